This is an optimization exercise on Yosys and OpenROAD, whose aim is small area, a short achievable clock period and few clock cycles, not a production implementation. At most, simulation tests tie the RTL to the original design; equivalence was not proved. The runs stand in the order in which they began. Some may have run side by side, so a run need not build on the results above it, and the first need not be the original design. Some runs may be left out. An edit can pass the tests and still lose a function that they never use. Only the layout flow was run in runs 7 to 10 and 13 to 15; the RTL was not checked for function there. Power is estimated from default activity; no workload was simulated.

===== design/flow/config.mk =====
export PLATFORM = sky130hd
export DESIGN_NAME = evs_finder_top
export DESIGN_NICKNAME = evs_finder_top
export VERILOG_FILES = /design/flow/design.v
export SDC_FILE = /design/flow/constraint.sdc
export NUM_CORES = 4
export LEC_CHECK = 0
export CAP_MARGIN = 20
export CORE_MARGIN = 2
export CORE_UTILIZATION = 40
export SLEW_MARGIN = 20

===== design/flow/constraint.sdc =====
create_clock -name core_clock -period 5.0 [get_ports {clk}]
set_input_delay 1.0000 -clock core_clock [delete_from_list [all_inputs] [get_ports {clk}]]
set_output_delay 1.0000 -clock core_clock [all_outputs]
set_load 0.01 [all_outputs]

===== design/flow/design.v =====
package evs_pkg;
  localparam logic [1:0] K_WT  = 2'd0;   
  localparam logic [1:0] K_GW  = 2'd1;   
  localparam logic [1:0] K_RT  = 2'd2;   
  localparam logic [1:0] K_SGL = 2'd3;   
endpackage
`timescale 1ns/1ps
module evs_finder_top (
  input  logic        clk,
  input  logic        reset,
  input  logic        cmd_start,
  input  logic [2:0]  cmd_op,
  input  logic [41:0] cmd_adr_target,
  input  logic [41:0] cmd_adr_search,
  input  logic [9:0]  cmd_threshold,
  input  logic [9:0]  cmd_wait_cycles,
  input  logic [3:0]  cmd_evs_wanted,
  input  logic [15:0] cmd_guess_limit,
  input  logic        cmd_large_page,
  output logic        mem_req_valid,
  output logic        mem_req_write,
  output logic [41:0] mem_req_addr,
  input  logic        mem_ack,
  input  logic [3:0]  evs_rd_index,
  output logic        op_done,
  output logic [9:0]  op_timing,
  output logic [3:0]  evs_count,
  output logic [41:0] evs_rd_data
);
  logic [41:0] target_q;
  logic [25:0] base_x;
  logic [15:0] end_q;        
  logic [9:0]  thr_q;
  logic [9:0]  wait_q;
  logic [3:0]  need_q;       
  logic        large_q;
  logic        idle;         
  logic        start;        
  logic        waitack;      
  logic        waitw;        
  logic        is_wb;        
  logic [1:0]  kind;         
  logic        req_valid;
  logic        req_write;
  logic [9:0]  lat;          
  logic [16:0] g;            
  logic [3:0]  count;
  logic [16:0] slot [15];
  logic [41:0] addr_q;
  logic        slow;
  logic        at_limit;
  logic        wait_hit;
  logic        rt_ack;
  logic        found;
  logic        rt_done;
  logic [9:0]  lat_inc;
  logic [16:0] rb_g;
  logic [16:0] g_inc;
  logic [16:0] sel_g;
  logic [25:0] hi_p1;
  logic [25:0] hi_sel;
  logic [41:0] gaddr;
  logic [15:0] srch_mid;
  assign slow     = (lat >= thr_q);
  assign at_limit = (g[15:0] == end_q);
  assign wait_hit = ((is_wb ? g[9:0] : lat) == wait_q);
  assign rt_ack   = waitack && mem_ack && (kind == evs_pkg::K_RT);
  assign found    = rt_ack && slow;
  assign rt_done  = rt_ack && ((slow && count == need_q) || at_limit);
  assign lat_inc  = (lat == 10'h3FF) ? lat : lat + 10'd1;
  assign g_inc    = g + 17'd1;
  always_comb begin
    rb_g = slot[14];
    for (int k = 0; k < 15; k++) begin
      if (evs_rd_index == 4'(k)) rb_g = slot[k];
    end
  end
  assign hi_p1[20:0]  = base_x[20:0] + 21'd1;
  assign hi_p1[25:21] = base_x[25:21] + {4'd0, large_q && (&base_x[20:0])};
  assign sel_g  = idle ? rb_g : ((kind == evs_pkg::K_RT) ? g_inc : g);
  assign hi_sel = sel_g[16] ? hi_p1 : base_x;
  assign gaddr  = large_q ? {hi_sel, sel_g[15:0]}
                          : {hi_sel[20:0], sel_g[15:0], base_x[25:21]};
  assign srch_mid = cmd_large_page ? cmd_adr_search[15:0] : cmd_adr_search[20:5];
  always_ff @(posedge clk) begin
    if (idle && cmd_start) begin
      target_q <= cmd_adr_target;
      base_x   <= cmd_large_page ? cmd_adr_search[41:16]
                                 : {cmd_adr_search[4:0], cmd_adr_search[41:21]};
      end_q    <= srch_mid + cmd_guess_limit;
      thr_q    <= cmd_threshold;
      wait_q   <= cmd_wait_cycles;
      need_q   <= (cmd_evs_wanted == 4'd0) ? 4'd0 : cmd_evs_wanted - 4'd1;
      large_q  <= cmd_large_page;
      is_wb    <= (cmd_op == 3'd2);
    end
  end
  always_ff @(posedge clk) begin
    if (reset) begin
      idle      <= 1'b1;
      start     <= 1'b0;
      waitack   <= 1'b0;
      waitw     <= 1'b0;
      req_valid <= 1'b0;
      lat       <= '0;
      count     <= '0;
    end else begin
      req_valid <= 1'b0;
      if (idle && cmd_start) begin
        count <= '0;
        if (!cmd_op[2]) begin
          idle  <= 1'b0;
          start <= 1'b1;
        end
      end
      if (start) begin
        start     <= 1'b0;
        waitack   <= 1'b1;
        req_valid <= 1'b1;
        lat       <= 10'd1;
      end
      if (waitack) begin
        if (!mem_ack) begin
          lat <= lat_inc;
        end else begin
          case (kind)
            evs_pkg::K_WT, evs_pkg::K_GW: begin
              waitack <= 1'b0;
              waitw   <= 1'b1;
              lat     <= '0;
            end
            evs_pkg::K_RT: begin
              if (found) count <= count + 4'd1;
              if (rt_done) begin
                waitack <= 1'b0;
                idle    <= 1'b1;
              end else begin
                req_valid <= 1'b1;
                lat       <= 10'd1;
              end
            end
            default: begin
              waitack <= 1'b0;
              if (is_wb) waitw <= 1'b1;
              else       idle  <= 1'b1;
            end
          endcase
        end
      end
      if (waitw) begin
        if (wait_hit) begin
          waitw <= 1'b0;
          if (kind == evs_pkg::K_SGL) begin
            idle <= 1'b1;
          end else begin
            waitack   <= 1'b1;
            req_valid <= 1'b1;
            lat       <= 10'd1;
          end
        end else if (!is_wb) begin
          lat <= lat_inc;
        end
      end
    end
  end
  always_ff @(posedge clk) begin
    if (idle && cmd_start) begin
      kind      <= (cmd_op == 3'd0) ? evs_pkg::K_WT : evs_pkg::K_SGL;
      req_write <= (cmd_op != 3'd3);
      g         <= {1'b0, srch_mid};
    end else if (waitack && mem_ack) begin
      if (kind == evs_pkg::K_WT) kind <= evs_pkg::K_GW;
      if (kind == evs_pkg::K_GW) kind <= evs_pkg::K_RT;
      if (kind == evs_pkg::K_RT) begin
        kind      <= slow ? evs_pkg::K_WT : evs_pkg::K_GW;
        req_write <= 1'b1;
        g         <= g_inc;
      end
      if (kind == evs_pkg::K_SGL) g <= '0;
    end else if (waitw) begin
      req_write <= (kind == evs_pkg::K_GW);
      if (is_wb) g <= g_inc;
    end
  end
  always_ff @(posedge clk) begin
    for (int k = 0; k < 15; k++) begin
      if (found && count == 4'(k)) slot[k] <= g;
    end
  end
  always_ff @(posedge clk) begin
    if (idle) begin
      addr_q <= gaddr;
    end else if (start) begin
      addr_q <= target_q;
    end else if (waitw) begin
      addr_q <= (kind == evs_pkg::K_GW) ? gaddr : target_q;
    end else if (waitack && kind == evs_pkg::K_RT) begin
      addr_q <= slow && mem_ack ? target_q : gaddr;
    end
  end
  assign op_done       = idle;
  assign op_timing     = lat;
  assign evs_count     = count;
  assign evs_rd_data   = addr_q;
  assign mem_req_valid = req_valid;
  assign mem_req_write = req_write;
  assign mem_req_addr  = addr_q;
endmodule

===== design/flow/run.sh =====
#!/bin/bash
# synth_recipe.tcl (not shown) runs the flow's synth.tcl, then flattens the netlist and writes it again
# the make line also repeats each setting of config.mk as NAME=value (left out here)
make -C /OpenROAD-flow-scripts/flow DESIGN_CONFIG=/design/flow/config.mk WORK_HOME=/design/flow/orfs CLKGATE_MAP_FILE= SYNTH_SCRIPT=/design/flow/synth_recipe.tcl finish

==> summary.md, run 1 <==
| Metric | Value |
|---|---|
| Layout cell share with drive strength beyond 1 | `between 10% and 20%` |
| Max-cap viol count | `0` |
| First-pass GRT wire length | `106000 um` |
| Final setup vio count | `0` |
| Number of global-route vias before repair | `16100` |
| Pre-antenna DRT Iters | `5` |
| Cell variety after synth | `88` |
| Vias per inst | `~5.9` |
| Largest net degree at the start of global routing | `84` |
| Setup bufs post-CTS | `0` |
| Min Tclk post-route | `~4.1 ns` |
| Period utilisation layout | `about four fifths` |
| DR iter-0 viols | `~2200` |
| Cell area after synthesis | `22700 um^2` |
| Power Density | `about 350 nW/um^2` |
| Average cell area after synthesis | `11.8 um^2` |
| CTS tree | `done` |
| Starting Density | `about two fifths` |
| Synthesized net count | `roughly 2100` |
| Sequential area share after synthesis | `about three fifths` |
| Largest family of logic cells by synthesized area | `compound AO/OA/AOI/OAI gates` |
| P_leak | `slightly above 9 nW` |
| Critical Path End Type | `flip-flop` |
| Most used DFF post-synth | `edfxtp_1` |
| Seq cells post-synth | `446` |
| Met2 GRT Util | `37.2%` |
| Gr ovfl total | `0` |
| R2R Path End | `addr_q[40]` |
| Crit path capture | `addr_q[40]` |
| Commonest non-fill, non-tap cells in the layout | `426 x edfxtp_1, 232 x clkdlybuf4s50_1, 148 x nor2_1, 137 x nand2_1, 99 x o21ai_0` |
| Via count | `17100` |
| Full die area | `~59000 um^2` |
| CTS root buf | `clkbuf_16` |
| Worst skew pair latency | `~0.6 ns` |
| Clk buf depth | `3` |
| Final HPWL from detailed placement | `just over 50000 um` |
| Antenna Nets Post-Route | `0` |
| Max VDD drop | `~0.23 mV` |
| DIE HEIGHT | `between 200 and 250 um` |
| Syn. warnings | `2` |
| Clock Pin Slew Worst Setup and Hold Paths | `0.06 ns` |
| Fillers | `between 5000 and 6000` |
| Top Usage Layer GRT | `met2` |
| CP max FO | `12` |
| Total power | `~9.5 mW` |
| Worst reg2reg path startpoint | `base_x[2]` |
| Adder-Cell Fraction of Synth Area | `2.35%` |
| Routability Congestion | `about 0.96` |
| CP Launch Point | `evs_rd_index[3]` |
| Max_slew headroom | `22.3%` |
| Number of core rows | `87` |
| CTS buffer count | `slightly below 50` |
| Core ar. | `between 50000 and 60000 um^2` |
| Final Hold Vio Count | `0` |
| Unrepaired setup endpoints after global routing | `no` |
| Port Buffers | `about 240` |
| Reg2reg setup slack | `approximately 1.3 ns` |
| Initial antenna violation count | `0` |
| Final Non-Filler Cells | `around 2900` |
| Synthesized instance count | `roughly 1900` |
| CP Data Arrival Time | `approximately 4.4 ns` |
| Post_cts resized | `0` |
| Max-slew violations | `0` |
| Met3 Use GR | `around 4.3%` |
| Met1 GRT Util | `roughly 35%` |
| # DRC | `0` |
| CP required | `approximately 5.3 ns` |
| Drt wl/cell | `~25 um` |
| Slew @ Worst Pin | `~1.2 ns` |
| IO Pins | `approximately 240` |
| Diodes inserted | `0` |
| Setup TNS | `0 ns` |
| Reg area | `~13000 um^2` |
| Reg2reg path depth | `14` |
| Startpoint Class | `input port` |
| Cts hold-fix bufs | `0` |
| Worst setup path class | `in2reg` |
| F_max | `roughly 240 MHz` |
| Multiplexer area fraction after synthesis | `under 10%` |
| Total Routed Length | `~70000 um` |
| Footprint of the multi-input gates | `8480 um^2` |
| Simple-gate share of the synthesized area | `around an eighth` |
| Commonest non-fill, non-tap cell in the layout | `edfxtp_1` |
| Area growth syn-to-layout | `20.1%` |
| Clock Skew | `0.0117 ns` |
| H-tree levels | `2` |
| Nets | `around 2300` |
| Async set-reset flop share out of synthesis | `0%` |
| Die Wd | `roughly 240 um` |
| Clock Sinks | `446` |
| Post-synthesis xor/xnor area fraction | `3.09%` |
| Worst min-delay path class | `reg2reg` |
| GRT Total Usage | `around a quarter` |
| Post-synthesis compound-gate area fraction | `about an eighth` |
| Number of synthesized flops with an enable pin | `around 430` |
| Placed Cells incl. Taps | `between 2000 and 3000` |
| Status | `no timing/DRC/antenna violations` |
layout make-up:
type / instances / share of cell area, %
clock buffer: 61 / 4.70
inverter: 44 / 0.616
timing repair buffer: 316 / 10.9
multi-input combinational: 1261 / 31.1
clock inverter: 24 / 0.744
tap: 756 / 3.47
sequential: 446 / 48.4
worst max-delay path: stages:
cell	delay (ns)
clkdlybuf4s50_1	0.59
buf_4	0.24
clkinv_1	0.36
a222oi_1	0.76
a2111oi_4	0.17
buf_4	0.23
o21ai_0	0.36
mux2i_1	0.35
o311a_1	0.23
a21oi_1	0.07
per-layer routing:
metal	part of all wire, %	wire [um]
met5	0	0
met4	2.8	1990
met3	9.1	6570
met2	45	32500
met1	43	31000
cell usage after synthesis, drive strengths merged (19+ instances only):
master  count  share of area (%)
edfxtp    426                 56
nor2      150                2.5
nand2     137                2.3
o21ai     109                2.5
a21oi      98                2.2
buf        91                2.6
clkbuf     75                1.2
mux2       69                3.4
nor3       61                1.4
xnor2      53                2.0
mux2i      44                1.9
nand3      44               0.97
inv        42               0.70
ha         41                2.3
nor2b      31               0.86
nand4      30               0.86
o22ai      29               0.80
a31oi      27               0.74
xor2       27                1.0
nand2b     26               0.72
nor4       24               0.76
a211oi     20               0.68
dfxtp      20                1.8
and3       19               0.52
sequential cells by signal (all words and copies together), names as in the netlist, 2 cells and up:
| name | flops |
|---|---|
| count | 4 |
| wait_q | 10 |
| target_q | 42 |
| slot | 255 |
| g | 17 |
| thr_q | 10 |
| kind | 2 |
| need_q | 4 |
| base_x | 26 |
| end_q | 16 |
| lat | 10 |
| addr_q | 42 |
how the worst min path moves through the flow:
stage                 start         end  slack [ns]  cells past startpoint
2_1_floorplan  target_q[21]  addr_q[21]        0.49                      2
3_3_place_gp    target_q[3]   addr_q[3]        0.51                      2
3_5_place_dp    target_q[6]   addr_q[6]        0.51                      2
4_1_cts         target_q[3]   addr_q[3]        0.54                      2
5_1_grt         target_q[9]   addr_q[9]        0.56                      1
6_report       target_q[22]  addr_q[22]        0.53                      2
cells by family (layout without fill, tap and decap cells):
family | count (synthesis) | after routing
flops | 446 | 446
fa+ha+maj | 42 | 42
compound gates | 441 | 441
simple gates | 575 | 575
buf+inv | 210 | 445
mux | 123 | 123
xor+xnor | 80 | 80
through the flow:
stage | area [um^2] | hold WS, ns | util [%] | worst slack [ns]
2_1_floorplan | 22700 | 0.495 | - | 0.0199
3_3_place_gp | 25800 | 0.511 | 45.8 | 0.564
3_5_place_dp | 25800 | 0.513 | 45.8 | 0.438
4_1_cts | 27200 | 0.536 | 48.4 | 1.03
5_1_grt | 27200 | 0.560 | 48.4 | 0.787
6_report | 27200 | 0.534 | 48.4 | 0.905
report_power, final:
group          internal [mW]  switching (mW)  leakage (nW)
clock network           1.96            1.49         0.720
registers               4.35           0.152          4.16
logic                  0.674           0.870          4.39
total                   6.98            2.51          9.27
Testbench counts, summed over its fixed seeds: cycles 144,010.
==> run 2: changes to the inputs <==
--- a/design/flow/config.mk
+++ b/design/flow/config.mk
@@ -5,7 +5,9 @@
 export SDC_FILE = /design/flow/constraint.sdc
 export NUM_CORES = 4
 export LEC_CHECK = 0
+export ABC_CLOCK_PERIOD_IN_PS = 3000
 export CAP_MARGIN = 20
 export CORE_MARGIN = 2
 export CORE_UTILIZATION = 40
+export SETUP_SLACK_MARGIN = 1.5
 export SLEW_MARGIN = 20
==> summary.md, run 2 <==
| Metric | Value |
|---|---|
| CP max FO | `38 (was 12)` |
| Port Buffers | `236 (unchanged)` |
| Total Routed Length | `72300 um (was 72100 um)` |
| Syn. warnings | `2 (unchanged)` |
| Diodes inserted | `0 (unchanged)` |
| F_max | `287 MHz (was 244 MHz)` |
| Crit-path max cell delay | `0.40 ns (was 0.76 ns)` |
| DR iter-0 viols | `1811 (was 2165)` |
| Placed Cells incl. Taps | `2823 (unchanged)` |
| Hold_ws | `0.529 ns (was 0.534 ns)` |
| Period utilisation layout | `69.7% (was 81.9%)` |
| Max layer used | `met5 (was met4)` |
| Async set-reset flop share out of synthesis | `0% (unchanged)` |
| Clock Skew | `0.0235 ns (was 0.0117 ns)` |
| Clk buf depth | `3 (unchanged)` |
| Drt wl/cell | `24.7 um (was 24.8 um)` |
| Worst min-delay path class | `reg2reg (unchanged)` |
| Final Hold Vio Count | `0 (unchanged)` |
| Total power | `9.75 mW (was 9.49 mW)` |
| P_leak | `9.41 nW (was 9.27 nW)` |
| Number of core rows | `87 (unchanged)` |
| Synthesized net count | `2095 (unchanged)` |
| Fillers | `5064 (was 5009)` |
| Max reg flops | `255 (unchanged)` |
| Antenna Nets Post-Route | `0 (unchanged)` |
| Pre-antenna DRT Iters | `8 (was 5)` |
| Cell variety after synth | `88 (unchanged)` |
| GRT Total Usage | `23.9% (was 24.0%)` |
| Area growth syn-to-layout | `21.4% (was 20.1%)` |
| Reg area | `13200 um^2 (about the same)` |
| Max-slew violations | `0 (unchanged)` |
| Finished Cell Area | `27500 um^2 (was 27200 um^2)` |
| Synthesized instance count | `1917 (unchanged)` |
| Most frequent cell after synthesis | `edfxtp_1 (unchanged)` |
| DP Area | `25800 um^2 (unchanged)` |
| CP required | `5.34 ns (was 5.29 ns)` |
| CTS root buf | `clkbuf_16 (unchanged)` |
| Slew @ Worst Pin | `1.10 ns (was 1.16 ns)` |
| H-tree levels | `2 (unchanged)` |
| Via count | `17000 (was 17100)` |
| Met2 wire length | `33100 um (was 32500 um)` |
| Full die area | `58600 um^2 (unchanged)` |
| Largest net degree at the start of global routing | `76 (was 84)` |
| Min Tclk post-route | `3.48 ns (was 4.09 ns)` |
| Synth cell count leaders | `426 x edfxtp_1, 148 x nor2_1, 137 x nand2_1 (unchanged)` |
| M1 WL | `31200 um (was 31000 um)` |
| Initial antenna violation count | `2 (was 0)` |
| CP top delay family | `compound AO/OA/AOI/OAI gates (unchanged)` |
| CTS buffer count | `50 (was 49)` |
| Unrepaired setup endpoints after global routing | `no (unchanged)` |
| Max-cap viol count | `0 (unchanged)` |
| Clock Pin Slew Worst Setup and Hold Paths | `0.06 ns (about the same)` |
| Footprint of the multi-input gates | `8540 um^2 (was 8480 um^2)` |
| Most used DFF post-synth | `edfxtp_1 (unchanged)` |
| Worst setup path class | `in2reg (unchanged)` |
| Critical Path End Type | `flip-flop (unchanged)` |
| CTS tree | `done (unchanged)` |
| Number of global-route vias before repair | `16600 (was 16100)` |
| Largest area contributor in the netlist | `edfxtp_1 (unchanged)` |
| Worst skew pair latency | `0.60 ns (was 0.59 ns)` |
| Worst path slowest cell | `a221o_1 (was a222oi_1)` |
| Setup TNS | `0 ns (unchanged)` |
| Average cell area after synthesis | `11.8 um^2 (unchanged)` |
| Number of synthesized flops with an enable pin | `426 (unchanged)` |
| CP Data Arrival Time | `3.82 ns (was 4.38 ns)` |
| Vias per inst | `5.82 (was 5.89)` |
| IO Pins | `237 (unchanged)` |
| Status | `no timing/DRC/antenna violations (unchanged)` |
| Layout cell share with drive strength beyond 1 | `13.4% (was 11.8%)` |
| Cell area after synthesis | `22700 um^2 (unchanged)` |
| Clock Sinks | `446 (unchanged)` |
| Regs by FF count | `slot (255), addr_q (42), target_q (42) (unchanged)` |
| Max VDD drop | `0.236 mV (was 0.235 mV)` |
| # DRC | `0 (unchanged)` |
| WL met3 | `6010 um (was 6570 um)` |
| Die Wd | `242 um (unchanged)` |
| Seq cells post-synth | `446 (unchanged)` |
| Starting Density | `40.3% (unchanged)` |
| Final core utilization | `48.9% (was 48.4%)` |
| Power Density | `354 nW/um^2 (was 349 nW/um^2)` |
| Ranking of synthesized cells by area | `edfxtp_1 56%, mux2_2 3.3%, nor2_1 2.4% (unchanged)` |
| DIE HEIGHT | `242 um (unchanged)` |
| Worst-path cell chain | `buf_6, buf_12, buf_4, mux2_2, a222oi_1, o221ai_1, a31oi_1, mux2i_1, a221o_1 (was clkdlybuf4s50_1, buf_4, clkinv_1, a222oi_1, a2111oi_4, buf_4, o21ai_0, mux2i_1, o311a_1, a21oi_1)` |
| Max_slew headroom | `25.7% (was 22.3%)` |
| Buf+Inv Stages, Crit Path | `3 (was 4)` |
| Final Non-Filler Cells | `2925 (was 2908)` |
| Core ar. | `56300 um^2 (unchanged)` |
| Top reg by flops | `slot (unchanged)` |
| Post-Place Worst Slack | `0.462 ns (was 0.438 ns)` |
| Synth top area share | `56.4% (unchanged)` |
| Gr ovfl total | `0 (unchanged)` |
| First-pass GRT wire length | `106000 um (about the same)` |
| Final setup vio count | `0 (unchanged)` |
| Sequential area share after synthesis | `58.2% (unchanged)` |
| Commonest non-fill, non-tap cells in the layout | `426 x edfxtp_1, 231 x clkdlybuf4s50_1, 146 x nor2_1, 137 x nand2_1, 98 x a21oi_1 (was 426 x edfxtp_1, 232 x clkdlybuf4s50_1, 148 x nor2_1, 137 x nand2_1, 99 x o21ai_0)` |
| Nets | `2306 (was 2296)` |
| Final HPWL from detailed placement | `50500 um (about the same)` |
| Commonest non-fill, non-tap cell in the layout | `edfxtp_1 (unchanged)` |
| Routability Congestion | `0.918 (was 0.956)` |
| Startpoint Class | `input port (unchanged)` |
| Final setup margin | `1.52 ns (was 0.905 ns)` |
-- run 2: per-layer routing --
layer | vias to the layer above | global-route usage, %
li1 | 7682 | -
met1 | 8394 | 33.8
met2 | 823 | 37.3
met3 | 114 | 4.60
met4 | 2 | 6.95
met5 | - | 0
-- run 2: what timing repair did --
item | 4_1_cts | 5_1_grt
hold buffers | 0 | 0
setup buffers | 3 | 6
pin swaps | 3 | 2
gates resized for setup | 16 | 12
endpoints found under the setup margin | 28 | 274
-- run 2: where the power goes --
| group | leakage [nW] | switching [mW] | total, mW | internal [mW] |
|---|---|---|---|---|
| clock | 0.798 | 1.54 | 3.69 | 2.15 |
| combinational | 4.45 | 0.887 | 1.57 | 0.686 |
| sequential | 4.16 | 0.141 | 4.49 | 4.35 |
-- run 2: cell type report --
type                    count  area share, %
repair buffers            325           11.1
clock inverters            38           1.30
inverters                  44          0.613
flip-flops and latches    446           47.9
well taps                 756           3.44
clock buffers              55           4.61
multi-input cells        1261           31.0
-- run 2: final timing paths --
path	startpoint	endpoint	slack [ns]	cells past startpoint
hold reg to reg	target_q[2]	addr_q[2]	0.53	2
setup reg to reg	base_x[4]	addr_q[41]	1.63	14
hold / removal	target_q[2]	addr_q[2]	0.53	2
setup / recovery	evs_rd_index[0]	addr_q[10]	1.52	9
-- run 2: tightest hold or removal path: stages (launching register included) --
cell and delay (ns):
edfxtp_1 0.32, nand2_1 0.05, o21ai_0 0.06
-- run 2: logic make-up (layout without fill, tap and decap cells) --
| family | Yosys count | in the layout | share of synthesized area, % |
|---|---|---|---|
| compound gates | 441 | 441 | 12.8 |
| xor+xnor | 80 | 80 | 3.09 |
| fa+ha+maj | 42 | 42 | 2.35 |
| buf+inv | 210 | 462 | 4.60 |
| flops | 446 | 446 | 58.2 |
| mux | 123 | 123 | 6.36 |
| simple gates | 575 | 575 | 12.6 |
==> run 3: changes to the inputs <==
==> design/flow/config.mk (replaced) <==
export PLATFORM = sky130hd
export DESIGN_NAME = evs_finder_top
export DESIGN_NICKNAME = evs_finder_top
export VERILOG_FILES = /design/flow/design.v
export SDC_FILE = /design/flow/constraint.sdc
export NUM_CORES = 4
export LEC_CHECK = 0
export CAP_MARGIN = 20
export CORE_MARGIN = 2
export CORE_UTILIZATION = 60
export SETUP_SLACK_MARGIN = 1.5
export SLEW_MARGIN = 20
==> summary.md, run 3 <==
| Metric | Value |
|---|---|
| Max-slew violations | `0 (unchanged)` |
| CTS buffer count | `46 (was 50)` |
| Max VDD drop | `0.252 mV (was 0.236 mV)` |
| Port Buffers | `236 (unchanged)` |
| Largest net degree at the start of global routing | `75 (was 76)` |
| Synthesized instance count | `1917 (unchanged)` |
| Crit-path max cell delay | `0.62 ns (was 0.40 ns)` |
| Power Density | `344 nW/um^2 (was 354 nW/um^2)` |
| Max reg flops | `255 (unchanged)` |
| CP Data Arrival Time | `3.80 ns (was 3.82 ns)` |
| Number of core rows | `71 (was 87)` |
| Min Tclk post-route | `3.46 ns (was 3.48 ns)` |
| Post-Place Worst Slack | `0.440 ns (was 0.462 ns)` |
| Total power | `9.28 mW (was 9.75 mW)` |
| Commonest non-fill, non-tap cell in the layout | `edfxtp_1 (unchanged)` |
| Antenna Nets Post-Route | `0 (unchanged)` |
| Core ar. | `37500 um^2 (was 56300 um^2)` |
| Cell area after synthesis | `22700 um^2 (unchanged)` |
| Pre-antenna DRT Iters | `6 (was 8)` |
| IO Pins | `237 (unchanged)` |
| Ranking of synthesized cells by area | `edfxtp_1 56%, mux2_2 3.3%, nor2_1 2.4% (unchanged)` |
| Worst skew pair latency | `0.60 ns (about the same)` |
| Worst reg2reg path startpoint | `g[0] (was base_x[4])` |
| Final Hold Vio Count | `0 (unchanged)` |
| Layout cell share with drive strength beyond 1 | `12.5% (was 13.4%)` |
| R2R Path End | `addr_q[37] (was addr_q[41])` |
| Max_slew headroom | `20.4% (was 25.7%)` |
| Seq cells post-synth | `446 (unchanged)` |
| Diodes inserted | `0 (unchanged)` |
| Cell variety after synth | `88 (unchanged)` |
| Synth cell count leaders | `426 x edfxtp_1, 148 x nor2_1, 137 x nand2_1 (unchanged)` |
| Nets | `2298 (was 2306)` |
| Max-cap viol count | `0 (unchanged)` |
| Reg2reg setup slack | `1.73 ns (was 1.63 ns)` |
| Clock Pin Slew Worst Setup and Hold Paths | `0.06 ns (about the same)` |
| Reg2reg path depth | `11 (was 14)` |
| Total Routed Length | `68200 um (was 72300 um)` |
| Sequential area share after synthesis | `58.2% (unchanged)` |
| Period utilisation layout | `69.3% (was 69.7%)` |
| DIE HEIGHT | `198 um (was 242 um)` |
| Full die area | `39400 um^2 (was 58600 um^2)` |
| Via count | `17300 (was 17000)` |
| Top reg by flops | `slot (unchanged)` |
| CTS root buf | `clkbuf_16 (unchanged)` |
| # DRC | `0 (unchanged)` |
| Synthesized net count | `2095 (unchanged)` |
| Slew @ Worst Pin | `1.18 ns (was 1.10 ns)` |
| Crit path capture | `addr_q[12] (was addr_q[10])` |
| Most used DFF post-synth | `edfxtp_1 (unchanged)` |
| Status | `no timing/DRC/antenna violations (unchanged)` |
| P_leak | `9.28 nW (was 9.41 nW)` |
| Die Wd | `198 um (was 242 um)` |
| Area growth syn-to-layout | `19.0% (was 21.4%)` |
| DR iter-0 viols | `2125 (was 1811)` |
| Unrepaired setup endpoints after global routing | `yes (was no)` |
| Synth top area share | `56.4% (unchanged)` |
| Clk buf depth | `3 (unchanged)` |
| Final setup vio count | `0 (unchanged)` |
| Syn. warnings | `2 (unchanged)` |
| Clock Sinks | `446 (unchanged)` |
| Gr ovfl total | `0 (unchanged)` |
| Starting Density | `60.5% (was 40.3%)` |
| Worst path slowest cell | `mux4_2 (was a221o_1)` |
| Async set-reset flop share out of synthesis | `0% (unchanged)` |
| Number of synthesized flops with an enable pin | `426 (unchanged)` |
| Fillers | `2682 (was 5064)` |
| Most frequent cell after synthesis | `edfxtp_1 (unchanged)` |
| Startpoint Class | `input port (unchanged)` |
| Regs by FF count | `slot (255), addr_q (42), target_q (42) (unchanged)` |
| Final HPWL from detailed placement | `46100 um (was 50500 um)` |
| Average cell area after synthesis | `11.8 um^2 (unchanged)` |
| CP required | `5.33 ns (was 5.34 ns)` |
| H-tree levels | `2 (unchanged)` |
| Critical Path End Type | `flip-flop (unchanged)` |
| Clock Skew | `0.0145 ns (was 0.0235 ns)` |
| Routability Congestion | `0.946 (was 0.918)` |
| Worst setup path class | `in2reg (unchanged)` |
| Initial antenna violation count | `2 (unchanged)` |
| Setup TNS | `0 ns (unchanged)` |
| Drt wl/cell | `25.6 um (was 24.7 um)` |
| Vias per inst | `6.49 (was 5.82)` |
| Worst min-delay path class | `reg2reg (unchanged)` |
| CTS tree | `done (unchanged)` |
| F_max | `289 MHz (was 287 MHz)` |
| Worst-path cell chain | `buf_6, buf_4, mux4_2, o221ai_1, a21oi_1, a2111oi_2, buf_4, o31ai_1, o21ai_0, a21oi_1 (was buf_6, buf_12, buf_4, mux2_2, a222oi_1, o221ai_1, a31oi_1, mux2i_1, a221o_1)` |
| First-pass GRT wire length | `101000 um (was 106000 um)` |
| CP Launch Point | `evs_rd_index[0] (unchanged)` |
| Largest area contributor in the netlist | `edfxtp_1 (unchanged)` |
| Number of global-route vias before repair | `16300 (was 16600)` |
| GRT Total Usage | `34.5% (was 23.9%)` |
| Hold_ws | `0.533 ns (was 0.529 ns)` |
| Commonest non-fill, non-tap cells in the layout | `426 x edfxtp_1, 230 x clkdlybuf4s50_1, 146 x nor2_1, 137 x nand2_1, 99 x o21ai_0 (was 426 x edfxtp_1, 231 x clkdlybuf4s50_1, 146 x nor2_1, 137 x nand2_1, 98 x a21oi_1)` |
| Final setup margin | `1.54 ns (was 1.52 ns)` |
| CP max FO | `35 (was 38)` |
| Final core utilization | `72.0% (was 48.9%)` |
## run 3: cell type report
class                      count  area (um^2)  area share [%]
sequential                   446        13200            48.9
multi-input combinational   1263         8600            31.9
timing repair buffer         319         3020            11.2
clock buffer                  60         1200            4.46
tap                          511          639            2.37
inverter                      44          168           0.621
clock inverter                20          158           0.584
## run 3: metrics by stage
stage	area, um^2	std cells
after floorplan	22700	1917
after global placement	25400	2573
after detailed placement	25400	2573
after CTS	26800	2655
after global routing	27000	2663
final	27000	2663
## run 3: how the worst min path moves through the flow
stage	slack (ns)	startpoint	depth (start not counted)	end
2_1_floorplan	0.49	target_q[21]	2	addr_q[21]
3_3_place_gp	0.51	target_q[3]	2	addr_q[3]
3_5_place_dp	0.51	target_q[8]	2	addr_q[8]
4_1_cts	0.53	target_q[3]	2	addr_q[3]
5_1_grt	0.56	target_q[6]	2	addr_q[6]
6_report	0.53	target_q[3]	2	addr_q[3]
## run 3: what timing repair did
| action | in CTS | in global routing |
|---|---|---|
| cloned | 1 | 1 |
| setup endpoints to repair | 27 | 289 |
| setup buffers | 1 | 7 |
| pin swaps | 1 | 4 |
| hold buffers | 0 | 0 |
| resized for setup | 16 | 22 |
## run 3: logic make-up after synthesis
| family | after synthesis | synth area share (%) |
|---|---|---|
| flops | 446 | 58.2 |
| buf+inv | 210 | 4.60 |
| mux | 123 | 6.36 |
| xor+xnor | 80 | 3.09 |
| simple gates | 575 | 12.6 |
| fa+ha+maj | 42 | 2.35 |
| compound gates | 441 | 12.8 |
## run 3: worst max-delay path: cells and delay by family
family	cells	cell delay (ns)
AOI/OAI and AO/OA	6	1.28
buffers and inverters	3	0.84
muxes	1	0.62
## run 3: report_power, final
group	total (mW)	internal, mW	switching (mW)	leakage (nW)
Clock	3.22	1.76	1.47	0.653
Combinational	1.56	0.685	0.878	4.46
Sequential	4.49	4.35	0.143	4.16
## run 3: metal layers
metal	vias up	GRT usage, %	share of wire, %
met4	4	9.65	2.7
met5	-	0	0.034
met1	8410	49.7	41
li1	7667	-	-
met2	1075	53.7	46
met3	135	6.88	11
==> run 4: changes to the inputs <==
--- a/design/flow/config.mk
+++ b/design/flow/config.mk
@@ -8,5 +8,5 @@
 export CAP_MARGIN = 20
 export CORE_MARGIN = 2
 export CORE_UTILIZATION = 60
-export SETUP_SLACK_MARGIN = 1.5
+export SETUP_SLACK_MARGIN = 2.5
 export SLEW_MARGIN = 20
==> summary.md, run 4 <==
| Metric | Value |
|---|---|
| Max_slew headroom | `22.7% (was 20.4%)` |
| Clock Skew | `0.0264 ns (was 0.0145 ns)` |
| GRT Total Usage | `39.3% (was 34.5%)` |
| Largest area contributor in the netlist | `edfxtp_1 (unchanged)` |
| Routability Congestion | `0.893 (was 0.946)` |
| Worst skew pair latency | `0.60 ns (about the same)` |
| Setup TNS | `0 ns (unchanged)` |
| Worst reg2reg path startpoint | `slot[4][16] (was g[0])` |
| Starting Density | `60.5% (unchanged)` |
| Max-cap viol count | `0 (unchanged)` |
| Vias per inst | `6.82 (was 6.49)` |
| CP max FO | `5 (was 35)` |
| Area growth syn-to-layout | `41.2% (was 19.0%)` |
| Number of core rows | `71 (unchanged)` |
| DIE HEIGHT | `198 um (unchanged)` |
| CP required | `5.33 ns (about the same)` |
| Final setup vio count | `0 (unchanged)` |
| Synthesized net count | `2095 (unchanged)` |
| Largest net degree at the start of global routing | `93 (was 75)` |
| Min-Delay Endpoint | `addr_q[22] (was addr_q[3])` |
| Full die area | `39400 um^2 (unchanged)` |
| H-tree levels | `2 (unchanged)` |
| Post-Place Worst Slack | `0.341 ns (was 0.440 ns)` |
| Power Density | `312 nW/um^2 (was 344 nW/um^2)` |
| DP Area | `25700 um^2 (was 25400 um^2)` |
| Startpoint Class | `input port (unchanged)` |
| Synth top area share | `56.4% (unchanged)` |
| Most frequent cell after synthesis | `edfxtp_1 (unchanged)` |
| Clock Sinks | `446 (unchanged)` |
| Regs by FF count | `slot (255), addr_q (42), target_q (42) (unchanged)` |
| Port Buffers | `236 (unchanged)` |
| Clk buf depth | `3 (unchanged)` |
| Hold depth | `2 (unchanged)` |
| CTS tree | `done (unchanged)` |
| Slew @ Worst Pin | `1.16 ns (was 1.18 ns)` |
| Max-slew violations | `0 (unchanged)` |
| Commonest non-fill, non-tap cell in the layout | `edfxtp_1 (unchanged)` |
| Worst min-delay path class | `reg2reg (unchanged)` |
| Layout cell share with drive strength beyond 1 | `32.2% (was 12.5%)` |
| Antenna Nets Post-Route | `0 (unchanged)` |
| Seq cells post-synth | `446 (unchanged)` |
| Gr ovfl total | `0 (unchanged)` |
| Max VDD drop | `0.321 mV (was 0.252 mV)` |
| Final core utilization | `85.4% (was 72.0%)` |
| Pre-antenna DRT Iters | `8 (was 6)` |
| Critical Path End Type | `flip-flop (unchanged)` |
| Total Routed Length | `82100 um (was 68200 um)` |
| Nets | `2520 (was 2298)` |
| Drt wl/cell | `28.5 um (was 25.6 um)` |
| Sequential area share after synthesis | `58.2% (unchanged)` |
| Top reg by flops | `slot (unchanged)` |
| R2R Path End | `addr_q[38] (was addr_q[37])` |
| Reg2reg setup slack | `1.97 ns (was 1.73 ns)` |
| Period utilisation layout | `63.5% (was 69.3%)` |
| Final setup margin | `1.82 ns (was 1.54 ns)` |
| F_max | `315 MHz (was 289 MHz)` |
| Clock Pin Slew Worst Setup and Hold Paths | `0.07 ns (was 0.06 ns)` |
| Worst hold path startpoint | `target_q[22] (was target_q[3])` |
| CTS buffer count | `46 (unchanged)` |
| Number of global-route vias before repair | `18500 (was 16300)` |
| Finished Cell Area | `32000 um^2 (was 27000 um^2)` |
| Max reg flops | `255 (unchanged)` |
| Reg2reg path depth | `10 (was 11)` |
| First-pass GRT wire length | `114000 um (was 101000 um)` |
| Status | `no timing/DRC/antenna violations (unchanged)` |
| CTS root buf | `clkbuf_16 (unchanged)` |
| Core ar. | `37500 um^2 (unchanged)` |
| Number of synthesized flops with an enable pin | `426 (unchanged)` |
| Min Tclk post-route | `3.18 ns (was 3.46 ns)` |
| Worst setup path class | `in2reg (unchanged)` |
| Hold_ws | `0.536 ns (was 0.533 ns)` |
| DR iter-0 viols | `3236 (was 2125)` |
| Cell variety after synth | `88 (unchanged)` |
| Average cell area after synthesis | `11.8 um^2 (unchanged)` |
| IO Pins | `237 (unchanged)` |
| Synth cell count leaders | `426 x edfxtp_1, 148 x nor2_1, 137 x nand2_1 (unchanged)` |
| Via count | `19700 (was 17300)` |
| Commonest non-fill, non-tap cells in the layout | `426 x edfxtp_1, 170 x buf_4, 128 x clkdlybuf4s50_1, 117 x nand2_1, 115 x nor2_1 (was 426 x edfxtp_1, 230 x clkdlybuf4s50_1, 146 x nor2_1, 137 x nand2_1, 99 x o21ai_0)` |
| Async set-reset flop share out of synthesis | `0% (unchanged)` |
| # DRC | `0 (unchanged)` |
| Ranking of synthesized cells by area | `edfxtp_1 56%, mux2_2 3.3%, nor2_1 2.4% (unchanged)` |
| P_leak | `11.7 nW (was 9.28 nW)` |
| CP Data Arrival Time | `3.51 ns (was 3.80 ns)` |
| Synthesized instance count | `1917 (unchanged)` |
| Final HPWL from detailed placement | `45500 um (was 46100 um)` |
| Most used DFF post-synth | `edfxtp_1 (unchanged)` |
| Unrepaired setup endpoints after global routing | `yes (unchanged)` |
| Die Wd | `198 um (unchanged)` |
| Syn. warnings | `2 (unchanged)` |
| Initial antenna violation count | `2 (unchanged)` |
| Final Hold Vio Count | `0 (unchanged)` |
| Cell area after synthesis | `22700 um^2 (unchanged)` |
-- run 4: cell types whose count changed in the layout (fill, tap and decap cells not counted), moves of 17 or more --
cell,delta
nor2_4,+25
dlygate4sd2_1,+79
ha_1,-17
buf_6,+42
o21ai_0,-32
nor2_1,-31
mux2_2,-21
nand2_1,-20
buf_12,+50
buf_4,+94
ha_4,+17
mux2_4,+23
clkdlybuf4s50_1,-102
-- run 4: cell type report --
type	instances	area, um^2
multi-input cells	1265	10500
flip-flops and latches	446	13200
fillers	1877	5460
well taps	511	639
repair inverters	1	8.76
repair buffers	538	5970
diodes	1	2.50
clock buffers	63	1270
inverters	44	216
clock inverters	16	171
-- run 4: cell families after synthesis --
logic type | Yosys count | share of synthesized area [%]
flip-flops | 446 | 58.2
buffers and inverters | 210 | 4.60
AO/OA/AOI/OAI | 441 | 12.8
adder cells (fa/ha/maj) | 42 | 2.35
multiplexers | 123 | 6.36
XOR/XNOR | 80 | 3.09
AND/OR/NAND/NOR | 575 | 12.6
-- run 4: timing repair --
action                     CTS  global route
pin swaps                  132           106
gates resized for setup    501           170
setup endpoints to repair  527           439
cloned                      21             7
hold buffers                 0             0
setup buffers              158            58
-- run 4: per-layer routing --
metal	share of wire (%)	global-route usage (%)	routed length, um
met1	35	52.5	28600
met2	46	62.1	37800
met3	14	8.94	11300
met4	5.4	17.1	4400
met5	0.022	0	18
-- run 4: how the worst max path moves through the flow --
| stage | startpoint | endpoint |
|---|---|---|
| final | evs_rd_index[1] | addr_q[38] |
| after global placement | evs_rd_index[3] | addr_q[18] |
| after detailed placement | evs_rd_index[3] | addr_q[18] |
| after global routing | evs_rd_index[1] | addr_q[38] |
| after CTS | base_x[2] | addr_q[41] |
| after floorplan | evs_rd_index[3] | addr_q[16] |
-- run 4: power breakdown --
group          switching [mW]  leakage, nW  internal (mW)
sequential              0.138         4.17           4.34
combinational            1.12         6.80          0.974
clock                    1.49        0.704           1.92
-- run 4: worst max-delay path, stage by stage --
cell	delay [ns]
buf_16	0.13
buf_12	0.13
nand2b_4	0.07
o22ai_2	0.06
a222oi_1	0.72
a2111oi_4	0.10
buf_6	0.20
buf_12	0.14
o21ai_4	0.19
mux2_4	0.33
a311oi_2	0.31
o21ai_1	0.13
-- run 4: metrics by stage --
step	std cells	power [mW]
after global routing	2885	10.2
after detailed placement	2561	6.09
after CTS	2819	9.72
after global placement	2561	6.05
after floorplan	1917	5.45
final	2885	9.98
==> run 5: changes to the inputs <==
--- a/design/flow/design.v
+++ b/design/flow/design.v
@@ -28,7 +28,8 @@
   output logic [41:0] evs_rd_data
 );
   logic [41:0] target_q;
-  logic [25:0] base_x;
+  logic [25:0] base_hi;      
+  logic [4:0]  base_lo;      
   logic [15:0] end_q;        
   logic [9:0]  thr_q;
   logic [9:0]  wait_q;
@@ -45,7 +46,8 @@
   logic [9:0]  lat;          
   logic [16:0] g;            
   logic [3:0]  count;
-  logic [16:0] slot [15];
+  logic [15:0] slot [15];
+  logic [3:0]  wr_lo;
   logic [41:0] addr_q;
   logic        slow;
   logic        at_limit;
@@ -55,10 +57,12 @@
   logic        rt_done;
   logic [9:0]  lat_inc;
   logic [16:0] rb_g;
+  logic [15:0] rb_m;
   logic [16:0] g_inc;
   logic [16:0] sel_g;
   logic [25:0] hi_p1;
   logic [25:0] hi_sel;
+  logic [15:0] rb_grp [4];
   logic [41:0] gaddr;
   logic [15:0] srch_mid;
   assign slow     = (lat >= thr_q);
@@ -70,23 +74,30 @@
   assign lat_inc  = (lat == 10'h3FF) ? lat : lat + 10'd1;
   assign g_inc    = g + 17'd1;
   always_comb begin
-    rb_g = slot[14];
-    for (int k = 0; k < 15; k++) begin
-      if (evs_rd_index == 4'(k)) rb_g = slot[k];
-    end
-  end
-  assign hi_p1[20:0]  = base_x[20:0] + 21'd1;
-  assign hi_p1[25:21] = base_x[25:21] + {4'd0, large_q && (&base_x[20:0])};
+    for (int j = 0; j < 4; j++) begin
+      case (evs_rd_index[1:0])
+        2'd0: rb_grp[j] = slot[4*j];
+        2'd1: rb_grp[j] = slot[4*j+1];
+        2'd2: rb_grp[j] = slot[4*j+2];
+        default: rb_grp[j] = (j == 3) ? slot[14] : slot[4*j+3];
+      endcase
+    end
+    rb_m = rb_grp[evs_rd_index[3:2]];
+    rb_g = {evs_rd_index >= wr_lo, rb_m};
+  end
+  assign hi_p1 = base_hi + (large_q ? 26'd1 : 26'd32);
   assign sel_g  = idle ? rb_g : ((kind == evs_pkg::K_RT) ? g_inc : g);
-  assign hi_sel = sel_g[16] ? hi_p1 : base_x;
-  assign gaddr  = large_q ? {hi_sel, sel_g[15:0]}
-                          : {hi_sel[20:0], sel_g[15:0], base_x[25:21]};
+  assign hi_sel = sel_g[16] ? hi_p1 : base_hi;
+  assign gaddr[41:21] = hi_sel[25:5];
+  assign gaddr[20:16] = large_q ? hi_sel[4:0]  : sel_g[15:11];
+  assign gaddr[15:5]  = large_q ? sel_g[15:5] : sel_g[10:0];
+  assign gaddr[4:0]   = large_q ? sel_g[4:0]  : base_lo;
   assign srch_mid = cmd_large_page ? cmd_adr_search[15:0] : cmd_adr_search[20:5];
   always_ff @(posedge clk) begin
     if (idle && cmd_start) begin
       target_q <= cmd_adr_target;
-      base_x   <= cmd_large_page ? cmd_adr_search[41:16]
-                                 : {cmd_adr_search[4:0], cmd_adr_search[41:21]};
+      base_hi  <= cmd_adr_search[41:16];
+      base_lo  <= cmd_adr_search[4:0];
       end_q    <= srch_mid + cmd_guess_limit;
       thr_q    <= cmd_threshold;
       wait_q   <= cmd_wait_cycles;
@@ -168,6 +179,7 @@
       kind      <= (cmd_op == 3'd0) ? evs_pkg::K_WT : evs_pkg::K_SGL;
       req_write <= (cmd_op != 3'd3);
       g         <= {1'b0, srch_mid};
+      wr_lo     <= '0;
     end else if (waitack && mem_ack) begin
       if (kind == evs_pkg::K_WT) kind <= evs_pkg::K_GW;
       if (kind == evs_pkg::K_GW) kind <= evs_pkg::K_RT;
@@ -175,6 +187,7 @@
         kind      <= slow ? evs_pkg::K_WT : evs_pkg::K_GW;
         req_write <= 1'b1;
         g         <= g_inc;
+        if (slow && !g[16]) wr_lo <= count + 4'd1;
       end
       if (kind == evs_pkg::K_SGL) g <= '0;
     end else if (waitw) begin
@@ -184,7 +197,7 @@
   end
   always_ff @(posedge clk) begin
     for (int k = 0; k < 15; k++) begin
-      if (found && count == 4'(k)) slot[k] <= g;
+      if (found && count == 4'(k)) slot[k] <= g[15:0];
     end
   end
   always_ff @(posedge clk) begin
==> design/flow/flow/run.sh (new file) <==
#!/bin/bash
# The standard layout, with the smallest buffer on every port instead of the
# delay-cell buffer buffer_ports picks by default. The timing repair may still
# upsize any port buffer on a critical path.
set -euo pipefail
export BUFFER_PORTS_ARGS="-buffer_cell sky130_fd_sc_hd__buf_1"
bash standard.sh > standard_flow.log 2>&1
==> design/flow/standard.sh (new file) <==
#!/bin/bash
# synth_recipe.tcl (not shown) runs the flow's synth.tcl, then flattens the netlist and writes it again
# the make line also repeats each setting of config.mk as NAME=value (left out here)
make -C /OpenROAD-flow-scripts/flow DESIGN_CONFIG=/design/flow/config.mk WORK_HOME=/design/flow/orfs CLKGATE_MAP_FILE= SYNTH_SCRIPT=/design/flow/synth_recipe.tcl "${@:-finish}"
--- a/design/flow/config.mk
+++ b/design/flow/config.mk
@@ -8,5 +8,5 @@
 export CAP_MARGIN = 20
 export CORE_MARGIN = 2
 export CORE_UTILIZATION = 60
-export SETUP_SLACK_MARGIN = 2.5
+export SETUP_SLACK_MARGIN = 1.5
 export SLEW_MARGIN = 20
removed: design/flow/run.sh
==> summary.md, run 5 <==
| Metric | Value |
|---|---|
| Commonest non-fill, non-tap cell in the layout | `edfxtp_1 (unchanged)` |
| CTS tree | `done (unchanged)` |
| Setup TNS | `0 ns (unchanged)` |
| CP max FO | `22 (was 5)` |
| Most frequent cell after synthesis | `edfxtp_1 (unchanged)` |
| Gr ovfl total | `0 (unchanged)` |
| Core ar. | `33600 um^2 (was 37500 um^2)` |
| Most Frequent Cell on Critical Path | `or3_1 (was buf_12)` |
| Starting Density | `61.2% (was 60.5%)` |
| Clk buf depth | `3 (unchanged)` |
| Most used DFF post-synth | `edfxtp_1 (unchanged)` |
| Reg2reg setup slack | `1.64 ns (was 1.97 ns)` |
| Nets | `1910 (was 2520)` |
| Cell area after synthesis | `20600 um^2 (was 22700 um^2)` |
| Full die area | `35800 um^2 (was 39400 um^2)` |
| Number of synthesized flops with an enable pin | `416 (was 426)` |
| Total Routed Length | `52200 um (was 82100 um)` |
| Final setup margin | `1.64 ns (was 1.82 ns)` |
| Drt wl/cell | `23.6 um (was 28.5 um)` |
| CTS buffer count | `45 (was 46)` |
| IO Pins | `237 (unchanged)` |
| Min Tclk post-route | `3.36 ns (was 3.18 ns)` |
| CP required | `5.32 ns (was 5.33 ns)` |
| Worst-path cell chain | `buf_4, ha_4, nand4_4, or3_1, or3_1, and3_4, or4_4, xor2_2, a21oi_1, a311o_1 (was buf_16, buf_12, nand2b_4, o22ai_2, a222oi_1, a2111oi_4, buf_6, buf_12, o21ai_4, mux2_4, a311oi_2, o21ai_1)` |
| Cts hold-fix bufs | `0 (unchanged)` |
| CP Data Arrival Time | `3.68 ns (was 3.51 ns)` |
| Commonest non-fill, non-tap cells in the layout | `416 x edfxtp_1, 234 x buf_1, 109 x nand2_1, 91 x nor2_1, 88 x o21ai_0 (was 426 x edfxtp_1, 170 x buf_4, 128 x clkdlybuf4s50_1, 117 x nand2_1, 115 x nor2_1)` |
| Synthesized instance count | `1502 (was 1917)` |
| P_leak | `7.96 nW (was 11.7 nW)` |
| Final Hold Vio Count | `0 (unchanged)` |
| Seq cells post-synth | `440 (was 446)` |
| Layout cell share with drive strength beyond 1 | `12.8% (was 32.2%)` |
| Worst hold path startpoint | `wr_lo[1] (was target_q[22])` |
| Max reg flops | `240 (was 255)` |
| Final setup vio count | `0 (unchanged)` |
| Max-slew violations | `0 (unchanged)` |
| Post-Place Worst Slack | `1.07 ns (was 0.341 ns)` |
| F_max | `298 MHz (was 315 MHz)` |
| Final core utilization | `69.5% (was 85.4%)` |
| Synthesized net count | `1684 (was 2095)` |
| DR iter-0 viols | `1357 (was 3236)` |
| Number of global-route vias before repair | `12800 (was 18500)` |
| Top reg by flops | `slot (unchanged)` |
| Min-Delay Endpoint | `wr_lo[1] (was addr_q[22])` |
| Async set-reset flop share out of synthesis | `0% (unchanged)` |
| Finished Cell Area | `23300 um^2 (was 32000 um^2)` |
| Power Density | `367 nW/um^2 (was 312 nW/um^2)` |
| Clock Skew | `0.0152 ns (was 0.0264 ns)` |
| Hold depth | `2 (unchanged)` |
| DP Area | `21800 um^2 (was 25700 um^2)` |
| R2R Path End | `addr_q[25] (was addr_q[38])` |
| Diodes inserted | `0 (was 1)` |
| Max-cap viol count | `0 (unchanged)` |
| Crit-path max cell delay | `0.50 ns (was 0.72 ns)` |
| Ranking of synthesized cells by area | `edfxtp_1 61%, mux4_2 5.8%, ha_1 2.7% (was edfxtp_1 56%, mux2_2 3.3%, nor2_1 2.4%)` |
| First-pass GRT wire length | `76800 um (was 114000 um)` |
| Routability Congestion | `0.900 (was 0.893)` |
| Clock Pin Slew Worst Setup and Hold Paths | `0.06 ns (was 0.07 ns)` |
| Largest area contributor in the netlist | `edfxtp_1 (unchanged)` |
| Antenna Nets Post-Route | `0 (unchanged)` |
| Cell variety after synth | `69 (was 88)` |
| Period utilisation layout | `67.2% (was 63.5%)` |
| Status | `no timing/DRC/antenna violations (unchanged)` |
| Max VDD drop | `0.301 mV (was 0.321 mV)` |
| Sequential area share after synthesis | `63.1% (was 58.2%)` |
| Regs by FF count | `slot (240), addr_q (42), target_q (42) (was slot (255), addr_q (42), target_q (42))` |
| Synth top area share | `60.8% (was 56.4%)` |
| Worst path slowest cell | `or4_4 (was a222oi_1)` |
| Pre-antenna DRT Iters | `5 (was 8)` |
| Via count | `13400 (was 19700)` |
| Worst min-delay path class | `reg2reg (unchanged)` |
| Average cell area after synthesis | `13.7 um^2 (was 11.8 um^2)` |
| CTS root buf | `clkbuf_16 (unchanged)` |
| Slew @ Worst Pin | `1.03 ns (was 1.16 ns)` |
| Reg2reg path depth | `10 (unchanged)` |
| DIE HEIGHT | `189 um (was 198 um)` |
| Max_slew headroom | `31.6% (was 22.7%)` |
| Syn. warnings | `3 (was 2)` |
| Port Buffers | `236 (unchanged)` |
| Fillers | `2447 (was 1877)` |
| Synth cell count leaders | `416 x edfxtp_1, 110 x nand2_1, 92 x nor2_1 (was 426 x edfxtp_1, 148 x nor2_1, 137 x nand2_1)` |
| Largest net degree at the start of global routing | `97 (was 93)` |
| Worst reg2reg path startpoint | `g[1] (was slot[4][16])` |
| Critical Path End Type | `flip-flop (unchanged)` |
| Number of core rows | `67 (was 71)` |
| Worst skew pair latency | `0.58 ns (was 0.60 ns)` |
| Die Wd | `189 um (was 198 um)` |
| H-tree levels | `2 (unchanged)` |
| Unrepaired setup endpoints after global routing | `no (was yes)` |
| Area growth syn-to-layout | `13.6% (was 41.2%)` |
| Clock Sinks | `440 (was 446)` |
| GRT Total Usage | `29.1% (was 39.3%)` |
| Initial antenna violation count | `1 (was 2)` |
| Startpoint Class | `flip-flop (was input port)` |
| Vias per inst | `6.09 (was 6.82)` |
| # DRC | `0 (unchanged)` |
| Final HPWL from detailed placement | `34600 um (was 45500 um)` |
| Worst setup path class | `reg2reg (was in2reg)` |
run 5: cell count changes after synthesis, sizes merged, moves of 22 or more:
cell / delta
a21oi: -45
buf: -22
clkbuf: -29
mux2: -44
mux4: +43
nand2: -26
nor2: -57
nor2b: -23
nor3: -33
o22ai: -23
run 5: stage by stage:
step	hold slack, ns	instances	power (mW)
6_report	0.513	2210	8.56
5_1_grt	0.524	2210	8.84
4_1_cts	0.510	2197	8.58
3_5_place_dp	0.494	2115	5.46
3_3_place_gp	0.479	2115	5.44
2_1_floorplan	0.460	1502	5.15
run 5: what timing repair did:
item / 4_1_cts / 5_1_grt
pin swaps: 0 / 1
gates resized for setup: 1 / 5
cloned: 0 / 1
setup buffers: 1 / 12
endpoints found under the setup margin: 17 / 92
run 5: worst max path at each step:
stage | from | endpoint | slack [ns] | depth (start not counted)
6_report | g[1] | addr_q[25] | 1.64 | 10
5_1_grt | lat[0] | slot[2][2] | 1.49 | 11
4_1_cts | g[1] | addr_q[25] | 1.50 | 10
3_5_place_dp | evs_rd_index[0] | addr_q[25] | 1.07 | 11
3_3_place_gp | evs_rd_index[0] | addr_q[25] | 1.14 | 11
2_1_floorplan | mem_ack | slot[1][0] | 0.83 | 6
run 5: area by class of cell:
class | count | area (um^2) | share of cell area (%)
sequential | 440 | 13000 | 55.6
multi-input combinational | 902 | 6880 | 29.5
tap | 448 | 561 | 2.40
clock inverter | 24 | 180 | 0.772
timing repair buffer | 293 | 1390 | 5.97
clock buffer | 57 | 1180 | 5.06
inverter | 46 | 178 | 0.761
run 5: worst max-delay path: cells and delay by family, from the launching register on:
kind	cells	cell delay (ns)
xor gates and xnor gates	1	0.22
buffers and inverters	1	0.29
DFF	1	0.33
and+or+nand+nor	5	1.64
adders and majority gates	1	0.23
AOI/OAI and AO/OA	2	0.37
run 5: kinds of logic (layout without fill, tap and decap cells):
kind of cell | count (synthesis) | count (layout) | share of synthesized area [%]
xor gates and xnor gates | 97 | 97 | 4.13
buffers and inverters | 161 | 420 | 3.93
and+or+nand+nor | 395 | 396 | 9.51
adders and majority gates | 46 | 46 | 2.84
muxes | 117 | 117 | 9.07
AOI/OAI and AO/OA | 246 | 246 | 7.42
DFF | 440 | 440 | 63.1
run 5: metal layers:
metal	global-route usage (%)	routed length, um	up-vias
met3	6.28	5250	98
met4	9.50	1550	2
li1	-	-	6121
met1	43.3	21900	6543
met2	43.3	23500	685
met5	0	11	-
run 5: where the power goes:
group	internal, mW	leakage [nW]	total [mW]	switching (mW)
combinational	0.374	3.21	1.02	0.644
sequential	4.28	4.08	4.40	0.116
clock	1.77	0.665	3.15	1.37
total	6.43	7.96	8.56	2.13
Testbench counts for the RTL of run 5, summed over its fixed seeds: cycles 144,010.
==> run 6: changes to the inputs <==
==> design/flow/run.sh (new file) <==
#!/bin/bash
# synth_recipe.tcl (not shown) runs the flow's synth.tcl, then flattens the netlist and writes it again
# the make line also repeats each setting of config.mk as NAME=value (left out here)
make -C /OpenROAD-flow-scripts/flow DESIGN_CONFIG=/design/flow/config.mk WORK_HOME=/design/flow/orfs CLKGATE_MAP_FILE= SYNTH_SCRIPT=/design/flow/synth_recipe.tcl finish
removed: design/flow/flow/run.sh
removed: design/flow/standard.sh
==> summary.md, run 6 <==
| Metric | Value |
|---|---|
| Status | `no timing/DRC/antenna violations (unchanged)` |
| Clock Pin Slew Worst Setup and Hold Paths | `0.06 ns (about the same)` |
| Initial antenna violation count | `4 (was 1)` |
| Layout cell share with drive strength beyond 1 | `13.3% (was 12.8%)` |
| Clock share of power | `36.7% (about the same)` |
| Unrepaired setup endpoints after global routing | `no (unchanged)` |
| Most frequent cell after synthesis | `edfxtp_1 (unchanged)` |
| GRT Total Usage | `29.5% (was 29.1%)` |
| CTS buffer count | `45 (unchanged)` |
| DP Area | `23300 um^2 (was 21800 um^2)` |
| CTS root buf | `clkbuf_16 (unchanged)` |
| Largest net degree at the start of global routing | `82 (was 97)` |
| Placed Cells incl. Taps | `2119 (was 2115)` |
| Die Wd | `189 um (unchanged)` |
| Clock Skew | `0.0148 ns (was 0.0152 ns)` |
| Area growth syn-to-layout | `21.0% (was 13.6%)` |
| Largest area contributor in the netlist | `edfxtp_1 (unchanged)` |
| First-pass GRT wire length | `78300 um (was 76800 um)` |
| Via count | `13500 (was 13400)` |
| DR iter-0 viols | `1561 (was 1357)` |
| Worst setup path class | `reg2reg (unchanged)` |
| Setup TNS | `0 ns (unchanged)` |
| Number of synthesized flops with an enable pin | `416 (unchanged)` |
| F_max | `300 MHz (was 298 MHz)` |
| H-tree levels | `2 (unchanged)` |
| Final HPWL from detailed placement | `35400 um (was 34600 um)` |
| Gr ovfl total | `0 (unchanged)` |
| Switch Pwr | `2.16 mW (was 2.13 mW)` |
| Number of global-route vias before repair | `12900 (was 12800)` |
| CP required | `5.33 ns (was 5.32 ns)` |
| Max_slew headroom | `32.1% (was 31.6%)` |
| Power Density | `357 nW/um^2 (was 367 nW/um^2)` |
| Finished Cell Area | `24900 um^2 (was 23300 um^2)` |
| Drt wl/cell | `23.8 um (was 23.6 um)` |
| Most used DFF post-synth | `edfxtp_1 (unchanged)` |
| Antenna Nets Post-Route | `0 (unchanged)` |
| IO Pins | `237 (unchanged)` |
| CP max FO | `12 (was 22)` |
| Nets | `1910 (unchanged)` |
| Slew @ Worst Pin | `1.02 ns (was 1.03 ns)` |
| Syn. warnings | `3 (unchanged)` |
| Synthesized instance count | `1502 (unchanged)` |
| Min Tclk post-route | `3.34 ns (was 3.36 ns)` |
| Routability Congestion | `0.933 (was 0.900)` |
| Cell variety after synth | `69 (unchanged)` |
| Starting Density | `61.2% (unchanged)` |
| Port Buffers | `236 (unchanged)` |
| Max VDD drop | `0.438 mV (was 0.301 mV)` |
| Average cell area after synthesis | `13.7 um^2 (unchanged)` |
| CP Data Arrival Time | `3.67 ns (was 3.68 ns)` |
| Commonest non-fill, non-tap cell in the layout | `edfxtp_1 (unchanged)` |
| Regs by FF count | `slot (240), addr_q (42), target_q (42) (unchanged)` |
| Clk buf depth | `3 (unchanged)` |
| Final Non-Filler Cells | `2215 (was 2210)` |
| Startpoint Class | `flip-flop (unchanged)` |
| Sequential area share after synthesis | `63.1% (unchanged)` |
| Max reg flops | `240 (unchanged)` |
| Commonest non-fill, non-tap cells in the layout | `416 x edfxtp_1, 232 x clkdlybuf4s50_1, 109 x nand2_1, 91 x nor2_1, 88 x o21ai_0 (was 416 x edfxtp_1, 234 x buf_1, 109 x nand2_1, 91 x nor2_1, 88 x o21ai_0)` |
| Worst skew pair latency | `0.58 ns (about the same)` |
| Synth cell count leaders | `416 x edfxtp_1, 110 x nand2_1, 92 x nor2_1 (unchanged)` |
| Number of core rows | `67 (unchanged)` |
| Share of power burned in registers | `49.4% (was 51.4%)` |
| Net switching fraction of the power | `24.3% (was 24.9%)` |
| P_leak | `8.63 nW (was 7.96 nW)` |
| Ranking of synthesized cells by area | `edfxtp_1 61%, mux4_2 5.8%, ha_1 2.7% (unchanged)` |
| Period utilisation layout | `66.7% (was 67.2%)` |
| Max-cap viol count | `0 (unchanged)` |
| Core ar. | `33600 um^2 (unchanged)` |
| Full die area | `35800 um^2 (unchanged)` |
| Critical Path End Type | `flip-flop (unchanged)` |
| Synthesized net count | `1684 (unchanged)` |
| Pre-antenna DRT Iters | `7 (was 5)` |
| Vias per inst | `6.10 (was 6.09)` |
| Final core utilization | `74.0% (was 69.5%)` |
| Max-slew violations | `0 (unchanged)` |
| Final Hold Vio Count | `0 (unchanged)` |
| Seq cells post-synth | `440 (unchanged)` |
| DIE HEIGHT | `189 um (unchanged)` |
| Cell area after synthesis | `20600 um^2 (unchanged)` |
| Gate power share | `13.9% (was 11.9%)` |
| # DRC | `0 (unchanged)` |
| CTS tree | `done (unchanged)` |
| Internal power | `6.73 mW (was 6.43 mW)` |
| Final setup vio count | `0 (unchanged)` |
| Synth top area share | `60.8% (unchanged)` |
| Worst min-delay path class | `reg2reg (unchanged)` |
| Total Routed Length | `52800 um (was 52200 um)` |
| Async set-reset flop share out of synthesis | `0% (unchanged)` |
| Top reg by flops | `slot (unchanged)` |
| Clock Sinks | `440 (unchanged)` |
| Total power | `8.88 mW (was 8.56 mW)` |
run 6: through the flow:
stage	setup WS [ns]	hold slack [ns]
3_3_place_gp	0.872	0.498
4_1_cts	1.51	0.511
6_report	1.66	0.509
3_5_place_dp	0.806	0.501
5_1_grt	1.44	0.541
2_1_floorplan	0.833	0.460
run 6: routing by layer:
| layer | vias up | share of wire, % | global-route usage (%) |
|---|---|---|---|
| li1 | 6131 | - | - |
| met4 | 0 | 3.2 | 10.4 |
| met2 | 763 | 46 | 45.5 |
| met1 | 6505 | 41 | 42.7 |
| met3 | 107 | 9.9 | 5.36 |
| met5 | - | 0 | 0.412 |
run 6: power groups by stage:
stage	Sequential (mW)	Combinational (mW)	Clock [mW]
after global routing	4.40	1.33	3.43
after floorplan	4.49	0.658	0
after detailed placement	4.48	1.18	0
after global placement	4.48	1.16	0
after CTS	4.40	1.19	3.29
final	4.39	1.24	3.26
run 6: final cells by class:
cell class,count,area (um^2)
clock buffers,61,1260
flip-flops and latches,440,13000
fillers,2176,8750
well taps,448,561
multi-input cells,901,6880
diodes,3,7.51
clock inverters,22,179
inverters,46,178
repair buffers,294,2830
run 6: cells by family after synthesis:
kind of cell             share of synthesized area (%)
AO/OA/AOI/OAI                                     7.42
adder cells (fa/ha/maj)                           2.84
flip-flops                                        63.1
multiplexers                                      9.07
AND/OR/NAND/NOR                                   9.51
XOR/XNOR                                          4.13
buffers and inverters                             3.93
run 6: final timing paths:
| kind | from | endpoint | slack (ns) | depth (start not counted) |
|---|---|---|---|---|
| min | wr_lo[0] | wr_lo[0] | 0.51 | 2 |
| max reg2reg | g[5] | addr_q[25] | 1.66 | 8 |
| max | g[5] | addr_q[25] | 1.66 | 8 |
| min reg2reg | wr_lo[0] | wr_lo[0] | 0.51 | 2 |
run 6: worst max-delay path, cell delays in order (launching register included):
cell	delay (ns)
edfxtp_1	0.75
nand2_2	0.20
or3_1	0.45
or3_1	0.34
and3_4	0.22
or4_4	0.49
xor2_2	0.25
a21oi_1	0.10
a311o_1	0.28
run 6: what timing repair did:
action	CTS	global route
setup buffers	1	9
resized for setup	1	14
pin swaps	0	0
hold buffers	0	0
setup endpoints to repair	5	154
==> run 7: changes to the inputs <==
--- a/design/flow/design.v
+++ b/design/flow/design.v
@@ -45,6 +45,7 @@
   logic        req_write;
   logic [9:0]  lat;          
   logic [16:0] g;            
+  logic        g_full;       
   logic [3:0]  count;
   logic [15:0] slot [15];
   logic [3:0]  wr_lo;
@@ -72,7 +73,7 @@
   assign found    = rt_ack && slow;
   assign rt_done  = rt_ack && ((slow && count == need_q) || at_limit);
   assign lat_inc  = (lat == 10'h3FF) ? lat : lat + 10'd1;
-  assign g_inc    = g + 17'd1;
+  assign g_inc    = {g[16] | g_full, g[15:0] + 16'd1};
   always_comb begin
     for (int j = 0; j < 4; j++) begin
       case (evs_rd_index[1:0])
@@ -179,6 +180,7 @@
       kind      <= (cmd_op == 3'd0) ? evs_pkg::K_WT : evs_pkg::K_SGL;
       req_write <= (cmd_op != 3'd3);
       g         <= {1'b0, srch_mid};
+      g_full    <= &srch_mid;
       wr_lo     <= '0;
     end else if (waitack && mem_ack) begin
       if (kind == evs_pkg::K_WT) kind <= evs_pkg::K_GW;
@@ -187,6 +189,7 @@
         kind      <= slow ? evs_pkg::K_WT : evs_pkg::K_GW;
         req_write <= 1'b1;
         g         <= g_inc;
+        g_full    <= (g[15:0] == 16'hFFFE);
         if (slow && !g[16]) wr_lo <= count + 4'd1;
       end
       if (kind == evs_pkg::K_SGL) g <= '0;
@@ -200,16 +203,12 @@
       if (found && count == 4'(k)) slot[k] <= g[15:0];
     end
   end
-  always_ff @(posedge clk) begin
-    if (idle) begin
-      addr_q <= gaddr;
-    end else if (start) begin
-      addr_q <= target_q;
-    end else if (waitw) begin
-      addr_q <= (kind == evs_pkg::K_GW) ? gaddr : target_q;
-    end else if (waitack && kind == evs_pkg::K_RT) begin
-      addr_q <= slow && mem_ack ? target_q : gaddr;
-    end
+  logic addr_tgt;
+  assign addr_tgt = !idle && (start
+                           || (waitw && kind != evs_pkg::K_GW)
+                           || (waitack && kind == evs_pkg::K_RT && slow && mem_ack));
+  always_ff @(posedge clk) begin
+    addr_q <= addr_tgt ? target_q : gaddr;
   end
   assign op_done       = idle;
   assign op_timing     = lat;
==> design/flow/flow/run.sh (new file) <==
#!/bin/bash
# The standard layout, with the smallest buffer on every port instead of the
# delay-cell buffer buffer_ports picks by default. The timing repair may still
# upsize any port buffer on a critical path.
set -euo pipefail
export BUFFER_PORTS_ARGS="-buffer_cell sky130_fd_sc_hd__buf_1"
bash standard.sh > standard_flow.log 2>&1
==> design/flow/standard.sh (new file) <==
#!/bin/bash
# synth_recipe.tcl (not shown) runs the flow's synth.tcl, then flattens the netlist and writes it again
# the make line also repeats each setting of config.mk as NAME=value (left out here)
make -C /OpenROAD-flow-scripts/flow DESIGN_CONFIG=/design/flow/config.mk WORK_HOME=/design/flow/orfs CLKGATE_MAP_FILE= SYNTH_SCRIPT=/design/flow/synth_recipe.tcl "${@:-finish}"
removed: design/flow/run.sh
==> summary.md, run 7 <==
| Metric | Value |
|---|---|
| Status | `no timing/DRC/antenna violations (unchanged)` |
| Total Routed Length | `48800 um (was 52800 um)` |
| Max-slew violations | `0 (unchanged)` |
| CP required | `5.47 ns (was 5.33 ns)` |
| Period utilisation layout | `67.5% (was 66.7%)` |
| Setup TNS | `0 ns (unchanged)` |
| Area growth syn-to-layout | `13.1% (was 21.0%)` |
| Vias per inst | `5.96 (was 6.10)` |
| Drt wl/cell | `23.0 um (was 23.8 um)` |
| Initial antenna violation count | `1 (was 4)` |
| Async set-reset flop share out of synthesis | `0% (unchanged)` |
| Crit-path max cell delay | `0.61 ns (was 0.75 ns)` |
| Number of global-route vias before repair | `12400 (was 12900)` |
| Sequential area share after synthesis | `62.1% (was 63.1%)` |
| Clock Sinks | `441 (was 440)` |
| Clock Pin Slew Worst Setup and Hold Paths | `0.06 ns (about the same)` |
| Unrepaired setup endpoints after global routing | `no (unchanged)` |
| Clk buf depth | `3 (unchanged)` |
| Largest family of logic cells by synthesized area | `multiplexers (was simple AND/OR/NAND/NOR gates)` |
| Syn. warnings | `3 (unchanged)` |
| Seq cells post-synth | `441 (was 440)` |
| Pre-antenna DRT Iters | `5 (was 7)` |
| Power Density | `381 nW/um^2 (was 357 nW/um^2)` |
| Largest net degree at the start of global routing | `79 (was 82)` |
| Largest area contributor in the netlist | `edfxtp_1 (unchanged)` |
| Synth cell count leaders | `375 x edfxtp_1, 74 x nand2_1, 66 x dfxtp_1 (was 416 x edfxtp_1, 110 x nand2_1, 92 x nor2_1)` |
| Port Buffers | `236 (unchanged)` |
| Min Tclk post-route | `3.38 ns (was 3.34 ns)` |
| Max-cap viol count | `0 (unchanged)` |
| IO Pins | `237 (unchanged)` |
| Worst hold path startpoint | `target_q[29] (was wr_lo[0])` |
| Most used DFF post-synth | `edfxtp_1 (unchanged)` |
| DP Area | `21400 um^2 (was 23300 um^2)` |
| Final HPWL from detailed placement | `32800 um (was 35400 um)` |
| Full die area | `35200 um^2 (was 35800 um^2)` |
| CP Data Arrival Time | `3.84 ns (was 3.67 ns)` |
| Adder-Cell Fraction of Synth Area | `2.94% (was 2.84%)` |
| Final setup vio count | `0 (unchanged)` |
| Final setup margin | `1.62 ns (was 1.66 ns)` |
| F_max | `296 MHz (was 300 MHz)` |
| Most frequent cell after synthesis | `edfxtp_1 (unchanged)` |
| Total power | `8.73 mW (was 8.88 mW)` |
| CTS root buf | `clkbuf_16 (unchanged)` |
| First-pass GRT wire length | `74000 um (was 78300 um)` |
| Max layer used | `met5 (was met4)` |
| Commonest non-fill, non-tap cell in the layout | `edfxtp_1 (unchanged)` |
| Die Wd | `188 um (was 189 um)` |
| Number of synthesized flops with an enable pin | `375 (was 416)` |
| Nets | `1823 (was 1910)` |
| Worst-path cell chain | `buf_2, buf_12, mux4_2, mux4_2, a21oi_1, o21ai_0, mux2_2 (was nand2_2, or3_1, or3_1, and3_4, or4_4, xor2_2, a21oi_1, a311o_1)` |
| Antenna Nets Post-Route | `0 (unchanged)` |
| Core ar. | `33400 um^2 (was 33600 um^2)` |
| Worst reg2reg path startpoint | `lat[0] (was g[5])` |
| Placed Cells incl. Taps | `2040 (was 2119)` |
| Cell area after synthesis | `20200 um^2 (was 20600 um^2)` |
| Slew @ Worst Pin | `1.09 ns (was 1.02 ns)` |
| GRT Total Usage | `27.8% (was 29.5%)` |
| Gr ovfl total | `0 (unchanged)` |
| Synthesized net count | `1614 (was 1684)` |
| DIE HEIGHT | `188 um (was 189 um)` |
| Reg2reg setup slack | `1.67 ns (was 1.66 ns)` |
| Met2 wire length | `23400 um (was 24300 um)` |
| Post-Place Worst Slack | `0.736 ns (was 0.806 ns)` |
| P_leak | `7.98 nW (was 8.63 nW)` |
| Via count | `12700 (was 13500)` |
| Worst min-delay path class | `reg2reg (unchanged)` |
| Finished Cell Area | `22900 um^2 (was 24900 um^2)` |
| Post-synthesis compound-gate area fraction | `6.35% (was 7.42%)` |
| Worst skew pair latency | `0.59 ns (was 0.58 ns)` |
| Max VDD drop | `0.332 mV (was 0.438 mV)` |
| CTS tree | `done (unchanged)` |
| Most Frequent Cell on Critical Path | `mux4_2 (was or3_1)` |
| Startpoint Class | `input port (was flip-flop)` |
| Layout cell share with drive strength beyond 1 | `14.1% (was 13.3%)` |
| R2R Path End | `slot[13][4] (was addr_q[25])` |
| WL met3 | `3440 um (was 5200 um)` |
| Multiplexer area fraction after synthesis | `12.4% (was 9.07%)` |
| H-tree levels | `2 (unchanged)` |
| Final Non-Filler Cells | `2125 (was 2215)` |
| CTS buffer count | `45 (unchanged)` |
| Critical Path End Type | `flip-flop (unchanged)` |
| Top reg by flops | `slot (unchanged)` |
| M1 WL | `20600 um (was 21600 um)` |
| Number of core rows | `67 (unchanged)` |
| Regs by FF count | `slot (240), addr_q (42), target_q (42) (unchanged)` |
| Hold depth | `1 (was 2)` |
| CP top delay family | `multiplexers (was simple AND/OR/NAND/NOR gates)` |
| Cell variety after synth | `77 (was 69)` |
| Ranking of synthesized cells by area | `edfxtp_1 56%, dfxtp_1 6.5%, mux4_2 6.2% (was edfxtp_1 61%, mux4_2 5.8%, ha_1 2.7%)` |
| Fillers | `2418 (was 2176)` |
| Max reg flops | `240 (unchanged)` |
| Crit path depth | `7 (was 8)` |
| Routability Congestion | `0.928 (was 0.933)` |
| Starting Density | `60.7% (was 61.2%)` |
| Post-synthesis xor/xnor area fraction | `3.98% (was 4.13%)` |
| Worst setup path class | `in2reg (was reg2reg)` |
| Worst path slowest cell | `buf_2 (was edfxtp_1)` |
| Hold_ws | `0.454 ns (was 0.509 ns)` |
| # DRC | `0 (unchanged)` |
| Max_slew headroom | `26.8% (was 32.1%)` |
| Commonest non-fill, non-tap cells in the layout | `375 x edfxtp_1, 233 x buf_1, 74 x nand2_1, 66 x dfxtp_1, 65 x nor2_1 (was 416 x edfxtp_1, 232 x clkdlybuf4s50_1, 109 x nand2_1, 91 x nor2_1, 88 x o21ai_0)` |
| Clock Skew | `0.0233 ns (was 0.0148 ns)` |
| Reg2reg path depth | `10 (was 8)` |
| Final Hold Vio Count | `0 (unchanged)` |
| Buf+Inv Stages, Crit Path | `2 (was 0)` |
| Min-Delay Endpoint | `addr_q[29] (was wr_lo[0])` |
| Final core utilization | `68.6% (was 74.0%)` |
| Average cell area after synthesis | `14.1 um^2 (was 13.7 um^2)` |
| Diodes inserted | `0 (was 3)` |
| DR iter-0 viols | `1159 (was 1561)` |
| Simple-gate share of the synthesized area | `7.72% (was 9.51%)` |
| Synthesized instance count | `1431 (was 1502)` |
| CP max FO | `55 (was 12)` |
| Synth top area share | `55.6% (was 60.8%)` |
-- run 7: changes by cell type after synthesis, moves of 16 or more --
cell / change
o21ai_0: -52
dfxtp_1: +42
edfxtp_1: -41
nand2_1: -36
nor2_1: -27
o21ai_1: +24
mux2i_1: +20
inv_1: +16
-- run 7: per-layer routing --
metal	track usage, %	vias to the layer above
met5	0	-
met4	9.06	2
met3	4.06	87
met2	45.2	543
met1	39.2	6232
li1	-	5803
-- run 7: power by group --
| group | switching (mW) | internal, mW | total, mW | leakage (nW) |
|---|---|---|---|---|
| combinational | 0.529 | 0.370 | 0.899 | 3.23 |
| sequential | 0.166 | 4.21 | 4.37 | 4.01 |
| clock | 1.41 | 2.04 | 3.46 | 0.744 |
| total | 2.11 | 6.62 | 8.73 | 7.98 |
-- run 7: worst max-delay path by stage --
stage	startpoint	endpoint
4_1_cts	lat[0]	slot[3][4]
6_report	evs_rd_index[1]	addr_q[0]
3_5_place_dp	cmd_large_page	end_q[15]
2_1_floorplan	cmd_large_page	end_q[15]
5_1_grt	lat[0]	slot[13][4]
3_3_place_gp	cmd_large_page	end_q[15]
-- run 7: layout make-up --
| type | count | area [um^2] | share of cell area (%) |
|---|---|---|---|
| Multi-Input combinational cell | 818 | 6810 | 29.8 |
| Inverter | 62 | 235 | 1.03 |
| Sequential cell | 441 | 12600 | 54.9 |
| Timing Repair Buffer | 272 | 1190 | 5.19 |
| Clock inverter | 23 | 293 | 1.28 |
| Clock buffer | 61 | 1230 | 5.36 |
| Tap cell | 448 | 561 | 2.45 |
-- run 7: logic make-up (layout without fill, tap and decap cells) --
family | after synthesis | after routing
DFF | 441 | 441
xor gates and xnor gates | 92 | 92
AOI/OAI and AO/OA | 203 | 203
and+or+nand+nor | 308 | 308
muxes | 168 | 168
adders and majority gates | 47 | 47
buffers and inverters | 172 | 418
-- run 7: what timing repair did --
action / CTS / global route
setup buffers: 1 / 0
pin swaps: 1 / 0
setup endpoints to repair: 53 / 42
hold buffers: 0 / 0
resized for setup: 4 / 3
-- run 7: worst register-to-register path, stage by stage, from the launching register on --
cell	delay [ns]
dfxtp_1	0.56
inv_1	0.09
ha_1	0.28
nand2b_1	0.09
a21oi_1	0.08
o21ai_1	0.19
a21oi_2	0.17
nor3_1	0.23
buf_4	0.22
and3_1	0.20
and2_1	0.84
==> run 8: changes to the inputs <==
==> design/flow/flow/run.sh (replaced) <==
#!/bin/bash
# The standard layout, with the smallest buffer on every port instead of the
# delay-cell buffer buffer_ports picks by default, clock tree without dummy
# loads, and power recovery (gate downsizing) after global routing.
set -euo pipefail
export BUFFER_PORTS_ARGS="-buffer_cell sky130_fd_sc_hd__buf_1"
export CTS_ARGS="-sink_clustering_enable -repair_clock_nets -dont_use_dummy_load"
export RECOVER_POWER=100
bash standard.sh > standard_flow.log 2>&1
==> summary.md, run 8 <==
| Metric | Value |
|---|---|
| Status | `complete, but fails checks (was no timing/DRC/antenna violations)` |
| SO Viols | `max-capacitance violations, max-slew violations` |
| CP Data Arrival Time | `4.41 ns (was 3.84 ns)` |
| Regs by FF count | `slot (240), addr_q (42), target_q (42) (unchanged)` |
| M1 WL | `20600 um (about the same)` |
| Reg2reg setup slack | `1.05 ns (was 1.67 ns)` |
| Total power | `8.08 mW (was 8.73 mW)` |
| Unrepaired setup endpoints after global routing | `yes (was no)` |
| Core ar. | `33400 um^2 (unchanged)` |
| Cell variety after synth | `77 (unchanged)` |
| Clock Skew | `0.0556 ns (was 0.0233 ns)` |
| Worst setup path class | `in2reg (unchanged)` |
| Post-Place Worst Slack | `0.736 ns (unchanged)` |
| Initial antenna violation count | `1 (unchanged)` |
| Clock Pin Slew Worst Setup and Hold Paths | `0.06 ns (about the same)` |
| Min Tclk post-route | `4.05 ns (was 3.38 ns)` |
| Max VDD drop | `0.279 mV (was 0.332 mV)` |
| Synth top area share | `55.6% (unchanged)` |
| Synthesized net count | `1614 (unchanged)` |
| Final HPWL from detailed placement | `32800 um (unchanged)` |
| Met2 wire length | `23400 um (about the same)` |
| Final Hold Vio Count | `0 (unchanged)` |
| CTS root buf | `clkbuf_16 (unchanged)` |
| Async set-reset flop share out of synthesis | `0% (unchanged)` |
| CP max FO | `13 (was 55)` |
| WL met3 | `3440 um (unchanged)` |
| Final core utilization | `67.1% (was 68.6%)` |
| Sequential area share after synthesis | `62.1% (unchanged)` |
| First-pass GRT wire length | `73800 um (was 74000 um)` |
| DR iter-0 viols | `1154 (was 1159)` |
| Port Buffers | `236 (unchanged)` |
| Worst min-delay path class | `reg2reg (unchanged)` |
| Ranking of synthesized cells by area | `edfxtp_1 56%, dfxtp_1 6.5%, mux4_2 6.2% (unchanged)` |
| Pre-antenna DRT Iters | `5 (unchanged)` |
| Reg2reg path depth | `10 (unchanged)` |
| Seq cells post-synth | `441 (unchanged)` |
| Min-Delay Endpoint | `addr_q[29] (unchanged)` |
| Clock Sinks | `441 (unchanged)` |
| Most used DFF post-synth | `edfxtp_1 (unchanged)` |
| Drt wl/cell | `23.4 um (was 23.0 um)` |
| Synthesized instance count | `1431 (unchanged)` |
| Placed Cells incl. Taps | `2040 (unchanged)` |
| Slew @ Worst Pin | `1.84 ns (was 1.09 ns)` |
| # DRC | `0 (unchanged)` |
| F_max | `247 MHz (was 296 MHz)` |
| Number of global-route vias before repair | `12400 (about the same)` |
| CTS tree | `done (unchanged)` |
| Cell area after synthesis | `20200 um^2 (unchanged)` |
| Footprint of the multi-input gates | `6730 um^2 (was 6810 um^2)` |
| Fillers | `2492 (was 2418)` |
| Commonest non-fill, non-tap cells in the layout | `375 x edfxtp_1, 230 x buf_1, 74 x nand2_1, 66 x dfxtp_1, 65 x nor2_1 (was 375 x edfxtp_1, 233 x buf_1, 74 x nand2_1, 66 x dfxtp_1, 65 x nor2_1)` |
| R2R Path End | `slot[14][5] (was slot[13][4])` |
| CTS buffer count | `45 (unchanged)` |
| Period utilisation layout | `81.0% (was 67.5%)` |
| Max_slew headroom | `-22.3% (was 26.8%)` |
| Hold depth | `1 (unchanged)` |
| Max reg flops | `240 (unchanged)` |
| Worst hold path startpoint | `target_q[29] (unchanged)` |
| Vias per inst | `6.04 (was 5.96)` |
| Commonest non-fill, non-tap cell in the layout | `edfxtp_1 (unchanged)` |
| Max layer used | `met5 (unchanged)` |
| DP Area | `21400 um^2 (unchanged)` |
| P_leak | `7.68 nW (was 7.98 nW)` |
| Gr ovfl total | `0 (unchanged)` |
| Starting Density | `60.7% (unchanged)` |
| Clk buf depth | `3 (unchanged)` |
| Setup TNS | `0 ns (unchanged)` |
| Number of core rows | `67 (unchanged)` |
| Largest net degree at the start of global routing | `79 (unchanged)` |
| Antenna Nets Post-Route | `0 (unchanged)` |
| Top reg by flops | `slot (unchanged)` |
| CP required | `5.36 ns (was 5.47 ns)` |
| Final setup vio count | `0 (unchanged)` |
| Synth cell count leaders | `375 x edfxtp_1, 74 x nand2_1, 66 x dfxtp_1 (unchanged)` |
| Finished Cell Area | `22400 um^2 (was 22900 um^2)` |
| Max-slew violations | `33 (was 0)` |
| Most frequent cell after synthesis | `edfxtp_1 (unchanged)` |
| Number of synthesized flops with an enable pin | `375 (unchanged)` |
| GRT Total Usage | `27.8% (about the same)` |
| Startpoint Class | `input port (unchanged)` |
| Worst reg2reg path startpoint | `lat[3] (was lat[0])` |
| H-tree levels | `2 (unchanged)` |
| DIE HEIGHT | `188 um (unchanged)` |
| Reg area | `12600 um^2 (unchanged)` |
| Nets | `1823 (unchanged)` |
| Syn. warnings | `3 (unchanged)` |
| Final Non-Filler Cells | `2086 (was 2125)` |
| Final setup margin | `0.951 ns (was 1.62 ns)` |
| Power Density | `361 nW/um^2 (was 381 nW/um^2)` |
| Via count | `12600 (was 12700)` |
| Full die area | `35200 um^2 (unchanged)` |
| Routability Congestion | `0.928 (unchanged)` |
| Worst skew pair latency | `0.58 ns (was 0.59 ns)` |
| Hold_ws | `0.448 ns (was 0.454 ns)` |
| Max-cap viol count | `1 (was 0)` |
| Largest area contributor in the netlist | `edfxtp_1 (unchanged)` |
| IO Pins | `237 (unchanged)` |
| Average cell area after synthesis | `14.1 um^2 (unchanged)` |
| Total Routed Length | `48800 um (about the same)` |
| Diodes inserted | `0 (unchanged)` |
| Layout cell share with drive strength beyond 1 | `11.4% (was 14.1%)` |
| Critical Path End Type | `flip-flop (unchanged)` |
| Area growth syn-to-layout | `10.6% (was 13.1%)` |
| Die Wd | `188 um (unchanged)` |
==> run 8: cell counts after synthesis <==
No cell type changed its count.
==> run 8: kinds of logic after synthesis <==
group	after synthesis	share of synthesized area [%]
DFF	441	62.1
and+or+nand+nor	308	7.72
AOI/OAI and AO/OA	203	6.35
buffers and inverters	172	4.46
muxes	168	12.4
xor gates and xnor gates	92	3.98
adders and majority gates	47	2.94
==> run 8: worst max path at each step <==
stage / start / to / slack [ns] / cells after the start
2_1_floorplan: cmd_large_page / end_q[15] / 1.48 / 12
3_3_place_gp: cmd_large_page / end_q[15] / 0.87 / 11
3_5_place_dp: cmd_large_page / end_q[15] / 0.74 / 11
4_1_cts: lat[0] / slot[0][2] / 1.52 / 11
5_1_grt: lat[3] / slot[13][4] / 0.75 / 10
6_report: cmd_large_page / end_q[15] / 0.95 / 11
==> run 8: layout make-up <==
| cell class | instances | area share [%] |
|---|---|---|
| Timing Repair Buffer | 272 | 5.15 |
| Tap cell | 448 | 2.50 |
| Sequential cell | 441 | 56.2 |
| Inverter | 62 | 1.05 |
| Clock buffer | 45 | 5.03 |
| Multi-Input combinational cell | 818 | 30.1 |
==> run 8: what timing repair did <==
item | in CTS | in global routing
cloned | 0 | 0
setup endpoints to repair | 29 | 44
setup buffers | 1 | 0
resized for setup | 2 | 4
pin swaps | 1 | 0
hold buffers | 0 | 0
==> run 8: critical path, cell delays in order <==
cell      delay [ns]
clkbuf_1        0.59
mux2i_1         0.50
inv_1           0.11
ha_1            0.30
a211oi_1        0.32
o21ai_0         0.22
a211oi_1        0.53
a21oi_1         0.18
o21a_1          0.23
o21a_1          0.19
o311ai_1        0.25
==> run 8: per-layer routing <==
metal  up-vias  track usage, %
li1       5752               -
met1      6196            39.2
met2       547            45.5
met3        95            3.71
met4         2            8.57
met5         -               0
==> run 8: power by group <==
part	internal [mW]	leakage, nW	switching, mW
clock network	1.57	0.555	1.25
registers	4.21	4.01	0.165
logic	0.351	3.12	0.525
==> run 9: changes to the inputs <==
==> design/flow/flow/run.sh (replaced) <==
#!/bin/bash
# The standard layout, with the smallest buffer on every port instead of the
# delay-cell buffer buffer_ports picks by default. The timing repair may still
# upsize any port buffer on a critical path.
set -euo pipefail
export BUFFER_PORTS_ARGS="-buffer_cell sky130_fd_sc_hd__buf_1"
bash standard.sh > standard_flow.log 2>&1
--- a/design/flow/config.mk
+++ b/design/flow/config.mk
@@ -8,5 +8,5 @@
 export CAP_MARGIN = 20
 export CORE_MARGIN = 2
 export CORE_UTILIZATION = 60
-export SETUP_SLACK_MARGIN = 1.5
+export SETUP_SLACK_MARGIN = 2.2
 export SLEW_MARGIN = 20
==> summary.md, run 9 <==
| Metric | Value |
|---|---|
| Core ar. | `33400 um^2 (unchanged)` |
| Worst setup path class | `in2reg (unchanged)` |
| First-pass GRT wire length | `77100 um (was 73800 um)` |
| CP max FO | `6 (was 13)` |
| Clk buf depth | `3 (unchanged)` |
| Commonest non-fill, non-tap cells in the layout | `375 x edfxtp_1, 231 x buf_1, 76 x buf_4, 73 x nand2_1, 64 x dfxtp_1 (was 375 x edfxtp_1, 230 x buf_1, 74 x nand2_1, 66 x dfxtp_1, 65 x nor2_1)` |
| Vias per inst | `5.99 (was 6.04)` |
| Critical Path End Type | `flip-flop (unchanged)` |
| Synthesized instance count | `1431 (unchanged)` |
| Gate power share | `12.9% (was 10.8%)` |
| Final setup vio count | `0 (unchanged)` |
| Internal power | `6.57 mW (was 6.14 mW)` |
| Sequential area share after synthesis | `62.1% (unchanged)` |
| P_leak | `8.61 nW (was 7.68 nW)` |
| Top reg by flops | `slot (unchanged)` |
| Hold_ws | `0.471 ns (was 0.448 ns)` |
| CTS tree | `done (unchanged)` |
| Synthesized net count | `1614 (unchanged)` |
| Port Buffers | `236 (unchanged)` |
| CP Data Arrival Time | `3.31 ns (was 4.41 ns)` |
| Clock Skew | `0.0217 ns (was 0.0556 ns)` |
| CTS buffer count | `45 (unchanged)` |
| Met3 Use GR | `4.30% (was 3.71%)` |
| Fillers | `2254 (was 2492)` |
| Starting Density | `60.7% (unchanged)` |
| Share of power burned in registers | `49.7% (was 54.2%)` |
| Number of core rows | `67 (unchanged)` |
| Min Tclk post-route | `2.90 ns (was 4.05 ns)` |
| Cell variety after synth | `77 (unchanged)` |
| Gr ovfl total | `0 (unchanged)` |
| Number of synthesized flops with an enable pin | `375 (unchanged)` |
| Clock share of power | `37.4% (was 35.0%)` |
| F_max | `345 MHz (was 247 MHz)` |
| # DRC | `0 (unchanged)` |
| Net switching fraction of the power | `24.5% (was 24.0%)` |
| Nets | `1901 (was 1823)` |
| Switch Pwr | `2.13 mW (was 1.94 mW)` |
| Final HPWL from detailed placement | `32500 um (was 32800 um)` |
| Drt wl/cell | `23.9 um (was 23.4 um)` |
| Worst min-delay path class | `reg2reg (unchanged)` |
| Layout cell share with drive strength beyond 1 | `21.6% (was 11.4%)` |
| Slew @ Worst Pin | `0.770 ns (was 1.84 ns)` |
| Synth top area share | `55.6% (unchanged)` |
| Unrepaired setup endpoints after global routing | `yes (unchanged)` |
| Via count | `13200 (was 12600)` |
| Final setup margin | `2.10 ns (was 0.951 ns)` |
| Cell area after synthesis | `20200 um^2 (unchanged)` |
| Met2 GRT Util | `48.1% (was 45.5%)` |
| Max-slew violations | `0 (was 33)` |
| Power Density | `357 nW/um^2 (was 361 nW/um^2)` |
| Synth cell count leaders | `375 x edfxtp_1, 74 x nand2_1, 66 x dfxtp_1 (unchanged)` |
| Hold depth | `1 (unchanged)` |
| Placed Cells incl. Taps | `2028 (was 2040)` |
| Status | `no timing/DRC/antenna violations (was complete, but fails checks)` |
| Commonest non-fill, non-tap cell in the layout | `edfxtp_1 (unchanged)` |
| GRT Total Usage | `29.1% (was 27.8%)` |
| Initial antenna violation count | `0 (was 1)` |
| IO Pins | `237 (unchanged)` |
| Die Wd | `188 um (unchanged)` |
| Regs by FF count | `slot (240), addr_q (42), target_q (42) (unchanged)` |
| Ranking of synthesized cells by area | `edfxtp_1 56%, dfxtp_1 6.5%, mux4_2 6.2% (unchanged)` |
| Max reg flops | `240 (unchanged)` |
| Startpoint Class | `input port (unchanged)` |
| Largest net degree at the start of global routing | `90 (was 79)` |
| Max-cap viol count | `0 (was 1)` |
| Total Routed Length | `52600 um (was 48800 um)` |
| Setup TNS | `0 ns (unchanged)` |
| Seq cells post-synth | `441 (unchanged)` |
| Worst skew pair latency | `0.55 ns (was 0.58 ns)` |
| Top Usage Layer GRT | `met2 (unchanged)` |
| H-tree levels | `2 (unchanged)` |
| Final Hold Vio Count | `0 (unchanged)` |
| Average cell area after synthesis | `14.1 um^2 (unchanged)` |
| Reg2reg path depth | `9 (was 10)` |
| Syn. warnings | `3 (unchanged)` |
| Clock Sinks | `441 (unchanged)` |
| Most frequent cell after synthesis | `edfxtp_1 (unchanged)` |
| Met1 GRT Util | `40.6% (was 39.2%)` |
| Clock Pin Slew Worst Setup and Hold Paths | `0.06 ns (about the same)` |
| Final Non-Filler Cells | `2202 (was 2086)` |
| Most used DFF post-synth | `edfxtp_1 (unchanged)` |
| Full die area | `35200 um^2 (unchanged)` |
| Routability Congestion | `0.933 (was 0.928)` |
| Number of global-route vias before repair | `12900 (was 12400)` |
| Post-Place Worst Slack | `0.912 ns (was 0.736 ns)` |
| Max_slew headroom | `48.7% (was -22.3%)` |
| Pre-antenna DRT Iters | `5 (unchanged)` |
| Area growth syn-to-layout | `20.3% (was 10.6%)` |
| Max VDD drop | `0.388 mV (was 0.279 mV)` |
| Largest area contributor in the netlist | `edfxtp_1 (unchanged)` |
| DR iter-0 viols | `1038 (was 1154)` |
| Diodes inserted | `0 (unchanged)` |
| DIE HEIGHT | `188 um (unchanged)` |
| CTS root buf | `clkbuf_16 (unchanged)` |
| Async set-reset flop share out of synthesis | `0% (unchanged)` |
| Antenna Nets Post-Route | `0 (unchanged)` |
| Period utilisation layout | `57.9% (was 81.0%)` |
| CP required | `5.41 ns (was 5.36 ns)` |
[run 9: kinds of logic (layout without fill, tap and decap cells)]
family | Yosys count | count (layout) | share of synthesized area [%]
flip-flops | 441 | 441 | 62.1
multiplexers | 168 | 168 | 12.4
AND/OR/NAND/NOR | 308 | 308 | 7.72
AO/OA/AOI/OAI | 203 | 203 | 6.35
buffers and inverters | 172 | 495 | 4.46
XOR/XNOR | 92 | 92 | 3.98
adder cells (fa/ha/maj) | 47 | 47 | 2.94
[run 9: path summary, 6_finish.rpt]
check / start / endpoint / slack (ns)
worst max-delay path: cmd_large_page / end_q[14] / 2.10
worst min-delay path: target_q[33] / addr_q[33] / 0.47
worst max register to register: lat[8] / addr_q[40] / 2.26
worst min register to register: target_q[33] / addr_q[33] / 0.47
[run 9: timing repair]
item | 4_1_cts | 5_1_grt
gates cloned | 3 | 4
setup buffers | 36 | 48
endpoints found under the setup margin | 300 | 281
hold buffers | 0 | 0
pin swaps | 16 | 11
resized for setup | 51 | 30
[run 9: layer usage]
layer  vias up  wire (um)
met5         -          0
met4         0       1430
met3        93       4110
met2       609      25900
met1      6522      21200
li1       5959          -
[run 9: critical path: stages]
cell and delay (ns):
buf_16 0.12, buf_4 0.13, mux2_4 0.33, ha_4 0.23, nor2b_2 0.16, o21ai_2 0.15, a21boi_2 0.12, o41ai_2 0.41
a31oi_1 0.16, or4_1 0.41, nand3_1 0.09
[run 9: cell type report]
cell class | instances | area [um^2] | share of cell area (%)
Sequential cell | 441 | 12600 | 51.7
Multi-Input combinational cell | 818 | 7310 | 30.0
Clock buffer | 65 | 1280 | 5.26
Timing Repair Buffer | 349 | 2230 | 9.14
Inverter | 62 | 239 | 0.981
Timing Repair inverter | 1 | 5.00 | 0.0205
Clock inverter | 18 | 151 | 0.621
Tap cell | 448 | 561 | 2.30
[run 9: power by group through the flow]
stage | clock network, mW | logic (mW) | registers [mW]
3_5_place_dp | 0 | 0.921 | 4.45
3_3_place_gp | 0 | 0.910 | 4.45
4_1_cts | 3.28 | 1.01 | 4.35
5_1_grt | 3.44 | 1.21 | 4.34
6_report | 3.25 | 1.13 | 4.33
2_1_floorplan | 0 | 0.696 | 4.40
[run 9: through the flow]
step                area [um^2]  util [%]  power (mW)
finish                    24400      73.0        8.71
global route              24400      73.0        8.99
CTS                       23700      71.0        8.64
detailed placement        21600      64.8        5.37
global placement          21600      64.8        5.36
floorplan                 20800         -        5.09
==> run 10: changes to the inputs <==
--- a/design/flow/config.mk
+++ b/design/flow/config.mk
@@ -8,5 +8,5 @@
 export CAP_MARGIN = 20
 export CORE_MARGIN = 2
 export CORE_UTILIZATION = 60
-export SETUP_SLACK_MARGIN = 2.2
+export SETUP_SLACK_MARGIN = 2.6
 export SLEW_MARGIN = 20
==> summary.md, run 10 <==
| Metric | Value |
|---|---|
| Post-Place Worst Slack | `1.18 ns (was 0.912 ns)` |
| Average cell area after synthesis | `14.1 um^2 (unchanged)` |
| Finished Cell Area | `26200 um^2 (was 24400 um^2)` |
| Final setup vio count | `0 (unchanged)` |
| Crit-path max cell delay | `0.42 ns (was 0.41 ns)` |
| Synth cell count leaders | `375 x edfxtp_1, 74 x nand2_1, 66 x dfxtp_1 (unchanged)` |
| Synthesized net count | `1614 (unchanged)` |
| CP max FO | `7 (was 6)` |
| Full die area | `35200 um^2 (unchanged)` |
| Drt wl/cell | `24.9 um (was 23.9 um)` |
| Slew @ Worst Pin | `0.840 ns (was 0.770 ns)` |
| Commonest non-fill, non-tap cells in the layout | `375 x edfxtp_1, 232 x buf_1, 79 x buf_4, 71 x nand2_1, 62 x dfxtp_1 (was 375 x edfxtp_1, 231 x buf_1, 76 x buf_4, 73 x nand2_1, 64 x dfxtp_1)` |
| Setup TNS | `0 ns (unchanged)` |
| F_max | `345 MHz (about the same)` |
| Seq cells post-synth | `441 (unchanged)` |
| Startpoint Class | `input port (unchanged)` |
| M1 WL | `22100 um (was 21200 um)` |
| Switch Pwr | `2.26 mW (was 2.13 mW)` |
| Worst setup path class | `in2reg (unchanged)` |
| Share of power burned in registers | `48.3% (was 49.7%)` |
| Die Wd | `188 um (unchanged)` |
| Commonest non-fill, non-tap cell in the layout | `edfxtp_1 (unchanged)` |
| Min Tclk post-route | `2.90 ns (about the same)` |
| CTS tree | `done (unchanged)` |
| Worst-path cell chain | `buf_12, buf_12, mux2_4, ha_4, inv_2, fa_2, nor2b_1, o21ai_2, a21boi_2, o41ai_4, a31oi_2, or4_1, nand3_1 (was buf_16, buf_4, mux2_4, ha_4, nor2b_2, o21ai_2, a21boi_2, o41ai_2, a31oi_1, or4_1, nand3_1)` |
| Gate power share | `15.5% (was 12.9%)` |
| Routability Congestion | `0.880 (was 0.933)` |
| Area growth syn-to-layout | `29.6% (was 20.3%)` |
| Largest area contributor in the netlist | `edfxtp_1 (unchanged)` |
| Ranking of synthesized cells by area | `edfxtp_1 56%, dfxtp_1 6.5%, mux4_2 6.2% (unchanged)` |
| Synthesized instance count | `1431 (unchanged)` |
| Fillers | `1988 (was 2254)` |
| First-pass GRT wire length | `81800 um (was 77100 um)` |
| # DRC | `0 (unchanged)` |
| Max-cap viol count | `0 (unchanged)` |
| Worst path slowest cell | `or4_1 (was o41ai_2)` |
| Clock share of power | `36.2% (was 37.4%)` |
| Antenna Nets Post-Route | `0 (unchanged)` |
| Number of core rows | `67 (unchanged)` |
| Clock Skew | `0.0213 ns (was 0.0217 ns)` |
| Cell area after synthesis | `20200 um^2 (unchanged)` |
| Vias per inst | `6.07 (was 5.99)` |
| CP required | `5.42 ns (was 5.41 ns)` |
| Most Frequent Cell on Critical Path | `buf_12` |
| DR iter-0 viols | `1361 (was 1038)` |
| Status | `no timing/DRC/antenna violations (unchanged)` |
| Async set-reset flop share out of synthesis | `0% (unchanged)` |
| Final HPWL from detailed placement | `31500 um (was 32500 um)` |
| Port Buffers | `236 (unchanged)` |
| Regs by FF count | `slot (240), addr_q (42), target_q (42) (unchanged)` |
| Clk buf depth | `3 (unchanged)` |
| Nets | `1970 (was 1901)` |
| Internal power | `6.66 mW (was 6.57 mW)` |
| CTS root buf | `clkbuf_16 (unchanged)` |
| CP Data Arrival Time | `3.32 ns (was 3.31 ns)` |
| Buf+Inv Stages, Crit Path | `3 (was 2)` |
| Largest net degree at the start of global routing | `85 (was 90)` |
| Critical Path End Type | `flip-flop (unchanged)` |
| Worst skew pair latency | `0.57 ns (was 0.55 ns)` |
| Top reg by flops | `slot (unchanged)` |
| GRT Total Usage | `31.2% (was 29.1%)` |
| P_leak | `9.39 nW (was 8.61 nW)` |
| CTS buffer count | `46 (was 45)` |
| Max VDD drop | `0.315 mV (was 0.388 mV)` |
| H-tree levels | `2 (unchanged)` |
| DP Area | `21700 um^2 (was 21600 um^2)` |
| Final setup margin | `2.10 ns (about the same)` |
| WL met3 | `4820 um (was 4110 um)` |
| DIE HEIGHT | `188 um (unchanged)` |
| Number of global-route vias before repair | `13400 (was 12900)` |
| Starting Density | `60.7% (unchanged)` |
| Most frequent cell after synthesis | `edfxtp_1 (unchanged)` |
| IO Pins | `237 (unchanged)` |
| Cell variety after synth | `77 (unchanged)` |
| Initial antenna violation count | `1 (was 0)` |
| Clock Sinks | `441 (unchanged)` |
| Total Routed Length | `56500 um (was 52600 um)` |
| Clock Pin Slew Worst Setup and Hold Paths | `0.06 ns (about the same)` |
| Total power | `8.91 mW (was 8.71 mW)` |
| Number of synthesized flops with an enable pin | `375 (unchanged)` |
| Via count | `13800 (was 13200)` |
| Pre-antenna DRT Iters | `5 (unchanged)` |
| Synth top area share | `55.6% (unchanged)` |
| Max reg flops | `240 (unchanged)` |
| CP top delay family | `compound AO/OA/AOI/OAI gates (unchanged)` |
| Period utilisation layout | `57.9% (about the same)` |
| Power Density | `340 nW/um^2 (was 357 nW/um^2)` |
| Core ar. | `33400 um^2 (unchanged)` |
| Worst min-delay path class | `reg2reg (unchanged)` |
| Most used DFF post-synth | `edfxtp_1 (unchanged)` |
| Max_slew headroom | `44.0% (was 48.7%)` |
| Hold_ws | `0.471 ns (about the same)` |
| Unrepaired setup endpoints after global routing | `yes (unchanged)` |
| Final Hold Vio Count | `0 (unchanged)` |
| Sequential area share after synthesis | `62.1% (unchanged)` |
| Max layer used | `met4 (unchanged)` |
| Gr ovfl total | `0 (unchanged)` |
| Layout cell share with drive strength beyond 1 | `28.9% (was 21.6%)` |
| Syn. warnings | `3 (unchanged)` |
| Max-slew violations | `0 (unchanged)` |
| Met2 wire length | `27900 um (was 25900 um)` |
| Net switching fraction of the power | `25.3% (was 24.5%)` |
## run 10: final timing paths
check | startpoint | slack (ns) | cells past startpoint | end
worst min-delay path | target_q[34] | 0.47 | 1 | addr_q[34]
worst max register to register | lat[0] | 2.43 | 13 | slot[10][11]
worst min register to register | target_q[34] | 0.47 | 1 | addr_q[34]
worst max-delay path | cmd_large_page | 2.10 | 13 | end_q[14]
## run 10: cells by family after synthesis
family / Yosys count / share of synthesized area [%]
flops: 441 / 62.1
simple gates: 308 / 7.72
compound gates: 203 / 6.35
buf+inv: 172 / 4.46
mux: 168 / 12.4
xor+xnor: 92 / 3.98
fa+ha+maj: 47 / 2.94
## run 10: layout make-up
cell class / instances / area, um^2 / area share (%)
sequential: 441 / 12600 / 48.0
clock inverter: 18 / 125 / 0.477
timing repair buffer: 417 / 3410 / 13.0
clock buffer: 68 / 1280 / 4.90
multi-input combinational: 818 / 8000 / 30.5
tap: 448 / 561 / 2.14
timing repair inverter: 1 / 5.00 / 0.0191
antenna: 1 / 2.50 / 0.00954
inverter: 62 / 255 / 0.973
## run 10: per-stage QoR
step | std cells | utilization (%)
2_1_floorplan | 1431 | -
3_3_place_gp | 2022 | 64.9
3_5_place_dp | 2022 | 64.9
4_1_cts | 2244 | 76.3
5_1_grt | 2273 | 78.6
6_report | 2274 | 78.6
## run 10: power groups by stage
stage / Combinational (mW) / Sequential [mW] / Clock (mW)
finish: 1.38 / 4.30 / 3.23
global route: 1.46 / 4.31 / 3.40
global placement: 0.916 / 4.45 / 0
floorplan: 0.701 / 4.40 / 0
detailed placement: 0.925 / 4.45 / 0
CTS: 1.27 / 4.31 / 3.26
## run 10: per-layer routing
metal	vias up	GRT usage [%]
li1	6117	-
met1	6876	42.7
met2	677	52.2
met3	125	4.90
met4	0	9.60
met5	-	0
## run 10: timing repair
item,4_1_cts,5_1_grt
gates resized for setup,143,101
pin swaps,58,52
endpoints found under the setup margin,316,317
setup buffers,114,26
cloned,22,3
hold buffers,0,0
==> run 11: changes to the inputs <==
--- a/design/flow/design.v
+++ b/design/flow/design.v
@@ -50,7 +50,8 @@
   logic [15:0] slot [15];
   logic [3:0]  wr_lo;
   logic [41:0] addr_q;
-  logic        slow;
+  logic        slow;         
+  logic        launch;       
   logic        at_limit;
   logic        wait_hit;
   logic        rt_ack;
@@ -66,7 +67,6 @@
   logic [15:0] rb_grp [4];
   logic [41:0] gaddr;
   logic [15:0] srch_mid;
-  assign slow     = (lat >= thr_q);
   assign at_limit = (g[15:0] == end_q);
   assign wait_hit = ((is_wb ? g[9:0] : lat) == wait_q);
   assign rt_ack   = waitack && mem_ack && (kind == evs_pkg::K_RT);
@@ -99,12 +99,14 @@
       target_q <= cmd_adr_target;
       base_hi  <= cmd_adr_search[41:16];
       base_lo  <= cmd_adr_search[4:0];
-      end_q    <= srch_mid + cmd_guess_limit;
+      end_q    <= cmd_guess_limit;
       thr_q    <= cmd_threshold;
       wait_q   <= cmd_wait_cycles;
       need_q   <= (cmd_evs_wanted == 4'd0) ? 4'd0 : cmd_evs_wanted - 4'd1;
       large_q  <= cmd_large_page;
       is_wb    <= (cmd_op == 3'd2);
+    end else if (start) begin
+      end_q    <= end_q + g[15:0];   
     end
   end
   always_ff @(posedge clk) begin
@@ -198,6 +200,12 @@
       if (is_wb) g <= g_inc;
     end
   end
+  assign launch = start
+               || (waitw && wait_hit && kind != evs_pkg::K_SGL)
+               || (rt_ack && !rt_done);
+  always_ff @(posedge clk) begin
+    slow <= launch ? (thr_q <= 10'd1) : (lat_inc >= thr_q);
+  end
   always_ff @(posedge clk) begin
     for (int k = 0; k < 15; k++) begin
       if (found && count == 4'(k)) slot[k] <= g[15:0];
==> summary.md, run 11 <==
| Metric | Value |
|---|---|
| Status | `no timing/DRC/antenna violations (unchanged)` |
| Via count | `14300 (was 13800)` |
| Clk buf depth | `3 (unchanged)` |
| Area growth syn-to-layout | `26.7% (was 29.6%)` |
| Hold depth | `1 (unchanged)` |
| Seq cells post-synth | `442 (was 441)` |
| Total Routed Length | `56900 um (was 56500 um)` |
| Number of synthesized flops with an enable pin | `375 (unchanged)` |
| Met2 GRT Util | `49.7% (was 52.2%)` |
| DP Area | `21200 um^2 (was 21700 um^2)` |
| Largest net degree at the start of global routing | `76 (was 85)` |
| Fillers | `1984 (was 1988)` |
| Cell area after synthesis | `19900 um^2 (was 20200 um^2)` |
| # DRC | `0 (unchanged)` |
| Antenna Nets Post-Route | `0 (unchanged)` |
| Final Hold Vio Count | `0 (unchanged)` |
| Power Density | `365 nW/um^2 (was 340 nW/um^2)` |
| DIE HEIGHT | `186 um (was 188 um)` |
| Worst reg2reg path startpoint | `lat[9] (was lat[0])` |
| Post-Place Worst Slack | `1.35 ns (was 1.18 ns)` |
| Startpoint Class | `flip-flop (was input port)` |
| Clock Skew | `0.0148 ns (was 0.0213 ns)` |
| First-pass GRT wire length | `81800 um (about the same)` |
| Top Usage Layer GRT | `met2 (unchanged)` |
| Reg2reg setup slack | `2.19 ns (was 2.43 ns)` |
| CP Data Arrival Time | `3.24 ns (was 3.32 ns)` |
| Full die area | `34700 um^2 (was 35200 um^2)` |
| Most frequent cell after synthesis | `edfxtp_1 (unchanged)` |
| Die Wd | `186 um (was 188 um)` |
| Switch Pwr | `2.39 mW (was 2.26 mW)` |
| Nets | `2012 (was 1970)` |
| Synth cell count leaders | `375 x edfxtp_1, 111 x nand2_1, 89 x nor2_1 (was 375 x edfxtp_1, 74 x nand2_1, 66 x dfxtp_1)` |
| IO Pins | `237 (unchanged)` |
| Drt wl/cell | `24.7 um (was 24.9 um)` |
| Layout cell share with drive strength beyond 1 | `25.5% (was 28.9%)` |
| Vias per inst | `6.21 (was 6.07)` |
| Max VDD drop | `0.335 mV (was 0.315 mV)` |
| Max-slew violations | `0 (unchanged)` |
| Most used DFF post-synth | `edfxtp_1 (unchanged)` |
| Share of power burned in registers | `46.9% (was 48.3%)` |
| Clock Sinks | `442 (was 441)` |
| Max_slew headroom | `44.2% (was 44.0%)` |
| Average cell area after synthesis | `13.4 um^2 (was 14.1 um^2)` |
| Final setup margin | `2.19 ns (was 2.10 ns)` |
| Slew @ Worst Pin | `0.836 ns (was 0.840 ns)` |
| Worst min-delay path class | `reg2reg (unchanged)` |
| Core ar. | `32600 um^2 (was 33400 um^2)` |
| Clock Pin Slew Worst Setup and Hold Paths | `0.06 ns (about the same)` |
| Met1 GRT Util | `43.6% (was 42.7%)` |
| Largest area contributor in the netlist | `edfxtp_1 (unchanged)` |
| Regs by FF count | `slot (240), addr_q (42), target_q (42) (unchanged)` |
| Finished Cell Area | `25300 um^2 (was 26200 um^2)` |
| Final core utilization | `77.4% (was 78.6%)` |
| Async set-reset flop share out of synthesis | `0% (unchanged)` |
| Cts hold-fix bufs | `0 (unchanged)` |
| Worst skew pair latency | `0.56 ns (was 0.57 ns)` |
| Starting Density | `61.1% (was 60.7%)` |
| H-tree levels | `2 (unchanged)` |
| Pre-antenna DRT Iters | `5 (unchanged)` |
| Max-cap viol count | `0 (unchanged)` |
| Initial antenna violation count | `2 (was 1)` |
| R2R Path End | `slow (was slot[10][11])` |
| CTS buffer count | `45 (was 46)` |
| CP required | `5.43 ns (was 5.42 ns)` |
| GRT Total Usage | `31.2% (about the same)` |
| Worst setup path class | `reg2reg (was in2reg)` |
| Unrepaired setup endpoints after global routing | `yes (unchanged)` |
| Footprint of the multi-input gates | `7640 um^2 (was 8000 um^2)` |
| Commonest non-fill, non-tap cells in the layout | `375 x edfxtp_1, 233 x buf_1, 118 x buf_4, 104 x nand2_1, 73 x nor2_1 (was 375 x edfxtp_1, 232 x buf_1, 79 x buf_4, 71 x nand2_1, 62 x dfxtp_1)` |
| Synth top area share | `56.5% (was 55.6%)` |
| CTS root buf | `clkbuf_16 (unchanged)` |
| Top reg by flops | `slot (unchanged)` |
| P_leak | `8.81 nW (was 9.39 nW)` |
| Synthesized net count | `1674 (was 1614)` |
| Gate power share | `16.9% (was 15.5%)` |
| Number of global-route vias before repair | `13400 (about the same)` |
| DR iter-0 viols | `1610 (was 1361)` |
| Reg2reg path depth | `12 (was 13)` |
| Reg area | `12600 um^2 (about the same)` |
| Net switching fraction of the power | `25.9% (was 25.3%)` |
| Max reg flops | `240 (unchanged)` |
| Met3 Use GR | `6.30% (was 4.90%)` |
| Setup TNS | `0 ns (unchanged)` |
| Worst hold path startpoint | `target_q[3] (was target_q[34])` |
| Clock share of power | `36.2% (about the same)` |
| Gr ovfl total | `0 (unchanged)` |
| Syn. warnings | `3 (unchanged)` |
| Synthesized instance count | `1491 (was 1431)` |
| Ranking of synthesized cells by area | `edfxtp_1 56%, dfxtp_1 6.7%, mux4_2 5.5% (was edfxtp_1 56%, dfxtp_1 6.5%, mux4_2 6.2%)` |
| Period utilisation layout | `56.2% (was 57.9%)` |
| F_max | `356 MHz (was 345 MHz)` |
| Final setup vio count | `0 (unchanged)` |
| CP max FO | `6 (was 7)` |
| Cell variety after synth | `67 (was 77)` |
| Port Buffers | `236 (unchanged)` |
| Internal power | `6.84 mW (was 6.66 mW)` |
| Critical Path End Type | `flip-flop (unchanged)` |
| Final HPWL from detailed placement | `32700 um (was 31500 um)` |
| Commonest non-fill, non-tap cell in the layout | `edfxtp_1 (unchanged)` |
| Total power | `9.22 mW (was 8.91 mW)` |
| Number of core rows | `66 (was 67)` |
| Sequential area share after synthesis | `63.2% (was 62.1%)` |
| Routability Congestion | `0.859 (was 0.880)` |
| Min-Delay Endpoint | `addr_q[3] (was addr_q[34])` |
| CTS tree | `done (unchanged)` |
| Min Tclk post-route | `2.81 ns (was 2.90 ns)` |
==> run 11: routing by layer <==
metal	vias up	part of all wire [%]
met3	127	9.3
li1	6320	-
met1	7053	40
met4	2	3.4
met2	818	48
met5	-	0.021
==> run 11: final cells by class <==
type / instances / area share [%]
well taps: 442 / 2.19
repair buffers: 407 / 11.0
clock buffers: 55 / 4.69
multi-input cells: 890 / 30.2
flip-flops and latches: 442 / 50.0
clock inverters: 27 / 1.06
diodes: 1 / 0.00991
inverters: 43 / 0.783
==> run 11: per-stage QoR <==
step           instances  hold slack (ns)
3_3_place_gp        2081            0.423
4_1_cts             2255            0.447
3_5_place_dp        2083            0.433
2_1_floorplan       1491            0.418
6_report            2307            0.443
5_1_grt             2307            0.477
==> run 11: critical path, cell delays in order, from the launching register on <==
cell and delay, ns:
dfxtp_1 0.51, nand4_1 0.26, nor2b_4 0.22, xnor2_2 0.14
inv_1 0.07, ha_1 0.27, nand2b_4 0.14, a21o_1 0.17
a21oi_2 0.17, o21ai_2 0.08, a2111oi_4 0.32, o21ai_2 0.10
mux2_4 0.26
==> run 11: worst max-delay path by stage <==
stage | startpoint | endpoint | slack [ns] | cells past startpoint
floorplan | evs_rd_index[0] | addr_q[17] | 1.94 | 14
global route | lat[9] | slow | 2.00 | 12
finish | lat[9] | slow | 2.19 | 12
detailed placement | evs_rd_index[1] | addr_q[10] | 1.35 | 7
global placement | evs_rd_index[1] | addr_q[6] | 1.36 | 8
CTS | lat[3] | slow | 2.05 | 13
==> run 11: cells by family (layout without fill, tap and decap cells) <==
kind of cell / Yosys count / count (layout) / synth area share [%]
flip-flops: 442 / 442 / 63.2
adder cells (fa/ha/maj): 47 / 47 / 2.99
other: 0 / 1 / 0
multiplexers: 108 / 108 / 8.59
AO/OA/AOI/OAI: 272 / 275 / 8.55
buffers and inverters: 162 / 532 / 4.00
XOR/XNOR: 79 / 79 / 3.47
AND/OR/NAND/NOR: 381 / 381 / 9.22
==> run 11: repair_timing <==
| item | 4_1_cts | 5_1_grt |
|---|---|---|
| pin swaps | 40 | 68 |
| gates resized for setup | 150 | 112 |
| setup buffers | 82 | 48 |
| cloned | 8 | 3 |
| setup endpoints to repair | 296 | 200 |
==> run 11: power groups by stage <==
| stage | clock (mW) | combinational [mW] | sequential (mW) |
|---|---|---|---|
| 4_1_cts | 3.37 | 1.38 | 4.32 |
| 5_1_grt | 3.51 | 1.65 | 4.34 |
| 2_1_floorplan | 0 | 0.765 | 4.42 |
| 6_report | 3.34 | 1.55 | 4.32 |
| 3_3_place_gp | 0 | 1.03 | 4.45 |
| 3_5_place_dp | 0 | 1.05 | 4.45 |
Testbench counts for the RTL of run 11, summed over its fixed seeds: cycles 144,010.
==> run 12: changes to the inputs <==
--- a/design/flow/config.mk
+++ b/design/flow/config.mk
@@ -8,5 +8,5 @@
 export CAP_MARGIN = 20
 export CORE_MARGIN = 2
 export CORE_UTILIZATION = 60
-export SETUP_SLACK_MARGIN = 2.6
+export SETUP_SLACK_MARGIN = 2.2
 export SLEW_MARGIN = 20
==> summary.md, run 12 <==
| Metric | Value |
|---|---|
| Met2 GRT Util | `46.6% (was 49.7%)` |
| H-tree levels | `2 (unchanged)` |
| Sequential area share after synthesis | `63.2% (unchanged)` |
| Pre-antenna DRT Iters | `5 (unchanged)` |
| Worst skew pair latency | `0.57 ns (was 0.56 ns)` |
| Average cell area after synthesis | `13.4 um^2 (unchanged)` |
| CP required | `5.45 ns (was 5.43 ns)` |
| Min Tclk post-route | `2.93 ns (was 2.81 ns)` |
| Synthesized instance count | `1491 (unchanged)` |
| Core ar. | `32600 um^2 (unchanged)` |
| CTS root buf | `clkbuf_16 (unchanged)` |
| Synth top area share | `56.5% (unchanged)` |
| Starting Density | `61.1% (unchanged)` |
| Layout cell share with drive strength beyond 1 | `14.8% (was 25.5%)` |
| Via count | `13400 (was 14300)` |
| Met1 GRT Util | `40.7% (was 43.6%)` |
| Top Usage Layer GRT | `met2 (unchanged)` |
| Clock Sinks | `442 (unchanged)` |
| Most used DFF post-synth | `edfxtp_1 (unchanged)` |
| Async set-reset flop share out of synthesis | `0% (unchanged)` |
| Total Routed Length | `50700 um (was 56900 um)` |
| Full die area | `34700 um^2 (unchanged)` |
| Cell area after synthesis | `19900 um^2 (unchanged)` |
| GRT Total Usage | `29.0% (was 31.2%)` |
| Final HPWL from detailed placement | `33100 um (was 32700 um)` |
| Drt wl/cell | `23.0 um (was 24.7 um)` |
| CTS tree | `done (unchanged)` |
| CTS buffer count | `46 (was 45)` |
| Number of synthesized flops with an enable pin | `375 (unchanged)` |
| Routability Congestion | `0.869 (was 0.859)` |
| Unrepaired setup endpoints after global routing | `yes (unchanged)` |
| Clock Pin Slew Worst Setup and Hold Paths | `0.06 ns (about the same)` |
| Setup TNS | `0 ns (unchanged)` |
| Max-cap viol count | `0 (unchanged)` |
| Period utilisation layout | `58.6% (was 56.2%)` |
| CP max FO | `5 (was 6)` |
| Largest net degree at the start of global routing | `121 (was 76)` |
| # DRC | `0 (unchanged)` |
| Power Density | `386 nW/um^2 (was 365 nW/um^2)` |
| Most frequent cell after synthesis | `edfxtp_1 (unchanged)` |
| Cts hold-fix bufs | `0 (unchanged)` |
| Antenna Nets Post-Route | `0 (unchanged)` |
| Worst-path cell chain | `and4_4, nand4_1, nor2b_4, xnor2_2, inv_1, ha_1, nand2b_4, a21o_1, a21oi_2, o21ai_2, a2111oi_4, o21ai_2, mux2_2 (was nand4_1, nor2b_4, xnor2_2, inv_1, ha_1, nand2b_4, a21o_1, a21oi_2, o21ai_2, a2111oi_4, o21ai_2, mux2_4)` |
| Commonest non-fill, non-tap cell in the layout | `edfxtp_1 (unchanged)` |
| CP Data Arrival Time | `3.37 ns (was 3.24 ns)` |
| Max VDD drop | `0.301 mV (was 0.335 mV)` |
| Port Buffers | `236 (unchanged)` |
| Met3 Use GR | `4.97% (was 6.30%)` |
| P_leak | `8.03 nW (was 8.81 nW)` |
| Critical Path End Type | `flip-flop (unchanged)` |
| Nets | `1904 (was 2012)` |
| Crit-path max cell delay | `0.39 ns (was 0.51 ns)` |
| Worst path slowest cell | `a2111oi_4 (was dfxtp_1)` |
| Final Hold Vio Count | `0 (unchanged)` |
| Startpoint Class | `flip-flop (unchanged)` |
| F_max | `342 MHz (was 356 MHz)` |
| Number of global-route vias before repair | `13000 (was 13400)` |
| DR iter-0 viols | `1329 (was 1610)` |
| Worst min-delay path class | `reg2reg (unchanged)` |
| Initial antenna violation count | `1 (was 2)` |
| Synth cell count leaders | `375 x edfxtp_1, 111 x nand2_1, 89 x nor2_1 (unchanged)` |
| Most Frequent Cell on Critical Path | `o21ai_2 (unchanged)` |
| Commonest non-fill, non-tap cells in the layout | `375 x edfxtp_1, 232 x buf_1, 110 x nand2_1, 88 x nor2_1, 69 x a21oi_1 (was 375 x edfxtp_1, 233 x buf_1, 118 x buf_4, 104 x nand2_1, 73 x nor2_1)` |
| Die Wd | `186 um (unchanged)` |
| Top reg by flops | `slot (unchanged)` |
| Ranking of synthesized cells by area | `edfxtp_1 56%, dfxtp_1 6.7%, mux4_2 5.5% (unchanged)` |
| DIE HEIGHT | `186 um (unchanged)` |
| Seq cells post-synth | `442 (unchanged)` |
| IO Pins | `237 (unchanged)` |
| Gr ovfl total | `0 (unchanged)` |
| Hold_ws | `0.447 ns (was 0.443 ns)` |
| Syn. warnings | `3 (unchanged)` |
| Worst setup path class | `reg2reg (unchanged)` |
| CP top delay family | `compound AO/OA/AOI/OAI gates (unchanged)` |
| Max reg flops | `240 (unchanged)` |
| Status | `no timing/DRC/antenna violations (unchanged)` |
| Fillers | `2269 (was 1984)` |
| Vias per inst | `6.08 (was 6.21)` |
| Area growth syn-to-layout | `16.5% (was 26.7%)` |
| Slew @ Worst Pin | `0.859 ns (was 0.836 ns)` |
| Largest area contributor in the netlist | `edfxtp_1 (unchanged)` |
| Number of core rows | `66 (unchanged)` |
| Max-slew violations | `0 (unchanged)` |
| First-pass GRT wire length | `76700 um (was 81800 um)` |
| Regs by FF count | `slot (240), addr_q (42), target_q (42) (unchanged)` |
| Final setup vio count | `0 (unchanged)` |
| Buf+Inv Stages, Crit Path | `1 (unchanged)` |
| Synthesized net count | `1674 (unchanged)` |
| Clk buf depth | `3 (unchanged)` |
| Clock Skew | `0.0227 ns (was 0.0148 ns)` |
| Max_slew headroom | `42.1% (was 44.2%)` |
| Cell variety after synth | `67 (unchanged)` |
-- run 12: cell counts after synthesis --
Identical to the previous run, type by type.
-- run 12: cells by family (layout without fill, tap and decap cells) --
group,Yosys count,in the layout,synth area share (%)
buffers and inverters,162,429,4.00
XOR/XNOR,79,79,3.47
AND/OR/NAND/NOR,381,381,9.22
multiplexers,108,108,8.59
adder cells (fa/ha/maj),47,47,2.99
other,0,1,0
flip-flops,442,442,63.2
AO/OA/AOI/OAI,272,273,8.55
-- run 12: stage by stage --
stage	std cells	instance area (um^2)	setup slack [ns]	total power [mW]	utilization (%)
3_3_place_gp	2087	21200	1.35	5.48	65.1
4_1_cts	2189	23000	1.85	8.98	70.5
5_1_grt	2201	23200	1.94	9.29	71.2
3_5_place_dp	2087	21200	1.33	5.49	65.1
2_1_floorplan	1491	20200	1.92	5.16	-
6_report	2202	23200	2.07	8.97	71.2
-- run 12: layout make-up --
type	instances	area, um^2	share of cell area [%]
antenna	1	2.50	0.0108
tap	442	553	2.38
multi-input combinational	888	6850	29.5
clock buffer	57	1220	5.27
timing repair buffer	300	1490	6.40
clock inverter	29	324	1.40
inverter	43	168	0.722
sequential	442	12600	54.3
-- run 12: final timing paths --
path               end   startpoint  cells after the start  slack (ns)
min          addr_q[3]  target_q[3]                      1        0.45
max reg2reg       slow       lat[5]                     13        2.07
min reg2reg  addr_q[3]  target_q[3]                      1        0.45
max               slow       lat[5]                     13        2.07
-- run 12: timing repair --
item / CTS / global route
gates resized for setup: 20 / 33
pin swaps: 3 / 9
endpoints found under the setup margin: 148 / 53
cloned: 1 / 1
setup buffers: 15 / 11
-- run 12: power by group --
group	internal [mW]	leakage (nW)	switching (mW)
Clock	2.06	0.757	1.42
Sequential	4.22	4.02	0.107
Combinational	0.448	3.25	0.711
Total	6.73	8.03	2.24
-- run 12: layer usage --
layer  up-vias  wire, um
met2       627     24000
met4         0      1560
met1      6569     21100
met3        90      4060
met5         -         0
li1       6101         -
==> run 13: changes to the inputs <==
--- a/design/flow/design.v
+++ b/design/flow/design.v
@@ -30,9 +30,11 @@
   logic [41:0] target_q;
   logic [25:0] base_hi;      
   logic [4:0]  base_lo;      
-  logic [15:0] end_q;        
-  logic [9:0]  thr_q;
-  logic [9:0]  wait_q;
+  logic [15:0] rem;          
+  logic [9:0]  thr_m1;       
+  logic        thr_le1;      
+  logic [9:0]  wait_m1;      
+  logic        wait_0;       
   logic [3:0]  need_q;       
   logic        large_q;
   logic        idle;         
@@ -53,7 +55,7 @@
   logic        slow;         
   logic        launch;       
   logic        at_limit;
-  logic        wait_hit;
+  logic        wait_hit;     
   logic        rt_ack;
   logic        found;
   logic        rt_done;
@@ -67,8 +69,7 @@
   logic [15:0] rb_grp [4];
   logic [41:0] gaddr;
   logic [15:0] srch_mid;
-  assign at_limit = (g[15:0] == end_q);
-  assign wait_hit = ((is_wb ? g[9:0] : lat) == wait_q);
+  assign at_limit = (rem == 16'd0);
   assign rt_ack   = waitack && mem_ack && (kind == evs_pkg::K_RT);
   assign found    = rt_ack && slow;
   assign rt_done  = rt_ack && ((slow && count == need_q) || at_limit);
@@ -99,14 +100,13 @@
       target_q <= cmd_adr_target;
       base_hi  <= cmd_adr_search[41:16];
       base_lo  <= cmd_adr_search[4:0];
-      end_q    <= cmd_guess_limit;
-      thr_q    <= cmd_threshold;
-      wait_q   <= cmd_wait_cycles;
+      thr_m1   <= cmd_threshold - 10'd1;
+      thr_le1  <= (cmd_threshold <= 10'd1);
+      wait_m1  <= cmd_wait_cycles - 10'd1;
+      wait_0   <= (cmd_wait_cycles == 10'd0);
       need_q   <= (cmd_evs_wanted == 4'd0) ? 4'd0 : cmd_evs_wanted - 4'd1;
       large_q  <= cmd_large_page;
       is_wb    <= (cmd_op == 3'd2);
-    end else if (start) begin
-      end_q    <= end_q + g[15:0];   
     end
   end
   always_ff @(posedge clk) begin
@@ -204,7 +204,17 @@
                || (waitw && wait_hit && kind != evs_pkg::K_SGL)
                || (rt_ack && !rt_done);
   always_ff @(posedge clk) begin
-    slow <= launch ? (thr_q <= 10'd1) : (lat_inc >= thr_q);
+    slow <= launch ? thr_le1 : (slow || lat == thr_m1);
+  end
+  always_ff @(posedge clk) begin
+    wait_hit <= (waitack && mem_ack) ? wait_0 : ((is_wb ? g[9:0] : lat) == wait_m1);
+  end
+  always_ff @(posedge clk) begin
+    if (idle && cmd_start) begin
+      rem <= cmd_guess_limit;
+    end else if (rt_ack) begin
+      rem <= rem - 16'd1;
+    end
   end
   always_ff @(posedge clk) begin
     for (int k = 0; k < 15; k++) begin
--- a/design/flow/config.mk
+++ b/design/flow/config.mk
@@ -8,5 +8,5 @@
 export CAP_MARGIN = 20
 export CORE_MARGIN = 2
 export CORE_UTILIZATION = 60
-export SETUP_SLACK_MARGIN = 2.2
+export SETUP_SLACK_MARGIN = 2.6
 export SLEW_MARGIN = 20
==> summary.md, run 13 <==
| Metric | Value |
|---|---|
| Status | `no timing/DRC/antenna violations (unchanged)` |
| # DRC | `0 (unchanged)` |
| Nets | `1948 (was 1904)` |
| DIE HEIGHT | `186 um (about the same)` |
| CTS buffer count | `46 (unchanged)` |
| Power Density | `369 nW/um^2 (was 386 nW/um^2)` |
| Synth top area share | `56.8% (was 56.5%)` |
| IO Pins | `237 (unchanged)` |
| Commonest non-fill, non-tap cell in the layout | `edfxtp_1 (unchanged)` |
| Synthesized instance count | `1517 (was 1491)` |
| Worst min-delay path class | `reg2reg (unchanged)` |
| Number of synthesized flops with an enable pin | `377 (was 375)` |
| Clock Sinks | `445 (was 442)` |
| Footprint of the multi-input gates | `6980 um^2 (was 6850 um^2)` |
| Final core utilization | `73.2% (was 71.2%)` |
| Final Hold Vio Count | `0 (unchanged)` |
| Max VDD drop | `0.325 mV (was 0.301 mV)` |
| GRT Total Usage | `31.7% (was 29.0%)` |
| Largest net degree at the start of global routing | `95 (was 121)` |
| Diodes inserted | `0 (was 1)` |
| Synth cell count leaders | `377 x edfxtp_1, 135 x nand2_1, 82 x nor2_1 (was 375 x edfxtp_1, 111 x nand2_1, 89 x nor2_1)` |
| F_max | `392 MHz (was 342 MHz)` |
| Simple-gate share of the synthesized area | `10.3% (was 9.22%)` |
| Clk buf depth | `3 (unchanged)` |
| Ranking of synthesized cells by area | `edfxtp_1 57%, dfxtp_1 6.8%, mux4_2 4.2% (was edfxtp_1 56%, dfxtp_1 6.7%, mux4_2 5.5%)` |
| Core ar. | `32600 um^2 (unchanged)` |
| Max-slew violations | `0 (unchanged)` |
| Most used DFF post-synth | `edfxtp_1 (unchanged)` |
| Cts hold-fix bufs | `0 (unchanged)` |
| Min Tclk post-route | `2.55 ns (was 2.93 ns)` |
| Vias per inst | `6.16 (was 6.08)` |
| Max reg flops | `240 (unchanged)` |
| Full die area | `34700 um^2 (about the same)` |
| Sequential area share after synthesis | `63.6% (was 63.2%)` |
| CP Data Arrival Time | `3.01 ns (was 3.37 ns)` |
| H-tree levels | `2 (unchanged)` |
| Starting Density | `61.1% (about the same)` |
| CTS tree | `done (unchanged)` |
| Number of core rows | `66 (unchanged)` |
| Final Non-Filler Cells | `2267 (was 2202)` |
| Worst skew pair latency | `0.58 ns (was 0.57 ns)` |
| Clock Pin Slew Worst Setup and Hold Paths | `0.06 ns (about the same)` |
| Adder-Cell Fraction of Synth Area | `1.51% (was 2.99%)` |
| DR iter-0 viols | `1676 (was 1329)` |
| Area growth syn-to-layout | `19.8% (was 16.5%)` |
| Pre-antenna DRT Iters | `5 (unchanged)` |
| Post-synthesis compound-gate area fraction | `8.30% (was 8.55%)` |
| Via count | `14000 (was 13400)` |
| Max_slew headroom | `44.1% (was 42.1%)` |
| Max-cap viol count | `0 (unchanged)` |
| Syn. warnings | `3 (unchanged)` |
| Slew @ Worst Pin | `0.839 ns (was 0.859 ns)` |
| Period utilisation layout | `51.1% (was 58.6%)` |
| CP max FO | `3 (was 5)` |
| Unrepaired setup endpoints after global routing | `yes (unchanged)` |
| Final HPWL from detailed placement | `34900 um (was 33100 um)` |
| Startpoint Class | `flip-flop (unchanged)` |
| P_leak | `8.18 nW (was 8.03 nW)` |
| Routability Congestion | `0.895 (was 0.869)` |
| Port Buffers | `236 (unchanged)` |
| Most frequent cell after synthesis | `edfxtp_1 (unchanged)` |
| Largest family of logic cells by synthesized area | `simple AND/OR/NAND/NOR gates (unchanged)` |
| Post-synthesis xor/xnor area fraction | `4.53% (was 3.47%)` |
| Total Routed Length | `55100 um (was 50700 um)` |
| Total power | `8.81 mW (was 8.97 mW)` |
| Placed Cells incl. Taps | `2101 (was 2087)` |
| Seq cells post-synth | `445 (was 442)` |
| Top reg by flops | `slot (unchanged)` |
| Drt wl/cell | `24.3 um (was 23.0 um)` |
| Commonest non-fill, non-tap cells in the layout | `377 x edfxtp_1, 231 x buf_1, 131 x nand2_1, 80 x buf_4, 74 x nor2_1 (was 375 x edfxtp_1, 232 x buf_1, 110 x nand2_1, 88 x nor2_1, 69 x a21oi_1)` |
| Average cell area after synthesis | `13.1 um^2 (was 13.4 um^2)` |
| Hold_ws | `0.449 ns (was 0.447 ns)` |
| Clock Skew | `0.0173 ns (was 0.0227 ns)` |
| Multiplexer area fraction after synthesis | `7.85% (was 8.59%)` |
| Number of global-route vias before repair | `13200 (was 13000)` |
| Layout cell share with drive strength beyond 1 | `17.3% (was 14.8%)` |
| Setup TNS | `0 ns (unchanged)` |
| Final setup vio count | `0 (unchanged)` |
| Cell area after synthesis | `19900 um^2 (about the same)` |
| Gr ovfl total | `0 (unchanged)` |
| Reg area | `12700 um^2 (was 12600 um^2)` |
| Critical Path End Type | `flip-flop (unchanged)` |
| Regs by FF count | `slot (240), addr_q (42), target_q (42) (unchanged)` |
| Antenna Nets Post-Route | `0 (unchanged)` |
| First-pass GRT wire length | `80500 um (was 76700 um)` |
| Synthesized net count | `1677 (was 1674)` |
| Initial antenna violation count | `0 (was 1)` |
| Largest area contributor in the netlist | `edfxtp_1 (unchanged)` |
| Die Wd | `186 um (about the same)` |
| CTS root buf | `clkbuf_16 (unchanged)` |
| Async set-reset flop share out of synthesis | `0% (unchanged)` |
| CP required | `5.45 ns (about the same)` |
| Cell variety after synth | `73 (was 67)` |
| Fillers | `2215 (was 2269)` |
| Worst setup path class | `reg2reg (unchanged)` |
run 13: stage by stage:
stage                     setup WS (ns)  instance area [um^2]
after global routing               2.38                 23900
final                              2.45                 23900
after global placement             1.35                 21200
after floorplan                    1.99                 20300
after CTS                          2.43                 23500
after detailed placement           1.35                 21200
run 13: path summary, 6_finish.rpt:
path / start / to / cells after the start / slack [ns]
hold / removal: target_q[26] / addr_q[26] / 2 / 0.45
setup / recovery: rem[11] / slow / 6 / 2.45
hold reg to reg: target_q[26] / addr_q[26] / 2 / 0.45
setup reg to reg: rem[11] / slow / 6 / 2.45
run 13: metal layers:
layer	wire (um)	global-route usage, %	part of all wire (%)	vias to the layer above
li1	-	-	-	6237
met1	22100	44.7	40	6839
met2	25900	50.5	47	791
met3	5460	6.09	9.9	106
met4	1590	9.67	2.9	0
met5	0	0	0	-
run 13: report_power, final:
part	total, mW	leakage (nW)	internal, mW	switching (mW)
combinational	1.05	3.42	0.398	0.650
clock	3.37	0.726	1.96	1.42
sequential	4.39	4.03	4.25	0.140
run 13: worst max-delay path, cell delays in order, from the launching register on:
cell and delay [ns]:
edfxtp_1 0.41, or4_4 0.54, or4_4 0.43, or3_4 0.39
a41oi_2 0.17, nand2b_1 0.17, mux2_4 0.33
run 13: repair_timing:
item / 4_1_cts / 5_1_grt
resized for setup: 64 / 29
endpoints found under the setup margin: 321 / 167
setup buffers: 47 / 29
gates cloned: 3 / 2
pin swaps: 19 / 11
run 13: layout make-up:
class / count / area share, %
Sequential cell: 445 / 53.2
Multi-Input combinational cell: 913 / 29.2
Timing Repair Buffer: 342 / 8.39
Clock buffer: 63 / 5.39
Tap cell: 442 / 2.32
Clock inverter: 22 / 0.817
Inverter: 40 / 0.718
run 13: cell families (layout without fill, tap and decap cells):
family	count (synthesis)	in the layout
DFF	445	445
and+or+nand+nor	426	427
AOI/OAI and AO/OA	251	251
buffers and inverters	160	467
muxes	108	108
xor gates and xnor gates	103	103
adders and majority gates	24	24
==> run 14: changes to the inputs <==
--- a/design/flow/design.v
+++ b/design/flow/design.v
@@ -60,7 +60,6 @@
   logic        found;
   logic        rt_done;
   logic [9:0]  lat_inc;
-  logic [16:0] rb_g;
   logic [15:0] rb_m;
   logic [16:0] g_inc;
   logic [16:0] sel_g;
@@ -75,20 +74,23 @@
   assign rt_done  = rt_ack && ((slow && count == need_q) || at_limit);
   assign lat_inc  = (lat == 10'h3FF) ? lat : lat + 10'd1;
   assign g_inc    = {g[16] | g_full, g[15:0] + 16'd1};
+  logic [3:0]  sel_idx;
+  logic [16:0] busy_g;
+  assign busy_g  = (kind == evs_pkg::K_RT) ? g_inc : g;
+  assign sel_idx = evs_rd_index | {4{!idle}};
   always_comb begin
     for (int j = 0; j < 4; j++) begin
-      case (evs_rd_index[1:0])
+      case (sel_idx[1:0])
         2'd0: rb_grp[j] = slot[4*j];
         2'd1: rb_grp[j] = slot[4*j+1];
         2'd2: rb_grp[j] = slot[4*j+2];
-        default: rb_grp[j] = (j == 3) ? slot[14] : slot[4*j+3];
+        default: rb_grp[j] = (j == 3) ? busy_g[15:0] : slot[4*j+3];
       endcase
     end
-    rb_m = rb_grp[evs_rd_index[3:2]];
-    rb_g = {evs_rd_index >= wr_lo, rb_m};
-  end
+    rb_m = rb_grp[sel_idx[3:2]];
+  end
+  assign sel_g = {idle ? (evs_rd_index >= wr_lo) : busy_g[16], rb_m};
   assign hi_p1 = base_hi + (large_q ? 26'd1 : 26'd32);
-  assign sel_g  = idle ? rb_g : ((kind == evs_pkg::K_RT) ? g_inc : g);
   assign hi_sel = sel_g[16] ? hi_p1 : base_hi;
   assign gaddr[41:21] = hi_sel[25:5];
   assign gaddr[20:16] = large_q ? hi_sel[4:0]  : sel_g[15:11];
==> summary.md, run 14 <==
| Metric | Value |
|---|---|
| Final setup vio count | `0 (unchanged)` |
| CP required | `5.45 ns (about the same)` |
| CTS buffer count | `45 (was 46)` |
| Synth top area share | `56.9% (was 56.8%)` |
| Clock Skew | `0.0282 ns (was 0.0173 ns)` |
| Port Buffers | `236 (unchanged)` |
| H-tree levels | `2 (unchanged)` |
| Most used DFF post-synth | `edfxtp_1 (unchanged)` |
| Number of global-route vias before repair | `13900 (was 13200)` |
| Regs by FF count | `slot (240), addr_q (42), target_q (42) (unchanged)` |
| Unrepaired setup endpoints after global routing | `yes (unchanged)` |
| Commonest non-fill, non-tap cells in the layout | `377 x edfxtp_1, 230 x buf_1, 98 x nand2_1, 86 x o21ai_0, 85 x buf_4 (was 377 x edfxtp_1, 231 x buf_1, 131 x nand2_1, 80 x buf_4, 74 x nor2_1)` |
| Routability Congestion | `0.872 (was 0.895)` |
| Slew @ Worst Pin | `0.844 ns (was 0.839 ns)` |
| Full die area | `34700 um^2 (about the same)` |
| Area growth syn-to-layout | `21.0% (was 19.8%)` |
| Syn. warnings | `3 (unchanged)` |
| Max VDD drop | `0.297 mV (was 0.325 mV)` |
| Seq cells post-synth | `445 (unchanged)` |
| Status | `no timing/DRC/antenna violations (unchanged)` |
| # DRC | `0 (unchanged)` |
| Total power | `8.87 mW (was 8.81 mW)` |
| Clk buf depth | `3 (unchanged)` |
| CP Data Arrival Time | `3.02 ns (was 3.01 ns)` |
| Pre-antenna DRT Iters | `8 (was 5)` |
| DIE HEIGHT | `186 um (about the same)` |
| Initial antenna violation count | `0 (unchanged)` |
| Commonest non-fill, non-tap cell in the layout | `edfxtp_1 (unchanged)` |
| Antenna Nets Post-Route | `0 (unchanged)` |
| Setup TNS | `0 ns (unchanged)` |
| Worst skew pair latency | `0.58 ns (about the same)` |
| Largest net degree at the start of global routing | `83 (was 95)` |
| GRT Total Usage | `33.2% (was 31.7%)` |
| Nets | `1984 (was 1948)` |
| Number of core rows | `66 (unchanged)` |
| Core ar. | `32600 um^2 (unchanged)` |
| Final Non-Filler Cells | `2303 (was 2267)` |
| Synthesized net count | `1713 (was 1677)` |
| Clock Pin Slew Worst Setup and Hold Paths | `0.06 ns (about the same)` |
| Starting Density | `61.0% (was 61.1%)` |
| Final Hold Vio Count | `0 (unchanged)` |
| CP max FO | `3 (unchanged)` |
| Gr ovfl total | `0 (unchanged)` |
| Max-cap viol count | `0 (unchanged)` |
| P_leak | `8.16 nW (was 8.18 nW)` |
| Total Routed Length | `59500 um (was 55100 um)` |
| Cell variety after synth | `77 (was 73)` |
| Cell area after synthesis | `19900 um^2 (about the same)` |
| Top reg by flops | `slot (unchanged)` |
| Async set-reset flop share out of synthesis | `0% (unchanged)` |
| Critical Path End Type | `flip-flop (unchanged)` |
| Synthesized instance count | `1553 (was 1517)` |
| Max_slew headroom | `43.7% (was 44.1%)` |
| F_max | `390 MHz (was 392 MHz)` |
| Diodes inserted | `0 (unchanged)` |
| Ranking of synthesized cells by area | `edfxtp_1 57%, dfxtp_1 6.8%, o21ai_0 2.3% (was edfxtp_1 57%, dfxtp_1 6.8%, mux4_2 4.2%)` |
| Final HPWL from detailed placement | `35900 um (was 34900 um)` |
| Most frequent cell after synthesis | `edfxtp_1 (unchanged)` |
| Number of synthesized flops with an enable pin | `377 (unchanged)` |
| Worst setup path class | `reg2reg (unchanged)` |
| Vias per inst | `6.42 (was 6.16)` |
| Synth cell count leaders | `377 x edfxtp_1, 103 x nand2_1, 91 x o21ai_0 (was 377 x edfxtp_1, 135 x nand2_1, 82 x nor2_1)` |
| Min Tclk post-route | `2.57 ns (was 2.55 ns)` |
| Largest area contributor in the netlist | `edfxtp_1 (unchanged)` |
| Via count | `14800 (was 14000)` |
| Max reg flops | `240 (unchanged)` |
| IO Pins | `237 (unchanged)` |
| CTS root buf | `clkbuf_16 (unchanged)` |
| Startpoint Class | `flip-flop (unchanged)` |
| Max-slew violations | `0 (unchanged)` |
| First-pass GRT wire length | `84200 um (was 80500 um)` |
| Sequential area share after synthesis | `63.7% (was 63.6%)` |
| Die Wd | `186 um (about the same)` |
| Period utilisation layout | `51.3% (was 51.1%)` |
| Average cell area after synthesis | `12.8 um^2 (was 13.1 um^2)` |
| Drt wl/cell | `25.8 um (was 24.3 um)` |
| Clock Sinks | `445 (unchanged)` |
| Layout cell share with drive strength beyond 1 | `19.7% (was 17.3%)` |
| Placed Cells incl. Taps | `2128 (was 2101)` |
| DR iter-0 viols | `1929 (was 1676)` |
| Power Density | `368 nW/um^2 (was 369 nW/um^2)` |
| Worst min-delay path class | `reg2reg (unchanged)` |
| CTS tree | `done (unchanged)` |
run 14: logic make-up (layout without fill, tap and decap cells):
family | after synthesis | count (layout) | share of synthesized area [%]
XOR/XNOR | 85 | 85 | 3.74
adder cells (fa/ha/maj) | 24 | 24 | 1.51
AO/OA/AOI/OAI | 340 | 341 | 11.1
multiplexers | 94 | 94 | 5.90
buffers and inverters | 169 | 475 | 4.00
AND/OR/NAND/NOR | 396 | 397 | 10.1
flip-flops | 445 | 445 | 63.7
run 14: repair_timing:
item	4_1_cts	5_1_grt
endpoints found under the hold margin	0	0
hold buffers	0	0
endpoints found under the setup margin	247	156
pin swaps	13	12
gates resized for setup	82	51
gates cloned	4	4
setup buffers	56	27
run 14: worst paths after layout:
kind                            slack (ns)  depth (start not counted)         end    startpoint
worst max-delay path                  2.43                          6        slow        rem[9]
worst min-delay path                  0.45                          2  addr_q[25]  target_q[25]
worst max register to register        2.43                          6        slow        rem[9]
worst min register to register        0.45                          2  addr_q[25]  target_q[25]
run 14: layout make-up:
| cell class | instances | area [um^2] |
|---|---|---|
| repair buffers | 351 | 2100 |
| inverters | 40 | 169 |
| flip-flops and latches | 445 | 12700 |
| clock buffers | 53 | 1180 |
| fillers | 2217 | 8520 |
| well taps | 442 | 553 |
| clock inverters | 31 | 277 |
| multi-input cells | 941 | 7140 |
run 14: routing by layer:
| metal | vias to the layer above | track usage, % | share of wire, % |
|---|---|---|---|
| li1 | 6471 | - | - |
| met1 | 7224 | 45.4 | 38 |
| met2 | 920 | 53.1 | 47 |
| met3 | 159 | 6.39 | 10 |
| met4 | 0 | 12.8 | 3.9 |
| met5 | - | 0 | 0 |
run 14: report_power, final:
group | total, mW | switching (mW) | internal, mW
clock network | 3.34 | 1.44 | 1.90
logic | 1.14 | 0.722 | 0.421
registers | 4.39 | 0.147 | 4.25
run 14: per-stage QoR:
stage	worst slack (ns)	instance area [um^2]	hold WS [ns]	utilization, %
6_report	2.43	24100	0.448	73.9
2_1_floorplan	2.14	20400	0.418	-
5_1_grt	2.38	24100	0.475	73.9
4_1_cts	2.45	23600	0.452	72.3
3_5_place_dp	1.25	21200	0.431	65.0
3_3_place_gp	1.24	21200	0.429	65.0
run 14: worst max-delay path, cell delays in order (launching register included):
cell and delay (ns):
edfxtp_1 0.41, or4_4 0.55, or4b_4 0.53, or3_4 0.36
a21oi_4 0.14, and2b_2 0.19, mux2_4 0.29
==> run 15: changes to the inputs <==
--- a/design/flow/design.v
+++ b/design/flow/design.v
@@ -60,6 +60,7 @@
   logic        found;
   logic        rt_done;
   logic [9:0]  lat_inc;
+  logic [16:0] rb_g;
   logic [15:0] rb_m;
   logic [16:0] g_inc;
   logic [16:0] sel_g;
@@ -74,23 +75,20 @@
   assign rt_done  = rt_ack && ((slow && count == need_q) || at_limit);
   assign lat_inc  = (lat == 10'h3FF) ? lat : lat + 10'd1;
   assign g_inc    = {g[16] | g_full, g[15:0] + 16'd1};
-  logic [3:0]  sel_idx;
-  logic [16:0] busy_g;
-  assign busy_g  = (kind == evs_pkg::K_RT) ? g_inc : g;
-  assign sel_idx = evs_rd_index | {4{!idle}};
   always_comb begin
     for (int j = 0; j < 4; j++) begin
-      case (sel_idx[1:0])
+      case (evs_rd_index[1:0])
         2'd0: rb_grp[j] = slot[4*j];
         2'd1: rb_grp[j] = slot[4*j+1];
         2'd2: rb_grp[j] = slot[4*j+2];
-        default: rb_grp[j] = (j == 3) ? busy_g[15:0] : slot[4*j+3];
+        default: rb_grp[j] = (j == 3) ? slot[14] : slot[4*j+3];
       endcase
     end
-    rb_m = rb_grp[sel_idx[3:2]];
-  end
-  assign sel_g = {idle ? (evs_rd_index >= wr_lo) : busy_g[16], rb_m};
+    rb_m = rb_grp[evs_rd_index[3:2]];
+    rb_g = {evs_rd_index >= wr_lo, rb_m};
+  end
   assign hi_p1 = base_hi + (large_q ? 26'd1 : 26'd32);
+  assign sel_g  = idle ? rb_g : ((kind == evs_pkg::K_RT) ? g_inc : g);
   assign hi_sel = sel_g[16] ? hi_p1 : base_hi;
   assign gaddr[41:21] = hi_sel[25:5];
   assign gaddr[20:16] = large_q ? hi_sel[4:0]  : sel_g[15:11];
--- a/design/flow/config.mk
+++ b/design/flow/config.mk
@@ -8,5 +8,5 @@
 export CAP_MARGIN = 20
 export CORE_MARGIN = 2
 export CORE_UTILIZATION = 60
-export SETUP_SLACK_MARGIN = 2.6
+export SETUP_SLACK_MARGIN = 3.0
 export SLEW_MARGIN = 20
==> summary.md, run 15 <==
| Metric | Value |
|---|---|
| Hold_ws | `0.466 ns (was 0.448 ns)` |
| Worst min-delay path class | `reg2reg (unchanged)` |
| Startpoint Class | `flip-flop (unchanged)` |
| CP max FO | `3 (unchanged)` |
| Worst-path cell chain | `or4_4, or4_4, or3_4, a41oi_2, nand2b_1, mux2_4 (was or4_4, or4b_4, or3_4, a21oi_4, and2b_2, mux2_4)` |
| Post-Place Worst Slack | `1.16 ns (was 1.25 ns)` |
| Reg2reg setup slack | `2.43 ns (about the same)` |
| CTS root buf | `clkbuf_16 (unchanged)` |
| Power Density | `343 nW/um^2 (was 368 nW/um^2)` |
| GRT Total Usage | `35.6% (was 33.2%)` |
| Worst setup path class | `reg2reg (unchanged)` |
| P_leak | `9.87 nW (was 8.16 nW)` |
| DIE HEIGHT | `186 um (about the same)` |
| Max-slew violations | `0 (unchanged)` |
| First-pass GRT wire length | `89700 um (was 84200 um)` |
| Commonest non-fill, non-tap cell in the layout | `edfxtp_1 (unchanged)` |
| Buf+Inv Stages, Crit Path | `0 (unchanged)` |
| CP top delay family | `simple AND/OR/NAND/NOR gates (unchanged)` |
| Core ar. | `32600 um^2 (unchanged)` |
| Crit-path max cell delay | `0.57 ns (was 0.55 ns)` |
| Largest net degree at the start of global routing | `89 (was 83)` |
| F_max | `389 MHz (was 390 MHz)` |
| IO Pins | `237 (unchanged)` |
| Antenna Nets Post-Route | `0 (unchanged)` |
| Most Frequent Cell on Critical Path | `or4_4` |
| Final Non-Filler Cells | `2419 (was 2303)` |
| Max-cap viol count | `0 (unchanged)` |
| Number of core rows | `66 (unchanged)` |
| Worst path slowest cell | `or4_4 (unchanged)` |
| Final Hold Vio Count | `0 (unchanged)` |
| Average cell area after synthesis | `13.1 um^2 (was 12.8 um^2)` |
| Hold depth | `1 (was 2)` |
| Ranking of synthesized cells by area | `edfxtp_1 57%, dfxtp_1 6.8%, mux4_2 4.2% (was edfxtp_1 57%, dfxtp_1 6.8%, o21ai_0 2.3%)` |
| Clock Sinks | `445 (unchanged)` |
| Worst hold path startpoint | `target_q[17] (was target_q[25])` |
| Final setup vio count | `0 (unchanged)` |
| R2R Path End | `slow (unchanged)` |
| Via count | `15800 (was 14800)` |
| Reg area | `12800 um^2 (was 12700 um^2)` |
| Layout cell share with drive strength beyond 1 | `37.3% (was 19.7%)` |
| Synthesized net count | `1677 (was 1713)` |
| Max_slew headroom | `22.9% (was 43.7%)` |
| Sequential area share after synthesis | `63.6% (was 63.7%)` |
| Period utilisation layout | `51.5% (was 51.3%)` |
| Drt wl/cell | `28.0 um (was 25.8 um)` |
| Unrepaired setup endpoints after global routing | `yes (unchanged)` |
| Regs by FF count | `slot (240), addr_q (42), target_q (42) (unchanged)` |
| Final HPWL from detailed placement | `33400 um (was 35900 um)` |
| CP Data Arrival Time | `3.04 ns (was 3.02 ns)` |
| Met2 wire length | `32200 um (was 28200 um)` |
| Worst skew pair latency | `0.60 ns (was 0.58 ns)` |
| Synth cell count leaders | `377 x edfxtp_1, 135 x nand2_1, 82 x nor2_1 (was 377 x edfxtp_1, 103 x nand2_1, 91 x o21ai_0)` |
| M1 WL | `24500 um (was 22800 um)` |
| Top reg by flops | `slot (unchanged)` |
| H-tree levels | `2 (unchanged)` |
| Area growth syn-to-layout | `38.6% (was 21.0%)` |
| Commonest non-fill, non-tap cells in the layout | `377 x edfxtp_1, 150 x buf_6, 135 x buf_4, 132 x buf_1, 117 x nand2_1 (was 377 x edfxtp_1, 230 x buf_1, 98 x nand2_1, 86 x o21ai_0, 85 x buf_4)` |
| Min Tclk post-route | `2.57 ns (about the same)` |
| Most used DFF post-synth | `edfxtp_1 (unchanged)` |
| Final core utilization | `84.7% (was 73.9%)` |
| Fillers | `1526 (was 2217)` |
| Worst reg2reg path startpoint | `rem[9] (unchanged)` |
| Initial antenna violation count | `2 (was 0)` |
| Reg2reg path depth | `6 (unchanged)` |
| Number of synthesized flops with an enable pin | `377 (unchanged)` |
| Synthesized instance count | `1517 (was 1553)` |
| Port Buffers | `236 (unchanged)` |
| Max reg flops | `240 (unchanged)` |
| Gr ovfl total | `0 (unchanged)` |
| CTS buffer count | `46 (was 45)` |
| Max VDD drop | `0.343 mV (was 0.297 mV)` |
| Crit path depth | `6 (unchanged)` |
| Clock Skew | `0.0257 ns (was 0.0282 ns)` |
| WL met3 | `7460 um (was 6140 um)` |
| Synth top area share | `56.8% (was 56.9%)` |
| Critical Path End Type | `flip-flop (unchanged)` |
| Seq cells post-synth | `445 (unchanged)` |
| Placed Cells incl. Taps | `2096 (was 2128)` |
| CTS tree | `done (unchanged)` |
| Full die area | `34700 um^2 (about the same)` |
| Vias per inst | `6.52 (was 6.42)` |
| Slew @ Worst Pin | `1.16 ns (was 0.844 ns)` |
| Max layer used | `met4 (unchanged)` |
| CP required | `5.47 ns (was 5.45 ns)` |
| Die Wd | `186 um (about the same)` |
| Min-Delay Endpoint | `addr_q[17] (was addr_q[25])` |
| Footprint of the multi-input gates | `7880 um^2 (was 7140 um^2)` |
| Number of global-route vias before repair | `14700 (was 13900)` |
| Starting Density | `61.1% (was 61.0%)` |
| DR iter-0 viols | `2261 (was 1929)` |
| Cell area after synthesis | `19900 um^2 (about the same)` |
| Status | `no timing/DRC/antenna violations (unchanged)` |
| Clock Pin Slew Worst Setup and Hold Paths | `0.07 ns (was 0.06 ns)` |
| Pre-antenna DRT Iters | `8 (unchanged)` |
| Setup TNS | `0 ns (unchanged)` |
| Syn. warnings | `3 (unchanged)` |
| Nets | `2097 (was 1984)` |
| # DRC | `0 (unchanged)` |
| Total Routed Length | `67700 um (was 59500 um)` |
| Routability Congestion | `0.838 (was 0.872)` |
| Final setup margin | `2.43 ns (about the same)` |
| Async set-reset flop share out of synthesis | `0% (unchanged)` |
| Cell variety after synth | `73 (was 77)` |
| Clk buf depth | `3 (unchanged)` |
| Most frequent cell after synthesis | `edfxtp_1 (unchanged)` |
| Largest area contributor in the netlist | `edfxtp_1 (unchanged)` |
[run 15: area by class of cell]
| class | instances | area share (%) |
|---|---|---|
| tap | 442 | 2.00 |
| clock inverter | 23 | 0.928 |
| inverter | 40 | 0.638 |
| clock buffer | 63 | 4.56 |
| timing repair buffer | 488 | 16.9 |
| antenna | 2 | 0.0181 |
| sequential | 445 | 46.4 |
| multi-input combinational | 916 | 28.5 |
[run 15: report_power, final]
| group | leakage, nW | total [mW] | internal [mW] | switching (mW) |
|---|---|---|---|---|
| Combinational | 5.09 | 1.55 | 0.714 | 0.832 |
| Sequential | 4.05 | 4.42 | 4.25 | 0.167 |
| Clock | 0.733 | 3.50 | 2.03 | 1.47 |
[run 15: worst max path at each step]
stage / start / to
floorplan: evs_rd_index[0] / addr_q[22]
global placement: evs_rd_index[0] / addr_q[39]
detailed placement: evs_rd_index[0] / addr_q[35]
CTS: rem[9] / slow
global route: g[7] / addr_q[20]
finish: rem[9] / slow
[run 15: kinds of logic after synthesis]
group | count (synthesis) | synth area share [%]
DFF | 445 | 63.6
and+or+nand+nor | 426 | 10.3
AOI/OAI and AO/OA | 251 | 8.30
buffers and inverters | 160 | 3.88
muxes | 108 | 7.85
xor gates and xnor gates | 103 | 4.53
adders and majority gates | 24 | 1.51
[run 15: per-layer routing]
metal	vias up	global-route usage, %
li1	6552	-
met1	7718	46.6
met2	1232	58.6
met3	263	6.72
met4	0	15.2
met5	-	0
[run 15: through the flow]
stage	area, um^2	power, mW
floorplan	20500	5.06
global placement	21300	5.34
detailed placement	21300	5.36
CTS	26400	9.21
global route	27600	9.69
finish	27600	9.47
[run 15: repair_timing]
item | 4_1_cts | 5_1_grt
setup buffers | 167 | 46
hold buffers | 0 | 0
setup endpoints to repair | 459 | 410
cloned | 16 | 6
pin swaps | 56 | 91
resized for setup | 441 | 167
==> run 16: changes to the inputs <==
--- a/design/flow/design.v
+++ b/design/flow/design.v
@@ -31,6 +31,7 @@
   logic [25:0] base_hi;      
   logic [4:0]  base_lo;      
   logic [15:0] rem;          
+  logic        rem_0;        
   logic [9:0]  thr_m1;       
   logic        thr_le1;      
   logic [9:0]  wait_m1;      
@@ -60,7 +61,6 @@
   logic        found;
   logic        rt_done;
   logic [9:0]  lat_inc;
-  logic [16:0] rb_g;
   logic [15:0] rb_m;
   logic [16:0] g_inc;
   logic [16:0] sel_g;
@@ -69,26 +69,29 @@
   logic [15:0] rb_grp [4];
   logic [41:0] gaddr;
   logic [15:0] srch_mid;
-  assign at_limit = (rem == 16'd0);
+  assign at_limit = rem_0;
   assign rt_ack   = waitack && mem_ack && (kind == evs_pkg::K_RT);
   assign found    = rt_ack && slow;
   assign rt_done  = rt_ack && ((slow && count == need_q) || at_limit);
   assign lat_inc  = (lat == 10'h3FF) ? lat : lat + 10'd1;
   assign g_inc    = {g[16] | g_full, g[15:0] + 16'd1};
+  logic [3:0]  sel_idx;
+  logic [16:0] busy_g;
+  assign busy_g  = (kind == evs_pkg::K_RT) ? g_inc : g;
+  assign sel_idx = evs_rd_index | {4{!idle}};
   always_comb begin
     for (int j = 0; j < 4; j++) begin
-      case (evs_rd_index[1:0])
+      case (sel_idx[1:0])
         2'd0: rb_grp[j] = slot[4*j];
         2'd1: rb_grp[j] = slot[4*j+1];
         2'd2: rb_grp[j] = slot[4*j+2];
-        default: rb_grp[j] = (j == 3) ? slot[14] : slot[4*j+3];
+        default: rb_grp[j] = (j == 3) ? busy_g[15:0] : slot[4*j+3];
       endcase
     end
-    rb_m = rb_grp[evs_rd_index[3:2]];
-    rb_g = {evs_rd_index >= wr_lo, rb_m};
-  end
+    rb_m = rb_grp[sel_idx[3:2]];
+  end
+  assign sel_g = {idle ? (evs_rd_index >= wr_lo) : busy_g[16], rb_m};
   assign hi_p1 = base_hi + (large_q ? 26'd1 : 26'd32);
-  assign sel_g  = idle ? rb_g : ((kind == evs_pkg::K_RT) ? g_inc : g);
   assign hi_sel = sel_g[16] ? hi_p1 : base_hi;
   assign gaddr[41:21] = hi_sel[25:5];
   assign gaddr[20:16] = large_q ? hi_sel[4:0]  : sel_g[15:11];
@@ -211,9 +214,11 @@
   end
   always_ff @(posedge clk) begin
     if (idle && cmd_start) begin
-      rem <= cmd_guess_limit;
+      rem   <= cmd_guess_limit;
+      rem_0 <= (cmd_guess_limit == 16'd0);
     end else if (rt_ack) begin
-      rem <= rem - 16'd1;
+      rem   <= rem - 16'd1;
+      rem_0 <= (rem == 16'd1);
     end
   end
   always_ff @(posedge clk) begin
--- a/design/flow/config.mk
+++ b/design/flow/config.mk
@@ -8,5 +8,6 @@
 export CAP_MARGIN = 20
 export CORE_MARGIN = 2
 export CORE_UTILIZATION = 60
-export SETUP_SLACK_MARGIN = 3.0
+export CTS_BUF_LIST = sky130_fd_sc_hd__clkbuf_8
+export SETUP_SLACK_MARGIN = 2.6
 export SLEW_MARGIN = 20
==> summary.md, run 16 <==
| Metric | Value |
|---|---|
| R2R Path End | `addr_q[13] (was slow)` |
| Core ar. | `32700 um^2 (was 32600 um^2)` |
| CP Data Arrival Time | `2.96 ns (was 3.04 ns)` |
| Ranking of synthesized cells by area | `edfxtp_1 57%, dfxtp_1 6.8%, mux2i_1 2.6% (was edfxtp_1 57%, dfxtp_1 6.8%, mux4_2 4.2%)` |
| Gr ovfl total | `0 (unchanged)` |
| Number of synthesized flops with an enable pin | `378 (was 377)` |
| Period utilisation layout | `48.2% (was 51.5%)` |
| Total power | `8.61 mW (was 9.47 mW)` |
| Seq cells post-synth | `446 (was 445)` |
| Worst-path cell chain | `clkbuf_16, nand2_1, buf_4, nand2_2, a22oi_1, a2111oi_4, mux2_2, a21oi_1 (was or4_4, or4_4, or3_4, a41oi_2, nand2b_1, mux2_4)` |
| Commonest non-fill, non-tap cell in the layout | `edfxtp_1 (unchanged)` |
| Diodes inserted | `0 (was 2)` |
| CP required | `5.55 ns (was 5.47 ns)` |
| CP top delay family | `compound AO/OA/AOI/OAI gates (was simple AND/OR/NAND/NOR gates)` |
| Async set-reset flop share out of synthesis | `0% (unchanged)` |
| GRT Total Usage | `32.7% (was 35.6%)` |
| Unrepaired setup endpoints after global routing | `yes (unchanged)` |
| Worst min-delay path class | `reg2reg (unchanged)` |
| Most frequent cell after synthesis | `edfxtp_1 (unchanged)` |
| Startpoint Class | `input port (was flip-flop)` |
| Post-synthesis xor/xnor area fraction | `4.03% (was 4.53%)` |
| Largest net degree at the start of global routing | `57 (was 89)` |
| Min Tclk post-route | `2.41 ns (was 2.57 ns)` |
| Average cell area after synthesis | `12.9 um^2 (was 13.1 um^2)` |
| Sequential area share after synthesis | `63.5% (was 63.6%)` |
| Antenna Nets Post-Route | `0 (unchanged)` |
| Full die area | `34800 um^2 (was 34700 um^2)` |
| Hold depth | `1 (unchanged)` |
| Clock Sinks | `446 (was 445)` |
| IO Pins | `237 (unchanged)` |
| Cell variety after synth | `78 (was 73)` |
| Via count | `14600 (was 15800)` |
| Largest family of logic cells by synthesized area | `compound AO/OA/AOI/OAI gates (was simple AND/OR/NAND/NOR gates)` |
| Max_slew headroom | `29.3% (was 22.9%)` |
| Simple-gate share of the synthesized area | `10.2% (was 10.3%)` |
| # DRC | `0 (unchanged)` |
| DIE HEIGHT | `187 um (was 186 um)` |
| Nets | `2002 (was 2097)` |
| Hold_ws | `0.435 ns (was 0.466 ns)` |
| Min-Delay Endpoint | `addr_q[4] (was addr_q[17])` |
| Worst hold path startpoint | `target_q[4] (was target_q[17])` |
| Final setup vio count | `0 (unchanged)` |
| Adder-Cell Fraction of Synth Area | `1.56% (was 1.51%)` |
| Final HPWL from detailed placement | `35400 um (was 33400 um)` |
| Slew @ Worst Pin | `1.06 ns (was 1.16 ns)` |
| CTS root buf | `clkbuf_8 (was clkbuf_16)` |
| Drt wl/cell | `24.6 um (was 28.0 um)` |
| Number of core rows | `66 (unchanged)` |
| Worst reg2reg path startpoint | `g[7] (was rem[9])` |
| Worst skew pair latency | `0.63 ns (was 0.60 ns)` |
| Top reg by flops | `slot (unchanged)` |
| Area growth syn-to-layout | `19.2% (was 38.6%)` |
| P_leak | `8.11 nW (was 9.87 nW)` |
| Number of global-route vias before repair | `14100 (was 14700)` |
| Routability Congestion | `0.880 (was 0.838)` |
| Port Buffers | `236 (unchanged)` |
| Synth cell count leaders | `378 x edfxtp_1, 117 x nand2_1, 78 x o21ai_0 (was 377 x edfxtp_1, 135 x nand2_1, 82 x nor2_1)` |
| Post-synthesis compound-gate area fraction | `10.2% (was 8.30%)` |
| Final Hold Vio Count | `0 (unchanged)` |
| Buf+Inv Stages, Crit Path | `2 (was 0)` |
| Synthesized instance count | `1557 (was 1517)` |
| Commonest non-fill, non-tap cells in the layout | `378 x edfxtp_1, 232 x buf_1, 113 x nand2_1, 84 x clkbuf_8, 79 x buf_4 (was 377 x edfxtp_1, 150 x buf_6, 135 x buf_4, 132 x buf_1, 117 x nand2_1)` |
| Worst setup path class | `in2reg (was reg2reg)` |
| Crit-path max cell delay | `0.44 ns (was 0.57 ns)` |
| Synthesized net count | `1718 (was 1677)` |
| F_max | `415 MHz (was 389 MHz)` |
| Starting Density | `61.2% (was 61.1%)` |
| Syn. warnings | `3 (unchanged)` |
| Reg2reg path depth | `7 (was 6)` |
| Cell area after synthesis | `20000 um^2 (was 19900 um^2)` |
| CTS buffer count | `73 (was 46)` |
| Max reg flops | `240 (unchanged)` |
| Pre-antenna DRT Iters | `6 (was 8)` |
| Worst path slowest cell | `a22oi_1 (was or4_4)` |
| Critical Path End Type | `flip-flop (unchanged)` |
| Total Routed Length | `57700 um (was 67700 um)` |
| Vias per inst | `6.24 (was 6.52)` |
| Max VDD drop | `0.253 mV (was 0.343 mV)` |
| Die Wd | `187 um (was 186 um)` |
| Regs by FF count | `slot (240), addr_q (42), target_q (42) (unchanged)` |
| Largest area contributor in the netlist | `edfxtp_1 (unchanged)` |
| Power Density | `361 nW/um^2 (was 343 nW/um^2)` |
| Reg2reg setup slack | `2.62 ns (was 2.43 ns)` |
| First-pass GRT wire length | `85500 um (was 89700 um)` |
| H-tree levels | `3 (was 2)` |
| Synth top area share | `56.7% (was 56.8%)` |
| Multiplexer area fraction after synthesis | `6.14% (was 7.85%)` |
| Layout cell share with drive strength beyond 1 | `18.2% (was 37.3%)` |
| DR iter-0 viols | `1532 (was 2261)` |
| Clk buf depth | `3 (unchanged)` |
| Status | `no timing/DRC/antenna violations (unchanged)` |
| CTS tree | `done (unchanged)` |
| Max-cap viol count | `0 (unchanged)` |
| Most used DFF post-synth | `edfxtp_1 (unchanged)` |
| Initial antenna violation count | `1 (was 2)` |
| CP max FO | `30 (was 3)` |
| Setup TNS | `0 ns (unchanged)` |
| Clock Pin Slew Worst Setup and Hold Paths | `0.06 ns (was 0.07 ns)` |
| Max-slew violations | `0 (unchanged)` |
| Final core utilization | `73.0% (was 84.7%)` |
| Clock Skew | `0.0241 ns (was 0.0257 ns)` |
-- run 16: cell types whose count changed after synthesis, moves of 14 or more --
cell and change:
o22ai_1 +21, mux2_2 +22, o21ai_1 -52, mux4_2 -21, a21oi_1 +14, nand2_1 -18
buf_2 +21, o21ai_0 +55
-- run 16: per-stage QoR --
stage                     worst slack [ns]  area, um^2  cells
final                                 2.59       23900   2341
after global routing                  2.50       23900   2341
after global placement                1.41       21200   2135
after floorplan                       2.02       20300   1557
after CTS                             2.60       23500   2312
after detailed placement              1.39       21200   2135
-- run 16: cell families (layout without fill, tap and decap cells) --
group	count (synthesis)	count (layout)
flip-flops	446	446
AO/OA/AOI/OAI	315	316
buffers and inverters	175	516
multiplexers	99	99
adder cells (fa/ha/maj)	25	25
AND/OR/NAND/NOR	405	405
XOR/XNOR	92	92
-- run 16: worst max path at each step --
| stage | start | to | slack (ns) | depth (start not counted) |
|---|---|---|---|---|
| final | evs_rd_index[1] | addr_q[8] | 2.59 | 8 |
| after global routing | evs_rd_index[1] | addr_q[32] | 2.50 | 9 |
| after CTS | idle | op_done | 2.60 | 2 |
| after detailed placement | evs_rd_index[0] | addr_q[9] | 1.39 | 8 |
| after global placement | evs_rd_index[1] | addr_q[3] | 1.41 | 7 |
| after floorplan | evs_rd_index[0] | addr_q[17] | 2.02 | 14 |
-- run 16: layout make-up --
cell class | instances | area (um^2)
Tap cell | 442 | 553
Inverter | 43 | 166
Clock buffer | 83 | 1140
Multi-Input combinational cell | 937 | 6960
Sequential cell | 446 | 12700
Timing Repair Buffer | 340 | 2030
Clock inverter | 50 | 285
Fill cell | 2252 | 8840
-- run 16: routing by layer --
metal	vias up	wire, um	GRT usage, %
met1	7092	22800	44.3
li1	6486	-	-
met5	-	7	0
met3	164	6180	9.07
met2	863	26700	50.9
met4	2	1980	11.8
-- run 16: worst register-to-register path: cells and delay by family (launching register included) --
kind | cells | cell delay [ns]
AO/OA/AOI/OAI | 3 | 0.69
buffers and inverters | 1 | 0.23
flip-flops | 1 | 0.34
multiplexers | 1 | 0.20
AND/OR/NAND/NOR | 2 | 0.80
-- run 16: timing repair --
item	in CTS	in global routing
setup endpoints to repair	448	118
pin swaps	12	6
gates cloned	5	0
hold buffers	0	0
setup buffers	39	29
resized for setup	60	38
-- run 16: report_power, final --
part           switching (mW)  total (mW)  internal (mW)
Sequential              0.137        4.39           4.25
Combinational           0.697        1.11          0.411
Clock                    1.44        3.11           1.67
Testbench counts for the RTL of run 16, summed over its fixed seeds: cycles 144,010.
==> run 17: changes to the inputs <==
--- a/design/flow/config.mk
+++ b/design/flow/config.mk
@@ -8,6 +8,5 @@
 export CAP_MARGIN = 20
 export CORE_MARGIN = 2
 export CORE_UTILIZATION = 60
-export CTS_BUF_LIST = sky130_fd_sc_hd__clkbuf_8
 export SETUP_SLACK_MARGIN = 2.6
 export SLEW_MARGIN = 20
==> summary.md, run 17 <==
| Metric | Value |
|---|---|
| Status | `no timing/DRC/antenna violations (unchanged)` |
| DP Area | `21200 um^2 (unchanged)` |
| Number of synthesized flops with an enable pin | `378 (unchanged)` |
| Antenna Nets Post-Route | `0 (unchanged)` |
| Pre-antenna DRT Iters | `5 (was 6)` |
| H-tree levels | `2 (was 3)` |
| Commonest non-fill, non-tap cell in the layout | `edfxtp_1 (unchanged)` |
| Largest area contributor in the netlist | `edfxtp_1 (unchanged)` |
| Max layer used | `met4 (was met5)` |
| CP max FO | `16 (was 30)` |
| Hold depth | `2 (was 1)` |
| Worst min-delay path class | `reg2reg (unchanged)` |
| Final core utilization | `73.4% (was 73.0%)` |
| Worst skew pair latency | `0.56 ns (was 0.63 ns)` |
| Number of core rows | `66 (unchanged)` |
| Clock Skew | `0.0182 ns (was 0.0241 ns)` |
| WL met3 | `6470 um (was 6180 um)` |
| Async set-reset flop share out of synthesis | `0% (unchanged)` |
| Most used DFF post-synth | `edfxtp_1 (unchanged)` |
| Seq cells post-synth | `446 (unchanged)` |
| Diodes inserted | `0 (unchanged)` |
| Initial antenna violation count | `0 (was 1)` |
| First-pass GRT wire length | `86100 um (was 85500 um)` |
| Top reg by flops | `slot (unchanged)` |
| Layout cell share with drive strength beyond 1 | `16.7% (was 18.2%)` |
| Clk buf depth | `3 (unchanged)` |
| Fillers | `2205 (was 2252)` |
| Worst-path cell chain | `buf_1, buf_4, and3b_4, o221ai_1, o21ai_0, a311oi_2, mux2_4, a21oi_1 (was clkbuf_16, nand2_1, buf_4, nand2_2, a22oi_1, a2111oi_4, mux2_2, a21oi_1)` |
| Synthesized instance count | `1557 (unchanged)` |
| CP required | `5.49 ns (was 5.55 ns)` |
| Starting Density | `61.2% (unchanged)` |
| IO Pins | `237 (unchanged)` |
| Met2 wire length | `26500 um (was 26700 um)` |
| Die Wd | `187 um (unchanged)` |
| CP Launch Point | `evs_rd_index[3] (was evs_rd_index[1])` |
| Setup TNS | `0 ns (unchanged)` |
| Gr ovfl total | `0 (unchanged)` |
| DIE HEIGHT | `187 um (unchanged)` |
| Synth top area share | `56.7% (unchanged)` |
| Unrepaired setup endpoints after global routing | `yes (unchanged)` |
| Crit path capture | `addr_q[9] (was addr_q[8])` |
| Synth cell count leaders | `378 x edfxtp_1, 117 x nand2_1, 78 x o21ai_0 (unchanged)` |
| Total Routed Length | `57800 um (was 57700 um)` |
| Power Density | `371 nW/um^2 (was 361 nW/um^2)` |
| Routability Congestion | `0.880 (unchanged)` |
| Number of global-route vias before repair | `13900 (was 14100)` |
| Clock Sinks | `446 (unchanged)` |
| Max reg flops | `240 (unchanged)` |
| Sequential area share after synthesis | `63.5% (unchanged)` |
| Via count | `14600 (about the same)` |
| Max VDD drop | `0.276 mV (was 0.253 mV)` |
| Commonest non-fill, non-tap cells in the layout | `378 x edfxtp_1, 233 x buf_1, 111 x nand2_1, 79 x buf_4, 72 x o21ai_0 (was 378 x edfxtp_1, 232 x buf_1, 113 x nand2_1, 84 x clkbuf_8, 79 x buf_4)` |
| Cell area after synthesis | `20000 um^2 (unchanged)` |
| F_max | `409 MHz (was 415 MHz)` |
| Nets | `1979 (was 2002)` |
| CTS buffer count | `46 (was 73)` |
| Syn. warnings | `3 (unchanged)` |
| CTS root buf | `clkbuf_16 (was clkbuf_8)` |
| Final setup vio count | `0 (unchanged)` |
| Clock Pin Slew Worst Setup and Hold Paths | `0.06 ns (about the same)` |
| Critical Path End Type | `flip-flop (unchanged)` |
| Synthesized net count | `1718 (unchanged)` |
| Cell variety after synth | `78 (unchanged)` |
| Average cell area after synthesis | `12.9 um^2 (unchanged)` |
| Max-cap viol count | `0 (unchanged)` |
| Most frequent cell after synthesis | `edfxtp_1 (unchanged)` |
| Full die area | `34800 um^2 (unchanged)` |
| # DRC | `0 (unchanged)` |
| Final Hold Vio Count | `0 (unchanged)` |
| Reg2reg path depth | `6 (was 7)` |
| Finished Cell Area | `24000 um^2 (was 23900 um^2)` |
| Period utilisation layout | `48.9% (was 48.2%)` |
| Total power | `8.90 mW (was 8.61 mW)` |
| Ranking of synthesized cells by area | `edfxtp_1 57%, dfxtp_1 6.8%, mux2i_1 2.6% (unchanged)` |
| DR iter-0 viols | `1758 (was 1532)` |
| Worst path slowest cell | `o21ai_0 (was a22oi_1)` |
| P_leak | `8.03 nW (was 8.11 nW)` |
| Startpoint Class | `input port (unchanged)` |
| M1 WL | `22900 um (was 22800 um)` |
| Vias per inst | `6.37 (was 6.24)` |
| Slew @ Worst Pin | `1.04 ns (was 1.06 ns)` |
| Min Tclk post-route | `2.45 ns (was 2.41 ns)` |
| Largest net degree at the start of global routing | `57 (unchanged)` |
| CP Data Arrival Time | `2.93 ns (was 2.96 ns)` |
| GRT Total Usage | `32.7% (about the same)` |
| Worst setup path class | `in2reg (unchanged)` |
| Regs by FF count | `slot (240), addr_q (42), target_q (42) (unchanged)` |
| Area growth syn-to-layout | `20.0% (was 19.2%)` |
| CTS tree | `done (unchanged)` |
| Max-slew violations | `0 (unchanged)` |
| Worst reg2reg path startpoint | `g[13] (was g[7])` |
| Final HPWL from detailed placement | `35400 um (unchanged)` |
| Reg2reg setup slack | `2.62 ns (about the same)` |
| R2R Path End | `g[14] (was addr_q[13])` |
| Port Buffers | `236 (unchanged)` |
| Max_slew headroom | `30.4% (was 29.3%)` |
| Core ar. | `32700 um^2 (unchanged)` |
| Drt wl/cell | `25.2 um (was 24.6 um)` |
| Crit-path max cell delay | `0.49 ns (was 0.44 ns)` |
| Hold_ws | `0.442 ns (was 0.435 ns)` |
run 17: cell counts after synthesis:
Identical to the previous run, type by type.
run 17: metal layers:
layer / vias to the layer above / GRT usage (%)
met5: - / 0
met4: 0 / 10.0
met3: 140 / 7.58
met2: 964 / 50.9
met1: 7086 / 46.2
li1: 6434 / -
run 17: layout make-up:
type                    instances  area, um^2  share of cell area, %
clock inverters                22         236                  0.985
inverters                      43         166                  0.693
flip-flops and latches        446       12700                   53.0
well taps                     442         553                   2.30
repair buffers                344        2110                   8.77
clock buffers                  60        1230                   5.14
multi-input cells             937        6990                   29.1
run 17: worst max-delay path: cells and delay by family:
kind	cells	cell delay [ns]
muxes	1	0.30
and+or+nand+nor	1	0.41
buffers and inverters	2	0.29
AOI/OAI and AO/OA	4	0.92
run 17: per-stage QoR:
step | setup WS [ns] | cells
floorplan | 2.02 | 1557
global placement | 1.41 | 2135
detailed placement | 1.39 | 2135
CTS | 2.51 | 2261
global route | 2.56 | 2294
finish | 2.55 | 2294
run 17: worst min path at each step:
stage               slack (ns)    startpoint    endpoint
floorplan                 0.42  target_q[22]  addr_q[22]
global placement          0.42  target_q[34]  addr_q[34]
detailed placement        0.43   target_q[4]   addr_q[4]
CTS                       0.44  target_q[34]  addr_q[34]
global route              0.46  target_q[28]  addr_q[28]
finish                    0.44  target_q[34]  addr_q[34]
run 17: where the power goes:
part / switching (mW) / internal, mW / total [mW]
clock network: 1.41 / 1.99 / 3.40
registers: 0.136 / 4.25 / 4.39
logic: 0.700 / 0.413 / 1.11
run 17: logic make-up after synthesis:
group | count (synthesis) | synth area share (%)
compound gates | 315 | 10.2
xor+xnor | 92 | 4.03
simple gates | 405 | 10.2
fa+ha+maj | 25 | 1.56
mux | 99 | 6.14
buf+inv | 175 | 4.37
flops | 446 | 63.5
run 17: repair_timing:
item                                   in CTS  in global routing
setup buffers                              38                 33
hold buffers                                0                  0
gates resized for setup                    69                 32
endpoints found under the hold margin       0                  0
pin swaps                                  11                  5
setup endpoints to repair                 447                128
cloned                                      6                  0
==> run 18: changes to the inputs <==
--- a/design/flow/config.mk
+++ b/design/flow/config.mk
@@ -8,5 +8,6 @@
 export CAP_MARGIN = 20
 export CORE_MARGIN = 2
 export CORE_UTILIZATION = 60
+export CTS_BUF_LIST = sky130_fd_sc_hd__clkbuf_4
 export SETUP_SLACK_MARGIN = 2.6
 export SLEW_MARGIN = 20
==> summary.md, run 18 <==
| Metric | Value |
|---|---|
| Max reg flops | `240 (unchanged)` |
| Hold_ws | `0.360 ns (was 0.442 ns)` |
| CTS tree | `done (unchanged)` |
| Max-slew violations | `0 (unchanged)` |
| Post-synthesis xor/xnor area fraction | `4.03% (unchanged)` |
| Multiplexer area fraction after synthesis | `6.14% (unchanged)` |
| Synthesized net count | `1718 (unchanged)` |
| Clk buf depth | `3 (unchanged)` |
| Number of core rows | `66 (unchanged)` |
| Reg area | `12800 um^2 (was 12700 um^2)` |
| Simple-gate share of the synthesized area | `10.2% (unchanged)` |
| CTS root buf | `clkbuf_4 (was clkbuf_16)` |
| Commonest non-fill, non-tap cells in the layout | `378 x edfxtp_1, 203 x buf_1, 176 x clkbuf_4, 114 x nand2_1, 73 x buf_4 (was 378 x edfxtp_1, 233 x buf_1, 111 x nand2_1, 79 x buf_4, 72 x o21ai_0)` |
| Number of synthesized flops with an enable pin | `378 (unchanged)` |
| Power Density | `363 nW/um^2 (was 371 nW/um^2)` |
| Commonest non-fill, non-tap cell in the layout | `edfxtp_1 (unchanged)` |
| Gr ovfl total | `0 (unchanged)` |
| CP Data Arrival Time | `1.44 ns (was 2.93 ns)` |
| Final setup vio count | `0 (unchanged)` |
| Worst setup path class | `reg2out (was in2reg)` |
| Largest family of logic cells by synthesized area | `compound AO/OA/AOI/OAI gates (unchanged)` |
| Adder-Cell Fraction of Synth Area | `1.56% (unchanged)` |
| Ranking of synthesized cells by area | `edfxtp_1 57%, dfxtp_1 6.8%, mux2i_1 2.6% (unchanged)` |
| Max VDD drop | `0.213 mV (was 0.276 mV)` |
| Port Buffers | `236 (unchanged)` |
| CTS buffer count | `113 (was 46)` |
| Cell variety after synth | `78 (unchanged)` |
| Fillers | `2316 (was 2205)` |
| Final HPWL from detailed placement | `35400 um (unchanged)` |
| Seq cells post-synth | `446 (unchanged)` |
| Finished Cell Area | `23800 um^2 (was 24000 um^2)` |
| CP Launch Point | `idle (was evs_rd_index[3])` |
| Core ar. | `32700 um^2 (unchanged)` |
| Cell area after synthesis | `20000 um^2 (unchanged)` |
| Drt wl/cell | `23.8 um (was 25.2 um)` |
| Largest area contributor in the netlist | `edfxtp_1 (unchanged)` |
| Starting Density | `61.2% (unchanged)` |
| CP required | `4.00 ns (was 5.49 ns)` |
| Synth cell count leaders | `378 x edfxtp_1, 117 x nand2_1, 78 x o21ai_0 (unchanged)` |
| DR iter-0 viols | `1693 (was 1758)` |
| Full die area | `34800 um^2 (unchanged)` |
| Top reg by flops | `slot (unchanged)` |
| GRT Total Usage | `31.9% (was 32.7%)` |
| Clock Sinks | `446 (unchanged)` |
| Post-Place Worst Slack | `1.39 ns (unchanged)` |
| H-tree levels | `3 (was 2)` |
| Syn. warnings | `3 (unchanged)` |
| Vias per inst | `6.15 (was 6.37)` |
| Number of global-route vias before repair | `14300 (was 13900)` |
| Max_slew headroom | `29.6% (was 30.4%)` |
| Critical Path End Type | `primary output (was flip-flop)` |
| CP max FO | `6 (was 16)` |
| Total Routed Length | `57300 um (was 57800 um)` |
| Final setup margin | `2.56 ns (was 2.55 ns)` |
| # DRC | `0 (unchanged)` |
| Min Tclk post-route | `2.44 ns (was 2.45 ns)` |
| Clock Pin Slew Worst Setup and Hold Paths | `0.07 ns (was 0.06 ns)` |
| Clock Skew | `0.0586 ns (was 0.0182 ns)` |
| Synthesized instance count | `1557 (unchanged)` |
| Worst skew pair latency | `0.84 ns (was 0.56 ns)` |
| P_leak | `8.17 nW (was 8.03 nW)` |
| Initial antenna violation count | `2 (was 0)` |
| Final Hold Vio Count | `0 (unchanged)` |
| Pre-antenna DRT Iters | `5 (unchanged)` |
| Average cell area after synthesis | `12.9 um^2 (unchanged)` |
| Die Wd | `187 um (unchanged)` |
| Slew @ Worst Pin | `1.06 ns (was 1.04 ns)` |
| Status | `no timing/DRC/antenna violations (unchanged)` |
| Async set-reset flop share out of synthesis | `0% (unchanged)` |
| Largest net degree at the start of global routing | `57 (unchanged)` |
| Synth top area share | `56.7% (unchanged)` |
| First-pass GRT wire length | `84300 um (was 86100 um)` |
| Period utilisation layout | `48.8% (was 48.9%)` |
| Most frequent cell after synthesis | `edfxtp_1 (unchanged)` |
| F_max | `410 MHz (was 409 MHz)` |
| Antenna Nets Post-Route | `0 (unchanged)` |
| Crit path capture | `op_done (was addr_q[9])` |
| Post-synthesis compound-gate area fraction | `10.2% (unchanged)` |
| Max-cap viol count | `0 (unchanged)` |
| Most used DFF post-synth | `edfxtp_1 (unchanged)` |
| Routability Congestion | `0.880 (unchanged)` |
| Setup TNS | `0 ns (unchanged)` |
| Reg2reg setup slack | `2.57 ns (was 2.62 ns)` |
| IO Pins | `237 (unchanged)` |
| Unrepaired setup endpoints after global routing | `yes (unchanged)` |
| Worst reg2reg path startpoint | `g[2] (was g[13])` |
| Reg2reg path depth | `8 (was 6)` |
| Nets | `2035 (was 1979)` |
| Via count | `14800 (was 14600)` |
| Sequential area share after synthesis | `63.5% (unchanged)` |
| Regs by FF count | `slot (240), addr_q (42), target_q (42) (unchanged)` |
| R2R Path End | `addr_q[9] (was g[14])` |
| DP Area | `21200 um^2 (unchanged)` |
| Layout cell share with drive strength beyond 1 | `23.2% (was 16.7%)` |
| Area growth syn-to-layout | `18.9% (was 20.0%)` |
| Startpoint Class | `flip-flop (was input port)` |
| DIE HEIGHT | `187 um (unchanged)` |
| Footprint of the multi-input gates | `6880 um^2 (was 6990 um^2)` |
| Worst min-delay path class | `in2reg (was reg2reg)` |
-- run 18: worst min path at each step --
stage / end / slack, ns / depth (start not counted) / startpoint
2_1_floorplan: addr_q[22] / 0.42 / 2 / target_q[22]
3_5_place_dp: addr_q[4] / 0.43 / 1 / target_q[4]
3_3_place_gp: addr_q[34] / 0.42 / 2 / target_q[34]
6_report: target_q[41] / 0.36 / 1 / cmd_adr_target[41]
4_1_cts: target_q[0] / 0.29 / 1 / cmd_adr_target[0]
5_1_grt: target_q[41] / 0.32 / 1 / cmd_adr_target[41]
-- run 18: cell families after synthesis --
family,Yosys count
flops,446
simple gates,405
compound gates,315
mux,99
xor+xnor,92
buf+inv,175
fa+ha+maj,25
-- run 18: power by group --
group / total (mW) / internal (mW) / switching (mW)
clock network: 3.18 / 1.73 / 1.45
registers: 4.38 / 4.25 / 0.131
logic: 1.08 / 0.394 / 0.689
total: 8.64 / 6.37 / 2.27
-- run 18: through the flow --
stage                     power [mW]  utilization, %  instances
after floorplan                 5.06               -       1557
after global placement          5.37            64.9       2135
after detailed placement        5.39            64.9       2135
after CTS                       8.61            71.4       2374
after global routing            8.95            72.8       2403
final                           8.64            72.8       2403
-- run 18: routing by layer --
layer | share of wire [%] | routed length (um) | up-vias | track usage (%)
met1 | 40 | 22700 | 7136 | 44.0
li1 | - | - | 6621 | -
met2 | 47 | 26800 | 905 | 50.4
met5 | 0.014 | 8 | - | 0
met4 | 2.9 | 1650 | 2 | 11.1
met3 | 11 | 6080 | 124 | 7.50
-- run 18: cell type report --
cell class	count	share of cell area, %
Clock buffer	175	5.52
Inverter	43	0.699
Clock inverter	26	0.773
Antenna cell	1	0.0105
Tap cell	442	2.32
Timing Repair Buffer	333	8.08
Multi-Input combinational cell	937	28.9
Sequential cell	446	53.7
-- run 18: critical path, cell delays in order (launching register included) --
cell,delay (ns)
dfxtp_4,0.37
buf_12,0.14
buf_6,0.11
-- run 18: timing repair --
action	4_1_cts	5_1_grt
gates cloned	1	2
setup endpoints to repair	476	146
pin swaps	8	5
resized for setup	91	45
setup buffers	37	26
hold buffers	0	0
hold endpoints to repair	0	0
==> run 19: changes to the inputs <==
--- a/design/flow/config.mk
+++ b/design/flow/config.mk
@@ -8,6 +8,7 @@
 export CAP_MARGIN = 20
 export CORE_MARGIN = 2
 export CORE_UTILIZATION = 60
-export CTS_BUF_LIST = sky130_fd_sc_hd__clkbuf_4
+export CTS_CLUSTER_DIAMETER = 100
+export CTS_CLUSTER_SIZE = 30
 export SETUP_SLACK_MARGIN = 2.6
 export SLEW_MARGIN = 20
==> summary.md, run 19 <==
| Metric | Value |
|---|---|
| Starting Density | `61.2% (unchanged)` |
| Setup TNS | `0 ns (unchanged)` |
| Footprint of the multi-input gates | `6990 um^2 (was 6880 um^2)` |
| Synthesized instance count | `1557 (unchanged)` |
| Number of global-route vias before repair | `13700 (was 14300)` |
| Reg area | `12700 um^2 (was 12800 um^2)` |
| Worst skew pair latency | `0.55 ns (was 0.84 ns)` |
| Gr ovfl total | `0 (unchanged)` |
| Most used DFF post-synth | `edfxtp_1 (unchanged)` |
| Layout cell share with drive strength beyond 1 | `15.3% (was 23.2%)` |
| DIE HEIGHT | `187 um (unchanged)` |
| Antenna Nets Post-Route | `0 (unchanged)` |
| F_max | `417 MHz (was 410 MHz)` |
| Reg2reg path depth | `9 (was 8)` |
| P_leak | `7.59 nW (was 8.17 nW)` |
| Final setup margin | `2.60 ns (was 2.56 ns)` |
| Largest area contributor in the netlist | `edfxtp_1 (unchanged)` |
| # DRC | `0 (unchanged)` |
| Commonest non-fill, non-tap cell in the layout | `edfxtp_1 (unchanged)` |
| Total Routed Length | `56800 um (was 57300 um)` |
| Pre-antenna DRT Iters | `7 (was 5)` |
| CP required | `5.48 ns (was 4.00 ns)` |
| Multiplexer area fraction after synthesis | `6.14% (unchanged)` |
| Reg2reg setup slack | `2.64 ns (was 2.57 ns)` |
| Clock Pin Slew Worst Setup and Hold Paths | `0.12 ns (was 0.07 ns)` |
| Final HPWL from detailed placement | `35400 um (unchanged)` |
| Seq cells post-synth | `446 (unchanged)` |
| Full die area | `34800 um^2 (unchanged)` |
| Port Buffers | `236 (unchanged)` |
| Power Density | `319 nW/um^2 (was 363 nW/um^2)` |
| Largest net degree at the start of global routing | `57 (unchanged)` |
| Synth cell count leaders | `378 x edfxtp_1, 117 x nand2_1, 78 x o21ai_0 (unchanged)` |
| Simple-gate share of the synthesized area | `10.2% (unchanged)` |
| Synthesized net count | `1718 (unchanged)` |
| R2R Path End | `addr_q[18] (was addr_q[9])` |
| Critical Path End Type | `flip-flop (was primary output)` |
| Number of core rows | `66 (unchanged)` |
| Cell variety after synth | `78 (unchanged)` |
| Sequential area share after synthesis | `63.5% (unchanged)` |
| CP max FO | `16 (was 6)` |
| Fillers | `2317 (was 2316)` |
| Die Wd | `187 um (unchanged)` |
| Most frequent cell after synthesis | `edfxtp_1 (unchanged)` |
| Clock Skew | `0.0210 ns (was 0.0586 ns)` |
| Nets | `1958 (was 2035)` |
| Final Hold Vio Count | `0 (unchanged)` |
| Max VDD drop | `0.296 mV (was 0.213 mV)` |
| Commonest non-fill, non-tap cells in the layout | `378 x edfxtp_1, 233 x buf_1, 112 x nand2_1, 84 x buf_4, 71 x o21ai_0 (was 378 x edfxtp_1, 203 x buf_1, 176 x clkbuf_4, 114 x nand2_1, 73 x buf_4)` |
| Min-Delay Endpoint | `addr_q[33] (was target_q[41])` |
| H-tree levels | `1 (was 3)` |
| Post-synthesis xor/xnor area fraction | `4.03% (unchanged)` |
| Ranking of synthesized cells by area | `edfxtp_1 57%, dfxtp_1 6.8%, mux2i_1 2.6% (unchanged)` |
| Cell area after synthesis | `20000 um^2 (unchanged)` |
| Startpoint Class | `input port (was flip-flop)` |
| Adder-Cell Fraction of Synth Area | `1.56% (unchanged)` |
| Status | `no timing/DRC/antenna violations (unchanged)` |
| CTS buffer count | `18 (was 113)` |
| Core ar. | `32700 um^2 (unchanged)` |
| First-pass GRT wire length | `84000 um (was 84300 um)` |
| Slew @ Worst Pin | `1.08 ns (was 1.06 ns)` |
| Final setup vio count | `0 (unchanged)` |
| Unrepaired setup endpoints after global routing | `yes (unchanged)` |
| CTS root buf | `clkbuf_16 (was clkbuf_4)` |
| DR iter-0 viols | `1521 (was 1693)` |
| Max-cap viol count | `0 (unchanged)` |
| Drt wl/cell | `25.2 um (was 23.8 um)` |
| Cts hold-fix bufs | `0 (unchanged)` |
| Syn. warnings | `3 (unchanged)` |
| Top reg by flops | `slot (unchanged)` |
| Async set-reset flop share out of synthesis | `0% (unchanged)` |
| Max-slew violations | `0 (unchanged)` |
| Largest family of logic cells by synthesized area | `compound AO/OA/AOI/OAI gates (unchanged)` |
| CTS tree | `done (unchanged)` |
| Post-Place Worst Slack | `1.39 ns (unchanged)` |
| IO Pins | `237 (unchanged)` |
| Clk buf depth | `3 (unchanged)` |
| Worst reg2reg path startpoint | `kind[0] (was g[2])` |
| Area growth syn-to-layout | `15.5% (was 18.9%)` |
| Average cell area after synthesis | `12.9 um^2 (unchanged)` |
| Max reg flops | `240 (unchanged)` |
| Routability Congestion | `0.880 (unchanged)` |
| DP Area | `21200 um^2 (unchanged)` |
| Hold depth | `2 (was 1)` |
| Min Tclk post-route | `2.40 ns (was 2.44 ns)` |
| Vias per inst | `6.35 (was 6.15)` |
| Synth top area share | `56.7% (unchanged)` |
| Finished Cell Area | `23100 um^2 (was 23800 um^2)` |
| Initial antenna violation count | `0 (was 2)` |
| GRT Total Usage | `31.6% (was 31.9%)` |
| Diodes inserted | `0 (was 1)` |
| Max_slew headroom | `28.3% (was 29.6%)` |
| Regs by FF count | `slot (240), addr_q (42), target_q (42) (unchanged)` |
| Via count | `14300 (was 14800)` |
| Hold_ws | `0.456 ns (was 0.360 ns)` |
| Post-synthesis compound-gate area fraction | `10.2% (unchanged)` |
| Clock Sinks | `446 (unchanged)` |
| Worst hold path startpoint | `target_q[33] (was cmd_adr_target[41])` |
| Worst setup path class | `in2reg (was reg2out)` |
| Worst min-delay path class | `reg2reg (was in2reg)` |
| Period utilisation layout | `47.9% (was 48.8%)` |
| Number of synthesized flops with an enable pin | `378 (unchanged)` |
| CP Data Arrival Time | `2.88 ns (was 1.44 ns)` |
==> run 19: cell counts after synthesis <==
No cell type changed its count.
==> run 19: per-layer routing <==
layer / up-vias / wire length, um / part of all wire, % / global-route usage (%)
li1: 6363 / - / - / -
met1: 6968 / 22800 / 40 / 45.1
met2: 862 / 26400 / 47 / 50.3
met3: 107 / 5750 / 10 / 5.81
met4: 0 / 1840 / 3.2 / 8.61
met5: - / 0 / 0 / 0
==> run 19: worst max-delay path, stage by stage <==
cell	delay, ns
buf_1	0.07
buf_4	0.19
and3b_2	0.50
o221ai_1	0.20
o21ai_0	0.36
nor3_2	0.12
mux2_2	0.28
a21oi_1	0.15
==> run 19: repair_timing <==
action | 4_1_cts | 5_1_grt
setup endpoints to repair | 448 | 127
pin swaps | 13 | 9
resized for setup | 70 | 37
gates cloned | 4 | 2
setup buffers | 40 | 38
==> run 19: final cells by class <==
type | instances | area share, %
tap | 442 | 2.39
clock buffer | 32 | 2.35
sequential | 446 | 55.0
inverter | 43 | 0.720
timing repair buffer | 351 | 9.26
multi-input combinational | 937 | 30.2
==> run 19: worst max path at each step <==
| stage | from | endpoint | slack, ns | depth (start not counted) |
|---|---|---|---|---|
| 6_report | evs_rd_index[3] | addr_q[8] | 2.60 | 8 |
| 5_1_grt | mem_ack | addr_q[6] | 2.56 | 8 |
| 4_1_cts | evs_rd_index[0] | addr_q[12] | 2.58 | 7 |
| 3_5_place_dp | evs_rd_index[0] | addr_q[9] | 1.39 | 8 |
| 3_3_place_gp | evs_rd_index[1] | addr_q[3] | 1.41 | 7 |
| 2_1_floorplan | evs_rd_index[0] | addr_q[17] | 2.02 | 14 |
==> run 19: kinds of logic (layout without fill, tap and decap cells) <==
group,count (synthesis),count (layout)
buffers and inverters,175,426
AND/OR/NAND/NOR,405,405
XOR/XNOR,92,92
AO/OA/AOI/OAI,315,316
adder cells (fa/ha/maj),25,25
flip-flops,446,446
multiplexers,99,99
==> run 19: where the power goes <==
part           internal, mW  total [mW]  switching [mW]
Clock                 0.754        1.86            1.10
Combinational         0.425        1.13           0.705
Sequential             4.25        4.38           0.132
Total                  5.43        7.37            1.94
==> run 19: per-stage QoR <==
stage | utilization [%] | total power [mW] | cells
after floorplan | - | 5.06 | 1557
after global placement | 64.9 | 5.37 | 2135
after detailed placement | 64.9 | 5.39 | 2135
after CTS | 69.2 | 7.30 | 2211
after global routing | 70.7 | 7.58 | 2251
final | 70.7 | 7.37 | 2251
==> run 20: changes to the inputs <==
--- a/design/flow/config.mk
+++ b/design/flow/config.mk
@@ -8,7 +8,7 @@
 export CAP_MARGIN = 20
 export CORE_MARGIN = 2
 export CORE_UTILIZATION = 60
-export CTS_CLUSTER_DIAMETER = 100
-export CTS_CLUSTER_SIZE = 30
+export CTS_CLUSTER_DIAMETER = 60
+export CTS_CLUSTER_SIZE = 25
 export SETUP_SLACK_MARGIN = 2.6
 export SLEW_MARGIN = 20
==> summary.md, run 20 <==
| Metric | Value |
|---|---|
| Status | `no timing/DRC/antenna violations (unchanged)` |
| Top reg by flops | `slot (unchanged)` |
| Max_slew headroom | `27.1% (was 28.3%)` |
| Final setup vio count | `0 (unchanged)` |
| Finished Cell Area | `24000 um^2 (was 23100 um^2)` |
| Total Routed Length | `57800 um (was 56800 um)` |
| CTS tree | `done (unchanged)` |
| DIE HEIGHT | `187 um (unchanged)` |
| Fillers | `2237 (was 2317)` |
| Syn. warnings | `3 (unchanged)` |
| Switch Pwr | `2.31 mW (was 1.94 mW)` |
| Largest area contributor in the netlist | `edfxtp_1 (unchanged)` |
| GRT Total Usage | `32.5% (was 31.6%)` |
| P_leak | `7.97 nW (was 7.59 nW)` |
| Unrepaired setup endpoints after global routing | `yes (unchanged)` |
| Final Non-Filler Cells | `2286 (was 2251)` |
| IO Pins | `237 (unchanged)` |
| Area growth syn-to-layout | `19.8% (was 15.5%)` |
| First-pass GRT wire length | `85400 um (was 84000 um)` |
| Number of core rows | `66 (unchanged)` |
| F_max | `411 MHz (was 417 MHz)` |
| Max reg flops | `240 (unchanged)` |
| Average cell area after synthesis | `12.9 um^2 (unchanged)` |
| Min Tclk post-route | `2.43 ns (was 2.40 ns)` |
| Clock Skew | `0.0277 ns (was 0.0210 ns)` |
| Regs by FF count | `slot (240), addr_q (42), target_q (42) (unchanged)` |
| Max-cap viol count | `0 (unchanged)` |
| Synthesized instance count | `1557 (unchanged)` |
| Setup TNS | `0 ns (unchanged)` |
| CTS buffer count | `36 (was 18)` |
| Period utilisation layout | `48.7% (was 47.9%)` |
| Most frequent cell after synthesis | `edfxtp_1 (unchanged)` |
| Net switching fraction of the power | `27.2% (was 26.3%)` |
| Cell variety after synth | `78 (unchanged)` |
| Share of power burned in registers | `51.6% (was 59.4%)` |
| Worst setup path class | `in2reg (unchanged)` |
| Cell area after synthesis | `20000 um^2 (unchanged)` |
| Reg2reg setup slack | `2.61 ns (was 2.64 ns)` |
| Commonest non-fill, non-tap cell in the layout | `edfxtp_1 (unchanged)` |
| CP required | `5.41 ns (was 5.48 ns)` |
| Final Hold Vio Count | `0 (unchanged)` |
| Slew @ Worst Pin | `1.09 ns (was 1.08 ns)` |
| Most used DFF post-synth | `edfxtp_1 (unchanged)` |
| Diodes inserted | `0 (unchanged)` |
| Layout cell share with drive strength beyond 1 | `18.0% (was 15.3%)` |
| Antenna Nets Post-Route | `0 (unchanged)` |
| Power Density | `354 nW/um^2 (was 319 nW/um^2)` |
| Clk buf depth | `3 (unchanged)` |
| Number of synthesized flops with an enable pin | `378 (unchanged)` |
| Routability Congestion | `0.880 (unchanged)` |
| Gr ovfl total | `0 (unchanged)` |
| Starting Density | `61.2% (unchanged)` |
| Clock share of power | `34.9% (was 25.2%)` |
| Via count | `14400 (was 14300)` |
| Die Wd | `187 um (unchanged)` |
| # DRC | `0 (unchanged)` |
| CP Data Arrival Time | `2.85 ns (was 2.88 ns)` |
| Internal power | `6.18 mW (was 5.43 mW)` |
| Max-slew violations | `0 (unchanged)` |
| Ranking of synthesized cells by area | `edfxtp_1 57%, dfxtp_1 6.8%, mux2i_1 2.6% (unchanged)` |
| Crit-path max cell delay | `0.55 ns (was 0.50 ns)` |
| Clock Pin Slew Worst Setup and Hold Paths | `0.07 ns (was 0.12 ns)` |
| Largest net degree at the start of global routing | `57 (unchanged)` |
| Full die area | `34800 um^2 (unchanged)` |
| Core ar. | `32700 um^2 (unchanged)` |
| CTS root buf | `clkbuf_16 (unchanged)` |
| Gate power share | `13.5% (was 15.3%)` |
| Pre-antenna DRT Iters | `6 (was 7)` |
| Worst-path cell chain | `clkbuf_16, buf_16, a21boi_0, buf_4, or4_1, a311oi_2, mux2_2, a21oi_1 (was buf_1, buf_4, and3b_2, o221ai_1, o21ai_0, nor3_2, mux2_2, a21oi_1)` |
| Port Buffers | `236 (unchanged)` |
| Async set-reset flop share out of synthesis | `0% (unchanged)` |
| Total power | `8.49 mW (was 7.37 mW)` |
| Worst min-delay path class | `reg2reg (unchanged)` |
| Final HPWL from detailed placement | `35400 um (unchanged)` |
| Synth top area share | `56.7% (unchanged)` |
| Max VDD drop | `0.399 mV (was 0.296 mV)` |
| Worst skew pair latency | `0.55 ns (about the same)` |
| CP max FO | `16 (unchanged)` |
| Initial antenna violation count | `0 (unchanged)` |
| DR iter-0 viols | `1708 (was 1521)` |
| Critical Path End Type | `flip-flop (unchanged)` |
| Sequential area share after synthesis | `63.5% (unchanged)` |
| Clock Sinks | `446 (unchanged)` |
| Synth cell count leaders | `378 x edfxtp_1, 117 x nand2_1, 78 x o21ai_0 (unchanged)` |
| Drt wl/cell | `25.3 um (was 25.2 um)` |
| Nets | `1979 (was 1958)` |
| Placed Cells incl. Taps | `2135 (unchanged)` |
| Commonest non-fill, non-tap cells in the layout | `378 x edfxtp_1, 233 x buf_1, 112 x nand2_1, 83 x buf_4, 72 x o21ai_0 (was 378 x edfxtp_1, 233 x buf_1, 112 x nand2_1, 84 x buf_4, 71 x o21ai_0)` |
| Number of global-route vias before repair | `13900 (was 13700)` |
| H-tree levels | `2 (was 1)` |
| Worst path slowest cell | `or4_1 (was and3b_2)` |
| Startpoint Class | `input port (unchanged)` |
| Synthesized net count | `1718 (unchanged)` |
| DP Area | `21200 um^2 (unchanged)` |
| Seq cells post-synth | `446 (unchanged)` |
| Vias per inst | `6.31 (was 6.35)` |
## run 20: cell counts after synthesis
Identical to the previous run, type by type.
## run 20: power by group through the flow
stage	Clock (mW)	Sequential [mW]	Combinational, mW
after floorplan	0	4.46	0.600
after global placement	0	4.51	0.861
after detailed placement	0	4.51	0.877
after CTS	2.99	4.39	1.06
after global routing	3.13	4.40	1.21
final	2.97	4.38	1.14
## run 20: through the flow
step	setup slack, ns	hold slack (ns)	utilization [%]
after CTS	2.58	0.452	71.8
final	2.57	0.445	73.3
after global placement	1.41	0.422	64.9
after floorplan	2.02	0.418	-
after global routing	2.49	0.463	73.3
after detailed placement	1.39	0.429	64.9
## run 20: logic make-up (layout without fill, tap and decap cells)
| group | after synthesis | count (layout) | share of synthesized area [%] |
|---|---|---|---|
| AO/OA/AOI/OAI | 315 | 317 | 10.2 |
| XOR/XNOR | 92 | 92 | 4.03 |
| adder cells (fa/ha/maj) | 25 | 25 | 1.56 |
| buffers and inverters | 175 | 460 | 4.37 |
| flip-flops | 446 | 446 | 63.5 |
| multiplexers | 99 | 99 | 6.14 |
| AND/OR/NAND/NOR | 405 | 405 | 10.2 |
## run 20: worst paths after layout
kind	startpoint	end	depth (start not counted)
max	evs_rd_index[1]	addr_q[9]	8
min	target_q[33]	addr_q[33]	2
max reg2reg	kind[0]	addr_q[9]	8
min reg2reg	target_q[33]	addr_q[33]	2
## run 20: cell type report
type	instances	area [um^2]	share of cell area [%]
Multi-Input combinational cell	938	7150	29.8
Clock inverter	25	284	1.18
Clock buffer	39	943	3.93
Tap cell	442	553	2.31
Timing Repair Buffer	353	2160	9.00
Sequential cell	446	12700	53.1
Inverter	43	166	0.694
## run 20: what timing repair did
item / CTS / global route
setup endpoints to repair: 447 / 126
hold endpoints to repair: 0 / 0
pin swaps: 14 / 7
gates resized for setup: 86 / 43
hold buffers: 0 / 0
setup buffers: 50 / 30
gates cloned: 5 / 2
## run 20: layer usage
metal | wire, um | share of wire [%] | GRT usage [%] | vias to the layer above
met4 | 1890 | 3.3 | 11.2 | 0
met5 | 0 | 0 | 0 | -
met3 | 6190 | 11 | 7.30 | 134
met1 | 22900 | 40 | 45.0 | 6962
met2 | 26800 | 46 | 51.1 | 886
li1 | - | - | - | 6433
## run 20: worst max-delay path, delay by kind of cell
| family | cells | cell delay [ns] |
|---|---|---|
| AO/OA/AOI/OAI | 3 | 0.47 |
| multiplexers | 1 | 0.22 |
| buffers and inverters | 3 | 0.58 |
| AND/OR/NAND/NOR | 1 | 0.55 |
==> run 21: changes to the inputs <==
--- a/design/flow/config.mk
+++ b/design/flow/config.mk
@@ -8,7 +8,7 @@
 export CAP_MARGIN = 20
 export CORE_MARGIN = 2
 export CORE_UTILIZATION = 60
-export CTS_CLUSTER_DIAMETER = 60
-export CTS_CLUSTER_SIZE = 25
+export CTS_CLUSTER_DIAMETER = 80
+export CTS_CLUSTER_SIZE = 20
 export SETUP_SLACK_MARGIN = 2.6
 export SLEW_MARGIN = 20
==> summary.md, run 21 <==
| Metric | Value |
|---|---|
| Seq cells post-synth | `446 (unchanged)` |
| Total power | `7.77 mW (was 8.49 mW)` |
| Via count | `14500 (was 14400)` |
| Finished Cell Area | `23500 um^2 (was 24000 um^2)` |
| GRT Total Usage | `31.9% (was 32.5%)` |
| Hold depth | `2 (unchanged)` |
| Largest area contributor in the netlist | `edfxtp_1 (unchanged)` |
| Drt wl/cell | `25.3 um (about the same)` |
| CTS tree | `done (unchanged)` |
| Largest family of logic cells by synthesized area | `compound AO/OA/AOI/OAI gates (unchanged)` |
| Port Buffers | `236 (unchanged)` |
| Simple-gate share of the synthesized area | `10.2% (unchanged)` |
| Syn. warnings | `3 (unchanged)` |
| Regs by FF count | `slot (240), addr_q (42), target_q (42) (unchanged)` |
| Commonest non-fill, non-tap cells in the layout | `378 x edfxtp_1, 233 x buf_1, 112 x nand2_1, 83 x buf_4, 70 x o21ai_0 (was 378 x edfxtp_1, 233 x buf_1, 112 x nand2_1, 83 x buf_4, 72 x o21ai_0)` |
| Slew @ Worst Pin | `1.09 ns (about the same)` |
| Critical Path End Type | `flip-flop (unchanged)` |
| Number of global-route vias before repair | `13800 (was 13900)` |
| Clk buf depth | `3 (unchanged)` |
| WL met3 | `5680 um (was 6190 um)` |
| DIE HEIGHT | `187 um (unchanged)` |
| Post-synthesis xor/xnor area fraction | `4.03% (unchanged)` |
| CP required | `5.41 ns (about the same)` |
| Average cell area after synthesis | `12.9 um^2 (unchanged)` |
| Max layer used | `met5 (was met4)` |
| Post-synthesis compound-gate area fraction | `10.2% (unchanged)` |
| Cell variety after synth | `78 (unchanged)` |
| Setup TNS | `0 ns (unchanged)` |
| Met2 wire length | `26800 um (about the same)` |
| Max-cap viol count | `0 (unchanged)` |
| Max-slew violations | `0 (unchanged)` |
| Initial antenna violation count | `2 (was 0)` |
| Final setup vio count | `0 (unchanged)` |
| Full die area | `34800 um^2 (unchanged)` |
| Final Hold Vio Count | `0 (unchanged)` |
| Max_slew headroom | `27.1% (about the same)` |
| H-tree levels | `1 (was 2)` |
| IO Pins | `237 (unchanged)` |
| Synthesized instance count | `1557 (unchanged)` |
| Area growth syn-to-layout | `17.2% (was 19.8%)` |
| Sequential area share after synthesis | `63.5% (unchanged)` |
| Layout cell share with drive strength beyond 1 | `15.8% (was 18.0%)` |
| M1 WL | `23000 um (was 22900 um)` |
| Status | `no timing/DRC/antenna violations (unchanged)` |
| Routability Congestion | `0.880 (unchanged)` |
| Synthesized net count | `1718 (unchanged)` |
| Reg2reg path depth | `7 (was 8)` |
| DP Area | `21200 um^2 (unchanged)` |
| Period utilisation layout | `49.3% (was 48.7%)` |
| Ranking of synthesized cells by area | `edfxtp_1 57%, dfxtp_1 6.8%, mux2i_1 2.6% (unchanged)` |
| Commonest non-fill, non-tap cell in the layout | `edfxtp_1 (unchanged)` |
| Synth top area share | `56.7% (unchanged)` |
| Startpoint Class | `input port (unchanged)` |
| Unrepaired setup endpoints after global routing | `yes (unchanged)` |
| Gr ovfl total | `0 (unchanged)` |
| DR iter-0 viols | `1633 (was 1708)` |
| CP Data Arrival Time | `2.88 ns (was 2.85 ns)` |
| Antenna Nets Post-Route | `0 (unchanged)` |
| Die Wd | `187 um (unchanged)` |
| Final HPWL from detailed placement | `35400 um (unchanged)` |
| Most frequent cell after synthesis | `edfxtp_1 (unchanged)` |
| Clock Pin Slew Worst Setup and Hold Paths | `0.08 ns (was 0.07 ns)` |
| Largest net degree at the start of global routing | `57 (unchanged)` |
| Max reg flops | `240 (unchanged)` |
| Adder-Cell Fraction of Synth Area | `1.56% (unchanged)` |
| P_leak | `7.75 nW (was 7.97 nW)` |
| Cell area after synthesis | `20000 um^2 (unchanged)` |
| Worst min-delay path class | `reg2reg (unchanged)` |
| Number of synthesized flops with an enable pin | `378 (unchanged)` |
| Clock Sinks | `446 (unchanged)` |
| Vias per inst | `6.37 (was 6.31)` |
| Nets | `1969 (was 1979)` |
| Multiplexer area fraction after synthesis | `6.14% (unchanged)` |
| Min Tclk post-route | `2.46 ns (was 2.43 ns)` |
| Cts hold-fix bufs | `0 (unchanged)` |
| CP max FO | `28 (was 16)` |
| CTS root buf | `clkbuf_16 (unchanged)` |
| Clock Skew | `0.0255 ns (was 0.0277 ns)` |
| Diodes inserted | `0 (unchanged)` |
| Worst setup path class | `in2reg (unchanged)` |
| # DRC | `0 (unchanged)` |
| Core ar. | `32700 um^2 (unchanged)` |
| Number of core rows | `66 (unchanged)` |
| CTS buffer count | `26 (was 36)` |
| Worst skew pair latency | `0.57 ns (was 0.55 ns)` |
| Most used DFF post-synth | `edfxtp_1 (unchanged)` |
| Max VDD drop | `0.312 mV (was 0.399 mV)` |
| Total Routed Length | `57400 um (was 57800 um)` |
| Power Density | `331 nW/um^2 (was 354 nW/um^2)` |
| Async set-reset flop share out of synthesis | `0% (unchanged)` |
| Synth cell count leaders | `378 x edfxtp_1, 117 x nand2_1, 78 x o21ai_0 (unchanged)` |
| Top reg by flops | `slot (unchanged)` |
| F_max | `406 MHz (was 411 MHz)` |
| Starting Density | `61.2% (unchanged)` |
| Pre-antenna DRT Iters | `5 (was 6)` |
| First-pass GRT wire length | `84600 um (was 85400 um)` |
[run 21: cell count changes in the layout (fill, tap and decap cells not counted), sizes merged]
| cell | previous run | this run |
|---|---|---|
| inv | 56 | 44 |
| bufbuf | 3 | 4 |
| a31oi | 21 | 20 |
| clkinvlp | 3 | 0 |
| bufinv | 1 | 0 |
| clkbuf | 43 | 50 |
| clkinv | 8 | 0 |
| buf | 346 | 347 |
[run 21: cell families (layout without fill, tap and decap cells)]
group,count (synthesis),count (layout)
fa+ha+maj,25,25
buf+inv,175,445
flops,446,446
compound gates,315,316
simple gates,405,405
mux,99,99
xor+xnor,92,92
[run 21: critical path, cell delays in order]
cell and delay [ns]:
clkbuf_16 0.18, bufbuf_16 0.38, mux2_2 0.36, o22ai_1 0.16, a221oi_1 0.12, nor2_1 0.46, o21ai_0 0.19
[run 21: report_power, final]
| group | switching (mW) | internal, mW | total [mW] |
|---|---|---|---|
| clock | 1.18 | 1.06 | 2.25 |
| combinational | 0.710 | 0.435 | 1.14 |
| sequential | 0.133 | 4.25 | 4.38 |
[run 21: path summary, 6_finish.rpt]
kind	to	slack, ns	start
worst min register to register	addr_q[33]	0.45	target_q[33]
worst max register to register	addr_q[18]	2.67	g[7]
worst max-delay path	addr_q[0]	2.54	evs_rd_index[1]
worst min-delay path	addr_q[33]	0.45	target_q[33]
[run 21: area by class of cell]
cell class	count	area (um^2)
Inverter	43	166
Fill cell	2266	9250
Clock inverter	1	8.76
Timing Repair Buffer	354	2240
Sequential cell	446	12700
Clock buffer	47	782
Multi-Input combinational cell	937	6980
Tap cell	442	553
[run 21: metal layers]
layer,global-route usage (%),up-vias
met3,4.89,128
met5,0,-
met2,51.4,890
li1,-,6401
met1,45.7,7040
met4,8.46,2
[run 21: what timing repair did]
item / CTS / global route
setup endpoints to repair: 447 / 129
gates resized for setup: 65 / 37
pin swaps: 11 / 6
setup buffers: 33 / 47
cloned: 5 / 2
[run 21: per-stage QoR]
step	cells	hold WS [ns]	setup slack, ns	util [%]
after floorplan	1557	0.418	2.02	-
after global placement	2135	0.422	1.41	64.9
after detailed placement	2135	0.429	1.39	64.9
after CTS	2221	0.454	2.58	69.9
after global routing	2270	0.469	2.55	71.7
final	2270	0.449	2.54	71.7
==> run 22: changes to the inputs <==
--- a/design/flow/config.mk
+++ b/design/flow/config.mk
@@ -8,7 +8,7 @@
 export CAP_MARGIN = 20
 export CORE_MARGIN = 2
 export CORE_UTILIZATION = 60
-export CTS_CLUSTER_DIAMETER = 80
-export CTS_CLUSTER_SIZE = 20
+export CTS_CLUSTER_DIAMETER = 70
+export CTS_CLUSTER_SIZE = 30
 export SETUP_SLACK_MARGIN = 2.6
 export SLEW_MARGIN = 20
==> summary.md, run 22 <==
| Metric | Value |
|---|---|
| Cts hold-fix bufs | `0 (unchanged)` |
| Synthesized net count | `1718 (unchanged)` |
| Startpoint Class | `input port (unchanged)` |
| Number of global-route vias before repair | `13900 (was 13800)` |
| Starting Density | `61.2% (unchanged)` |
| CTS buffer count | `34 (was 26)` |
| Max_slew headroom | `29.7% (was 27.1%)` |
| Max-cap viol count | `0 (unchanged)` |
| Clock Sinks | `446 (unchanged)` |
| Final setup margin | `2.55 ns (was 2.54 ns)` |
| Worst min-delay path class | `reg2reg (unchanged)` |
| Ranking of synthesized cells by area | `edfxtp_1 57%, dfxtp_1 6.8%, mux2i_1 2.6% (unchanged)` |
| Area growth syn-to-layout | `18.7% (was 17.2%)` |
| Hold_ws | `0.448 ns (was 0.449 ns)` |
| Min Tclk post-route | `2.45 ns (was 2.46 ns)` |
| Seq cells post-synth | `446 (unchanged)` |
| Top reg by flops | `slot (unchanged)` |
| Critical Path End Type | `flip-flop (unchanged)` |
| F_max | `409 MHz (was 406 MHz)` |
| Placed Cells incl. Taps | `2135 (unchanged)` |
| Max VDD drop | `0.315 mV (was 0.312 mV)` |
| Gr ovfl total | `0 (unchanged)` |
| Crit-path max cell delay | `0.57 ns (was 0.46 ns)` |
| Slew @ Worst Pin | `1.05 ns (was 1.09 ns)` |
| Syn. warnings | `3 (unchanged)` |
| Clock Pin Slew Worst Setup and Hold Paths | `0.08 ns (about the same)` |
| Final HPWL from detailed placement | `35400 um (unchanged)` |
| Average cell area after synthesis | `12.9 um^2 (unchanged)` |
| CP Data Arrival Time | `2.86 ns (was 2.88 ns)` |
| Via count | `14400 (was 14500)` |
| Status | `no timing/DRC/antenna violations (unchanged)` |
| Post-Place Worst Slack | `1.39 ns (unchanged)` |
| Final core utilization | `72.6% (was 71.7%)` |
| Worst-path cell chain | `clkbuf_16, buf_16, a21boi_0, buf_4, or4_1, a311oi_2, mux2_2, a21oi_1 (was clkbuf_16, bufbuf_16, mux2_2, o22ai_1, a221oi_1, nor2_1, o21ai_0)` |
| H-tree levels | `2 (was 1)` |
| CP required | `5.42 ns (was 5.41 ns)` |
| Max reg flops | `240 (unchanged)` |
| Routability Congestion | `0.880 (unchanged)` |
| Async set-reset flop share out of synthesis | `0% (unchanged)` |
| GRT Total Usage | `32.4% (was 31.9%)` |
| Final setup vio count | `0 (unchanged)` |
| Cell area after synthesis | `20000 um^2 (unchanged)` |
| Final Non-Filler Cells | `2272 (was 2270)` |
| Layout cell share with drive strength beyond 1 | `17.1% (was 15.8%)` |
| P_leak | `7.87 nW (was 7.75 nW)` |
| CTS root buf | `clkbuf_16 (unchanged)` |
| Number of core rows | `66 (unchanged)` |
| DIE HEIGHT | `187 um (unchanged)` |
| Most frequent cell after synthesis | `edfxtp_1 (unchanged)` |
| IO Pins | `237 (unchanged)` |
| Setup TNS | `0 ns (unchanged)` |
| Full die area | `34800 um^2 (unchanged)` |
| Final Hold Vio Count | `0 (unchanged)` |
| Commonest non-fill, non-tap cells in the layout | `378 x edfxtp_1, 233 x buf_1, 112 x nand2_1, 76 x buf_4, 72 x o21ai_0 (was 378 x edfxtp_1, 233 x buf_1, 112 x nand2_1, 83 x buf_4, 70 x o21ai_0)` |
| Drt wl/cell | `25.3 um (about the same)` |
| CP max FO | `15 (was 28)` |
| Worst path slowest cell | `or4_1 (was nor2_1)` |
| Port Buffers | `236 (unchanged)` |
| Clock Skew | `0.0285 ns (was 0.0255 ns)` |
| Unrepaired setup endpoints after global routing | `yes (unchanged)` |
| CTS tree | `done (unchanged)` |
| Worst skew pair latency | `0.55 ns (was 0.57 ns)` |
| Antenna Nets Post-Route | `0 (unchanged)` |
| Cell variety after synth | `78 (unchanged)` |
| Sequential area share after synthesis | `63.5% (unchanged)` |
| Period utilisation layout | `48.9% (was 49.3%)` |
| Die Wd | `187 um (unchanged)` |
| Nets | `1965 (was 1969)` |
| Synthesized instance count | `1557 (unchanged)` |
| Clk buf depth | `3 (unchanged)` |
| DR iter-0 viols | `1506 (was 1633)` |
| Power Density | `358 nW/um^2 (was 331 nW/um^2)` |
| Diodes inserted | `0 (unchanged)` |
| Largest net degree at the start of global routing | `57 (unchanged)` |
| Initial antenna violation count | `0 (was 2)` |
| First-pass GRT wire length | `85700 um (was 84600 um)` |
| Core ar. | `32700 um^2 (unchanged)` |
| Synth top area share | `56.7% (unchanged)` |
| Vias per inst | `6.35 (was 6.37)` |
| Synth cell count leaders | `378 x edfxtp_1, 117 x nand2_1, 78 x o21ai_0 (unchanged)` |
| Largest area contributor in the netlist | `edfxtp_1 (unchanged)` |
| Total Routed Length | `57500 um (was 57400 um)` |
| # DRC | `0 (unchanged)` |
| Max-slew violations | `0 (unchanged)` |
| Pre-antenna DRT Iters | `6 (was 5)` |
| Worst setup path class | `in2reg (unchanged)` |
| Most used DFF post-synth | `edfxtp_1 (unchanged)` |
| Commonest non-fill, non-tap cell in the layout | `edfxtp_1 (unchanged)` |
| Regs by FF count | `slot (240), addr_q (42), target_q (42) (unchanged)` |
| Fillers | `2227 (was 2266)` |
| Number of synthesized flops with an enable pin | `378 (unchanged)` |
## run 22: cell counts after synthesis
No cell type changed its count.
## run 22: per-stage QoR
step                power, mW  instance area, um^2
finish                   8.51                23800
global route             8.75                23800
CTS                      8.47                23300
detailed placement       5.39                21200
global placement         5.37                21200
floorplan                5.06                20300
## run 22: timing repair
item | CTS | global route
resized for setup | 68 | 33
gates cloned | 7 | 0
hold endpoints to repair | 0 | 0
pin swaps | 12 | 5
setup buffers | 33 | 35
endpoints found under the setup margin | 447 | 148
## run 22: layout make-up
class | instances | area (um^2) | share of cell area (%)
Sequential cell | 446 | 12700 | 53.5
Multi-Input combinational cell | 938 | 7010 | 29.5
Timing Repair Buffer | 341 | 2050 | 8.63
Clock buffer | 38 | 930 | 3.91
Tap cell | 442 | 553 | 2.33
Clock inverter | 24 | 323 | 1.36
Inverter | 43 | 166 | 0.700
## run 22: report_power, final
group / switching [mW] / leakage (nW) / total, mW / internal, mW
sequential: 0.137 / 4.06 / 4.38 / 4.25
combinational: 0.699 / 3.20 / 1.11 / 0.409
clock: 1.48 / 0.600 / 3.02 / 1.55
## run 22: logic make-up (layout without fill, tap and decap cells)
group                      Yosys count  after routing  synth area share (%)
DFF                                446            446                  63.5
and+or+nand+nor                    405            405                  10.2
AOI/OAI and AO/OA                  315            317                  10.2
buffers and inverters              175            446                  4.37
muxes                               99             99                  6.14
xor gates and xnor gates            92             92                  4.03
adders and majority gates           25             25                  1.56
## run 22: worst paths after layout
path                                      start  slack (ns)         end  cells past startpoint
worst min register to register     target_q[34]        0.45  addr_q[34]                      2
worst max register to register             g[3]        2.57   addr_q[9]                      8
worst min-delay path               target_q[34]        0.45  addr_q[34]                      2
worst max-delay path            evs_rd_index[1]        2.55   addr_q[9]                      8
## run 22: critical path: cells and delay by family
family          cells  cell delay [ns]
compound gates      3             0.48
buf+inv             3             0.59
mux                 1             0.22
simple gates        1             0.57
## run 22: layer usage
metal	share of wire [%]	global-route usage [%]	wire length, um
met5	0	0	0
met4	3.1	8.91	1780
met1	39	45.9	22600
met2	47	51.8	27000
met3	10	6.13	6000
==> run 23: changes to the inputs <==
--- a/design/flow/config.mk
+++ b/design/flow/config.mk
@@ -7,8 +7,8 @@
 export LEC_CHECK = 0
 export CAP_MARGIN = 20
 export CORE_MARGIN = 2
-export CORE_UTILIZATION = 60
-export CTS_CLUSTER_DIAMETER = 70
-export CTS_CLUSTER_SIZE = 30
+export CORE_UTILIZATION = 50
+export CTS_CLUSTER_DIAMETER = 80
+export CTS_CLUSTER_SIZE = 20
 export SETUP_SLACK_MARGIN = 2.6
 export SLEW_MARGIN = 20
==> summary.md, run 23 <==
| Metric | Value |
|---|---|
| Final setup margin | `2.58 ns (was 2.55 ns)` |
| Ranking of synthesized cells by area | `edfxtp_1 57%, dfxtp_1 6.8%, mux2i_1 2.6% (unchanged)` |
| Startpoint Class | `input port (unchanged)` |
| Power Density | `333 nW/um^2 (was 358 nW/um^2)` |
| CP required | `5.47 ns (was 5.42 ns)` |
| Regs by FF count | `slot (240), addr_q (42), target_q (42) (unchanged)` |
| Met3 Use GR | `5.26% (was 6.13%)` |
| H-tree levels | `1 (was 2)` |
| Most frequent cell after synthesis | `edfxtp_1 (unchanged)` |
| Initial antenna violation count | `1 (was 0)` |
| Worst min-delay path class | `reg2reg (unchanged)` |
| P_leak | `7.75 nW (was 7.87 nW)` |
| Final setup vio count | `0 (unchanged)` |
| Synth cell count leaders | `378 x edfxtp_1, 117 x nand2_1, 78 x o21ai_0 (unchanged)` |
| Total Routed Length | `57900 um (was 57500 um)` |
| CTS buffer count | `28 (was 34)` |
| # DRC | `0 (unchanged)` |
| Max VDD drop | `0.241 mV (was 0.315 mV)` |
| Drt wl/cell | `24.6 um (was 25.3 um)` |
| Simple-gate share of the synthesized area | `10.2% (unchanged)` |
| Unrepaired setup endpoints after global routing | `yes (unchanged)` |
| Die Wd | `204 um (was 187 um)` |
| Finished Cell Area | `23600 um^2 (was 23800 um^2)` |
| Worst-path cell chain | `buf_2, and3b_2, buf_4, a22oi_1, a41oi_2, a221o_1 (was clkbuf_16, buf_16, a21boi_0, buf_4, or4_1, a311oi_2, mux2_2, a21oi_1)` |
| Period utilisation layout | `48.3% (was 48.9%)` |
| Most used DFF post-synth | `edfxtp_1 (unchanged)` |
| Final core utilization | `59.5% (was 72.6%)` |
| Worst path slowest cell | `a221o_1 (was or4_1)` |
| Clock Pin Slew Worst Setup and Hold Paths | `0.08 ns (about the same)` |
| Slew @ Worst Pin | `0.970 ns (was 1.05 ns)` |
| Full die area | `41700 um^2 (was 34800 um^2)` |
| Final Hold Vio Count | `0 (unchanged)` |
| DR iter-0 viols | `1422 (was 1506)` |
| Clock Skew | `0.0255 ns (was 0.0285 ns)` |
| Synth top area share | `56.7% (unchanged)` |
| Sequential area share after synthesis | `63.5% (unchanged)` |
| DIE HEIGHT | `204 um (was 187 um)` |
| Commonest non-fill, non-tap cell in the layout | `edfxtp_1 (unchanged)` |
| Top Usage Layer GRT | `met2 (unchanged)` |
| Met1 GRT Util | `36.8% (was 45.9%)` |
| Seq cells post-synth | `446 (unchanged)` |
| Max-slew violations | `0 (unchanged)` |
| CTS root buf | `clkbuf_16 (unchanged)` |
| Commonest non-fill, non-tap cells in the layout | `378 x edfxtp_1, 232 x buf_1, 113 x nand2_1, 88 x buf_4, 70 x o21ai_0 (was 378 x edfxtp_1, 233 x buf_1, 112 x nand2_1, 76 x buf_4, 72 x o21ai_0)` |
| Pre-antenna DRT Iters | `6 (unchanged)` |
| Vias per inst | `6.02 (was 6.35)` |
| Worst setup path class | `in2reg (unchanged)` |
| Layout cell share with drive strength beyond 1 | `16.5% (was 17.1%)` |
| Clock Sinks | `446 (unchanged)` |
| Clk buf depth | `3 (unchanged)` |
| Cell area after synthesis | `20000 um^2 (unchanged)` |
| Async set-reset flop share out of synthesis | `0% (unchanged)` |
| CTS tree | `done (unchanged)` |
| Number of core rows | `73 (was 66)` |
| Average cell area after synthesis | `12.9 um^2 (unchanged)` |
| Port Buffers | `236 (unchanged)` |
| Cell variety after synth | `78 (unchanged)` |
| Gr ovfl total | `0 (unchanged)` |
| Synthesized net count | `1718 (unchanged)` |
| Final HPWL from detailed placement | `36200 um (was 35400 um)` |
| DP Area | `21400 um^2 (was 21200 um^2)` |
| Largest area contributor in the netlist | `edfxtp_1 (unchanged)` |
| Routability Congestion | `0.878 (was 0.880)` |
| Critical Path End Type | `flip-flop (unchanged)` |
| Syn. warnings | `3 (unchanged)` |
| Post-synthesis xor/xnor area fraction | `4.03% (unchanged)` |
| Nets | `1969 (was 1965)` |
| Max-cap viol count | `0 (unchanged)` |
| Diodes inserted | `0 (unchanged)` |
| Met2 GRT Util | `42.9% (was 51.8%)` |
| CP Data Arrival Time | `2.89 ns (was 2.86 ns)` |
| Starting Density | `50.5% (was 61.2%)` |
| Top reg by flops | `slot (unchanged)` |
| GRT Total Usage | `26.9% (was 32.4%)` |
| Status | `no timing/DRC/antenna violations (unchanged)` |
| Max reg flops | `240 (unchanged)` |
| Area growth syn-to-layout | `17.8% (was 18.7%)` |
| Post-synthesis compound-gate area fraction | `10.2% (unchanged)` |
| Via count | `14200 (was 14400)` |
| Total power | `7.86 mW (was 8.51 mW)` |
| Number of global-route vias before repair | `13700 (was 13900)` |
| F_max | `414 MHz (was 409 MHz)` |
| CP max FO | `16 (was 15)` |
| Post-Place Worst Slack | `1.17 ns (was 1.39 ns)` |
| Adder-Cell Fraction of Synth Area | `1.56% (unchanged)` |
| Antenna Nets Post-Route | `0 (unchanged)` |
| Crit-path max cell delay | `0.40 ns (was 0.57 ns)` |
| Setup TNS | `0 ns (unchanged)` |
| First-pass GRT wire length | `83900 um (was 85700 um)` |
| Worst skew pair latency | `0.59 ns (was 0.55 ns)` |
| Core ar. | `39600 um^2 (was 32700 um^2)` |
| Largest net degree at the start of global routing | `58 (was 57)` |
| IO Pins | `237 (unchanged)` |
| Largest family of logic cells by synthesized area | `compound AO/OA/AOI/OAI gates (unchanged)` |
| Min Tclk post-route | `2.42 ns (was 2.45 ns)` |
| Synthesized instance count | `1557 (unchanged)` |
| Max_slew headroom | `35.3% (was 29.7%)` |
| Number of synthesized flops with an enable pin | `378 (unchanged)` |
| Multiplexer area fraction after synthesis | `6.14% (unchanged)` |
## run 23: cell counts after synthesis
No cell type changed its count.
## run 23: what timing repair did
action	CTS	global route
cloned	3	5
endpoints found under the setup margin	185	158
hold buffers	0	0
pin swaps	9	12
resized for setup	67	43
setup buffers	35	36
## run 23: layer usage
metal	up-vias	routed length, um
met5	-	13
met1	6956	23400
li1	6402	-
met3	129	5370
met2	692	27000
met4	2	2090
## run 23: final cells by class
class	count	area, um^2
repair buffers	351	2090
fillers	3160	16100
inverters	43	169
clock inverters	6	66.3
clock buffers	46	800
flip-flops and latches	446	12700
multi-input cells	938	7080
well taps	525	657
## run 23: worst paths after layout
check	from	to	slack, ns	cells after the start
min	target_q[23]	addr_q[23]	0.45	2
max	evs_rd_index[3]	addr_q[6]	2.58	6
min reg2reg	target_q[23]	addr_q[23]	0.45	2
max reg2reg	g[3]	addr_q[18]	2.61	8
## run 23: power breakdown
group	leakage, nW	internal [mW]	switching, mW	total (mW)
registers	4.06	4.25	0.125	4.37
clock network	0.417	1.12	1.25	2.37
logic	3.27	0.414	0.710	1.12
total	7.75	5.78	2.08	7.86
## run 23: kinds of logic (layout without fill, tap and decap cells)
kind of cell / count (synthesis) / after routing
muxes: 99 / 99
DFF: 446 / 446
adders and majority gates: 25 / 25
buffers and inverters: 175 / 446
AOI/OAI and AO/OA: 315 / 317
xor gates and xnor gates: 92 / 92
and+or+nand+nor: 405 / 405
## run 23: worst max-delay path, delay by kind of cell
family | cells | cell delay [ns]
AND/OR/NAND/NOR | 1 | 0.32
buffers and inverters | 2 | 0.49
AO/OA/AOI/OAI | 3 | 1.08
## run 23: per-stage QoR
step / hold slack (ns) / instances
detailed placement: 0.433 / 2224
finish: 0.453 / 2355
CTS: 0.457 / 2314
global placement: 0.428 / 2224
floorplan: 0.418 / 1557
global route: 0.474 / 2355
==> run 24: changes to the inputs <==
--- a/design/flow/config.mk
+++ b/design/flow/config.mk
@@ -7,7 +7,7 @@
 export LEC_CHECK = 0
 export CAP_MARGIN = 20
 export CORE_MARGIN = 2
-export CORE_UTILIZATION = 50
+export CORE_UTILIZATION = 70
 export CTS_CLUSTER_DIAMETER = 80
 export CTS_CLUSTER_SIZE = 20
 export SETUP_SLACK_MARGIN = 2.6
==> summary.md, run 24 <==
| Metric | Value |
|---|---|
| Fillers | `1551 (was 3160)` |
| Total Routed Length | `56400 um (was 57900 um)` |
| DR iter-0 viols | `2395 (was 1422)` |
| Max_slew headroom | `30.2% (was 35.3%)` |
| Cell variety after synth | `78 (unchanged)` |
| Seq cells post-synth | `446 (unchanged)` |
| Nets | `1955 (was 1969)` |
| Largest net degree at the start of global routing | `56 (was 58)` |
| Diodes inserted | `0 (unchanged)` |
| CTS buffer count | `26 (was 28)` |
| Final Non-Filler Cells | `2192 (was 2355)` |
| Core ar. | `27900 um^2 (was 39600 um^2)` |
| CP top delay family | `buffers and inverters (was compound AO/OA/AOI/OAI gates)` |
| Power Density | `332 nW/um^2 (was 333 nW/um^2)` |
| Clock Pin Slew Worst Setup and Hold Paths | `0.08 ns (about the same)` |
| DIE HEIGHT | `173 um (was 204 um)` |
| F_max | `410 MHz (was 414 MHz)` |
| Largest area contributor in the netlist | `edfxtp_1 (unchanged)` |
| CTS tree | `done (unchanged)` |
| Critical Path End Type | `flip-flop (unchanged)` |
| Async set-reset flop share out of synthesis | `0% (unchanged)` |
| DP Area | `21100 um^2 (was 21400 um^2)` |
| Number of global-route vias before repair | `13800 (was 13700)` |
| Worst path slowest cell | `ha_1 (was a221o_1)` |
| Number of synthesized flops with an enable pin | `378 (unchanged)` |
| Worst skew pair latency | `0.57 ns (was 0.59 ns)` |
| Status | `no timing/DRC/antenna violations (unchanged)` |
| Average cell area after synthesis | `12.9 um^2 (unchanged)` |
| Clk buf depth | `3 (unchanged)` |
| Final core utilization | `82.9% (was 59.5%)` |
| P_leak | `7.60 nW (was 7.75 nW)` |
| Most used DFF post-synth | `edfxtp_1 (unchanged)` |
| Top reg by flops | `slot (unchanged)` |
| Finished Cell Area | `23200 um^2 (was 23600 um^2)` |
| Full die area | `30000 um^2 (was 41700 um^2)` |
| Commonest non-fill, non-tap cell in the layout | `edfxtp_1 (unchanged)` |
| Gr ovfl total | `0 (unchanged)` |
| Buf+Inv Stages, Crit Path | `4 (was 2)` |
| Synth cell count leaders | `378 x edfxtp_1, 117 x nand2_1, 78 x o21ai_0 (unchanged)` |
| Synth top area share | `56.7% (unchanged)` |
| Commonest non-fill, non-tap cells in the layout | `378 x edfxtp_1, 232 x buf_1, 111 x nand2_1, 75 x buf_4, 69 x o21ai_0 (was 378 x edfxtp_1, 232 x buf_1, 113 x nand2_1, 88 x buf_4, 70 x o21ai_0)` |
| Unrepaired setup endpoints after global routing | `yes (unchanged)` |
| Worst min-delay path class | `reg2reg (unchanged)` |
| Clock Sinks | `446 (unchanged)` |
| Worst setup path class | `in2reg (unchanged)` |
| Cell area after synthesis | `20000 um^2 (unchanged)` |
| Initial antenna violation count | `0 (was 1)` |
| Crit-path max cell delay | `0.34 ns (was 0.40 ns)` |
| Setup TNS | `0 ns (unchanged)` |
| Final setup vio count | `0 (unchanged)` |
| Startpoint Class | `input port (unchanged)` |
| Via count | `14800 (was 14200)` |
| Most frequent cell after synthesis | `edfxtp_1 (unchanged)` |
| Sequential area share after synthesis | `63.5% (unchanged)` |
| GRT Total Usage | `36.2% (was 26.9%)` |
| First-pass GRT wire length | `82600 um (was 83900 um)` |
| Synthesized instance count | `1557 (unchanged)` |
| CP required | `5.44 ns (was 5.47 ns)` |
| Drt wl/cell | `25.7 um (was 24.6 um)` |
| Max-cap viol count | `0 (unchanged)` |
| Synthesized net count | `1718 (unchanged)` |
| Hold_ws | `0.454 ns (was 0.453 ns)` |
| Worst-path cell chain | `buf_4, ha_1, a21oi_2, o21ai_4, buf_12, a31oi_4, buf_12, buf_4, mux2i_1, nand3_1, o221a_2 (was buf_2, and3b_2, buf_4, a22oi_1, a41oi_2, a221o_1)` |
| Layout cell share with drive strength beyond 1 | `15.5% (was 16.5%)` |
| Area growth syn-to-layout | `15.7% (was 17.8%)` |
| Min Tclk post-route | `2.44 ns (was 2.42 ns)` |
| Placed Cells incl. Taps | `2069 (was 2224)` |
| CP max FO | `15 (was 16)` |
| Die Wd | `173 um (was 204 um)` |
| Number of core rows | `61 (was 73)` |
| Port Buffers | `236 (unchanged)` |
| Total power | `7.69 mW (was 7.86 mW)` |
| Antenna Nets Post-Route | `0 (unchanged)` |
| Syn. warnings | `3 (unchanged)` |
| Routability Congestion | `0.943 (was 0.878)` |
| Ranking of synthesized cells by area | `edfxtp_1 57%, dfxtp_1 6.8%, mux2i_1 2.6% (unchanged)` |
| CTS root buf | `clkbuf_16 (unchanged)` |
| Period utilisation layout | `48.8% (was 48.3%)` |
| Max VDD drop | `0.334 mV (was 0.241 mV)` |
| Slew @ Worst Pin | `1.05 ns (was 0.970 ns)` |
| Vias per inst | `6.76 (was 6.02)` |
| Final HPWL from detailed placement | `34800 um (was 36200 um)` |
| CP Data Arrival Time | `2.88 ns (was 2.89 ns)` |
| Post-Place Worst Slack | `1.05 ns (was 1.17 ns)` |
| IO Pins | `237 (unchanged)` |
| Pre-antenna DRT Iters | `6 (unchanged)` |
| Regs by FF count | `slot (240), addr_q (42), target_q (42) (unchanged)` |
| H-tree levels | `1 (unchanged)` |
| # DRC | `0 (unchanged)` |
| Final Hold Vio Count | `0 (unchanged)` |
| Max-slew violations | `0 (unchanged)` |
| Final setup margin | `2.56 ns (was 2.58 ns)` |
| Max reg flops | `240 (unchanged)` |
| Starting Density | `71.7% (was 50.5%)` |
| Clock Skew | `0.0249 ns (was 0.0255 ns)` |
==> run 24: cell type report <==
class	instances	area [um^2]	area share, %
Clock buffer	47	761	3.28
Tap cell	378	473	2.04
Sequential cell	446	12700	54.9
Timing Repair Buffer	340	2010	8.67
Inverter	43	166	0.718
Multi-Input combinational cell	937	7020	30.3
Clock inverter	1	16.3	0.0702
==> run 24: cell families after synthesis <==
kind of cell	synth area share, %
flops	63.5
simple gates	10.2
fa+ha+maj	1.56
mux	6.14
buf+inv	4.37
compound gates	10.2
xor+xnor	4.03
==> run 24: layer usage <==
layer | vias up | GRT usage (%) | wire length [um]
li1 | 6369 | - | -
met1 | 7219 | 50.7 | 20700
met2 | 1053 | 58.5 | 26700
met3 | 177 | 6.42 | 6720
met4 | 0 | 11.4 | 2200
met5 | - | 0 | 0
==> run 24: power by group <==
part	switching [mW]	total (mW)	internal, mW
Combinational	0.691	1.09	0.397
Sequential	0.139	4.39	4.25
Clock	1.18	2.22	1.04
==> run 24: worst paths after layout <==
path | slack, ns | to | start | depth (start not counted)
hold / removal | 0.45 | addr_q[34] | target_q[34] | 2
hold reg to reg | 0.45 | addr_q[34] | target_q[34] | 2
setup reg to reg | 2.60 | addr_q[10] | idle | 7
setup / recovery | 2.56 | addr_q[17] | evs_rd_index[2] | 11
==> run 24: worst reg2reg max path, stage by stage (launching register included) <==
cell and delay (ns):
dfxtp_4 0.40, buf_6 0.23, nor2b_2 0.33, buf_4 0.26
nand3_1 0.13, a32o_1 0.35, o21ai_0 0.40, a21oi_1 0.14
==> run 24: timing repair <==
item	in CTS	in global routing
setup buffers	44	27
setup endpoints to repair	349	218
endpoints found under the hold margin	0	0
resized for setup	82	31
hold buffers	0	0
pin swaps	15	10
cloned	1	3
==> run 25: changes to the inputs <==
--- a/design/flow/config.mk
+++ b/design/flow/config.mk
@@ -7,7 +7,7 @@
 export LEC_CHECK = 0
 export CAP_MARGIN = 20
 export CORE_MARGIN = 2
-export CORE_UTILIZATION = 70
+export CORE_UTILIZATION = 80
 export CTS_CLUSTER_DIAMETER = 80
 export CTS_CLUSTER_SIZE = 20
 export SETUP_SLACK_MARGIN = 2.6
==> summary.md, run 25 <==
| Metric | Value |
|---|---|
| Sequential area share after synthesis | `63.5% (unchanged)` |
| Most used DFF post-synth | `edfxtp_1 (unchanged)` |
| Post-synthesis compound-gate area fraction | `10.2% (unchanged)` |
| DIE HEIGHT | `162 um (was 173 um)` |
| Average cell area after synthesis | `12.9 um^2 (unchanged)` |
| Synth top area share | `56.7% (unchanged)` |
| Cts hold-fix bufs | `0 (unchanged)` |
| Status | `aborted with a tool error (was no timing/DRC/antenna violations)` |
| Most frequent cell after synthesis | `edfxtp_1 (unchanged)` |
| Synth cell count leaders | `378 x edfxtp_1, 117 x nand2_1, 78 x o21ai_0 (unchanged)` |
| Post-synthesis xor/xnor area fraction | `4.03% (unchanged)` |
| Number of synthesized flops with an enable pin | `378 (unchanged)` |
| Adder-Cell Fraction of Synth Area | `1.56% (unchanged)` |
| Synthesized net count | `1718 (unchanged)` |
| CTS buffer count | `26 (unchanged)` |
| Gr ovfl total | `47` |
| Final HPWL from detailed placement | `36400 um (was 34800 um)` |
| Simple-gate share of the synthesized area | `10.2% (unchanged)` |
| Number of core rows | `57 (was 61)` |
| Largest family of logic cells by synthesized area | `compound AO/OA/AOI/OAI gates (unchanged)` |
| Stopped at | `global routing (5_1_grt)` |
| Die Wd | `162 um (was 173 um)` |
| Error msg | `[ERROR GRT-0232] Routing congestion too high. Check the congestion heatmap in the GUI.` |
| Synthesized instance count | `1557 (unchanged)` |
| Cell area after synthesis | `20000 um^2 (unchanged)` |
| Clk buf depth | `3 (unchanged)` |
| Starting Density | `81.8% (was 71.7%)` |
| IO Pins | `237 (unchanged)` |
| Multiplexer area fraction after synthesis | `6.14% (unchanged)` |
| Worst_ep grt | `lat[6]$_SDFF_PP0_/D` |
| Cell variety after synth | `78 (unchanged)` |
| GRT Total Usage | `~77%` |
| Worst ep type | `register input` |
| Port Buffers | `236 (unchanged)` |
| Async set-reset flop share out of synthesis | `0% (unchanged)` |
| Routability Congestion | `0.944 (was 0.943)` |
| Seq cells post-synth | `446 (unchanged)` |
| CTS root buf | `clkbuf_16 (unchanged)` |
| Largest net degree at the start of global routing | `58` |
| Ranking of synthesized cells by area | `edfxtp_1 57%, dfxtp_1 6.8%, mux2i_1 2.6% (unchanged)` |
| Syn. warnings | `3 (unchanged)` |
| Clock Sinks | `446 (unchanged)` |
| Placed Cells incl. Taps | `2011 (was 2069)` |
| Largest area contributor in the netlist | `edfxtp_1 (unchanged)` |
| H-tree levels | `1 (unchanged)` |
==> run 25: cell counts after synthesis <==
No cell type changed its count.
==> run 25: kinds of logic after synthesis <==
group                    after synthesis
adder cells (fa/ha/maj)               25
AO/OA/AOI/OAI                        315
XOR/XNOR                              92
flip-flops                           446
buffers and inverters                175
AND/OR/NAND/NOR                      405
multiplexers                          99
==> run 25: metrics by stage <==
step / instance area [um^2] / utilization [%] / setup slack [ns] / hold slack, ns / total power, mW
after floorplan: 20300 / - / 2.02 / 0.418 / 5.06
after global placement: 21000 / 85.9 / 1.37 / 0.428 / 5.32
after detailed placement: 21000 / 85.9 / 1.20 / 0.432 / 5.37
after CTS: 22800 / 93.3 / 2.54 / 0.457 / 7.62
==> run 25: worst min path at each step <==
stage | from | to | slack (ns) | cells past startpoint
floorplan | target_q[22] | addr_q[22] | 0.42 | 2
detailed placement | target_q[26] | addr_q[26] | 0.43 | 2
global placement | target_q[33] | addr_q[33] | 0.43 | 2
CTS | target_q[40] | addr_q[40] | 0.46 | 2
==> run 25: power groups by stage <==
stage	Clock [mW]	Sequential (mW)	Combinational, mW
after floorplan	0	4.46	0.600
after global placement	0	4.52	0.804
after detailed placement	0	4.53	0.838
after CTS	2.18	4.39	1.05
==> run 25: layer usage <==
layer | track usage (%) | overflow
met1 | 79.5 | 0
met2 | 93.0 | 24
met3 | 61.7 | 1
met4 | 75.7 | 22
met5 | 27.1 | 0
==> run 25: repair_timing <==
item	4_1_cts
pin swaps	13
setup endpoints to repair	334
gates cloned	4
setup buffers	53
gates resized for setup	96
==> run 26: changes to the inputs <==
--- a/design/flow/design.v
+++ b/design/flow/design.v
@@ -90,7 +90,11 @@
     end
     rb_m = rb_grp[sel_idx[3:2]];
   end
-  assign sel_g = {idle ? (evs_rd_index >= wr_lo) : busy_g[16], rb_m};
+  logic [15:0] wr_mask;
+  always_comb begin
+    for (int k = 0; k < 16; k++) wr_mask[k] = (4'(k) >= wr_lo);
+  end
+  assign sel_g = {idle ? wr_mask[evs_rd_index] : busy_g[16], rb_m};
   assign hi_p1 = base_hi + (large_q ? 26'd1 : 26'd32);
   assign hi_sel = sel_g[16] ? hi_p1 : base_hi;
   assign gaddr[41:21] = hi_sel[25:5];
--- a/design/flow/config.mk
+++ b/design/flow/config.mk
@@ -7,7 +7,7 @@
 export LEC_CHECK = 0
 export CAP_MARGIN = 20
 export CORE_MARGIN = 2
-export CORE_UTILIZATION = 80
+export CORE_UTILIZATION = 70
 export CTS_CLUSTER_DIAMETER = 80
 export CTS_CLUSTER_SIZE = 20
 export SETUP_SLACK_MARGIN = 2.6
==> summary.md, run 26 <==
| Metric | Value |
|---|---|
| Seq cells post-synth | `446 (unchanged)` |
| Max_slew headroom | `44.8%` |
| Reg area | `between 10000 and 15000 um^2` |
| CP required | `between 5 and 6 ns` |
| Min Tclk post-route | `2.40 ns` |
| Synthesized net count | `1722 (was 1718)` |
| GRT Total Usage | `35.7%` |
| # DRC | `0` |
| Status | `no timing/DRC/antenna violations (was aborted with a tool error)` |
| Commonest non-fill, non-tap cells in the layout | `378 x edfxtp_1, 231 x buf_1, 97 x nand2_1, 92 x nor2_1, 83 x o21ai_0` |
| Drt wl/cell | `between 20 and 30 um` |
| Synth top area share | `56.6% (was 56.7%)` |
| Gr ovfl total | `0` |
| CP max FO | `21` |
| Number of global-route vias before repair | `14100` |
| Max-cap viol count | `0` |
| DP Area | `21100 um^2 (was 21000 um^2)` |
| F_max | `approximately 420 MHz` |
| Nets | `1957` |
| Crit-path max cell delay | `roughly 0.54 ns` |
| CTS buffer count | `26 (unchanged)` |
| Placed Cells incl. Taps | `2071 (was 2011)` |
| Cell area after synthesis | `20000 um^2 (about the same)` |
| Layout cell share with drive strength beyond 1 | `~16%` |
| Port Buffers | `236 (unchanged)` |
| Starting Density | `71.6% (was 81.8%)` |
| Max VDD drop | `~0.28 mV` |
| Area growth syn-to-layout | `15.1%` |
| CTS root buf | `clkbuf_16 (unchanged)` |
| Adder-Cell Fraction of Synth Area | `1.36% (was 1.56%)` |
| Commonest non-fill, non-tap cell in the layout | `edfxtp_1` |
| Synth cell count leaders | `378 x edfxtp_1, 99 x nand2_1, 99 x nor2_1 (was 378 x edfxtp_1, 117 x nand2_1, 78 x o21ai_0)` |
| First-pass GRT wire length | `82200 um` |
| Worst path slowest cell | `mux4_2` |
| CP Data Arrival Time | `roughly 2.9 ns` |
| H-tree levels | `1 (unchanged)` |
| Hold_ws | `approximately 0.45 ns` |
| Setup TNS | `0 ns` |
| IO Pins | `237 (unchanged)` |
| Total power | `between 7 and 8 mW` |
| Top reg by flops | `slot` |
| Hold depth | `2` |
| Final setup margin | `between 2 and 3 ns` |
| Final HPWL from detailed placement | `33600 um (was 36400 um)` |
| Footprint of the multi-input gates | `between 7000 and 8000 um^2` |
| Simple-gate share of the synthesized area | `10.1% (was 10.2%)` |
| Worst-path cell chain | `clkbuf_16, buf_16, mux4_2, nand2_1, o21ai_0, a211oi_4, a22oi_1, o21a_1` |
| Antenna Nets Post-Route | `0` |
| Finished Cell Area | `~23000 um^2` |
| Average cell area after synthesis | `12.8 um^2 (was 12.9 um^2)` |
| Pre-antenna DRT Iters | `13` |
| Synthesized instance count | `1565 (was 1557)` |
| Worst setup path class | `in2reg` |
| Die Wd | `173 um (was 162 um)` |
| Reg2reg path depth | `10` |
| DR iter-0 viols | `roughly 2400` |
| Multiplexer area fraction after synthesis | `5.70% (was 6.14%)` |
| Largest family of logic cells by synthesized area | `compound AO/OA/AOI/OAI gates (unchanged)` |
| Worst skew pair latency | `between 0.5 and 0.6 ns` |
| Async set-reset flop share out of synthesis | `0% (unchanged)` |
| Clk buf depth | `3 (unchanged)` |
| Most frequent cell after synthesis | `edfxtp_1 (unchanged)` |
| Clock Skew | `between 0.015 and 0.02 ns` |
| Final setup vio count | `0` |
| Cell variety after synth | `79 (was 78)` |
| Clock Pin Slew Worst Setup and Hold Paths | `about 0.080 ns` |
| Worst min-delay path class | `reg2reg` |
| Regs by FF count | `slot (240), addr_q (42), target_q (42)` |
| Final Hold Vio Count | `0` |
| Critical Path End Type | `flip-flop` |
| DIE HEIGHT | `173 um (was 162 um)` |
| Startpoint Class | `input port` |
| Post-synthesis compound-gate area fraction | `11.5% (was 10.2%)` |
| Final core utilization | `between 80% and 90%` |
| Period utilisation layout | `between 40% and 50%` |
| Post-Place Worst Slack | `1.34 ns (was 1.20 ns)` |
| Total Routed Length | `56200 um` |
| Core ar. | `around 28000 um^2` |
| Most used DFF post-synth | `edfxtp_1 (unchanged)` |
| Unrepaired setup endpoints after global routing | `yes` |
| Sequential area share after synthesis | `63.4% (was 63.5%)` |
| Max-slew violations | `0` |
| Max reg flops | `240` |
| Power Density | `between 300 and 400 nW/um^2` |
| Final Non-Filler Cells | `about 2200` |
| CTS tree | `done` |
| Largest net degree at the start of global routing | `99` |
| Largest area contributor in the netlist | `edfxtp_1 (unchanged)` |
| Full die area | `between 30000 and 40000 um^2` |
| Post-synthesis xor/xnor area fraction | `3.71% (was 4.03%)` |
| Slew @ Worst Pin | `just over 0.8 ns` |
| Number of synthesized flops with an enable pin | `378 (unchanged)` |
| Routability Congestion | `0.952 (was 0.944)` |
| Fillers | `between 1000 and 1500` |
| Syn. warnings | `3 (unchanged)` |
| Via count | `~15000` |
| Initial antenna violation count | `0` |
| P_leak | `between 7 and 8 nW` |
| Vias per inst | `roughly 6.8` |
| Ranking of synthesized cells by area | `edfxtp_1 57%, dfxtp_1 6.8%, o21ai_0 2.2% (was edfxtp_1 57%, dfxtp_1 6.8%, mux2i_1 2.6%)` |
| Clock Sinks | `446 (unchanged)` |
| Number of core rows | `61 (was 57)` |
## run 26: final cells by class
class	instances	area share, %
Antenna cell	1	0.0109
Clock buffer	46	3.15
Clock inverter	2	0.141
Inverter	37	0.667
Multi-Input combinational cell	960	30.7
Sequential cell	446	55.1
Tap cell	378	2.05
Timing Repair Buffer	329	8.13
## run 26: power by group
group / internal, mW / switching, mW / leakage [nW]
logic: 0.402 / 0.689 / 3.27
clock network: 0.998 / 1.18 / 0.358
registers: 4.24 / 0.132 / 4.06
## run 26: path summary, 6_finish.rpt
check | slack (ns) | endpoint | from
setup / recovery | 2.60 | addr_q[12] | evs_rd_index[0]
hold / removal | 0.45 | addr_q[21] | target_q[21]
setup reg to reg | 2.60 | addr_q[9] | kind[0]
hold reg to reg | 0.45 | addr_q[21] | target_q[21]
## run 26: logic make-up after synthesis
kind of cell    count (synthesis)
buf+inv                       163
compound gates                351
xor+xnor                       85
flops                         446
fa+ha+maj                      22
simple gates                  407
mux                            91
## run 26: worst max-delay path, delay by kind of cell
kind,cells,cell delay (ns)
buffers and inverters,2,0.38
muxes,1,0.54
AOI/OAI and AO/OA,4,0.80
and+or+nand+nor,1,0.13
## run 26: routing by layer
| layer | global-route usage, % | share of wire [%] | up-vias |
|---|---|---|---|
| met2 | 58.0 | 48 | 1254 |
| met5 | 0 | 0 | - |
| met1 | 47.6 | 35 | 7095 |
| met3 | 6.29 | 12 | 239 |
| li1 | - | - | 6401 |
| met4 | 16.3 | 5.6 | 0 |
## run 26: what timing repair did
item | CTS | global route
hold buffers | 0 | 0
setup buffers | 41 | 30
pin swaps | 8 | 17
cloned | 5 | 3
endpoints found under the setup margin | 316 | 222
gates resized for setup | 55 | 56
endpoints found under the hold margin | 0 | 0
Testbench counts for the RTL of run 26, summed over its fixed seeds: cycles 144,010.

-- separate check: timing with driven ports --
The flow's constraints put no driver on any port. The routed layouts listed below were extracted and timed again, unchanged, in two steps.
Step 1, drivers: a clkbuf_16 drives clk and a buf_2 each remaining input, both assumed.
Step 2 times the ports against the registers' clock, not the clock port: input delays grow and output delays shrink by t, the midpoint of the rising clock arrivals with the driver on.
Slacks: ideal / step 1 / step 2; pairs: ideal / step 1.
run	t (ns)	slack for setup (ns)	worst register clock-pin slew, ns
run 1	0.649	0.905 / 0.945 / 0.296	0.06 / 0.06
run 2	0.657	1.517 / 1.544 / 0.887	0.07 / 0.07
run 3	0.652	1.537 / 1.558 / 0.906	0.07 / 0.07
run 4	0.647	1.824 / 1.578 / 0.932	0.07 / 0.07
run 5	0.625	1.639 / 1.639 / 1.079	0.06 / 0.06
run 6	0.631	1.663 / 1.663 / 1.079	0.06 / 0.06
run 7	0.629	1.623 / 1.622 / 0.994	0.07 / 0.07
run 8	0.610	0.951 / 0.918 / 0.308	0.06 / 0.06
run 9	0.599	2.103 / 2.031 / 1.432	0.06 / 0.06
run 10	0.614	2.104 / 2.108 / 1.494	0.06 / 0.06
run 11	0.603	2.192 / 2.192 / 1.875	0.07 / 0.07
run 12	0.610	2.072 / 2.072 / 1.706	0.07 / 0.07
run 13	0.625	2.447 / 2.447 / 1.942	0.06 / 0.06
run 14	0.625	2.433 / 2.433 / 1.842	0.07 / 0.07
run 15	0.641	2.427 / 2.427 / 1.884	0.07 / 0.07
run 16	0.666	2.590 / 2.601 / 1.935	0.07 / 0.07
run 17	0.609	2.554 / 2.423 / 1.814	0.07 / 0.07
run 18	0.856	2.559 / 2.512 / 1.727	0.07 / 0.07
run 19	0.595	2.604 / 2.516 / 1.921	0.12 / 0.12
run 20	0.591	2.567 / 2.413 / 1.822	0.09 / 0.09
run 21	0.615	2.536 / 2.391 / 1.776	0.09 / 0.09
run 22	0.589	2.553 / 2.412 / 1.823	0.10 / 0.10
run 23	0.635	2.583 / 2.534 / 1.899	0.09 / 0.09
run 24	0.611	2.559 / 2.423 / 1.812	0.09 / 0.09
run 26	0.618	2.597 / 2.581 / 1.963	0.09 / 0.09
The setup slack of run 4, which loses most, moves by -0.246 ns with the drivers and by -0.892 ns with both steps.
